From an optimization exercise on the open Yosys and OpenROAD flow, aimed at a short achievable clock period and few clock cycles; shortcuts taken in it are not production practice. In this exercise RTL edits were held to simulation tests only and were not proved equivalent to the original. The runs stand in the order in which they began. Some may have run side by side, so a run need not build on the results above it, and the first need not be the original design. Not every run is shown, and edits may drop behaviour that the tests do not exercise. Power is estimated from default activity; no workload was simulated.

==> flow/design.v <==
module cybercobra_mc #(
    parameter logic [31:0] RESET_PC = 32'h0000_0000,
    parameter int          SW_W     = 16
) (
    input  logic            clk_i,
    input  logic            rst_i,
    output logic            imem_req_o,
    output logic [31:0]     imem_addr_o,
    input  logic            imem_valid_i,
    input  logic [31:0]     imem_rdata_i,
    input  logic [SW_W-1:0] sw_i,
    input  logic            sw_valid_i,
    output logic            sw_ack_o,
    output logic [31:0]     out_o,
    output logic            halted_o
    ,
    output logic [31:0]     instret_o
);
    localparam logic [4:0] ALU_ADD  = 5'b00000;
    localparam logic [4:0] ALU_SLL  = 5'b00001;
    localparam logic [4:0] ALU_SLTS = 5'b00010;
    localparam logic [4:0] ALU_SLTU = 5'b00011;
    localparam logic [4:0] ALU_XOR  = 5'b00100;
    localparam logic [4:0] ALU_SRL  = 5'b00101;
    localparam logic [4:0] ALU_OR   = 5'b00110;
    localparam logic [4:0] ALU_AND  = 5'b00111;
    localparam logic [4:0] ALU_SUB  = 5'b01000;
    localparam logic [4:0] ALU_SRA  = 5'b01101;
    localparam logic [4:0] ALU_EQ   = 5'b11000;
    localparam logic [4:0] ALU_NE   = 5'b11001;
    localparam logic [4:0] ALU_LTS  = 5'b11100;
    localparam logic [4:0] ALU_GES  = 5'b11101;
    localparam logic [4:0] ALU_LTU  = 5'b11110;
    localparam logic [4:0] ALU_GEU  = 5'b11111;
    typedef enum logic [1:0] {
        ST_FETCH,
        ST_EXEC,
        ST_HALT
    } state_t;
    state_t      state_q, state_d;
    logic [31:0] pc_q;
    logic [31:0] ir_q;
    logic [31:0] out_q;
    logic [31:0] rf [32];
    logic        f_j, f_b;
    logic [1:0]  f_ws;
    logic [4:0]  f_alu_op, f_ra1, f_ra2, f_wa;
    logic [7:0]  f_offs;
    logic [22:0] f_const;
    assign f_j      = ir_q[31];
    assign f_b      = ir_q[30];
    assign f_ws     = ir_q[29:28];
    assign f_alu_op = ir_q[27:23];
    assign f_ra1    = ir_q[22:18];
    assign f_ra2    = ir_q[17:13];
    assign f_offs   = ir_q[12:5];
    assign f_wa     = ir_q[4:0];
    assign f_const  = ir_q[27:5];
    logic [31:0] rd1, rd2;
    logic [31:0] alu_res;
    logic        alu_flag;
    logic [31:0] sw_ext;
    logic [31:0] wr_data;
    logic        wr_en;
    logic        sw_wait;
    logic        halt_hit;
    logic        exec_done;
    logic        taken;
    logic [31:0] br_offs;
    logic [31:0] pc_next;
    assign rd1 = (f_ra1 == 5'd0) ? 32'd0 : rf[f_ra1];
    assign rd2 = (f_ra2 == 5'd0) ? 32'd0 : rf[f_ra2];
    always_comb begin
        alu_res  = 32'd0;
        alu_flag = 1'b0;
        case (f_alu_op)
            ALU_ADD:  alu_res  = rd1 + rd2;
            ALU_SUB:  alu_res  = rd1 - rd2;
            ALU_SLL:  alu_res  = rd1 << rd2[4:0];
            ALU_SLTS: alu_res  = {31'd0, $signed(rd1) < $signed(rd2)};
            ALU_SLTU: alu_res  = {31'd0, rd1 < rd2};
            ALU_XOR:  alu_res  = rd1 ^ rd2;
            ALU_SRL:  alu_res  = rd1 >> rd2[4:0];
            ALU_SRA:  alu_res  = $unsigned($signed(rd1) >>> rd2[4:0]);
            ALU_OR:   alu_res  = rd1 | rd2;
            ALU_AND:  alu_res  = rd1 & rd2;
            ALU_EQ:   alu_flag = (rd1 == rd2);
            ALU_NE:   alu_flag = (rd1 != rd2);
            ALU_LTS:  alu_flag = ($signed(rd1) < $signed(rd2));
            ALU_GES:  alu_flag = ($signed(rd1) >= $signed(rd2));
            ALU_LTU:  alu_flag = (rd1 < rd2);
            ALU_GEU:  alu_flag = (rd1 >= rd2);
            default:  alu_res  = 32'd0;
        endcase
    end
    assign sw_ext = 32'($signed(sw_i));
    always_comb begin
        wr_data = 32'd0;
        case (f_ws)
            2'b00:   wr_data = {{9{f_const[22]}}, f_const};
            2'b01:   wr_data = alu_res;
            2'b10:   wr_data = sw_ext;
            default: wr_data = 32'd0;
        endcase
    end
    assign wr_en    = !f_j && !f_b;
    assign sw_wait  = wr_en && (f_ws == 2'b10) && !sw_valid_i;
    assign halt_hit = f_j && (f_offs == 8'd0);
    assign taken   = f_j || (f_b && alu_flag);
    assign br_offs = {{22{f_offs[7]}}, f_offs, 2'b00};
    assign pc_next = pc_q + (taken ? br_offs : 32'd4);
    always_comb begin
        state_d    = state_q;
        imem_req_o = 1'b0;
        sw_ack_o   = 1'b0;
        halted_o   = 1'b0;
        exec_done  = 1'b0;
        case (state_q)
            ST_FETCH: begin
                imem_req_o = 1'b1;
                if (imem_valid_i) begin
                    state_d = ST_EXEC;
                end
            end
            ST_EXEC: begin
                if (!sw_wait) begin
                    exec_done = 1'b1;
                    sw_ack_o  = wr_en && (f_ws == 2'b10);
                    state_d   = halt_hit ? ST_HALT : ST_FETCH;
                end
            end
            ST_HALT: begin
                halted_o = 1'b1;
            end
            default: begin
                state_d = ST_FETCH;
            end
        endcase
    end
    always_ff @(posedge clk_i) begin
        if (rst_i) begin
            state_q <= ST_FETCH;
            pc_q    <= RESET_PC;
            ir_q    <= 32'd0;
            out_q   <= 32'd0;
        end else begin
            state_q <= state_d;
            if (state_q == ST_FETCH && imem_valid_i) begin
                ir_q <= imem_rdata_i;
            end
            if (exec_done) begin
                pc_q  <= pc_next;
                out_q <= rd1;
            end
        end
    end
    always_ff @(posedge clk_i) begin
        if (exec_done && wr_en && (f_wa != 5'd0)) begin
            rf[f_wa] <= wr_data;
        end
    end
    assign imem_addr_o = pc_q;
    assign out_o       = out_q;
    logic [31:0] instret_q;
    always_ff @(posedge clk_i) begin
        if (rst_i) begin
            instret_q <= 32'd0;
        end else if (exec_done) begin
            instret_q <= instret_q + 32'd1;
        end
    end
    assign instret_o = instret_q;
endmodule
==> flow/run.sh <==
#!/bin/bash
# synth_recipe.tcl (not shown) runs the flow's synth.tcl, then flattens the netlist and writes it again
# the make line also repeats each setting of config.mk as NAME=value (left out here)
make -C /OpenROAD-flow-scripts/flow DESIGN_CONFIG=/design/flow/config.mk WORK_HOME=/design/flow/orfs CLKGATE_MAP_FILE= SYNTH_SCRIPT=/design/flow/synth_recipe.tcl finish
==> flow/config.mk <==
export PLATFORM = sky130hd
export DESIGN_NAME = cybercobra_mc
export DESIGN_NICKNAME = cybercobra_mc
export VERILOG_FILES = /design/flow/design.v
export SDC_FILE = /design/flow/constraint.sdc
export NUM_CORES = 4
export LEC_CHECK = 0
export CAP_MARGIN = 20
export CORE_MARGIN = 2
export CORE_UTILIZATION = 40
export SLEW_MARGIN = 20
==> flow/constraint.sdc <==
create_clock -name core_clock -period 10.0 [get_ports {clk_i}]
set_input_delay 2.0000 -clock core_clock [delete_from_list [all_inputs] [get_ports {clk_i}]]
set_output_delay 2.0000 -clock core_clock [all_outputs]
set_load 0.01 [all_outputs]
==> results of run 1 <==
==> registers in the layout, summed over array words and instances, names as in the netlist, named ones only <==
signal / count
state_q: 2
pc_q: 30
ir_q: 32
out_q: 32
rf: 1024
instret_q: 32
==> cell usage after synthesis (22+ instances only) <==
cell,instances
nand3_1,39
buf_1,34
a211oi_1,45
nor2b_1,47
o22ai_1,42
nand2b_1,51
buf_2,60
xor2_1,29
o21ai_0,147
mux4_2,513
a21oi_1,264
ha_1,131
a221oi_1,30
a31oi_1,33
mux2_2,37
mux4_1,51
nor3_1,29
dfxtp_1,138
nand4_1,23
nor2_1,317
xnor2_1,34
buf_6,30
a21o_1,52
mux2i_1,185
inv_1,106
nand2_1,368
o21bai_1,22
edfxtp_1,1024
clkbuf_1,153
buf_4,26
==> report_power, final <==
| group | internal, µW | total [µW] | switching, µW |
|---|---|---|---|
| clock | 2780 | 4760 | 1980 |
| sequential | 5480 | 5560 | 75.1 |
| combinational | 1080 | 3120 | 2050 |
==> per-stage QoR <==
stage | cells | total power (µW) | area (µm²) | util [%] | hold slack (ps)
6_report | 6818 | 13400 | 72700 | 46.0 | 462
5_1_grt | 6814 | 13800 | 72700 | 46.0 | 494
3_3_place_gp | 6577 | 8690 | 68300 | 43.2 | 446
3_5_place_dp | 6585 | 8670 | 68500 | 43.4 | 450
2_1_floorplan | 4455 | 7520 | 63600 | - | 441
4_1_cts | 6813 | 13400 | 72700 | 46.0 | 463
==> routing by layer <==
metal	global-route usage (%)	wire length, µm	vias to the layer above
li1	-	-	18200
met1	39.9	95500	23100
met2	43.1	105000	2662
met3	6.51	24100	460
met4	12.9	12200	10
met5	0	61	-
==> area by class of cell <==
cell class / instances / area [µm²]
antenna: 4 / 10.0
clock buffer: 138 / 3110
multi-input combinational: 2860 / 28400
timing repair buffer: 381 / 3610
tap: 2072 / 2590
clock inverter: 90 / 1070
fill: 13700 / 85300
sequential: 1162 / 33500
inverter: 111 / 417
==> worst max-delay path by stage <==
stage / to / from / slack (ps) / cells past startpoint
floorplan: pc_q[31] / register / 1100 / 35
global placement: pc_q[30] / register / 810 / 28
detailed placement: pc_q[30] / register / 930 / 28
CTS: pc_q[30] / register / 880 / 28
global route: pc_q[30] / register / 480 / 29
finish: pc_q[30] / register / 720 / 28
==> worst register-to-register path, delay by kind of cell, from the launching register on <==
kind	cells	cell delay (ps)
compound gates	13	3490
simple gates	6	1790
fa+ha+maj	3	1130
buf+inv	4	1050
mux	2	960
flops	1	820
==> logic make-up (layout without fill, tap and decap cells) <==
kind of cell / after synthesis / in the layout / share of synthesized area, %
flip-flops: 1162 / 1162 / 52.8
AND/OR/NAND/NOR: 979 / 979 / 6.99
XOR/XNOR: 63 / 63 / 0.869
buffers and inverters: 433 / 720 / 3.60
AO/OA/AOI/OAI: 860 / 860 / 9.08
adder cells (fa/ha/maj): 134 / 134 / 2.68
other: 1 / 38 / 0.00591
multiplexers: 790 / 790 / 24.0
==> qor.txt, run 1 <==
die area - 162000 µm²
CTS H-tree depth - 3
Via Count - 44400
CTS tree - built
clock sink total - 1162
Max Cap Viol - 0
Final HPWL DP - 154 mm
Slew Limit Fails - 0
CTS resizes - 0
WP data arrival - 10000 ps
most frequent cells in the layout - edfxtp_1, mux4_2, nand2_1, nor2_1, a21oi_1
hold depth - 2
Slew headroom - 19.9%
vias in the first global route - 43000
Post-Place Setup Slack - 927 ps
Worst path max stage delay - 820 ps
port bufs - 148
CTS buffer count - 120
Leakage - 0.0242 µW
Die X - 402 µm
postcts setup bufs - 0
Slew @ Worst Pin - 1200 ps
Vias/cell - 6.52
final worst slack - 723 ps
CTS hold repair buffers - 0
final wirelength - 237 mm
clk buf depth - 3
status - finished clean
Crit Path Category - register to register
overall routing resource usage - 28.7%
initial antenna violation count - 11
R2R Path End - pc_q[30]
Initial Util - 40.2%
post-route ant nets - 0
slowest cell on the critical path - dfxtp_4
P per Cell Area - 185 nW/µm²
io pins - 151
final hold vios - 0
Post-synth top flop - edfxtp_1
count of different cell masters after synthesis - 100
first-pass GRT wire length - 330 mm
layout cell share with drive strength beyond 1 - 23.3%
syn_area_per_cell - 14.4 µm²
Yosys warnings - 1
floorplan row count - 146
startpoint types - register
Core Area - 158000 µm²
min-delay worst type - register to register
CP Buf/Inv Count - 4
Final setup viols - 0
crit-path max FO - 29
RSZ-0062 raised after global routing - false
fmax - 108 MHz
CP endpoint kind - register
worst-case reg-to-reg path depth - 28
WP data required - 10720 ps
register area share after synthesis - 52.8%
Root Buffer - clkbuf_16
commonest non-fill, non-tap cell in the layout - edfxtp_1
EDFF count, synth - 1024
Crit path max-delay family - compound AO/OA/AOI/OAI gates
drt initial violations - 6104
largest net degree at the start of global routing - 88
Yosys top cell by area - edfxtp_1
synthesized instance count - 4422
# DRC - 0
area of the mapped netlist - 63500 µm²
period utilization - 92.8%
nets@finish - 4822
asr flop ratio synth - 0%
Die Y - 402 µm
Peak supply drop - 0.000160 V
GPL Wtd Cong - 1.04
top cells by area, synth - edfxtp_1, mux4_2, dfxtp_1, mux2i_1, ha_1
Worst Clk Skew - 81.7 ps
1st-pass router iterations - 5
Worst-Skew Late Latency - 790 ps
Reg clk slew, reported paths - 70 ps
Final min period - 9280 ps
Hold Crit Endpoint - out_q[25]
setup TNS - 0 ps
Yosys reg bits - 1162
setup slack, reg-to-reg - 720 ps
Synth top area share - 48.4%
grt ovf - 0
hold_sp - out_q[25]
Layout area overhead - 14.5%
Routed WL per cell - 34.7 µm
Testbench counts, summed over its fixed seeds: cycles 160,000.
==> inputs of run 2 (changes only) <==
==> flow/design.v (replaced) <==
module cybercobra_mc #(
    parameter logic [31:0] RESET_PC = 32'h0000_0000,
    parameter int          SW_W     = 16
) (
    input  logic            clk_i,
    input  logic            rst_i,
    output logic            imem_req_o,
    output logic [31:0]     imem_addr_o,
    input  logic            imem_valid_i,
    input  logic [31:0]     imem_rdata_i,
    input  logic [SW_W-1:0] sw_i,
    input  logic            sw_valid_i,
    output logic            sw_ack_o,
    output logic [31:0]     out_o,
    output logic            halted_o
    ,
    output logic [31:0]     instret_o
);
    localparam logic [4:0] ALU_ADD  = 5'b00000;
    localparam logic [4:0] ALU_SLL  = 5'b00001;
    localparam logic [4:0] ALU_SLTS = 5'b00010;
    localparam logic [4:0] ALU_SLTU = 5'b00011;
    localparam logic [4:0] ALU_XOR  = 5'b00100;
    localparam logic [4:0] ALU_SRL  = 5'b00101;
    localparam logic [4:0] ALU_OR   = 5'b00110;
    localparam logic [4:0] ALU_AND  = 5'b00111;
    localparam logic [4:0] ALU_SUB  = 5'b01000;
    localparam logic [4:0] ALU_SRA  = 5'b01101;
    localparam logic [4:0] ALU_EQ   = 5'b11000;
    localparam logic [4:0] ALU_NE   = 5'b11001;
    localparam logic [4:0] ALU_LTS  = 5'b11100;
    localparam logic [4:0] ALU_GES  = 5'b11101;
    localparam logic [4:0] ALU_LTU  = 5'b11110;
    localparam logic [4:0] ALU_GEU  = 5'b11111;
    logic [31:0] rf [32];
    logic        xv_q;                  
    logic        x_j_q;                 
    logic        x_beq_q, x_bne_q, x_blt_q, x_bge_q;   
    logic        x_halt_q;              
    logic        x_sw_q;                
    logic        x_wen_q;               
    logic [4:0]  x_wa_q;
    logic        x_ws_alu_q;            
    logic        x_ws_sw_q;             
    logic [31:0] x_imm_q;               
    logic        x_add_q, x_sub_q, x_sll_q, x_srl_q, x_sra_q, x_slt_q;
    logic        x_xor_q, x_or_q, x_and_q;
    logic        x_sgn_q;               
    logic [31:0] opa_q, opb_q;          
    logic        a31c_q, b31c_q;        
    logic [31:0] seq_q;                 
    logic [31:0] tgt_q;                 
    logic        halted_q;
    logic [31:0] out_q;
    logic [31:0] instret_q;
    logic [31:0] sw_ext;
    assign sw_ext = 32'($signed(sw_i));
    logic        eq, lt;
    assign eq = (opa_q == opb_q);
    assign lt = {a31c_q, opa_q[30:0]} < {b31c_q, opb_q[30:0]};
    logic [31:0] alu_res;
    always_comb begin
        alu_res = ({32{x_add_q}} & (opa_q + opb_q))
                | ({32{x_sub_q}} & (opa_q - opb_q))
                | ({32{x_sll_q}} & (opa_q << opb_q[4:0]))
                | ({32{x_srl_q}} & (opa_q >> opb_q[4:0]))
                | ({32{x_sra_q}} & $unsigned($signed(opa_q) >>> opb_q[4:0]))
                | ({32{x_slt_q}} & {31'd0, lt})
                | ({32{x_xor_q}} & (opa_q ^ opb_q))
                | ({32{x_or_q}}  & (opa_q | opb_q))
                | ({32{x_and_q}} & (opa_q & opb_q));
    end
    logic [31:0] wr_data;
    assign wr_data = x_ws_alu_q ? alu_res : (x_ws_sw_q ? sw_ext : x_imm_q);
    logic taken;
    assign taken = x_j_q | (x_beq_q & eq) | (x_bne_q & ~eq) | (x_blt_q & lt) | (x_bge_q & ~lt);
    logic x_stall, x_done;
    assign x_stall = x_sw_q & ~sw_valid_i;
    assign x_done  = xv_q & ~x_stall;
    assign imem_addr_o = taken ? tgt_q : seq_q;
    assign imem_req_o  = ~halted_q;
    assign sw_ack_o    = x_sw_q & sw_valid_i;
    assign halted_o    = halted_q;
    assign out_o       = out_q;
    logic [31:0] fi;
    assign fi = imem_rdata_i;
    logic        f_j, f_b, f_w;
    logic [1:0]  f_ws;
    logic [4:0]  f_op, f_ra1, f_ra2, f_wa;
    logic [7:0]  f_offs;
    assign f_j    = fi[31];
    assign f_b    = fi[30] & ~fi[31];
    assign f_w    = ~fi[31] & ~fi[30];
    assign f_ws   = fi[29:28];
    assign f_op   = fi[27:23];
    assign f_ra1  = fi[22:18];
    assign f_ra2  = fi[17:13];
    assign f_offs = fi[12:5];
    assign f_wa   = fi[4:0];
    logic [31:0] rd1, rd2;
    always_comb begin
        if (x_wen_q && x_wa_q == f_ra1) rd1 = wr_data;
        else if (f_ra1 == 5'd0)         rd1 = 32'd0;
        else                            rd1 = rf[f_ra1];
        if (x_wen_q && x_wa_q == f_ra2) rd2 = wr_data;
        else if (f_ra2 == 5'd0)         rd2 = 32'd0;
        else                            rd2 = rf[f_ra2];
    end
    logic f_sgn;
    assign f_sgn = (f_op == ALU_SLTS) || (f_op == ALU_LTS) || (f_op == ALU_GES);
    logic [31:0] offs_ext;
    assign offs_ext = {{22{f_offs[7]}}, f_offs, 2'b00};
    logic [31:0] fpc_seq, fpc_tgt;
    assign fpc_seq = taken ? (tgt_q + 32'd4) : (seq_q + 32'd4);
    assign fpc_tgt = taken ? (tgt_q + offs_ext) : (seq_q + offs_ext);
    logic accept;
    assign accept = ~halted_q & ~x_stall & ~(xv_q & x_halt_q) & imem_valid_i;
    always_ff @(posedge clk_i) begin
        if (rst_i) begin
            xv_q     <= 1'b0;
            x_j_q    <= 1'b0;
            x_beq_q  <= 1'b0;
            x_bne_q  <= 1'b0;
            x_blt_q  <= 1'b0;
            x_bge_q  <= 1'b0;
            x_halt_q <= 1'b0;
            x_sw_q   <= 1'b0;
            x_wen_q  <= 1'b0;
            seq_q    <= RESET_PC;
            halted_q <= 1'b0;
            out_q    <= 32'd0;
            instret_q <= 32'd0;
        end else begin
            if (x_done) begin
                out_q     <= opa_q;
                instret_q <= instret_q + 32'd1;
                if (x_halt_q) halted_q <= 1'b1;
            end
            if (!x_stall) begin
                xv_q     <= accept;
                x_j_q    <= accept & f_j;
                x_beq_q  <= accept & f_b & (f_op == ALU_EQ);
                x_bne_q  <= accept & f_b & (f_op == ALU_NE);
                x_blt_q  <= accept & f_b & ((f_op == ALU_LTS) || (f_op == ALU_LTU));
                x_bge_q  <= accept & f_b & ((f_op == ALU_GES) || (f_op == ALU_GEU));
                x_halt_q <= accept & f_j & (f_offs == 8'd0);
                x_sw_q   <= accept & f_w & (f_ws == 2'b10);
                x_wen_q  <= accept & f_w & (f_wa != 5'd0);
                seq_q    <= accept ? fpc_seq : imem_addr_o;
            end
        end
    end
    always_ff @(posedge clk_i) begin
        if (accept) begin
            x_wa_q     <= f_wa;
            x_ws_alu_q <= f_ws == 2'b01;
            x_ws_sw_q  <= f_ws == 2'b10;
            x_imm_q    <= (f_ws == 2'b00) ? {{9{fi[27]}}, fi[27:5]} : 32'd0;
            x_add_q    <= f_op == ALU_ADD;
            x_sub_q    <= f_op == ALU_SUB;
            x_sll_q    <= f_op == ALU_SLL;
            x_srl_q    <= f_op == ALU_SRL;
            x_sra_q    <= f_op == ALU_SRA;
            x_slt_q    <= (f_op == ALU_SLTS) || (f_op == ALU_SLTU);
            x_xor_q    <= f_op == ALU_XOR;
            x_or_q     <= f_op == ALU_OR;
            x_and_q    <= f_op == ALU_AND;
            x_sgn_q    <= f_sgn;
            opa_q      <= rd1;
            opb_q      <= rd2;
            a31c_q     <= rd1[31] ^ f_sgn;
            b31c_q     <= rd2[31] ^ f_sgn;
            tgt_q      <= fpc_tgt;
        end
    end
    always_ff @(posedge clk_i) begin
        if (x_done && x_wen_q) begin
            rf[x_wa_q] <= wr_data;
        end
    end
    assign instret_o = instret_q;
endmodule
==> run 2 against run 1 <==
  * Via count grew 12%
  * Flip-flop and latch count is 105 higher
  * Critical endpoint is now imem_addr_o[16]
  * Utilization fell by 0.44 points
  * Worst setup slack better by 1100 ps
  * Critical path type is now register to primary output
  * Register-to-register slack better by 1400 ps
  * Still clean
==> qor.txt, run 2 <==
Crit Path Category - register to primary output
first-pass GRT wire length - 344 mm (+4.1%)
Die X - 419 µm (+4.1%)
Worst-Skew Late Latency - 800 ps (about the same)
Root Buffer - clkbuf_16
Vias/cell - 6.40 (-1.9%)
Largest register FFs - 1024 (unchanged)
Die Y - 419 µm (+4.1%)
Worst path max stage delay - 650 ps (-170 ps)
Slew @ Worst Pin - 1160 ps (-44.8 ps)
Area after DPL - 73300 µm² (+7.1%)
post-route ant nets - 0 (unchanged)
clk buf depth - 3 (unchanged)
Post-synth top flop - edfxtp_1
Via Count - 49800 (+12%)
count leader, synth - edfxtp_1
status - finished clean
CTS tree - built
register area share after synthesis - 53.7% (+0.90 points)
port bufs - 150 (+1.4%)
Reg clk slew, reported paths - 60 ps (about the same)
grt ovf - 0 (unchanged)
CP Buf/Inv Count - 4 (unchanged)
WP data arrival - 6220 ps (-3780 ps)
Crit path max-delay family - buffers and inverters
Final HPWL DP - 152 mm (-1.4%)
1st-pass router iterations - 11 (+6)
Leakage - 0.0266 µW (+9.9%)
Post-synth top cells - edfxtp_1, mux2i_1, nor2_1
Yosys top cell by area - edfxtp_1
top cells by area, synth - edfxtp_1, mux4_2, mux2i_1, dfxtp_1, o21ai_0
CTS buffer count - 143 (+19%)
CP endpoint kind - primary output
clock sink total - 1267 (+9.0%)
vias in the first global route - 48100 (+12%)
Slew headroom - 22.9% (+3.0 points)
largest net degree at the start of global routing - 110 (+25%)
RSZ-0062 raised after global routing - false
Peak supply drop - 0.000157 V (-1.5%)
final core occ - 45.6% (-0.44 points)
syn_area_per_cell - 13.0 µm² (-9.4%)
slowest cell on the critical path - mux2_4
area of the mapped netlist - 68900 µm² (+8.5%)
Final setup viols - 0 (unchanged)
floorplan row count - 152 (+4.1%)
most frequent cells in the layout - edfxtp_1, mux2i_1, o21ai_0, mux4_2, nor2_1
nets@finish - 5536 (+15%)
Placed Cells - 7516 (+14%)
Yosys warnings - 1 (unchanged)
EDFF count, synth - 1161 (+13%)
synthesized instance count - 5296 (+20%)
postcts setup bufs - 0 (unchanged)
Routed WL per cell - 30.8 µm (-11%)
cell mode on critical path - buf_4
fmax - 122 MHz (+13%)
count of different cell masters after synthesis - 94 (-6.0%)
WP data required - 8000 ps (-2720 ps)
Max Cap Viol - 0 (unchanged)
crit-path max FO - 40 (+38%)
# DRC - 0 (unchanged)
io pins - 151 (unchanged)
commonest non-fill, non-tap cell in the layout - edfxtp_1
overall routing resource usage - 26.9% (-1.9 points)
final wirelength - 240 mm (+1.5%)
startpoint types - register
CTS H-tree depth - 4 (+1)
Yosys reg bits - 1267 (+9.0%)
Core Area - 171000 µm² (+8.4%)
GPL Wtd Cong - 0.952 (-8.5%)
layout cell share with drive strength beyond 1 - 17.5% (-5.8 points)
Synth top area share - 50.6% (+2.2 points)
asr flop ratio synth - 0% (unchanged)
Initial Util - 40.2% (about the same)
initial antenna violation count - 17 (+6)
final instance area - 78100 µm² (+7.4%)
P per Cell Area - 176 nW/µm² (-4.9%)
Layout area overhead - 13.4%
Final min period - 8220 ps (-1060 ps)
final cell count without fillers - 7785 (+14%)
drt initial violations - 6177 (+1.2%)
register name with the most flops - rf
Slew Limit Fails - 0 (unchanged)
CTS resizes - 0 (unchanged)
crit path cell chain - buf_4 -> ha_1 -> inv_1 -> fa_1 -> nor3b_1 -> o31ai_4 -> a2111oi_4 -> o311ai_2 -> nand2_1 -> a221o_2 -> mux2_4 -> buf_4 -> mux2_2 -> clkdlybuf4s50_1
min-delay worst type - register to register
final hold vios - 0 (unchanged)
setup TNS - 0 ps (unchanged)
period utilization - 82.2% (-11 points)
Worst Clk Skew - 49.9 ps (-31.7 ps)
die area - 176000 µm² (+8.4%)
CTS hold repair buffers - 0 (unchanged)
-- run 2: kinds of logic after synthesis --
group,count (synthesis),synth area share [%]
compound gates,1351,12.7
xor+xnor,111,1.41
fa+ha+maj,132,2.43
buf+inv,502,2.90
flops,1267,53.7
mux,927,20.2
simple gates,1006,6.62
-- run 2: metal layers --
metal	part of all wire (%)	track usage, %	up-vias
met4	4.6	11.2	20
met1	39	35.1	25300
li1	-	-	21100
met3	9.1	5.55	594
met2	47	43.5	2727
met5	0.053	0	-
-- run 2: path summary, 6_finish.rpt --
| path | slack (ps) | from | endpoint | cells after the start |
|---|---|---|---|---|
| worst max-delay path | 1780 | opb_q[0] | imem_addr_o[16] | 14 |
| worst min-delay path | 460 | out_q[7] | out_q[7] | 2 |
| worst max register to register | 2100 | opb_q[0] | tgt_q[31] | 23 |
| worst min register to register | 460 | out_q[7] | out_q[7] | 2 |
-- run 2: tightest hold or removal path: stages, from the launching register on --
cell	delay (ps)
dfxtp_1	310
nand2_1	50
a21oi_1	50
-- run 2: power breakdown --
part	internal, µW	total (µW)	leakage (µW)	switching (µW)
Clock	3030	5300	0.00230	2270
Combinational	807	2300	0.0129	1490
Sequential	6020	6130	0.0114	105
Total	9850	13700	0.0266	3870
-- run 2: area by class of cell --
cell class / count / area [µm²]
clock inverters: 85 / 846
flip-flops and latches: 1267 / 37000
multi-input cells: 3527 / 30300
fillers: 15200 / 93300
inverters: 123 / 467
well taps: 2310 / 2890
repair buffers: 290 / 2780
diodes: 4 / 10.0
clock buffers: 179 / 3860
-- run 2: metrics by stage --
stage	total power, µW	worst slack (ps)	hold WS (ps)
after CTS	13700	1760	457
after global placement	8470	2180	443
after detailed placement	8470	2260	445
after floorplan	7650	2490	424
final	13700	1780	455
after global routing	14100	1500	473
Testbench counts for the RTL of run 2, summed over its fixed seeds: cycles 80,032.
==> inputs of run 3 (changes only) <==
--- a/flow/design.v
+++ b/flow/design.v
@@ -35,6 +35,6 @@
     logic [31:0] rf [32];
     logic        xv_q;                  
-    logic        x_j_q;                 
-    logic        x_beq_q, x_bne_q, x_blt_q, x_bge_q;   
+    logic        taken_q;               
+    logic        x_lt_q;                
     logic        x_halt_q;              
     logic        x_sw_q;                
@@ -46,7 +46,5 @@
     logic        x_add_q, x_sub_q, x_sll_q, x_srl_q, x_sra_q, x_slt_q;
     logic        x_xor_q, x_or_q, x_and_q;
-    logic        x_sgn_q;               
     logic [31:0] opa_q, opb_q;          
-    logic        a31c_q, b31c_q;        
     logic [31:0] seq_q;                 
     logic [31:0] tgt_q;                 
@@ -56,7 +54,4 @@
     logic [31:0] sw_ext;
     assign sw_ext = 32'($signed(sw_i));
-    logic        eq, lt;
-    assign eq = (opa_q == opb_q);
-    assign lt = {a31c_q, opa_q[30:0]} < {b31c_q, opb_q[30:0]};
     logic [31:0] alu_res;
     always_comb begin
@@ -66,5 +61,5 @@
                 | ({32{x_srl_q}} & (opa_q >> opb_q[4:0]))
                 | ({32{x_sra_q}} & $unsigned($signed(opa_q) >>> opb_q[4:0]))
-                | ({32{x_slt_q}} & {31'd0, lt})
+                | ({32{x_slt_q}} & {31'd0, x_lt_q})
                 | ({32{x_xor_q}} & (opa_q ^ opb_q))
                 | ({32{x_or_q}}  & (opa_q | opb_q))
@@ -73,10 +68,8 @@
     logic [31:0] wr_data;
     assign wr_data = x_ws_alu_q ? alu_res : (x_ws_sw_q ? sw_ext : x_imm_q);
-    logic taken;
-    assign taken = x_j_q | (x_beq_q & eq) | (x_bne_q & ~eq) | (x_blt_q & lt) | (x_bge_q & ~lt);
     logic x_stall, x_done;
     assign x_stall = x_sw_q & ~sw_valid_i;
     assign x_done  = xv_q & ~x_stall;
-    assign imem_addr_o = taken ? tgt_q : seq_q;
+    assign imem_addr_o = taken_q ? tgt_q : seq_q;
     assign imem_req_o  = ~halted_q;
     assign sw_ack_o    = x_sw_q & sw_valid_i;
@@ -109,9 +102,17 @@
     logic f_sgn;
     assign f_sgn = (f_op == ALU_SLTS) || (f_op == ALU_LTS) || (f_op == ALU_GES);
+    logic f_eq, f_lt, f_taken;
+    assign f_eq = (rd1 == rd2);
+    assign f_lt = {rd1[31] ^ f_sgn, rd1[30:0]} < {rd2[31] ^ f_sgn, rd2[30:0]};
+    assign f_taken = f_j
+                   | (f_b & (f_op == ALU_EQ) & f_eq)
+                   | (f_b & (f_op == ALU_NE) & ~f_eq)
+                   | (f_b & ((f_op == ALU_LTS) || (f_op == ALU_LTU)) & f_lt)
+                   | (f_b & ((f_op == ALU_GES) || (f_op == ALU_GEU)) & ~f_lt);
     logic [31:0] offs_ext;
     assign offs_ext = {{22{f_offs[7]}}, f_offs, 2'b00};
     logic [31:0] fpc_seq, fpc_tgt;
-    assign fpc_seq = taken ? (tgt_q + 32'd4) : (seq_q + 32'd4);
-    assign fpc_tgt = taken ? (tgt_q + offs_ext) : (seq_q + offs_ext);
+    assign fpc_seq = imem_addr_o + 32'd4;
+    assign fpc_tgt = imem_addr_o + offs_ext;
     logic accept;
     assign accept = ~halted_q & ~x_stall & ~(xv_q & x_halt_q) & imem_valid_i;
@@ -119,9 +120,5 @@
         if (rst_i) begin
             xv_q     <= 1'b0;
-            x_j_q    <= 1'b0;
-            x_beq_q  <= 1'b0;
-            x_bne_q  <= 1'b0;
-            x_blt_q  <= 1'b0;
-            x_bge_q  <= 1'b0;
+            taken_q  <= 1'b0;
             x_halt_q <= 1'b0;
             x_sw_q   <= 1'b0;
@@ -139,9 +136,5 @@
             if (!x_stall) begin
                 xv_q     <= accept;
-                x_j_q    <= accept & f_j;
-                x_beq_q  <= accept & f_b & (f_op == ALU_EQ);
-                x_bne_q  <= accept & f_b & (f_op == ALU_NE);
-                x_blt_q  <= accept & f_b & ((f_op == ALU_LTS) || (f_op == ALU_LTU));
-                x_bge_q  <= accept & f_b & ((f_op == ALU_GES) || (f_op == ALU_GEU));
+                taken_q  <= accept & f_taken;
                 x_halt_q <= accept & f_j & (f_offs == 8'd0);
                 x_sw_q   <= accept & f_w & (f_ws == 2'b10);
@@ -166,9 +159,7 @@
             x_or_q     <= f_op == ALU_OR;
             x_and_q    <= f_op == ALU_AND;
-            x_sgn_q    <= f_sgn;
+            x_lt_q     <= f_lt;
             opa_q      <= rd1;
             opb_q      <= rd2;
-            a31c_q     <= rd1[31] ^ f_sgn;
-            b31c_q     <= rd2[31] ^ f_sgn;
             tgt_q      <= fpc_tgt;
         end
--- a/flow/config.mk
+++ b/flow/config.mk
@@ -6,6 +6,8 @@
 export NUM_CORES = 4
 export LEC_CHECK = 0
+export ABC_CLOCK_PERIOD_IN_PS = 3000
 export CAP_MARGIN = 20
 export CORE_MARGIN = 2
 export CORE_UTILIZATION = 40
+export SETUP_SLACK_MARGIN = 5
 export SLEW_MARGIN = 20
==> run 3 against run 2 <==
  * Still clean on timing, DRC and antenna
  * Design area increased by 3.7%
  * Maximum frequency increased by 39%
  * Global-route usage increased by 2.0 points
  * Via count increased by 4.1%
  * Combinational power increased by 13%
  * Wire length increased by 8.6%
  * Register-to-register slack improved by 2100 ps
  * Sequential power decreased by 1%
  * First-iteration DRC count increased by 9.8%
  * Worst setup slack improved by 2300 ps
  * Power increased by 0.76%
  * Clock skew increased by 14 ps
  * Largest power group unchanged
==> qor.txt, run 3 <==
Root Buffer - clkbuf_16
Max Used Layer - met5
Layout area overhead - 17.9%
Slew @ Worst Pin - 1150 ps (-7.76 ps)
R2R Path End - taken_q
CP endpoint kind - register
EDFF count, synth - 1160 (-0.086%)
post-route ant nets - 0 (unchanged)
Worst-Skew Late Latency - 840 ps (+40 ps)
slowest cell on the critical path - o22ai_1
min-delay worst type - register to register
final wirelength - 261 mm (+8.6%)
period utilization - 59.0% (-23 points)
Power Internal - 9850 µW (about the same)
Crit Path Category - input pin to register
drt initial violations - 6785 (+9.8%)
count of different cell masters after synthesis - 96 (+2.1%)
P per Cell Area - 171 nW/µm² (-2.9%)
final instance area - 81000 µm² (+3.7%)
largest family of logic cells by synthesized area - multiplexers
Worst Clk Skew - 64.0 ps (+14.1 ps)
RSZ-0062 raised after global routing - true
initial antenna violation count - 18 (+1)
layout cell share with drive strength beyond 1 - 20.6% (+3.1 points)
register area share after synthesis - 53.7% (about the same)
first-pass GRT wire length - 364 mm (+5.7%)
fmax - 169 MHz (+39%)
Simple-Gate Fraction of Synth Area - 6.43% (-0.18 points)
met2 WL - 120 mm (+6.4%)
CP Capture Point - taken_q
WP data arrival - 6570 ps (+350 ps)
combinational share of power - 18.8% (+2.0 points)
XOR/XNOR Fraction of Synth Area - 1.52% (+0.11 points)
Final HPWL DP - 160 mm (+5.2%)
synthesized instance count - 5302 (+0.11%)
WP data required - 10670 ps (+2670 ps)
Synth top area share - 50.7% (+0.11 points)
setup TNS - 0 ps (unchanged)
sw power - 3980 µW (+2.8%)
detailed-routed wire length on met3 - 25.8 mm (+17%)
Yosys top cell by area - edfxtp_1
1st-pass router iterations - 6 (-5)
vias in the first global route - 49800 (+3.5%)
Slew Limit Fails - 0 (unchanged)
Slew headroom - 23.3% (+0.43 points)
Final setup viols - 0 (unchanged)
Reg clk slew, reported paths - 60 ps (about the same)
Yosys reg bits - 1262 (-0.39%)
worst-case reg-to-reg path depth - 24 (+4.3%)
crit-path max FO - 27 (-33%)
top cells by area, synth - edfxtp_1, mux4_2, mux2i_1, dfxtp_1, ha_1
floorplan row count - 152 (unchanged)
setup slack, reg-to-reg - 4210 ps (+2110 ps)
final hold vios - 0 (unchanged)
Area after DPL - 73200 µm² (-0.15%)
Worst R2R Start - opb_q[3]
asr flop ratio synth - 0% (unchanged)
area of the mapped netlist - 68700 µm² (-0.31%)
io pins - 151 (unchanged)
startpoint types - input pin
Post-synth top cells - edfxtp_1, mux2i_1, nor2_1
final core occ - 47.3% (+1.7 points)
Peak supply drop - 0.000191 V (+22%)
Via Count - 51900 (+4.1%)
CTS H-tree depth - 4 (unchanged)
clk buf depth - 3 (unchanged)
Final min period - 5900 ps (-2320 ps)
Worst path max stage delay - 490 ps (-160 ps)
most frequent cells in the layout - edfxtp_1, mux2i_1, nor2_1, mux4_2, a21oi_1
die area - 175000 µm² (-0.30%)
Leakage - 0.0282 µW (+6.1%)
overall routing resource usage - 28.9% (+2.0 points)
GPL Wtd Cong - 0.994 (+4.4%)
syn_area_per_cell - 13.0 µm² (-0.42%)
Routed WL per cell - 33.0 µm (+7.2%)
count leader, synth - edfxtp_1
compound-cell area share of the yosys netlist - 13.4% (+0.61 points)
crit path from - imem_rdata_i[21]
CTS tree - built
Largest register FFs - 1024 (unchanged)
Max Cap Viol - 0 (unchanged)
port bufs - 150 (unchanged)
Core Area - 171000 µm² (-0.11%)
# DRC - 0 (unchanged)
status - finished clean
Adder-Cell Fraction of Synth Area - 2.97% (+0.54 points)
Sw Share - 28.8% (+0.56 points)
clock sink total - 1262 (-0.39%)
Vias/cell - 6.57 (+2.7%)
Post-synth top flop - edfxtp_1
sequential group share of total power - 43.7% (-0.9 points)
Initial Util - 40.1% (-0.079 points)
Clock Power Share - 37.5% (-1.1 points)
grt ovf - 0 (unchanged)
Die X - 418 µm (-0.15%)
crit path cell chain - buf_4 -> inv_4 -> buf_6 -> a221oi_1 -> nor2_1 -> o211ai_1 -> o21ai_0 -> o22ai_1 -> ha_1 -> nand4_1 -> buf_4 -> nor4_1 -> nand4_1 -> nor4_2 -> a211oi_1 -> a211oi_1 -> a31oi_1
CTS buffer count - 142 (-0.70%)
commonest non-fill, non-tap cell in the layout - edfxtp_1
register name with the most flops - rf
nets@finish - 5754 (+3.9%)
Die Y - 418 µm (-0.15%)
M1 wire length - 97.3 mm (+3.8%)
mux cell area share after synthesis - 18.8% (-1.4 points)
largest net degree at the start of global routing - 127 (+15%)
Yosys warnings - 1 (unchanged)
[run 3: cell count changes in the layout (fill, tap and decap cells not counted), sizes merged, moves of 35 or more]
| cell | change |
|---|---|
| buf | +163 |
| o21ai | -82 |
| mux2i | +77 |
| mux2 | -73 |
| a221oi | +71 |
| inv | +43 |
| mux4 | -42 |
| nand2 | -35 |
[run 3: critical path: cells and delay by family]
family | cells | cell delay [ps]
AOI/OAI and AO/OA | 7 | 1890
adders and majority gates | 1 | 230
buffers and inverters | 4 | 1130
and+or+nand+nor | 5 | 1270
[run 3: cell type report]
class | instances | area (µm²)
antenna | 7 | 17.5
timing repair buffer | 472 | 5160
tap | 2233 | 2790
inverter | 166 | 646
fill | 14900 | 90200
timing repair inverter | 1 | 5.00
sequential | 1262 | 36900
multi-input combinational | 3496 | 31000
clock buffer | 174 | 3720
clock inverter | 82 | 813
[run 3: repair_timing]
| item | 4_1_cts | 5_1_grt |
|---|---|---|
| setup endpoints to repair | 674 | 99 |
| setup buffers | 110 | 37 |
| pin swaps | 59 | 45 |
| cloned | 17 | 10 |
| hold buffers | 0 | 0 |
| resized for setup | 179 | 120 |
[run 3: metal layers]
metal / GRT usage, % / up-vias
met5: 0 / -
met4: 15.9 / 14
met3: 6.15 / 769
met2: 46.0 / 3302
met1: 36.7 / 26200
li1: - / 21600
[run 3: how the worst min path moves through the flow]
stage                endpoint  depth (start not counted)  slack (ps)      start
finish              out_q[21]                          2         450  out_q[21]
global route        seq_q[16]                          2         470  seq_q[16]
CTS                 out_q[21]                          2         450  out_q[21]
detailed placement   seq_q[8]                          2         440   seq_q[8]
global placement     seq_q[5]                          2         430   seq_q[5]
floorplan           seq_q[18]                          2         430  seq_q[18]
[run 3: per-stage QoR]
step	power, µW	hold WS, ps	instances	setup WS [ps]
global route	14200	473	7890	4130
finish	13800	449	7893	4100
global placement	8390	434	7449	2070
detailed placement	8410	445	7456	2520
CTS	13700	455	7839	4300
floorplan	7600	427	5302	4220
[run 3: cells by family after synthesis]
logic type               after synthesis
AO/OA/AOI/OAI                       1350
XOR/XNOR                             119
adder cells (fa/ha/maj)              161
buffers and inverters                549
flip-flops                          1262
multiplexers                         889
AND/OR/NAND/NOR                      972
[run 3: power groups by stage]
stage | Clock, µW | Sequential [µW] | Combinational, µW
6_report | 5180 | 6050 | 2600
5_1_grt | 5430 | 6050 | 2730
4_1_cts | 5240 | 6050 | 2430
3_5_place_dp | 0 | 6180 | 2220
3_3_place_gp | 0 | 6180 | 2210
2_1_floorplan | 0 | 6140 | 1460
Testbench counts for the RTL of run 3, summed over its fixed seeds: cycles 80,032.
==> inputs of run 4 (changes only) <==
--- a/flow/config.mk
+++ b/flow/config.mk
@@ -6,5 +6,4 @@
 export NUM_CORES = 4
 export LEC_CHECK = 0
-export ABC_CLOCK_PERIOD_IN_PS = 3000
 export CAP_MARGIN = 20
 export CORE_MARGIN = 2
==> run 4 against run 3 <==
  * Clock skew is the same
  * Combinational power is essentially flat
  * Hold slack unchanged
  * Sequential power about the same
  * Global-route usage unchanged
  * Design area unchanged
  * Clock power about the same
  * Critical path depth unchanged
  * Non-clock buffer count did not move
  * Critical endpoint unchanged
  * Largest cell class unchanged
==> qor.txt, run 4 <==
Initial Util - 40.1% (unchanged)
Root Buffer - clkbuf_16
WP data required - 10670 ps (about the same)
Final setup viols - 0 (unchanged)
final cell count without fillers - 7893 (unchanged)
nets@finish - 5754 (unchanged)
Core Area - 171000 µm² (unchanged)
port bufs - 150 (unchanged)
top cells by area, synth - edfxtp_1, mux4_2, mux2i_1, dfxtp_1, ha_1
min-delay worst type - register to register
Hold Slack - 449 ps (unchanged)
Reg clk slew, reported paths - 60 ps (about the same)
CP endpoint kind - register
floorplan row count - 152 (unchanged)
area of the mapped netlist - 68700 µm² (unchanged)
1st-pass router iterations - 6 (unchanged)
io pins - 151 (unchanged)
total power - 13800 µW (unchanged)
Post-synth top flop - edfxtp_1
hold depth - 2 (unchanged)
Yosys top cell by area - edfxtp_1
CTS tree - built
Crit Path Category - input pin to register
Yosys warnings - 1 (unchanged)
CP Buf/Inv Count - 4 (unchanged)
initial antenna violation count - 18 (unchanged)
Worst-Skew Late Latency - 840 ps (about the same)
Via Count - 51900 (unchanged)
Die Y - 418 µm (unchanged)
Worst Clk Skew - 64.0 ps (unchanged)
Power Internal - 9850 µW (unchanged)
P per Cell Area - 171 nW/µm² (unchanged)
Yosys reg bits - 1262 (unchanged)
Hold Crit Endpoint - out_q[21]
layout cell share with drive strength beyond 1 - 20.6% (unchanged)
most frequent cells in the layout - edfxtp_1, mux2i_1, nor2_1, mux4_2, a21oi_1
Final HPWL DP - 160 mm (unchanged)
crit-path max FO - 27 (unchanged)
drt initial violations - 6785 (unchanged)
first-pass GRT wire length - 364 mm (unchanged)
hold_sp - out_q[21]
CTS buffer count - 142 (unchanged)
GPL Wtd Cong - 0.994 (unchanged)
vias in the first global route - 49800 (unchanged)
Slew Limit Fails - 0 (unchanged)
Synth top area share - 50.7% (unchanged)
worst-case reg-to-reg path depth - 24 (unchanged)
die area - 175000 µm² (unchanged)
final wirelength - 261 mm (unchanged)
# DRC - 0 (unchanged)
commonest non-fill, non-tap cell in the layout - edfxtp_1
R2R Path End - taken_q
setup TNS - 0 ps (unchanged)
count of different cell masters after synthesis - 96 (unchanged)
final hold vios - 0 (unchanged)
fmax - 169 MHz (unchanged)
syn_area_per_cell - 13.0 µm² (unchanged)
CTS H-tree depth - 4 (unchanged)
Final min period - 5900 ps (unchanged)
Peak supply drop - 0.000191 V (unchanged)
setup slack, reg-to-reg - 4210 ps (about the same)
Crit path max-delay family - compound AO/OA/AOI/OAI gates
Clock Power Share - 37.5% (about the same)
clk buf depth - 3 (unchanged)
WP data arrival - 6570 ps (about the same)
Sw Share - 28.8% (unchanged)
period utilization - 59.0% (unchanged)
Slew @ Worst Pin - 1150 ps (unchanged)
slowest cell on the critical path - o22ai_1
startpoint types - input pin
largest net degree at the start of global routing - 127 (unchanged)
Leakage - 0.0282 µW (unchanged)
EDFF count, synth - 1160 (unchanged)
synthesized instance count - 5302 (unchanged)
post-route ant nets - 0 (unchanged)
Worst R2R Start - opb_q[3]
Max Cap Viol - 0 (unchanged)
Routed WL per cell - 33.0 µm (unchanged)
register area share after synthesis - 53.7% (unchanged)
register name with the most flops - rf
Slew headroom - 23.3% (unchanged)
CTS hold repair buffers - 0 (unchanged)
crit path cell chain - buf_4 -> inv_4 -> buf_6 -> a221oi_1 -> nor2_1 -> o211ai_1 -> o21ai_0 -> o22ai_1 -> ha_1 -> nand4_1 -> buf_4 -> nor4_1 -> nand4_1 -> nor4_2 -> a211oi_1 -> a211oi_1 -> a31oi_1
overall routing resource usage - 28.9% (unchanged)
Placed Cells - 7456 (unchanged)
Die X - 418 µm (unchanged)
asr flop ratio synth - 0% (unchanged)
final core occ - 47.3% (unchanged)
status - finished clean
Layout area overhead - 17.9% (unchanged)
RSZ-0062 raised after global routing - true
Vias/cell - 6.57 (unchanged)
clock sink total - 1262 (unchanged)
sw power - 3980 µW (unchanged)
Worst path max stage delay - 490 ps (about the same)
count leader, synth - edfxtp_1
Post-synth top cells - edfxtp_1, mux2i_1, nor2_1
Largest register FFs - 1024 (unchanged)
combinational share of power - 18.8% (about the same)
grt ovf - 0 (unchanged)
sequential group share of total power - 43.7% (about the same)
run 4: area by class of cell:
type,instances,area [µm²]
Fill cell,14900,90200
Sequential cell,1262,36900
Multi-Input combinational cell,3496,31000
Timing Repair Buffer,472,5160
Clock buffer,174,3720
Tap cell,2233,2790
Clock inverter,82,813
Inverter,166,646
Antenna cell,7,17.5
Timing Repair inverter,1,5.00
run 4: worst min-delay path, stage by stage (launching register included):
cell and delay, ps:
dfxtp_1 300, nand2_1 50, a21oi_1 50
run 4: layer usage:
metal | part of all wire, % | wire length (µm) | up-vias | GRT usage, %
met2 | 46 | 120000 | 3302 | 46.0
met1 | 37 | 97300 | 26200 | 36.7
met4 | 6.6 | 17200 | 14 | 15.9
met5 | 0.034 | 88 | - | 0
li1 | - | - | 21600 | -
met3 | 9.9 | 25800 | 769 | 6.15
run 4: repair_timing:
item / CTS / global route
gates resized for setup: 179 / 120
gates cloned: 17 / 10
setup buffers: 110 / 37
pin swaps: 59 / 45
setup endpoints to repair: 674 / 99
run 4: how the worst max path moves through the flow:
stage / slack [ps] / from / end / depth (start not counted)
after floorplan: 4220 / imem_rdata_i[13] / taken_q / 21
after global placement: 2070 / imem_rdata_i[20] / taken_q / 20
after detailed placement: 2520 / imem_rdata_i[15] / taken_q / 20
after CTS: 4300 / opb_q[0] / taken_q / 24
after global routing: 4130 / opa_q[1] / taken_q / 24
final: 4100 / imem_rdata_i[21] / taken_q / 17
run 4: power by group through the flow:
stage,logic [µW],clock network [µW],registers (µW)
2_1_floorplan,1460,0,6140
3_3_place_gp,2210,0,6180
3_5_place_dp,2220,0,6180
4_1_cts,2430,5240,6050
5_1_grt,2730,5430,6050
6_report,2600,5180,6050
run 4: cell families after synthesis:
logic type | Yosys count | synth area share, %
buffers and inverters | 549 | 3.22
adder cells (fa/ha/maj) | 161 | 2.97
AND/OR/NAND/NOR | 972 | 6.43
XOR/XNOR | 119 | 1.52
multiplexers | 889 | 18.8
flip-flops | 1262 | 53.7
AO/OA/AOI/OAI | 1350 | 13.4
run 4: through the flow:
step / worst slack, ps / instance area [µm²]
2_1_floorplan: 4220 / 69100
6_report: 4100 / 81000
3_5_place_dp: 2520 / 73200
3_3_place_gp: 2070 / 73100
4_1_cts: 4300 / 79900
5_1_grt: 4130 / 81000
==> inputs of run 5 (changes only) <==
--- a/flow/design.v
+++ b/flow/design.v
@@ -33,5 +33,33 @@
     localparam logic [4:0] ALU_LTU  = 5'b11110;
     localparam logic [4:0] ALU_GEU  = 5'b11111;
-    logic [31:0] rf [32];
+    function automatic logic [31:0] add32(input logic [31:0] a, input logic [31:0] b,
+                                          input logic cin);
+        logic [31:0] g, p, gg, pp;
+        g = a & b;
+        p = a ^ b;
+        gg = g;
+        pp = p;
+        gg[0] = g[0] | (p[0] & cin);
+        for (int d = 1; d < 32; d = d * 2) begin
+            for (int i = 31; i >= d; i--) begin
+                gg[i] = gg[i] | (pp[i] & gg[i-d]);
+                pp[i] = pp[i] & pp[i-d];
+            end
+        end
+        add32 = p ^ {gg[30:0], cin};
+    endfunction
+    function automatic logic less32(input logic [31:0] a, input logic [31:0] b);
+        logic [31:0] g, e;
+        g = ~a & b;
+        e = ~(a ^ b);
+        for (int s = 1; s < 32; s = s * 2) begin
+            for (int i = 0; i < 32; i = i + 2 * s) begin
+                g[i] = g[i+s] | (e[i+s] & g[i]);
+                e[i] = e[i+s] & e[i];
+            end
+        end
+        less32 = g[0];
+    endfunction
+    logic [31:0] rf [1:31];
     logic        xv_q;                  
     logic        taken_q;               
@@ -52,10 +80,13 @@
     logic [31:0] out_q;
     logic [31:0] instret_q;
+    logic        wb_en_q;               
+    logic [4:0]  wb_wa_q;
+    logic [31:0] wb_data_q;
     logic [31:0] sw_ext;
     assign sw_ext = 32'($signed(sw_i));
     logic [31:0] alu_res;
     always_comb begin
-        alu_res = ({32{x_add_q}} & (opa_q + opb_q))
-                | ({32{x_sub_q}} & (opa_q - opb_q))
+        alu_res = ({32{x_add_q}} & add32(opa_q, opb_q, 1'b0))
+                | ({32{x_sub_q}} & add32(opa_q, ~opb_q, 1'b1))
                 | ({32{x_sll_q}} & (opa_q << opb_q[4:0]))
                 | ({32{x_srl_q}} & (opa_q >> opb_q[4:0]))
@@ -91,18 +122,25 @@
     assign f_offs = fi[12:5];
     assign f_wa   = fi[4:0];
-    logic [31:0] rd1, rd2;
+    logic [31:0] rf_now [1:31];
+    logic [31:0] rf1, rf2, rd1, rd2;
+    logic        fwd1, fwd2;
     always_comb begin
-        if (x_wen_q && x_wa_q == f_ra1) rd1 = wr_data;
-        else if (f_ra1 == 5'd0)         rd1 = 32'd0;
-        else                            rd1 = rf[f_ra1];
-        if (x_wen_q && x_wa_q == f_ra2) rd2 = wr_data;
-        else if (f_ra2 == 5'd0)         rd2 = 32'd0;
-        else                            rd2 = rf[f_ra2];
-    end
+        rf1 = 32'd0;
+        rf2 = 32'd0;
+        for (int i = 1; i < 32; i++) begin
+            rf_now[i] = (wb_en_q && wb_wa_q == 5'(i)) ? wb_data_q : rf[i];
+            rf1 = rf1 | ({32{f_ra1 == 5'(i)}} & rf_now[i]);
+            rf2 = rf2 | ({32{f_ra2 == 5'(i)}} & rf_now[i]);
+        end
+    end
+    assign fwd1 = x_wen_q && (x_wa_q == f_ra1);
+    assign fwd2 = x_wen_q && (x_wa_q == f_ra2);
+    assign rd1  = fwd1 ? wr_data : rf1;
+    assign rd2  = fwd2 ? wr_data : rf2;
     logic f_sgn;
     assign f_sgn = (f_op == ALU_SLTS) || (f_op == ALU_LTS) || (f_op == ALU_GES);
     logic f_eq, f_lt, f_taken;
-    assign f_eq = (rd1 == rd2);
-    assign f_lt = {rd1[31] ^ f_sgn, rd1[30:0]} < {rd2[31] ^ f_sgn, rd2[30:0]};
+    assign f_eq = ~|(rd1 ^ rd2);
+    assign f_lt = less32({rd1[31] ^ f_sgn, rd1[30:0]}, {rd2[31] ^ f_sgn, rd2[30:0]});
     assign f_taken = f_j
                    | (f_b & (f_op == ALU_EQ) & f_eq)
@@ -113,6 +151,6 @@
     assign offs_ext = {{22{f_offs[7]}}, f_offs, 2'b00};
     logic [31:0] fpc_seq, fpc_tgt;
-    assign fpc_seq = imem_addr_o + 32'd4;
-    assign fpc_tgt = imem_addr_o + offs_ext;
+    assign fpc_seq = add32(imem_addr_o, 32'd4, 1'b0);
+    assign fpc_tgt = add32(imem_addr_o, offs_ext, 1'b0);
     logic accept;
     assign accept = ~halted_q & ~x_stall & ~(xv_q & x_halt_q) & imem_valid_i;
@@ -128,5 +166,7 @@
             out_q    <= 32'd0;
             instret_q <= 32'd0;
+            wb_en_q   <= 1'b0;
         end else begin
+            wb_en_q <= x_done & x_wen_q;
             if (x_done) begin
                 out_q     <= opa_q;
@@ -166,6 +206,10 @@
     end
     always_ff @(posedge clk_i) begin
-        if (x_done && x_wen_q) begin
-            rf[x_wa_q] <= wr_data;
+        wb_wa_q   <= x_wa_q;
+        wb_data_q <= wr_data;
+    end
+    always_ff @(posedge clk_i) begin
+        for (int i = 1; i < 32; i++) begin
+            if (wb_en_q && wb_wa_q == 5'(i)) rf[i] <= wb_data_q;
         end
     end
==> run 5 against run 4 <==
  * Clock skew decreased by 26 ps
  * Largest cell class is now multi-input gates
  * Area after synthesis decreased by 2.4%
  * Clock power increased by 5.2%
  * Utilization increased by 2.0 points
  * Sequential power decreased by 11%
  * Cell count increased by 32%
  * Global-route usage increased by 14 points
  * Hold slack got worse by 2.4 ps
  * Non-clock buffer count increased by 195
  * Critical path depth increased by 5
==> qor.txt, run 5 <==
asr flop ratio synth - 0% (unchanged)
EDFF count, synth - 136 (-88%)
vias in the first global route - 62500 (+25%)
count leader, synth - dfxtp_1
Power Internal - 8890 µW (-9.7%)
Slew Limit Fails - 0 (unchanged)
min-delay worst type - register to register
Yosys top cell by area - dfxtp_1
Hold Slack - 447 ps (-2.36 ps)
final instance area - 82300 µm² (+1.6%)
P per Cell Area - 150 nW/µm² (-12%)
port bufs - 150 (unchanged)
most frequent cells in the layout - dfxtp_1, inv_1, mux2i_1, o22ai_1, nor2_1
Synth top area share - 33.8% (-17 points)
Worst Clk Skew - 38.3 ps (-25.7 ps)
syn_area_per_cell - 8.60 µm² (-34%)
Placed Cells - 9830 (+32%)
Area after DPL - 71600 µm² (-2.3%)
Yosys warnings - 3 (+2)
Peak supply drop - 0.000178 V (-6.7%)
Crit Path Category - input pin to register
floorplan row count - 150 (-1.3%)
Yosys reg bits - 1268 (+0.48%)
first-pass GRT wire length - 510 mm (+40%)
final wirelength - 382 mm (+47%)
setup TNS - 0 ps (unchanged)
Die Y - 413 µm (-1.2%)
status - finished clean
drt initial violations - 12000 (+77%)
period utilization - 55.7% (-3.3 points)
Post-synth top flop - dfxtp_1
Via Count - 68600 (+32%)
combinational share of power - 12.3% (-6.5 points)
Final setup viols - 0 (unchanged)
WP data arrival - 6290 ps (-280 ps)
CTS H-tree depth - 4 (unchanged)
Root Buffer - clkbuf_16
Largest register FFs - 992 (-3.1%)
met2 Resource Use GR - 58.4% (+12 points)
CTS tree - built
Routed WL per cell - 36.8 µm (+11%)
clock sink total - 1268 (+0.48%)
CTS hold repair buffers - 0 (unchanged)
GPL Wtd Cong - 1.05 (+5.9%)
grt ovf - 0 (unchanged)
# DRC - 0 (unchanged)
Slew @ Worst Pin - 1220 ps (+69.1 ps)
startpoint types - input pin
Worst-Skew Late Latency - 840 ps (about the same)
layout cell share with drive strength beyond 1 - 15.2% (-5.4 points)
clk buf depth - 3 (unchanged)
overall routing resource usage - 42.7% (+14 points)
Core Area - 167000 µm² (-2.5%)
Final min period - 5570 ps (-330 ps)
CTS buffer count - 145 (+2.1%)
post-route ant nets - 0 (unchanged)
area of the mapped netlist - 67000 µm² (-2.4%)
crit-path max FO - 21 (-22%)
GRT busiest layer - met2
top cells by area, synth - dfxtp_1, mux2i_1, o22ai_1, inv_1, edfxtp_1
nets@finish - 8262 (+44%)
GR Util met3 - 17.1% (+11 points)
WP data required - 10720 ps (+50 ps)
Final HPWL DP - 245 mm (+53%)
register area share after synthesis - 39.9% (-14 points)
1st-pass router iterations - 8 (+2)
Layout area overhead - 22.8%
Sw Share - 27.8% (-0.91 points)
synthesized instance count - 7792 (+47%)
Initial Util - 40.2% (about the same)
commonest non-fill, non-tap cell in the layout - dfxtp_1
sequential group share of total power - 43.5% (-0.2 points)
Clock Power Share - 44.2% (+6.7 points)
io pins - 151 (unchanged)
final cell count without fillers - 10400 (+32%)
Fillers - 15800 (+5.7%)
Reg clk slew, reported paths - 60 ps (about the same)
register name with the most flops - rf
met1 Use GR - 55.4% (+19 points)
Die X - 413 µm (-1.2%)
RSZ-0062 raised after global routing - true
fmax - 180 MHz (+5.9%)
largest net degree at the start of global routing - 72 (-43%)
final hold vios - 0 (unchanged)
initial antenna violation count - 29 (+11)
sw power - 3430 µW (-14%)
Slew headroom - 18.7% (-4.6 points)
die area - 171000 µm² (-2.4%)
CP endpoint kind - register
Post-synth top cells - dfxtp_1, inv_1, mux2i_1
Max Cap Viol - 0 (unchanged)
Leakage - 0.0404 µW (+43%)
count of different cell masters after synthesis - 102 (+6.3%)
Vias/cell - 6.61 (+0.61%)
-- run 5: cell count changes in the layout (fill, tap and decap cells not counted), sizes merged, moves of 83 or more --
cell    delta
a221oi   -188
inv      +962
buf      +200
edfxtp  -1024
o22ai    +970
nand2    +148
dfxtp   +1030
mux4     -270
mux2i    +540
a22oi    -124
nor2     +255
o211ai    -83
-- run 5: power by group through the flow --
| stage | sequential, µW | clock (µW) | combinational, µW |
|---|---|---|---|
| 4_1_cts | 5360 | 5470 | 1360 |
| 3_5_place_dp | 5480 | 0 | 1200 |
| 6_report | 5360 | 5450 | 1520 |
| 2_1_floorplan | 5410 | 0 | 722 |
| 5_1_grt | 5370 | 5660 | 1540 |
| 3_3_place_gp | 5470 | 0 | 1190 |
-- run 5: layer usage --
layer  vias up  part of all wire [%]
li1      28000                     -
met1     33100                    38
met2      5812                    39
met3      1747                    15
met4        30                   7.8
met5         -                 0.068
-- run 5: area by class of cell --
| cell class | count | area [µm²] | share of cell area [%] |
|---|---|---|---|
| multi-input cells | 4841 | 36800 | 44.7 |
| flip-flops and latches | 1268 | 26800 | 32.5 |
| repair buffers | 667 | 6870 | 8.36 |
| inverters | 1124 | 4260 | 5.18 |
| clock buffers | 210 | 4190 | 5.10 |
| well taps | 2204 | 2760 | 3.35 |
| clock inverters | 52 | 563 | 0.684 |
| diodes | 19 | 47.5 | 0.0578 |
| repair inverters | 1 | 5.00 | 0.00608 |
-- run 5: cell families (layout without fill, tap and decap cells) --
group | after synthesis | in the layout | synth area share [%]
xor+xnor | 110 | 110 | 1.44
fa+ha+maj | 162 | 162 | 3.06
flops | 1268 | 1268 | 39.9
simple gates | 1614 | 1620 | 11.2
compound gates | 1840 | 1840 | 17.4
buf+inv | 1689 | 2054 | 9.60
mux | 1109 | 1109 | 17.4
other cells | 0 | 19 | 0
-- run 5: repair_timing --
item	in CTS	in global routing
cloned	11	5
setup buffers	166	93
setup endpoints to repair	113	7
resized for setup	514	208
pin swaps	78	83
-- run 5: worst paths after layout --
check                                      start  endpoint  slack, ps  cells past startpoint
worst min-delay path                    seq_q[7]  seq_q[7]        450                      2
worst max-delay path            imem_rdata_i[18]   taken_q       4430                     22
worst min register to register          seq_q[7]  seq_q[7]        450                      2
worst max register to register        wb_wa_q[0]   taken_q       4480                     20
-- run 5: critical path, cell delays in order --
cell and delay (ps):
buf_2 260, nor2_4 140, buf_4 190, nand2_4 290, buf_12 310, o22ai_1 100, or3b_2 440, or4_1 460
o22ai_2 220, ha_2 220, a21o_1 100, a21o_1 130, a21oi_2 60, o21a_1 230, buf_4 150, a21oi_2 120
o21ai_2 80, a21oi_2 200, xnor2_1 140, o21ai_1 80, a32oi_1 180, nand3_1 100
-- run 5: per-stage QoR --
stage,power (µW),utilization [%],worst slack (ps)
after global routing,12600,49.3,4440
after floorplan,6130,-,3930
after CTS,12200,48.2,4600
after global placement,6660,42.9,2010
final,12300,49.3,4430
after detailed placement,6670,42.9,2110
Testbench counts for the RTL of run 5, summed over its fixed seeds: cycles 80,032.
==> inputs of run 6 (changes only) <==
==> flow/flow/run.sh (new file) <==
#!/bin/bash
set -euo pipefail
bash standard.sh SETUP_SLACK_MARGIN=5.8 finish > standard_flow.log 2>&1
==> flow/standard.sh (new file) <==
#!/bin/bash
# synth_recipe.tcl (not shown) runs the flow's synth.tcl, then flattens the netlist and writes it again
# the make line also repeats each setting of config.mk as NAME=value (left out here)
make -C /OpenROAD-flow-scripts/flow DESIGN_CONFIG=/design/flow/config.mk WORK_HOME=/design/flow/orfs CLKGATE_MAP_FILE= SYNTH_SCRIPT=/design/flow/synth_recipe.tcl "${@:-finish}"
removed: flow/run.sh
==> run 6 against run 5 <==
  * Cell count is 0.20% lower
  * Power increased by 0.86%
  * Clock-buffer cell count down 9
  * Clock power increased by 2%
  * Worst setup slack lost 280 ps
  * Wire length decreased by 1.3%
  * Global-route usage fell by 0.43 points
  * Non-clock buffer count down 15
  * Critical path type unchanged
==> qor.txt, run 6 <==
register name with the most flops - rf
GR Util met3 - 19.7% (+2.5 points)
Crit path max-delay family - simple AND/OR/NAND/NOR gates
Reg clk slew, reported paths - 60 ps (about the same)
Post-synth top cells - dfxtp_1, inv_1, mux2i_1
Routed WL per cell - 36.4 µm (-1.1%)
syn_area_per_cell - 8.60 µm² (unchanged)
synthesized instance count - 7792 (unchanged)
nets@finish - 8243 (-0.23%)
WP data arrival - 6610 ps (+320 ps)
Yosys top cell by area - dfxtp_1
setup TNS - 0 ps (unchanged)
drt initial violations - 11500 (-3.7%)
CP endpoint kind - register
met1 Use GR - 53.1% (-2.4 points)
RSZ-0062 raised after global routing - true
vias in the first global route - 63300 (+1.3%)
GRT busiest layer - met2
Worst Clk Skew - 44.9 ps (+6.62 ps)
WP data required - 10760 ps (+40 ps)
top cells by area, synth - dfxtp_1, mux2i_1, o22ai_1, inv_1, edfxtp_1
CTS buffer count - 143 (-1.4%)
Largest register FFs - 992 (unchanged)
Worst path max stage delay - 510 ps (+50 ps)
min-delay worst type - register to register
startpoint types - input pin
final hold vios - 0 (unchanged)
Slew headroom - 15.6% (-3.1 points)
commonest non-fill, non-tap cell in the layout - dfxtp_1
CP Buf/Inv Count - 3 (-1)
# DRC - 0 (unchanged)
Max Cap Viol - 0 (unchanged)
Final min period - 5850 ps (+276 ps)
Area after DPL - 71500 µm² (-0.11%)
Root Buffer - clkbuf_16
Crit Path Category - input pin to register
first-pass GRT wire length - 507 mm (-0.55%)
asr flop ratio synth - 0% (unchanged)
count leader, synth - dfxtp_1
1st-pass router iterations - 13 (+5)
Die Y - 413 µm (unchanged)
CTS H-tree depth - 4 (unchanged)
final instance area - 82400 µm² (+0.23%)
die area - 171000 µm² (unchanged)
Synth top area share - 33.8% (unchanged)
final wirelength - 378 mm (-1.3%)
floorplan row count - 150 (unchanged)
initial antenna violation count - 34 (+17%)
GPL Wtd Cong - 1.05 (-0.26%)
most frequent cells in the layout - dfxtp_1, inv_1, mux2i_1, o22ai_1, nor2_1
Via Count - 68800 (+0.21%)
largest net degree at the start of global routing - 76 (+5.6%)
final core occ - 49.4% (+0.11 points)
Slew Limit Fails - 0 (unchanged)
clock sink total - 1268 (unchanged)
Vias/cell - 6.64 (+0.41%)
Worst-Skew Late Latency - 850 ps (about the same)
Fillers - 15600 (-0.81%)
layout cell share with drive strength beyond 1 - 15.5% (+0.23 points)
count of different cell masters after synthesis - 102 (unchanged)
P per Cell Area - 151 nW/µm² (+0.63%)
Final setup viols - 0 (unchanged)
status - finished clean
period utilization - 58.5% (+2.8 points)
Yosys warnings - 3 (unchanged)
area of the mapped netlist - 67000 µm² (unchanged)
Leakage - 0.0410 µW (+1.5%)
CTS tree - built
Die X - 413 µm (unchanged)
clk buf depth - 3 (unchanged)
met2 Resource Use GR - 56.9% (-1.5 points)
crit path cell chain - clkdlybuf4s15_2 -> nor2b_4 -> buf_4 -> nand2_8 -> buf_12 -> o22ai_1 -> nor4_2 -> nand3_1 -> nor2_1 -> a21oi_1 -> ha_2 -> nand4_1 -> or2_2 -> nor3_1 -> nand3_2 -> or4b_1 -> nand3_1
grt ovf - 0 (unchanged)
io pins - 151 (unchanged)
overall routing resource usage - 42.3% (-0.43 points)
Initial Util - 40.2% (unchanged)
crit-path max FO - 20 (-4.8%)
EDFF count, synth - 136 (unchanged)
Slew @ Worst Pin - 1260 ps (+46.5 ps)
Yosys reg bits - 1268 (unchanged)
port bufs - 150 (unchanged)
Final HPWL DP - 234 mm (-4.2%)
Post-synth top flop - dfxtp_1
Core Area - 167000 µm² (unchanged)
Peak supply drop - 0.000139 V (-22%)
post-route ant nets - 0 (unchanged)
cell mode on critical path - nand3_1
register area share after synthesis - 39.9% (unchanged)
slowest cell on the critical path - ha_2
Layout area overhead - 23.0%
fmax - 171 MHz (-4.7%)
run 6: worst paths after layout:
check | from | endpoint | slack [ps] | cells after the start
worst max-delay path | imem_rdata_i[14] | taken_q | 4150 | 17
worst min-delay path | seq_q[29] | seq_q[29] | 450 | 2
worst max register to register | opb_q[1] | taken_q | 4240 | 24
worst min register to register | seq_q[29] | seq_q[29] | 450 | 2
run 6: where the power goes:
group          leakage, µW  internal [µW]  switching [µW]
Sequential          0.0105           5260             146
Combinational       0.0281            504             972
Clock              0.00240           3220            2340
Total               0.0410           8980            3450
run 6: metrics by stage:
step                worst slack (ps)  power (µW)  hold slack, ps  cells
global placement                2100        6660             436   9812
global route                    4310       12700             473  10400
CTS                             4480       12300             451  10300
detailed placement              2090        6670             442   9812
floorplan                       3930        6140             408   7792
finish                          4150       12400             449  10400
run 6: worst reg2reg max path, cell delays in order (launching register included):
cell       delay [ps]
edfxtp_1          420
buf_12            180
buf_4             160
buf_4             150
bufbuf_16         280
a21oi_1           200
o21ai_0           100
o21ai_1           480
mux2i_1           300
o2111ai_1         600
o41ai_4           160
buf_4             200
inv_1             220
o22ai_4           220
ha_1              460
nand4_1           140
or2_2             320
o211ai_1          210
o21ai_1           100
a21oi_2           140
buf_6             140
xnor2_2           120
o21ai_1            70
a32oi_1           160
nand3_1           100
run 6: kinds of logic after synthesis:
logic type | share of synthesized area (%)
compound gates | 17.4
buf+inv | 9.60
simple gates | 11.2
flops | 39.9
mux | 17.4
fa+ha+maj | 3.06
xor+xnor | 1.44
run 6: layout make-up:
type,instances,area [µm²],area share [%]
clock buffer,201,4140,5.02
antenna,17,42.5,0.0516
timing repair buffer,652,6920,8.40
tap,2204,2760,3.34
multi-input combinational,4840,36800,44.7
inverter,1124,4260,5.16
sequential,1268,26800,32.5
clock inverter,59,741,0.898
run 6: per-layer routing:
| layer | vias up | share of wire [%] | routed length (µm) |
|---|---|---|---|
| li1 | 27900 | - | - |
| met1 | 32800 | 37 | 141000 |
| met2 | 6107 | 38 | 144000 |
| met3 | 1920 | 16 | 58900 |
| met4 | 34 | 8.8 | 33200 |
| met5 | - | 0.077 | 289 |
run 6: timing repair:
item / CTS / global route
hold buffers: 0 / 0
resized for setup: 579 / 167
setup buffers: 192 / 65
endpoints found under the setup margin: 215 / 68
pin swaps: 87 / 45
endpoints found under the hold margin: 0 / 0
gates cloned: 16 / 3
==> inputs of run 7 (changes only) <==
--- a/flow/design.v
+++ b/flow/design.v
@@ -63,6 +63,8 @@
     logic [31:0] rf [1:31];
     logic        xv_q;                  
-    logic        taken_q;               
-    logic        x_lt_q;                
+    logic        x_j_q;                 
+    logic        x_beq_q, x_bne_q, x_blt_q, x_bge_q;   
+    logic        x_pred_q;              
+    logic        x_sgn_q;               
     logic        x_halt_q;              
     logic        x_sw_q;                
@@ -77,4 +79,5 @@
     logic [31:0] seq_q;                 
     logic [31:0] tgt_q;                 
+    logic [31:0] fa_q;                  
     logic        halted_q;
     logic [31:0] out_q;
@@ -85,4 +88,9 @@
     logic [31:0] sw_ext;
     assign sw_ext = 32'($signed(sw_i));
+    logic eq, lt, taken, redirect;
+    assign eq = ~|(opa_q ^ opb_q);
+    assign lt = less32({opa_q[31] ^ x_sgn_q, opa_q[30:0]}, {opb_q[31] ^ x_sgn_q, opb_q[30:0]});
+    assign taken = x_j_q | (x_beq_q & eq) | (x_bne_q & ~eq) | (x_blt_q & lt) | (x_bge_q & ~lt);
+    assign redirect = xv_q & (taken ^ x_pred_q);
     logic [31:0] alu_res;
     always_comb begin
@@ -92,5 +100,5 @@
                 | ({32{x_srl_q}} & (opa_q >> opb_q[4:0]))
                 | ({32{x_sra_q}} & $unsigned($signed(opa_q) >>> opb_q[4:0]))
-                | ({32{x_slt_q}} & {31'd0, x_lt_q})
+                | ({32{x_slt_q}} & {31'd0, lt})
                 | ({32{x_xor_q}} & (opa_q ^ opb_q))
                 | ({32{x_or_q}}  & (opa_q | opb_q))
@@ -102,5 +110,5 @@
     assign x_stall = x_sw_q & ~sw_valid_i;
     assign x_done  = xv_q & ~x_stall;
-    assign imem_addr_o = taken_q ? tgt_q : seq_q;
+    assign imem_addr_o = fa_q;
     assign imem_req_o  = ~halted_q;
     assign sw_ack_o    = x_sw_q & sw_valid_i;
@@ -140,27 +148,38 @@
     logic f_sgn;
     assign f_sgn = (f_op == ALU_SLTS) || (f_op == ALU_LTS) || (f_op == ALU_GES);
-    logic f_eq, f_lt, f_taken;
-    assign f_eq = ~|(rd1 ^ rd2);
-    assign f_lt = less32({rd1[31] ^ f_sgn, rd1[30:0]}, {rd2[31] ^ f_sgn, rd2[30:0]});
-    assign f_taken = f_j
-                   | (f_b & (f_op == ALU_EQ) & f_eq)
-                   | (f_b & (f_op == ALU_NE) & ~f_eq)
-                   | (f_b & ((f_op == ALU_LTS) || (f_op == ALU_LTU)) & f_lt)
-                   | (f_b & ((f_op == ALU_GES) || (f_op == ALU_GEU)) & ~f_lt);
+    logic f_pred;
+    assign f_pred = f_j | (f_b & f_offs[7]);
     logic [31:0] offs_ext;
     assign offs_ext = {{22{f_offs[7]}}, f_offs, 2'b00};
     logic [31:0] fpc_seq, fpc_tgt;
-    assign fpc_seq = add32(imem_addr_o, 32'd4, 1'b0);
-    assign fpc_tgt = add32(imem_addr_o, offs_ext, 1'b0);
+    logic [31:0] fa_hi_inc, fa_hi_dec, fa_lo_sum;
+    assign fpc_seq   = add32(fa_q, 32'd4, 1'b0);
+    assign fa_hi_inc = add32({10'd0, fa_q[31:10]}, 32'd1, 1'b0);
+    assign fa_hi_dec = add32({10'd0, fa_q[31:10]}, 32'hFFFF_FFFF, 1'b0);
+    assign fa_lo_sum = add32({24'd0, fa_q[9:2]}, {24'd0, f_offs}, 1'b0);
+    always_comb begin
+        fpc_tgt[1:0] = fa_q[1:0];
+        fpc_tgt[9:2] = fa_lo_sum[7:0];
+        case ({f_offs[7], fa_lo_sum[8]})
+            2'b01:   fpc_tgt[31:10] = fa_hi_inc[21:0];
+            2'b10:   fpc_tgt[31:10] = fa_hi_dec[21:0];
+            default: fpc_tgt[31:10] = fa_q[31:10];
+        endcase
+    end
     logic accept;
-    assign accept = ~halted_q & ~x_stall & ~(xv_q & x_halt_q) & imem_valid_i;
+    assign accept = ~halted_q & ~x_stall & ~redirect & ~(xv_q & x_halt_q) & imem_valid_i;
     always_ff @(posedge clk_i) begin
         if (rst_i) begin
             xv_q     <= 1'b0;
-            taken_q  <= 1'b0;
+            x_j_q    <= 1'b0;
+            x_beq_q  <= 1'b0;
+            x_bne_q  <= 1'b0;
+            x_blt_q  <= 1'b0;
+            x_bge_q  <= 1'b0;
+            x_pred_q <= 1'b0;
             x_halt_q <= 1'b0;
             x_sw_q   <= 1'b0;
             x_wen_q  <= 1'b0;
-            seq_q    <= RESET_PC;
+            fa_q     <= RESET_PC;
             halted_q <= 1'b0;
             out_q    <= 32'd0;
@@ -176,14 +195,20 @@
             if (!x_stall) begin
                 xv_q     <= accept;
-                taken_q  <= accept & f_taken;
+                x_j_q    <= accept & f_j;
+                x_beq_q  <= accept & f_b & (f_op == ALU_EQ);
+                x_bne_q  <= accept & f_b & (f_op == ALU_NE);
+                x_blt_q  <= accept & f_b & ((f_op == ALU_LTS) || (f_op == ALU_LTU));
+                x_bge_q  <= accept & f_b & ((f_op == ALU_GES) || (f_op == ALU_GEU));
+                x_pred_q <= accept & f_pred;
                 x_halt_q <= accept & f_j & (f_offs == 8'd0);
                 x_sw_q   <= accept & f_w & (f_ws == 2'b10);
                 x_wen_q  <= accept & f_w & (f_wa != 5'd0);
-                seq_q    <= accept ? fpc_seq : imem_addr_o;
-            end
-        end
-    end
-    always_ff @(posedge clk_i) begin
-        if (accept) begin
+            end
+            if (redirect)    fa_q <= taken ? tgt_q : seq_q;
+            else if (accept) fa_q <= f_pred ? fpc_tgt : fpc_seq;
+        end
+    end
+    always_ff @(posedge clk_i) begin
+        if (!x_stall) begin
             x_wa_q     <= f_wa;
             x_ws_alu_q <= f_ws == 2'b01;
@@ -199,7 +224,8 @@
             x_or_q     <= f_op == ALU_OR;
             x_and_q    <= f_op == ALU_AND;
-            x_lt_q     <= f_lt;
+            x_sgn_q    <= f_sgn;
             opa_q      <= rd1;
             opb_q      <= rd2;
+            seq_q      <= fpc_seq;
             tgt_q      <= fpc_tgt;
         end
==> run 7 against run 6 <==
  * Still clean
  * Clock-buffer cell count increased by 9
  * First-iteration DRC count increased by 9.7%
  * Die area increased by 1.9%
  * Combinational power decreased by 34%
  * Maximum frequency increased by 33%
  * Global-route usage decreased by 5.1 points
  * Hold slack improved by 3.7 ps
  * Cell count decreased by 2.0%
  * Synthesized cell count increased by 0.76%
  * Wire length decreased by 9.9%
  * Register-to-register slack improved by 1500 ps
  * Largest cell class unchanged
==> qor.txt, run 7 <==
clk buf depth - 3 (unchanged)
CTS buffer count - 144 (+0.70%)
1st-pass router iterations - 13 (unchanged)
synthesized instance count - 7851 (+0.76%)
register area share after synthesis - 40.6% (+0.70 points)
Initial Util - 40.3% (+0.15 points)
grt ovf - 0 (unchanged)
CP endpoint kind - register
Largest register FFs - 992 (unchanged)
Slew headroom - 19.3% (+3.7 points)
Synth top area share - 33.3% (-0.50 points)
Die Y - 417 µm (+0.96%)
Root Buffer - clkbuf_16
startpoint types - input pin
CTS tree - built
Final min period - 4410 ps (-1440 ps)
period utilization - 44.1% (-14 points)
Die X - 417 µm (+0.96%)
io pins - 151 (unchanged)
Post-synth top cells - inv_1, dfxtp_1, mux2i_1
Worst-Skew Late Latency - 830 ps (-20 ps)
min-delay worst type - register to register
GR Util met3 - 15.3% (-4.3 points)
Vias/cell - 6.61 (-0.40%)
asr flop ratio synth - 0% (unchanged)
crit-path max FO - 33 (+65%)
register name with the most flops - rf
Final setup viols - 0 (unchanged)
Layout area overhead - 17.2%
final hold vios - 0 (unchanged)
vias in the first global route - 62300 (-1.6%)
Reg clk slew, reported paths - 60 ps (about the same)
clock sink total - 1303 (+2.8%)
post-route ant nets - 0 (unchanged)
Via Count - 67200 (-2.4%)
WP data arrival - 4910 ps (-1700 ps)
Leakage - 0.0398 µW (-2.9%)
Worst path max stage delay - 560 ps (+50 ps)
count of different cell masters after synthesis - 85 (-17%)
mux cell area share after synthesis - 17.6% (+0.22 points)
Adder-Cell Fraction of Synth Area - 2.66% (-0.40 points)
final wirelength - 340 mm (-9.9%)
most frequent cells in the layout - inv_1, dfxtp_1, mux2i_1, o22ai_1, nor2_1
final cell count without fillers - 10200 (-2.0%)
count leader, synth - inv_1
layout cell share with drive strength beyond 1 - 11.8% (-3.7 points)
Slew @ Worst Pin - 1210 ps (-54.1 ps)
first-pass GRT wire length - 467 mm (-7.9%)
XOR/XNOR Fraction of Synth Area - 1.12% (-0.32 points)
Simple-Gate Fraction of Synth Area - 11.2% (+0.028 points)
commonest non-fill, non-tap cell in the layout - inv_1
# DRC - 0 (unchanged)
largest net degree at the start of global routing - 73 (-3.9%)
met1 Use GR - 47.4% (-5.7 points)
largest family of logic cells by synthesized area - multiplexers
GPL Wtd Cong - 1.00 (-4.6%)
Yosys warnings - 3 (unchanged)
Slew Limit Fails - 0 (unchanged)
port bufs - 150 (unchanged)
syn_area_per_cell - 8.70 µm² (+1.2%)
Max Cap Viol - 0 (unchanged)
Yosys top cell by area - dfxtp_1
area of the mapped netlist - 68300 µm² (+2.0%)
RSZ-0062 raised after global routing - true
Final HPWL DP - 199 mm (-15%)
Routed WL per cell - 33.5 µm (-8.1%)
EDFF count, synth - 166 (+22%)
WP data required - 10500 ps (-260 ps)
crit path cell chain - clkdlybuf4s15_2 -> nor3_2 -> nand2_2 -> buf_6 -> o21ai_0 -> nor4_1 -> nand3_1 -> o21ai_1 -> nor2_1
Core Area - 169000 µm² (+1.6%)
nets@finish - 8013 (-2.8%)
floorplan row count - 151 (+0.67%)
Peak supply drop - 0.000172 V (+23%)
status - finished clean
Worst Clk Skew - 55.3 ps (+10.3 ps)
setup TNS - 0 ps (unchanged)
top cells by area, synth - dfxtp_1, mux2i_1, o22ai_1, edfxtp_1, inv_1
Post-synth top flop - dfxtp_1
overall routing resource usage - 37.2% (-5.1 points)
Placed Cells - 9765 (-0.48%)
GRT busiest layer - met2
met2 Resource Use GR - 51.5% (-5.4 points)
drt initial violations - 12700 (+9.7%)
initial antenna violation count - 11 (-68%)
CTS hold repair buffers - 0 (unchanged)
P per Cell Area - 153 nW/µm² (+1.2%)
fmax - 227 MHz (+33%)
slowest cell on the critical path - clkdlybuf4s15_2
CTS H-tree depth - 4 (unchanged)
compound-cell area share of the yosys netlist - 17.0% (-0.38 points)
die area - 174000 µm² (+1.9%)
Crit Path Category - input pin to register
Yosys reg bits - 1303 (+2.8%)
## run 7: changes by cell type after synthesis, moves of 28 or more
cell,delta
nor4_1,+63
nor2_1,-77
edfxtp_1,+30
nor3b_1,+30
clkbuf_1,+78
nor3_1,+41
o22ai_1,-36
inv_1,+28
nand3_1,+33
## run 7: metrics by stage
step / cell area, µm² / hold WS [ps] / setup WS (ps) / utilization [%] / power (µW)
floorplan: 68500 / 408 / 5030 / - / 6100
global placement: 72000 / 434 / 3510 / 42.5 / 6450
detailed placement: 72000 / 449 / 3570 / 42.5 / 6460
CTS: 79100 / 457 / 5610 / 46.7 / 12100
global route: 80000 / 471 / 5510 / 47.2 / 12500
finish: 80000 / 453 / 5590 / 47.2 / 12200
## run 7: path summary, 6_finish.rpt
path                                        from             to  slack [ps]  cells after the start
worst min-delay path                   out_q[23]      out_q[23]         450                      2
worst max-delay path            imem_rdata_i[15]      opb_q[23]        5590                      9
worst min register to register         out_q[23]      out_q[23]         450                      2
worst max register to register          opb_q[1]  wb_data_q[25]        5690                     12
## run 7: worst max-delay path: cells and delay by family
family                 cells  cell delay [ps]
AO/OA/AOI/OAI              2              750
AND/OR/NAND/NOR            5             1000
buffers and inverters      2             1110
## run 7: final cells by class
| class | count | area (µm²) |
|---|---|---|
| Timing Repair Buffer | 424 | 4260 |
| Sequential cell | 1303 | 27800 |
| Antenna cell | 4 | 10.0 |
| Clock buffer | 210 | 4250 |
| Clock inverter | 57 | 802 |
| Multi-Input combinational cell | 4797 | 35900 |
| Inverter | 1148 | 4340 |
| Tap cell | 2218 | 2780 |
| Fill cell | 16100 | 89400 |
## run 7: logic make-up (layout without fill, tap and decap cells)
group | count (synthesis) | after routing
other | 0 | 4
buffers and inverters | 1756 | 1839
XOR/XNOR | 87 | 87
multiplexers | 1131 | 1134
flip-flops | 1303 | 1303
AO/OA/AOI/OAI | 1806 | 1808
adder cells (fa/ha/maj) | 143 | 143
AND/OR/NAND/NOR | 1625 | 1625
## run 7: routing by layer
metal / up-vias / routed length (µm)
met1: 31900 / 125000
li1: 27700 / -
met5: - / 284
met4: 20 / 27800
met2: 5819 / 133000
met3: 1723 / 53500
## run 7: power by group
part	leakage [µW]	switching, µW	internal (µW)
Combinational	0.0262	630	342
Clock	0.00247	2380	3300
Sequential	0.0112	179	5390
## run 7: what timing repair did
item,in CTS,in global routing
gates resized for setup,323,134
endpoints found under the hold margin,0,0
setup buffers,85,33
setup endpoints to repair,204,94
cloned,4,3
pin swaps,56,56
Testbench counts for the RTL of run 7, summed over its fixed seeds: cycles 83,557.
==> inputs of run 8 (changes only) <==
--- a/flow/design.v
+++ b/flow/design.v
@@ -66,4 +66,6 @@
     logic        x_beq_q, x_bne_q, x_blt_q, x_bge_q;   
     logic        x_pred_q;              
+    logic        x_b_q;                 
+    logic [5:0]  x_bix_q;               
     logic        x_sgn_q;               
     logic        x_halt_q;              
@@ -148,6 +150,13 @@
     logic f_sgn;
     assign f_sgn = (f_op == ALU_SLTS) || (f_op == ALU_LTS) || (f_op == ALU_GES);
+    logic [1:0]  bp_ctr [64];
+    logic [63:0] bp_v;
+    logic [5:0]  f_bix;
+    logic        bp_hit, bp_taken;
+    assign f_bix    = fa_q[7:2];
+    assign bp_hit   = bp_v[f_bix];
+    assign bp_taken = bp_ctr[f_bix][1];
     logic f_pred;
-    assign f_pred = f_j | (f_b & f_offs[7]);
+    assign f_pred = f_j | (f_b & (bp_hit ? bp_taken : f_offs[7]));
     logic [31:0] offs_ext;
     assign offs_ext = {{22{f_offs[7]}}, f_offs, 2'b00};
@@ -178,4 +187,6 @@
             x_bge_q  <= 1'b0;
             x_pred_q <= 1'b0;
+            x_b_q    <= 1'b0;
+            bp_v     <= 64'd0;
             x_halt_q <= 1'b0;
             x_sw_q   <= 1'b0;
@@ -201,8 +212,10 @@
                 x_bge_q  <= accept & f_b & ((f_op == ALU_GES) || (f_op == ALU_GEU));
                 x_pred_q <= accept & f_pred;
+                x_b_q    <= accept & f_b;
                 x_halt_q <= accept & f_j & (f_offs == 8'd0);
                 x_sw_q   <= accept & f_w & (f_ws == 2'b10);
                 x_wen_q  <= accept & f_w & (f_wa != 5'd0);
             end
+            if (xv_q && x_b_q) bp_v[x_bix_q] <= 1'b1;
             if (redirect)    fa_q <= taken ? tgt_q : seq_q;
             else if (accept) fa_q <= f_pred ? fpc_tgt : fpc_seq;
@@ -225,4 +238,5 @@
             x_and_q    <= f_op == ALU_AND;
             x_sgn_q    <= f_sgn;
+            x_bix_q    <= f_bix;
             opa_q      <= rd1;
             opb_q      <= rd2;
@@ -232,4 +246,11 @@
     end
     always_ff @(posedge clk_i) begin
+        if (xv_q && x_b_q) begin
+            if (!bp_v[x_bix_q])                        bp_ctr[x_bix_q] <= taken ? 2'd2 : 2'd1;
+            else if (taken && bp_ctr[x_bix_q] != 2'd3)  bp_ctr[x_bix_q] <= bp_ctr[x_bix_q] + 2'd1;
+            else if (!taken && bp_ctr[x_bix_q] != 2'd0) bp_ctr[x_bix_q] <= bp_ctr[x_bix_q] - 2'd1;
+        end
+    end
+    always_ff @(posedge clk_i) begin
         wb_wa_q   <= x_wa_q;
         wb_data_q <= wr_data;
==> run 8 against run 7 <==
  * Still clean on timing, DRC and antenna
  * Die area up 13%
  * Critical path depth rose by 14
  * Register-to-register slack improved by 70 ps
  * Sequential power up 19%
  * Sequential share of layout area rose by 2.2 points
  * Synthesized cell count rose by 7.5%
  * Global-route usage decreased by 2.4 points
  * Clock-buffer cell count increased by 12
  * Worst setup slack lost 23 ps
  * Non-clock buffer count increased by 26
  * Largest cell class unchanged
  * Largest power group is now sequential cells
==> qor.txt, run 8 <==
1st-pass router iterations - 15 (+2)
WP data required - 10730 ps (+230 ps)
total power - 14600 µW (+19%)
count leader, synth - dfxtp_1
setup slack, reg-to-reg - 5760 ps (+70 ps)
Fillers - 18100 (+12%)
fmax - 226 MHz (-0.51%)
drt initial violations - 11900 (-5.6%)
Post-synth top flop - dfxtp_1
Adder-Cell Fraction of Synth Area - 2.44% (-0.22 points)
Slew headroom - 18.8% (-0.54 points)
Final HPWL DP - 213 mm (+6.7%)
Slew @ Worst Pin - 1220 ps (+8.12 ps)
top cells by area, synth - dfxtp_1, mux2i_1, edfxtp_1, o22ai_1, inv_1
area of the mapped netlist - 77500 µm² (+13%)
clock sink total - 1514 (+16%)
CTS tree - built
nets@finish - 8613 (+7.5%)
Die Y - 444 µm (+6.5%)
syn_area_per_cell - 9.19 µm² (+5.6%)
Layout area overhead - 16.6%
Core Area - 193000 µm² (+14%)
Yosys warnings - 3 (unchanged)
register name with the most flops - rf
CP Buf/Inv Count - 6 (+4)
Leakage - 0.0433 µW (+8.8%)
asr flop ratio synth - 0% (unchanged)
Final setup viols - 0 (unchanged)
layout cell share with drive strength beyond 1 - 13.2% (+1.4 points)
crit path cell chain - buf_8 -> ha_4 -> inv_4 -> fa_2 -> nor2b_2 -> o21ai_2 -> nand2_1 -> and2_4 -> o21ai_2 -> nand2b_1 -> a21o_1 -> nand2_1 -> nand2b_1 -> buf_4 -> ha_4 -> clkinvlp_4 -> buf_6 -> buf_8 -> o22ai_4 -> a21oi_2 -> a21oi_2 -> mux2i_1 -> a2111oi_2
most frequent cells in the layout - dfxtp_1, inv_1, mux2i_1, o22ai_1, nor2_1
register area share after synthesis - 43.0% (+2.3 points)
Simple-Gate Fraction of Synth Area - 10.7% (-0.54 points)
Slew Limit Fails - 0 (unchanged)
GPL Wtd Cong - 1.02 (+2.2%)
clk buf depth - 3 (unchanged)
Reg clk slew, reported paths - 60 ps (about the same)
Final min period - 4430 ps (+22.6 ps)
hold depth - 2 (unchanged)
io pins - 151 (unchanged)
Worst R2R Start - opb_q[1]
CTS hold repair buffers - 0 (unchanged)
FF/Latch Area - 33300 µm² (+20%)
Via Count - 72100 (+7.4%)
crit-path max FO - 6 (-82%)
Initial Util - 40.3% (-0.049 points)
# DRC - 0 (unchanged)
mux cell area share after synthesis - 18.5% (+0.92 points)
P per Cell Area - 161 nW/µm² (+5.6%)
count of different cell masters after synthesis - 91 (+7.1%)
area of the multi-input gates - 39300 µm² (+9.6%)
min-delay worst type - register to register
Worst Clk Skew - 116 ps (+60.4 ps)
CP endpoint kind - register
hold_sp - out_q[6]
largest family of logic cells by synthesized area - multiplexers
period utilization - 44.3% (+0.23 points)
XOR/XNOR Fraction of Synth Area - 1.08% (-0.031 points)
EDFF count, synth - 300 (+81%)
largest net degree at the start of global routing - 91 (+25%)
CTS H-tree depth - 4 (unchanged)
port bufs - 150 (unchanged)
slowest cell on the critical path - a2111oi_2
final wirelength - 358 mm (+5.4%)
vias in the first global route - 68000 (+9.1%)
overall routing resource usage - 34.8% (-2.4 points)
floorplan row count - 161 (+6.6%)
Largest regs - rf (992), bp_ctr (128), bp_v (64)
worst-case reg-to-reg path depth - 10 (-2)
Post-synth top cells - dfxtp_1, inv_1, mux2i_1
Root Buffer - clkbuf_16
CTS buffer count - 162 (+13%)
compound-cell area share of the yosys netlist - 15.5% (-1.5 points)
Largest register FFs - 992 (unchanged)
RSZ-0062 raised after global routing - true
Crit Path Category - input pin to register
Routed WL per cell - 32.3 µm (-3.5%)
Crit path max-delay family - compound AO/OA/AOI/OAI gates
Peak supply drop - 0.000195 V (+14%)
setup TNS - 0 ps (unchanged)
initial antenna violation count - 21 (+10)
Yosys reg bits - 1514 (+16%)
R2R Path End - opa_q[5]
Vias/cell - 6.50 (-1.6%)
Synth top area share - 31.3% (-2.0 points)
startpoint types - input pin
grt ovf - 0 (unchanged)
Worst path max stage delay - 410 ps (-150 ps)
Hold Crit Endpoint - out_q[6]
post-route ant nets - 0 (unchanged)
final hold vios - 0 (unchanged)
synthesized instance count - 8439 (+7.5%)
Die X - 444 µm (+6.5%)
Yosys top cell by area - dfxtp_1
Max Cap Viol - 0 (unchanged)
WP data arrival - 5160 ps (+250 ps)
Worst-Skew Late Latency - 880 ps (+50 ps)
commonest non-fill, non-tap cell in the layout - dfxtp_1
first-pass GRT wire length - 500 mm (+6.9%)
die area - 197000 µm² (+13%)
status - finished clean
## run 8: cells by family after synthesis
group                    Yosys count
AO/OA/AOI/OAI                   1869
AND/OR/NAND/NOR                 1777
multiplexers                    1247
buffers and inverters           1787
adder cells (fa/ha/maj)          149
XOR/XNOR                          96
flip-flops                      1514
## run 8: power breakdown
group / total (µW) / switching (µW) / internal [µW] / leakage, µW
registers: 6630 / 255 / 6370 / 0.0130
logic: 1550 / 949 / 603 / 0.0275
clock network: 6400 / 2770 / 3630 / 0.00277
## run 8: worst max path at each step
stage / startpoint / endpoint / slack, ps / depth (start not counted)
floorplan: imem_rdata_i[5] / fa_q[13] / 5160 / 22
global placement: imem_rdata_i[5] / fa_q[23] / 3740 / 22
detailed placement: imem_rdata_i[5] / fa_q[23] / 3810 / 22
CTS: imem_rdata_i[5] / fa_q[13] / 5660 / 22
global route: imem_rdata_i[5] / fa_q[24] / 5490 / 23
finish: imem_rdata_i[5] / fa_q[24] / 5570 / 23
## run 8: what timing repair did
item	CTS	global route
pin swaps	48	58
gates cloned	6	4
endpoints found under the setup margin	433	376
setup buffers	108	27
resized for setup	341	162
## run 8: area by class of cell
cell class | count | share of cell area (%)
Antenna cell | 18 | 0.0498
Clock buffer | 222 | 5.16
Clock inverter | 77 | 1.14
Inverter | 1144 | 4.80
Multi-Input combinational cell | 5140 | 43.5
Sequential cell | 1514 | 36.9
Tap cell | 2526 | 3.49
Timing Repair Buffer | 450 | 5.03
## run 8: routing by layer
layer	vias up	track usage, %	part of all wire (%)
met2	5798	50.3	41
met4	11	22.4	8.7
met3	1814	12.8	13
li1	30000	-	-
met5	-	0.366	0.021
met1	34600	43.6	37
## run 8: tightest hold or removal path, stage by stage (launching register included)
cell and delay, ps:
dfxtp_1 310, nand2_1 50, a21oi_1 50
## run 8: metrics by stage
| step | setup WS, ps | hold WS, ps | utilization, % | cell area (µm²) | instances |
|---|---|---|---|---|---|
| after floorplan | 5160 | 408 | - | 77900 | 8439 |
| after CTS | 5660 | 454 | 46.4 | 89400 | 11000 |
| after global placement | 3740 | 443 | 42.3 | 81400 | 10600 |
| after global routing | 5490 | 477 | 46.9 | 90400 | 11100 |
| after detailed placement | 3810 | 445 | 42.3 | 81400 | 10600 |
| final | 5570 | 451 | 47.0 | 90400 | 11100 |
Testbench counts for the RTL of run 8, summed over its fixed seeds: cycles 82,645.
==> inputs of run 9 (changes only) <==
==> flow/flow/run.sh (replaced) <==
#!/bin/bash
set -euo pipefail
bash standard.sh SETUP_SLACK_MARGIN=5.8 'BUFFER_PORTS_ARGS=-buffer_cell sky130_fd_sc_hd__buf_6' finish > standard_flow.log 2>&1
==> run 9 against run 8 <==
  * Wire length increased by 0.64%
  * Critical path depth decreased by 15
  * Maximum frequency down 1.3%
  * Power down 2.3%
  * First-iteration DRC count decreased by 0.40%
  * Combinational power is 7% lower
  * Critical path type unchanged
  * Critical endpoint is now opb_q[2]
  * Largest cell class unchanged
  * Largest power group unchanged
  * Highest routed layer unchanged
==> qor.txt, run 9 <==
clock sink total - 1514 (unchanged)
drt initial violations - 11900 (-0.40%)
Layout area overhead - 14.8%
crit-path max FO - 32 (+26)
CP endpoint kind - register
P per Cell Area - 160 nW/µm² (-0.75%)
CTS H-tree depth - 4 (unchanged)
final wirelength - 361 mm (+0.64%)
WP data arrival - 5010 ps (-150 ps)
Adder-Cell Fraction of Synth Area - 2.44% (unchanged)
count leader, synth - dfxtp_1
# DRC - 0 (unchanged)
Sw Share - 27.0% (-0.22 points)
layout cell share with drive strength beyond 1 - 13.5% (+0.38 points)
overall routing resource usage - 35.0% (+0.13 points)
XOR/XNOR Fraction of Synth Area - 1.08% (unchanged)
largest net degree at the start of global routing - 99 (+8.8%)
Worst-Skew Late Latency - 860 ps (-20 ps)
first-pass GRT wire length - 500 mm (+0.16%)
Final HPWL DP - 215 mm (+0.82%)
Slew headroom - 18.8% (about the same)
R2R Path End - opb_q[2]
compound-cell area share of the yosys netlist - 15.5% (unchanged)
Final min period - 4490 ps (+57.6 ps)
startpoint types - input pin
Simple-Gate Fraction of Synth Area - 10.7% (unchanged)
Die Y - 444 µm (unchanged)
Leakage - 0.0429 µW (-1.0%)
min-delay worst type - register to register
grt ovf - 0 (unchanged)
synthesized instance count - 8439 (unchanged)
WP data required - 10520 ps (-210 ps)
port bufs - 150 (unchanged)
final hold vios - 0 (unchanged)
Yosys warnings - 3 (unchanged)
Initial Util - 40.3% (unchanged)
Reg clk slew, reported paths - 60 ps (about the same)
Worst path max stage delay - 810 ps (+400 ps)
period utilization - 44.9% (+0.58 points)
hold depth - 2 (unchanged)
setup slack, reg-to-reg - 5650 ps (-110 ps)
clk buf depth - 3 (unchanged)
Vias/cell - 6.53 (+0.43%)
sequential group share of total power - 46.5% (+1.0 points)
Yosys top cell by area - dfxtp_1
Fillers - 18300 (+1.0%)
Via Count - 72100 (-0.025%)
Yosys reg bits - 1514 (unchanged)
syn_area_per_cell - 9.19 µm² (unchanged)
Hold Slack - 468 ps (+17.0 ps)
Clock Power Share - 43.3% (-0.6 points)
Post-synth top cells - dfxtp_1, inv_1, mux2i_1
Post-synth top flop - dfxtp_1
Root Buffer - clkbuf_16
slowest cell on the critical path - buf_4
CTS tree - built
floorplan row count - 161 (unchanged)
status - finished clean
Slew Limit Fails - 0 (unchanged)
setup TNS - 0 ps (unchanged)
most frequent cells in the layout - dfxtp_1, inv_1, mux2i_1, o22ai_1, nor2_1
Worst R2R Start - wb_wa_q[1]
Worst Clk Skew - 80.1 ps (-35.6 ps)
nets@finish - 8569 (-0.51%)
Core Area - 193000 µm² (unchanged)
final cell count without fillers - 11000 (-0.45%)
Peak supply drop - 0.000184 V (-5.7%)
count of different cell masters after synthesis - 91 (unchanged)
mux cell area share after synthesis - 18.5% (unchanged)
io pins - 151 (unchanged)
Synth top area share - 31.3% (unchanged)
Power Internal - 10400 µW (-2.1%)
Routed WL per cell - 32.7 µm (+1.1%)
Stages on worst setup path - 8 (-65%)
top cells by area, synth - dfxtp_1, mux2i_1, edfxtp_1, o22ai_1, inv_1
Largest regs - rf (992), bp_ctr (128), bp_v (64)
Crit Path Category - input pin to register
FF/Latch Area - 33300 µm² (about the same)
area of the multi-input gates - 38700 µm² (-1.5%)
asr flop ratio synth - 0% (unchanged)
Final setup viols - 0 (unchanged)
post-route ant nets - 0 (unchanged)
commonest non-fill, non-tap cell in the layout - dfxtp_1
Die X - 444 µm (unchanged)
crit path cell chain - buf_6 -> and3b_1 -> nand2_2 -> buf_4 -> o22ai_1 -> or4_1 -> nor4_2 -> a22oi_1
Placed Cells - 10600 (unchanged)
Largest register FFs - 992 (unchanged)
CTS hold repair buffers - 0 (unchanged)
sw power - 3850 µW (-3.1%)
combinational share of power - 10.1% (-0.5 points)
largest family of logic cells by synthesized area - multiplexers
fmax - 223 MHz (-1.3%)
CP Capture Point - opb_q[2]
RSZ-0062 raised after global routing - true
Crit path max-delay family - simple AND/OR/NAND/NOR gates
1st-pass router iterations - 13 (-2)
final core occ - 46.2% (-0.75 points)
die area - 197000 µm² (unchanged)
GPL Wtd Cong - 0.999 (-2.4%)
Slew @ Worst Pin - 1220 ps (-0.0808 ps)
EDFF count, synth - 300 (unchanged)
initial antenna violation count - 14 (-33%)
register name with the most flops - rf
crit path from - imem_rdata_i[16]
register area share after synthesis - 43.0% (unchanged)
CP Buf/Inv Count - 2 (-4)
CTS buffer count - 162 (unchanged)
area of the mapped netlist - 77500 µm² (unchanged)
vias in the first global route - 67800 (-0.25%)
worst-case reg-to-reg path depth - 8 (-2)
Max Cap Viol - 0 (unchanged)
-- run 9: metal layers --
metal / up-vias / GRT usage (%) / share of wire, %
li1: 29800 / - / -
met1: 34700 / 43.2 / 37
met2: 5758 / 50.4 / 41
met3: 1781 / 13.5 / 14
met4: 30 / 22.8 / 8.5
met5: - / 1.10 / 0.14
-- run 9: area by class of cell --
| cell class | count | share of cell area, % |
|---|---|---|
| Multi-Input combinational cell | 5139 | 43.5 |
| Sequential cell | 1514 | 37.5 |
| Clock buffer | 232 | 5.24 |
| Inverter | 1144 | 4.87 |
| Timing Repair Buffer | 407 | 4.50 |
| Tap cell | 2526 | 3.55 |
| Clock inverter | 71 | 0.832 |
| Antenna cell | 8 | 0.0225 |
-- run 9: power by group through the flow --
stage | clock, µW | sequential [µW] | combinational, µW
after floorplan | 0 | 6570 | 944
after global placement | 0 | 6760 | 1250
after detailed placement | 0 | 6760 | 1260
after CTS | 6190 | 6620 | 1330
after global routing | 6420 | 6640 | 1500
final | 6170 | 6630 | 1440
-- run 9: how the worst min path moves through the flow --
| stage | slack, ps | to | from |
|---|---|---|---|
| after floorplan | 410 | wb_wa_q[2] | x_wa_q[2] |
| after global placement | 440 | x_beq_q | x_beq_q |
| after detailed placement | 460 | wb_wa_q[4] | x_wa_q[4] |
| after CTS | 470 | out_q[0] | out_q[0] |
| after global routing | 480 | out_q[14] | out_q[14] |
| final | 470 | out_q[0] | out_q[0] |
-- run 9: cell families after synthesis --
logic type / count (synthesis)
AO/OA/AOI/OAI: 1869
XOR/XNOR: 96
adder cells (fa/ha/maj): 149
buffers and inverters: 1787
flip-flops: 1514
multiplexers: 1247
AND/OR/NAND/NOR: 1777
-- run 9: per-stage QoR --
stage	instance area [µm²]	worst slack [ps]	power (µW)
2_1_floorplan	77900	5160	7510
3_3_place_gp	81600	4200	8010
3_5_place_dp	81700	4320	8020
4_1_cts	88200	5670	14100
5_1_grt	89000	5580	14600
6_report	89000	5510	14200
-- run 9: worst min-delay path, cell delays in order (launching register included) --
cell and delay (ps):
dfxtp_1 310, nand2_1 50, a21oi_1 50
-- run 9: timing repair --
| action | CTS | global route |
|---|---|---|
| gates cloned | 2 | 2 |
| setup buffers | 75 | 22 |
| setup endpoints to repair | 419 | 305 |
| pin swaps | 18 | 34 |
| gates resized for setup | 102 | 128 |
==> inputs of run 10 (changes only) <==
--- a/flow/design.v
+++ b/flow/design.v
@@ -68,4 +68,5 @@
     logic        x_b_q;                 
     logic [5:0]  x_bix_q;               
+    logic [5:0]  x_hist_q;              
     logic        x_sgn_q;               
     logic        x_halt_q;              
@@ -73,5 +74,4 @@
     logic        x_wen_q;               
     logic [4:0]  x_wa_q;
-    logic        x_ws_alu_q;            
     logic        x_ws_sw_q;             
     logic [31:0] x_imm_q;               
@@ -108,5 +108,5 @@
     end
     logic [31:0] wr_data;
-    assign wr_data = x_ws_alu_q ? alu_res : (x_ws_sw_q ? sw_ext : x_imm_q);
+    assign wr_data = alu_res | ({32{x_ws_sw_q}} & sw_ext) | x_imm_q;
     logic x_stall, x_done;
     assign x_stall = x_sw_q & ~sw_valid_i;
@@ -150,11 +150,14 @@
     logic f_sgn;
     assign f_sgn = (f_op == ALU_SLTS) || (f_op == ALU_LTS) || (f_op == ALU_GES);
+    logic [5:0]  bh [64];
+    logic [63:0] bh_v;
     logic [1:0]  bp_ctr [64];
     logic [63:0] bp_v;
-    logic [5:0]  f_bix;
+    logic [5:0]  f_bix, f_hist;
     logic        bp_hit, bp_taken;
     assign f_bix    = fa_q[7:2];
-    assign bp_hit   = bp_v[f_bix];
-    assign bp_taken = bp_ctr[f_bix][1];
+    assign f_hist   = bh[f_bix];
+    assign bp_hit   = bh_v[f_bix] & bp_v[f_hist];
+    assign bp_taken = bp_ctr[f_hist][1];
     logic f_pred;
     assign f_pred = f_j | (f_b & (bp_hit ? bp_taken : f_offs[7]));
@@ -189,4 +192,6 @@
             x_b_q    <= 1'b0;
             bp_v     <= 64'd0;
+            bh_v     <= 64'd0;
+            for (int i = 0; i < 64; i++) bh[i] <= 6'd0;
             x_halt_q <= 1'b0;
             x_sw_q   <= 1'b0;
@@ -217,5 +222,9 @@
                 x_wen_q  <= accept & f_w & (f_wa != 5'd0);
             end
-            if (xv_q && x_b_q) bp_v[x_bix_q] <= 1'b1;
+            if (xv_q && x_b_q) begin
+                bp_v[x_hist_q] <= 1'b1;
+                bh_v[x_bix_q]  <= 1'b1;
+                bh[x_bix_q]    <= {bh[x_bix_q][4:0], taken};
+            end
             if (redirect)    fa_q <= taken ? tgt_q : seq_q;
             else if (accept) fa_q <= f_pred ? fpc_tgt : fpc_seq;
@@ -225,18 +234,18 @@
         if (!x_stall) begin
             x_wa_q     <= f_wa;
-            x_ws_alu_q <= f_ws == 2'b01;
             x_ws_sw_q  <= f_ws == 2'b10;
             x_imm_q    <= (f_ws == 2'b00) ? {{9{fi[27]}}, fi[27:5]} : 32'd0;
-            x_add_q    <= f_op == ALU_ADD;
-            x_sub_q    <= f_op == ALU_SUB;
-            x_sll_q    <= f_op == ALU_SLL;
-            x_srl_q    <= f_op == ALU_SRL;
-            x_sra_q    <= f_op == ALU_SRA;
-            x_slt_q    <= (f_op == ALU_SLTS) || (f_op == ALU_SLTU);
-            x_xor_q    <= f_op == ALU_XOR;
-            x_or_q     <= f_op == ALU_OR;
-            x_and_q    <= f_op == ALU_AND;
+            x_add_q    <= (f_ws == 2'b01) && (f_op == ALU_ADD);
+            x_sub_q    <= (f_ws == 2'b01) && (f_op == ALU_SUB);
+            x_sll_q    <= (f_ws == 2'b01) && (f_op == ALU_SLL);
+            x_srl_q    <= (f_ws == 2'b01) && (f_op == ALU_SRL);
+            x_sra_q    <= (f_ws == 2'b01) && (f_op == ALU_SRA);
+            x_slt_q    <= (f_ws == 2'b01) && ((f_op == ALU_SLTS) || (f_op == ALU_SLTU));
+            x_xor_q    <= (f_ws == 2'b01) && (f_op == ALU_XOR);
+            x_or_q     <= (f_ws == 2'b01) && (f_op == ALU_OR);
+            x_and_q    <= (f_ws == 2'b01) && (f_op == ALU_AND);
             x_sgn_q    <= f_sgn;
             x_bix_q    <= f_bix;
+            x_hist_q   <= f_hist;
             opa_q      <= rd1;
             opb_q      <= rd2;
@@ -247,7 +256,7 @@
     always_ff @(posedge clk_i) begin
         if (xv_q && x_b_q) begin
-            if (!bp_v[x_bix_q])                        bp_ctr[x_bix_q] <= taken ? 2'd2 : 2'd1;
-            else if (taken && bp_ctr[x_bix_q] != 2'd3)  bp_ctr[x_bix_q] <= bp_ctr[x_bix_q] + 2'd1;
-            else if (!taken && bp_ctr[x_bix_q] != 2'd0) bp_ctr[x_bix_q] <= bp_ctr[x_bix_q] - 2'd1;
+            if (!bp_v[x_hist_q])                         bp_ctr[x_hist_q] <= taken ? 2'd2 : 2'd1;
+            else if (taken && bp_ctr[x_hist_q] != 2'd3)  bp_ctr[x_hist_q] <= bp_ctr[x_hist_q] + 2'd1;
+            else if (!taken && bp_ctr[x_hist_q] != 2'd0) bp_ctr[x_hist_q] <= bp_ctr[x_hist_q] - 2'd1;
         end
     end
==> run 10 against run 9 <==
  * Register-to-register slack worse by 290 ps
  * Power is 53% higher
  * Die area up 28%
  * Hold slack worse by 12 ps
==> qor.txt, run 10 <==
final instance area - 118000 µm² (+33%)
M1 wire length - 170 mm (+28%)
top cells by area, synth - dfxtp_1, edfxtp_1, mux2i_1, mux4_2, o22ai_1
Synth top area share - 25.8% (-5.5 points)
slowest cell on the critical path - mux4_2
CP endpoint kind - register
Area after DPL - 105000 µm² (+28%)
fmax - 215 MHz (-3.3%)
io pins - 151 (unchanged)
setup TNS - 0 ps (unchanged)
Power Internal - 14800 µW (+42%)
Vias/cell - 6.43 (-1.5%)
Largest register FFs - 992 (unchanged)
Crit Path Category - register to register
clk buf depth - 3 (unchanged)
commonest non-fill, non-tap cell in the layout - dfxtp_1
first-pass GRT wire length - 629 mm (+26%)
cell mode on critical path - buf_12
detailed-routed wire length on met3 - 60.4 mm (+22%)
crit path cell chain - buf_12 -> buf_12 -> mux4_2 -> mux4_2 -> and2_4 -> o31a_1 -> nand2_4 -> mux2_2 -> a2111oi_4 -> a31oi_1 -> o22ai_2 -> o221ai_4 -> buf_12 -> buf_16 -> a21boi_2 -> o21ai_1 -> a22oi_1
Slew @ Worst Pin - 1230 ps (+7.77 ps)
vias in the first global route - 84900 (+25%)
die area - 253000 µm² (+28%)
Via Count - 89900 (+25%)
Final HPWL DP - 271 mm (+26%)
Routed WL per cell - 32.4 µm (-0.73%)
Worst path max stage delay - 530 ps (-280 ps)
Final min period - 4640 ps (+152 ps)
Max Cap Viol - 0 (unchanged)
CTS hold repair buffers - 0 (unchanged)
Core Area - 248000 µm² (+29%)
clock sink total - 1973 (+30%)
drt initial violations - 14700 (+23%)
status - finished clean
synthesized instance count - 10300 (+23%)
Initial Util - 40.1% (-0.12 points)
post-route ant nets - 0 (unchanged)
startpoint types - register
Slew headroom - 18.0% (-0.76 points)
crit-path max FO - 8 (-75%)
Yosys warnings - 3 (unchanged)
EDFF count, synth - 689 (+130%)
Worst-Skew Late Latency - 910 ps (+50 ps)
Post-Place Setup Slack - 2490 ps (-1830 ps)
Leakage - 0.0534 µW (+25%)
most frequent cells in the layout - dfxtp_1, nor2_1, mux2i_1, inv_1, o22ai_1
Post-synth top flop - dfxtp_1
register name with the most flops - rf
Die X - 503 µm (+13%)
Fillers - 23000 (+26%)
area of the mapped netlist - 99600 µm² (+28%)
final hold vios - 0 (unchanged)
count leader, synth - nor2_1
P per Cell Area - 185 nW/µm² (+16%)
Largest regs - rf (992), bh (384), bp_ctr (128)
Yosys reg bits - 1973 (+30%)
final worst slack - 5360 ps (-152 ps)
1st-pass router iterations - 13 (unchanged)
grt ovf - 0 (unchanged)
RSZ-0062 raised after global routing - true
Max Used Layer - met5
CTS H-tree depth - 4 (unchanged)
Worst Clk Skew - 66.8 ps (-13.2 ps)
met2 WL - 187 mm (+27%)
register area share after synthesis - 46.6% (+3.6 points)
nets@finish - 10700 (+24%)
# DRC - 0 (unchanged)
Final setup viols - 0 (unchanged)
min-delay worst type - register to register
Layout area overhead - 18.5%
Peak supply drop - 0.000181 V (-1.6%)
floorplan row count - 183 (+14%)
CTS buffer count - 205 (+27%)
Sw Share - 32.2% (+5.2 points)
sw power - 7020 µW (+82%)
asr flop ratio synth - 0% (unchanged)
Slew Limit Fails - 0 (unchanged)
Die Y - 503 µm (+13%)
Root Buffer - clkbuf_16
initial antenna violation count - 19 (+5)
overall routing resource usage - 34.3% (-0.62 points)
final wirelength - 453 mm (+26%)
GPL Wtd Cong - 0.968 (-3.1%)
CTS tree - built
Yosys top cell by area - dfxtp_1
sequential group share of total power - 41.2% (-5.3 points)
port bufs - 150 (unchanged)
Post-synth top cells - nor2_1, dfxtp_1, mux2i_1
Clock Power Share - 35.8% (-7.5 points)
Hold Slack - 456 ps (-12.1 ps)
layout cell share with drive strength beyond 1 - 17.6% (+4.1 points)
syn_area_per_cell - 9.63 µm² (+4.8%)
WP data arrival - 5420 ps (+410 ps)
WP data required - 10770 ps (+250 ps)
count of different cell masters after synthesis - 88 (-3.3%)
Reg clk slew, reported paths - 60 ps (about the same)
combinational share of power - 23.0% (+13 points)
largest net degree at the start of global routing - 91 (-8.1%)
period utilization - 46.4% (+1.5 points)
hold_sp - x_beq_q
-- run 10: layer usage --
metal | vias to the layer above | GRT usage [%]
met5 | - | 0.324
met4 | 20 | 21.6
met3 | 1950 | 11.5
met2 | 7057 | 49.2
met1 | 43600 | 44.3
li1 | 37200 | -
-- run 10: cells by family after synthesis --
logic type | after synthesis | synth area share, %
xor gates and xnor gates | 95 | 0.835
AOI/OAI and AO/OA | 2187 | 13.9
DFF | 1973 | 46.6
muxes | 1473 | 18.3
and+or+nand+nor | 2523 | 11.0
adders and majority gates | 153 | 1.95
buffers and inverters | 1944 | 7.44
-- run 10: cell type report --
| type | count | area (µm²) | share of cell area, % |
|---|---|---|---|
| well taps | 3330 | 4170 | 3.53 |
| clock inverters | 98 | 943 | 0.799 |
| repair inverters | 2 | 18.8 | 0.0159 |
| flip-flops and latches | 1973 | 46400 | 39.3 |
| diodes | 13 | 32.5 | 0.0276 |
| inverters | 1161 | 4450 | 3.77 |
| multi-input cells | 6451 | 49300 | 41.8 |
| repair buffers | 655 | 6790 | 5.75 |
| clock buffers | 287 | 5840 | 4.95 |
-- run 10: critical path: cells and delay by family, from the launching register on --
family                 cells  cell delay (ps)
buffers and inverters      4              620
DFF                        1              440
AOI/OAI and AO/OA          8             1680
muxes                      3             1410
and+or+nand+nor            2              390
-- run 10: stage by stage --
step           cells  utilization (%)  total power [µW]
2_1_floorplan  10300                -             11600
3_3_place_gp   13300             42.2             12900
3_5_place_dp   13300             42.2             12900
4_1_cts        13800             46.6             21300
5_1_grt        14000             47.5             22400
6_report       14000             47.5             21800
-- run 10: worst paths after layout --
check	slack (ps)	cells past startpoint	endpoint
setup / recovery	5360	17	register
hold / removal	460	2	x_beq_q
setup reg to reg	5360	17	register
hold reg to reg	460	2	x_beq_q
-- run 10: what timing repair did --
action / CTS / global route
setup buffers: 164 / 115
resized for setup: 464 / 315
endpoints found under the setup margin: 815 / 446
cloned: 31 / 5
pin swaps: 136 / 107
-- run 10: power by group through the flow --
stage | logic (µW) | registers [µW] | clock network (µW)
final | 5030 | 8990 | 7810
after detailed placement | 3770 | 9170 | 0
after global routing | 5220 | 9010 | 8150
after floorplan | 2750 | 8870 | 0
after CTS | 4520 | 8970 | 7820
after global placement | 3740 | 9160 | 0
Testbench counts for the RTL of run 10, summed over its fixed seeds: cycles 81,908.
==> inputs of run 11 (changes only) <==
--- a/flow/config.mk
+++ b/flow/config.mk
@@ -8,5 +8,5 @@
 export CAP_MARGIN = 20
 export CORE_MARGIN = 2
-export CORE_UTILIZATION = 40
+export CORE_UTILIZATION = 55
 export SETUP_SLACK_MARGIN = 5
 export SLEW_MARGIN = 20
==> run 11 against run 10 <==
  * Power rose by 1.1%
  * Sequential share of layout area rose by 0.62 points
  * Flip-flop and latch count did not move
  * Critical path type unchanged
==> qor.txt, run 11 <==
Hold Slack - 440 ps (-16.0 ps)
nets@finish - 10600 (-0.67%)
syn_area_per_cell - 9.63 µm² (unchanged)
Routed WL per cell - 34.0 µm (+4.9%)
FF/Latch Area - 46400 µm² (about the same)
total power - 22100 µW (+1.1%)
1st-pass router iterations - 10 (-3)
Yosys warnings - 3 (unchanged)
area of the mapped netlist - 99600 µm² (unchanged)
top cells by area, synth - dfxtp_1, edfxtp_1, mux2i_1, mux4_2, o22ai_1
Slew Limit Fails - 0 (unchanged)
Area after DPL - 104000 µm² (-1.2%)
Root Buffer - clkbuf_16
vias in the first global route - 83600 (-1.5%)
crit-path max FO - 13 (+5)
crit path cell chain - buf_12 -> buf_16 -> mux4_2 -> mux4_2 -> and2_0 -> o31a_1 -> nand2_4 -> inv_8 -> mux4_2 -> o22ai_1 -> or3_4 -> o22ai_4 -> o31a_4 -> buf_12 -> and3_1 -> o21ai_1 -> a22oi_2
Yosys top cell by area - dfxtp_1
CTS H-tree depth - 4 (unchanged)
register area share after synthesis - 46.6% (unchanged)
Crit Path Category - register to register
CTS tree - built
hold_sp - x_wa_q[0]
layout cell share with drive strength beyond 1 - 16.4% (-1.2 points)
post-route ant nets - 0 (unchanged)
area of the multi-input gates - 49100 µm² (-0.57%)
commonest non-fill, non-tap cell in the layout - dfxtp_1
Die Y - 430 µm (-15%)
Post-synth top cells - nor2_1, dfxtp_1, mux2i_1
WP data required - 10760 ps (about the same)
CP endpoint kind - register
Vias/cell - 6.92 (+7.6%)
Slew headroom - 18.8% (+0.76 points)
detailed-routed wire length on met3 - 57.7 mm (-4.5%)
CTS buffer count - 205 (unchanged)
floorplan row count - 156 (-15%)
Die X - 430 µm (-15%)
Max Used Layer - met5
Final min period - 4820 ps (+179 ps)
slowest cell on the critical path - mux4_2
clock sink total - 1973 (unchanged)
largest net degree at the start of global routing - 146 (+60%)
drt initial violations - 15000 (+2.5%)
final hold vios - 0 (unchanged)
met2 WL - 182 mm (-2.6%)
Worst Clk Skew - 87.2 ps (+20.4 ps)
RSZ-0062 raised after global routing - true
min-delay worst type - register to register
fmax - 207 MHz (-3.7%)
io pins - 151 (unchanged)
Slew @ Worst Pin - 1210 ps (-20.5 ps)
Worst path max stage delay - 540 ps (about the same)
startpoint types - register
WP data arrival - 5580 ps (+160 ps)
Final setup viols - 0 (unchanged)
# DRC - 0 (unchanged)
Worst-Skew Late Latency - 930 ps (+20 ps)
die area - 185000 µm² (-27%)
Largest register FFs - 992 (unchanged)
overall routing resource usage - 45.9% (+12 points)
Peak supply drop - 0.000195 V (+7.9%)
Core Area - 180000 µm² (-27%)
asr flop ratio synth - 0% (unchanged)
final instance area - 116000 µm² (-1.6%)
Final HPWL DP - 264 mm (-2.6%)
setup TNS - 0 ps (unchanged)
Post-synth top flop - dfxtp_1
Largest regs - rf (992), bh (384), bp_ctr (128)
period utilization - 48.2% (+1.8 points)
Synth top area share - 25.8% (unchanged)
final wirelength - 440 mm (-2.8%)
clk buf depth - 3 (unchanged)
Yosys reg bits - 1973 (unchanged)
Max Cap Viol - 0 (unchanged)
count leader, synth - nor2_1
status - finished clean
most frequent cells in the layout - dfxtp_1, nor2_1, mux2i_1, inv_1, o22ai_1
cell mode on critical path - mux4_2
synthesized instance count - 10300 (unchanged)
Via Count - 89600 (-0.31%)
initial antenna violation count - 26 (+7)
P per Cell Area - 190 nW/µm² (+2.7%)
register name with the most flops - rf
Leakage - 0.0533 µW (-0.32%)
Layout area overhead - 16.6%
grt ovf - 0 (unchanged)
EDFF count, synth - 689 (unchanged)
M1 wire length - 157 mm (-7.2%)
Fillers - 14900 (-35%)
count of different cell masters after synthesis - 88 (unchanged)
first-pass GRT wire length - 612 mm (-2.6%)
port bufs - 150 (unchanged)
GPL Wtd Cong - 0.998 (+3.1%)
Initial Util - 55.2% (+15 points)
Reg clk slew, reported paths - 60 ps (about the same)
run 11: cell counts after synthesis:
No cell type changed its count.
run 11: worst max-delay path: cells and delay by family (launching register included):
| family | cells | cell delay, ps |
|---|---|---|
| AO/OA/AOI/OAI | 6 | 1490 |
| buffers and inverters | 4 | 620 |
| flip-flops | 1 | 370 |
| multiplexers | 3 | 1250 |
| AND/OR/NAND/NOR | 4 | 930 |
run 11: kinds of logic (layout without fill, tap and decap cells):
kind of cell    Yosys count  in the layout  share of synthesized area, %
fa+ha+maj               153            153                          1.95
simple gates           2523           2531                          11.0
mux                    1473           1473                          18.3
xor+xnor                 95             95                         0.835
flops                  1973           1973                          46.6
compound gates         2187           2196                          13.9
other cells               0             21                             0
buf+inv                1944           2136                          7.44
run 11: routing by layer:
| layer | track usage [%] | vias to the layer above |
|---|---|---|
| li1 | - | 37100 |
| met1 | 58.0 | 43000 |
| met2 | 66.0 | 7348 |
| met3 | 13.3 | 2182 |
| met4 | 36.0 | 26 |
| met5 | 0.494 | - |
run 11: repair_timing:
action / in CTS / in global routing
setup endpoints to repair: 1011 / 592
resized for setup: 387 / 281
pin swaps: 108 / 89
setup buffers: 139 / 83
cloned: 29 / 2
hold buffers: 0 / 0
run 11: per-stage QoR:
step	std cells	worst slack, ps	util (%)
after detailed placement	12300	2530	57.4
after CTS	12800	5380	63.3
after global routing	12900	5200	64.4
final	12900	5180	64.4
after floorplan	10300	5350	-
after global placement	12300	2660	57.4
run 11: area by class of cell:
cell class                 instances  area share [%]
inverter                        1161            3.81
clock buffer                     277            4.97
clock inverter                   109            1.09
timing repair buffer             589            5.34
antenna                           21          0.0452
sequential                      1973            40.0
multi-input combinational       6448            42.2
tap                             2370            2.55
run 11: final timing paths:
path | slack, ps | cells past startpoint | end
max | 5180 | 17 | fa_q[4]
min | 440 | 0 | wb_wa_q[0]
min reg2reg | 440 | 0 | wb_wa_q[0]
max reg2reg | 5180 | 17 | fa_q[4]
run 11: power by group:
part | internal, µW | switching [µW]
sequential | 8600 | 380
clock | 4530 | 3510
combinational | 1870 | 3160
total | 15000 | 7050
==> inputs of run 12 (changes only) <==
--- a/flow/design.v
+++ b/flow/design.v
@@ -61,4 +61,27 @@
         less32 = g[0];
     endfunction
+    function automatic logic [8:0] csum8(input logic [7:0] a, input logic [7:0] b);
+        logic [7:0] s0, s1, c0, c1;
+        logic       n0, n1;
+        s0 = a ^ b;
+        s1 = ~(a ^ b);
+        c0 = a & b;
+        c1 = a | b;
+        for (int w = 1; w < 8; w = w * 2) begin
+            for (int i = 0; i < 8; i = i + 2 * w) begin
+                for (int j = i + w; j < i + 2 * w; j++) begin
+                    n0 = c0[i] ? s1[j] : s0[j];
+                    n1 = c1[i] ? s1[j] : s0[j];
+                    s0[j] = n0;
+                    s1[j] = n1;
+                end
+                n0 = c0[i] ? c1[i+w] : c0[i+w];
+                n1 = c1[i] ? c1[i+w] : c0[i+w];
+                c0[i] = n0;
+                c1[i] = n1;
+            end
+        end
+        csum8 = {c0[0], s0};
+    endfunction
     logic [31:0] rf [1:31];
     logic        xv_q;                  
@@ -79,7 +102,10 @@
     logic        x_xor_q, x_or_q, x_and_q;
     logic [31:0] opa_q, opb_q;          
-    logic [31:0] seq_q;                 
-    logic [31:0] tgt_q;                 
-    logic [31:0] fa_q;                  
+    logic [21:0] fhi_q, fhp_q, fhm_q;
+    logic [1:0]  fsel_q;
+    logic [7:0]  flo_q;
+    logic [21:0] x_hb_q, x_hbp_q, x_hbm_q;
+    logic [1:0]  x_ssel_q, x_tsel_q;
+    logic [7:0]  x_slo_q, x_tlo_q;
     logic        halted_q;
     logic [31:0] out_q;
@@ -112,5 +138,13 @@
     assign x_stall = x_sw_q & ~sw_valid_i;
     assign x_done  = xv_q & ~x_stall;
-    assign imem_addr_o = fa_q;
+    logic [21:0] na_hi;                 
+    always_comb begin
+        case (fsel_q)
+            2'b01:   na_hi = fhp_q;
+            2'b10:   na_hi = fhm_q;
+            default: na_hi = fhi_q;
+        endcase
+    end
+    assign imem_addr_o = {na_hi, flo_q, RESET_PC[1:0]};
     assign imem_req_o  = ~halted_q;
     assign sw_ack_o    = x_sw_q & sw_valid_i;
@@ -156,5 +190,5 @@
     logic [5:0]  f_bix, f_hist;
     logic        bp_hit, bp_taken;
-    assign f_bix    = fa_q[7:2];
+    assign f_bix    = flo_q[5:0];
     assign f_hist   = bh[f_bix];
     assign bp_hit   = bh_v[f_bix] & bp_v[f_hist];
@@ -162,21 +196,13 @@
     logic f_pred;
     assign f_pred = f_j | (f_b & (bp_hit ? bp_taken : f_offs[7]));
-    logic [31:0] offs_ext;
-    assign offs_ext = {{22{f_offs[7]}}, f_offs, 2'b00};
-    logic [31:0] fpc_seq, fpc_tgt;
-    logic [31:0] fa_hi_inc, fa_hi_dec, fa_lo_sum;
-    assign fpc_seq   = add32(fa_q, 32'd4, 1'b0);
-    assign fa_hi_inc = add32({10'd0, fa_q[31:10]}, 32'd1, 1'b0);
-    assign fa_hi_dec = add32({10'd0, fa_q[31:10]}, 32'hFFFF_FFFF, 1'b0);
-    assign fa_lo_sum = add32({24'd0, fa_q[9:2]}, {24'd0, f_offs}, 1'b0);
-    always_comb begin
-        fpc_tgt[1:0] = fa_q[1:0];
-        fpc_tgt[9:2] = fa_lo_sum[7:0];
-        case ({f_offs[7], fa_lo_sum[8]})
-            2'b01:   fpc_tgt[31:10] = fa_hi_inc[21:0];
-            2'b10:   fpc_tgt[31:10] = fa_hi_dec[21:0];
-            default: fpc_tgt[31:10] = fa_q[31:10];
-        endcase
-    end
+    logic [21:0] na_hp, na_hm;
+    logic [8:0]  seq_lo, tgt_lo;
+    logic [1:0]  seq_sel, tgt_sel;
+    assign na_hp   = na_hi + 22'd1;
+    assign na_hm   = na_hi - 22'd1;
+    assign seq_lo  = {1'b0, flo_q} + 9'd1;
+    assign seq_sel = {1'b0, seq_lo[8]};
+    assign tgt_lo  = csum8(flo_q, f_offs);
+    assign tgt_sel = (f_offs[7] == tgt_lo[8]) ? 2'b00 : (tgt_lo[8] ? 2'b01 : 2'b10);
     logic accept;
     assign accept = ~halted_q & ~x_stall & ~redirect & ~(xv_q & x_halt_q) & imem_valid_i;
@@ -197,5 +223,7 @@
             x_sw_q   <= 1'b0;
             x_wen_q  <= 1'b0;
-            fa_q     <= RESET_PC;
+            fhi_q    <= RESET_PC[31:10];
+            fsel_q   <= 2'b00;
+            flo_q    <= RESET_PC[9:2];
             halted_q <= 1'b0;
             out_q    <= 32'd0;
@@ -227,6 +255,13 @@
                 bh[x_bix_q]    <= {bh[x_bix_q][4:0], taken};
             end
-            if (redirect)    fa_q <= taken ? tgt_q : seq_q;
-            else if (accept) fa_q <= f_pred ? fpc_tgt : fpc_seq;
+            if (redirect) begin
+                fhi_q  <= x_hb_q;
+                fsel_q <= taken ? x_tsel_q : x_ssel_q;
+                flo_q  <= taken ? x_tlo_q : x_slo_q;
+            end else if (accept) begin
+                fhi_q  <= na_hi;
+                fsel_q <= f_pred ? tgt_sel : seq_sel;
+                flo_q  <= f_pred ? tgt_lo[7:0] : seq_lo[7:0];
+            end
         end
     end
@@ -250,6 +285,23 @@
             opa_q      <= rd1;
             opb_q      <= rd2;
-            seq_q      <= fpc_seq;
-            tgt_q      <= fpc_tgt;
+            x_hb_q     <= na_hi;
+            x_hbp_q    <= na_hp;
+            x_hbm_q    <= na_hm;
+            x_ssel_q   <= seq_sel;
+            x_slo_q    <= seq_lo[7:0];
+            x_tsel_q   <= tgt_sel;
+            x_tlo_q    <= tgt_lo[7:0];
+        end
+    end
+    always_ff @(posedge clk_i) begin
+        if (rst_i) begin
+            fhp_q <= RESET_PC[31:10] + 22'd1;
+            fhm_q <= RESET_PC[31:10] - 22'd1;
+        end else if (redirect) begin
+            fhp_q <= x_hbp_q;
+            fhm_q <= x_hbm_q;
+        end else if (accept) begin
+            fhp_q <= na_hp;
+            fhm_q <= na_hm;
         end
     end
--- a/flow/config.mk
+++ b/flow/config.mk
@@ -8,5 +8,5 @@
 export CAP_MARGIN = 20
 export CORE_MARGIN = 2
-export CORE_UTILIZATION = 55
+export CORE_UTILIZATION = 40
 export SETUP_SLACK_MARGIN = 5
 export SLEW_MARGIN = 20
==> run 12 against run 11 <==
  * Now fails the layout checks on slew limit
  * Power increased by 4.6%
  * Critical path depth decreased by 8
  * First-iteration DRC count decreased by 3.4%
  * Register-to-register slack improved by 260 ps
  * Worst setup slack improved by 180 ps
  * Utilization decreased by 16 points
  * Global-route usage decreased by 12 points
  * Clock skew decreased by 2.3 ps
  * Flip-flop and latch count increased by 65
  * Non-clock buffer count increased by 125
  * Critical endpoint is now imem_addr_o[24]
==> qor.txt, run 12 <==
die area - 259000 µm² (+40%)
Die X - 509 µm (+18%)
Via Count - 91400 (+2.0%)
WP data arrival - 2640 ps (-2940 ps)
Slew @ Worst Pin - 1780 ps (+572 ps)
post-route ant nets - 0 (unchanged)
Routed WL per cell - 32.4 µm (-4.7%)
Initial Util - 40.2% (-15 points)
overall routing resource usage - 34.0% (-12 points)
Worst Clk Skew - 85.0 ps (-2.25 ps)
register name with the most flops - rf
hold_sp - x_bne_q
Largest register FFs - 992 (unchanged)
SO Faults - slew limit
Reg clk slew, reported paths - 60 ps (about the same)
Post-synth top cells - nor2_1, dfxtp_1, inv_1
Vias/cell - 6.41 (-7.4%)
Post-synth top flop - dfxtp_1
initial antenna violation count - 20 (-23%)
CP endpoint kind - primary output
WP data required - 8000 ps (-2760 ps)
nets@finish - 10900 (+3.1%)
top cells by area, synth - dfxtp_1, edfxtp_1, mux2i_1, o22ai_1, mux4_2
Fillers - 23300 (+56%)
largest net degree at the start of global routing - 199 (+36%)
hold depth - 2 (+2)
Synth top area share - 26.1% (+0.27 points)
clock sink total - 2038 (+3.3%)
floorplan row count - 185 (+19%)
count leader, synth - nor2_1
Peak supply drop - 0.000195 V (about the same)
Worst-Skew Late Latency - 910 ps (-20 ps)
Post-Place Setup Slack - 2930 ps (+395 ps)
Final HPWL DP - 279 mm (+5.6%)
Placed Cells - 13500 (+9.8%)
asr flop ratio synth - 0% (unchanged)
# DRC - 0 (unchanged)
crit-path max FO - 4 (-9)
final wirelength - 463 mm (+5.1%)
area of the mapped netlist - 102000 µm² (+2.3%)
status - finished with violations
Slew Limit Fails - 93 (+93)
worst-case reg-to-reg path depth - 20 (+3)
Crit Path Category - register to primary output
Root Buffer - clkbuf_16
P per Cell Area - 188 nW/µm² (-0.71%)
Leakage - 0.0553 µW (+3.7%)
total power - 23100 µW (+4.6%)
Final min period - 4640 ps (-177 ps)
CTS hold repair buffers - 0 (unchanged)
drt initial violations - 14500 (-3.4%)
Max Cap Viol - 0 (unchanged)
Final setup viols - 0 (unchanged)
startpoint types - register
commonest non-fill, non-tap cell in the layout - dfxtp_1
EDFF count, synth - 711 (+3.2%)
Die Y - 509 µm (+18%)
Yosys warnings - 3 (unchanged)
register area share after synthesis - 47.0% (+0.46 points)
fmax - 215 MHz (+3.8%)
setup TNS - 0 ps (unchanged)
period utilization - 46.4% (-1.8 points)
port bufs - 148 (-1.3%)
most frequent cells in the layout - dfxtp_1, nor2_1, inv_1, mux2i_1, o22ai_1
Core Area - 254000 µm² (+41%)
final cell count without fillers - 14300 (+10%)
layout cell share with drive strength beyond 1 - 18.0% (+1.6 points)
area of the multi-input gates - 50200 µm² (+2.3%)
final hold vios - 0 (unchanged)
grt ovf - 0 (unchanged)
setup slack, reg-to-reg - 5440 ps (+260 ps)
CTS H-tree depth - 4 (unchanged)
count of different cell masters after synthesis - 104 (+18%)
CTS tree - built
min-delay worst type - register to register
first-pass GRT wire length - 637 mm (+4.1%)
vias in the first global route - 86000 (+2.9%)
RSZ-0062 raised after global routing - true
GPL Wtd Cong - 0.983 (-1.4%)
Largest regs - rf (992), bh (384), bp_ctr (128)
Hold Crit Endpoint - x_bne_q
final core occ - 48.3% (-16 points)
FF/Latch Area - 47900 µm² (+3.3%)
Yosys top cell by area - dfxtp_1
Slew headroom - -18.5% (-37 points)
clk buf depth - 3 (unchanged)
final worst slack - 5360 ps (+177 ps)
Layout area overhead - 20.2%
syn_area_per_cell - 9.66 µm² (+0.38%)
CTS buffer count - 212 (+3.4%)
Yosys reg bits - 2038 (+3.3%)
synthesized instance count - 10500 (+1.9%)
io pins - 151 (unchanged)
1st-pass router iterations - 10 (unchanged)
-- run 12: cell types whose count changed in the layout (fill, tap and decap cells not counted), sizes merged, moves of 43 or more --
cell	change
nor2b	+70
dfxtp	+43
buf	+117
nor2	+57
inv	+53
-- run 12: layout make-up --
| type | count | area share [%] |
|---|---|---|
| Inverter | 1202 | 3.74 |
| Antenna cell | 17 | 0.0347 |
| Multi-Input combinational cell | 6529 | 41.0 |
| Clock buffer | 302 | 5.06 |
| Sequential cell | 2038 | 39.2 |
| Tap cell | 3366 | 3.44 |
| Timing Repair inverter | 6 | 0.0521 |
| Timing Repair Buffer | 714 | 6.34 |
| Clock inverter | 100 | 1.17 |
-- run 12: layer usage --
| layer | vias to the layer above | global-route usage [%] | wire length, µm |
|---|---|---|---|
| li1 | 37900 | - | - |
| met1 | 44200 | 44.0 | 173000 |
| met2 | 7291 | 49.7 | 193000 |
| met3 | 1978 | 9.53 | 58300 |
| met4 | 6 | 21.9 | 38700 |
| met5 | - | 0 | 36 |
-- run 12: metrics by stage --
stage | area [µm²] | hold WS, ps
6_report | 122000 | 455
5_1_grt | 122000 | 475
4_1_cts | 120000 | 465
3_5_place_dp | 107000 | 436
3_3_place_gp | 107000 | 436
2_1_floorplan | 102000 | 407
-- run 12: kinds of logic after synthesis --
group,count (synthesis),synth area share (%)
adders and majority gates,159,1.97
and+or+nand+nor,2674,11.6
buffers and inverters,1982,7.60
muxes,1438,17.5
DFF,2038,47.0
AOI/OAI and AO/OA,2133,13.3
other,1,0.00368
xor gates and xnor gates,117,1.01
-- run 12: worst max-delay path: stages, from the launching register on --
cell and delay, ps:
dfxtp_4 370, ha_4 300, buf_12 140, clkinvlp_4 110
buf_12 150, buf_16 140, o21ai_4 200, inv_2 80
buf_6 120, buf_6 110
-- run 12: timing repair --
action                                  in CTS  in global routing
setup buffers                              228                 82
gates cloned                                37                 13
resized for setup                          579                355
endpoints found under the setup margin     750                542
pin swaps                                  128                168
-- run 12: worst max path at each step --
stage	end	from	slack, ps	cells after the start
after CTS	imem_addr_o[24]	fsel_q[0]	5430	9
after detailed placement	register	register	2930	15
after floorplan	fsel_q[1]	imem_rdata_i[5]	5600	13
after global routing	imem_addr_o[24]	fsel_q[0]	5290	10
after global placement	fsel_q[0]	register	2960	15
final	imem_addr_o[24]	fsel_q[1]	5360	9
-- run 12: where the power goes --
group          switching (µW)  internal (µW)
clock network            3690           4930
logic                    3160           1960
registers                 370           8960
Testbench counts for the RTL of run 12, summed over its fixed seeds: cycles 81,908.
==> inputs of run 13 (changes only) <==
--- a/flow/design.v
+++ b/flow/design.v
@@ -91,5 +91,4 @@
     logic        x_b_q;                 
     logic [5:0]  x_bix_q;               
-    logic [5:0]  x_hist_q;              
     logic        x_sgn_q;               
     logic        x_halt_q;              
@@ -102,9 +101,11 @@
     logic        x_xor_q, x_or_q, x_and_q;
     logic [31:0] opa_q, opb_q;          
+    logic        stalled_q;             
+    logic [31:0] opa_hold_q;            
     logic [21:0] fhi_q, fhp_q, fhm_q;
-    logic [1:0]  fsel_q;
+    logic [2:0]  fsel_q;
     logic [7:0]  flo_q;
     logic [21:0] x_hb_q, x_hbp_q, x_hbm_q;
-    logic [1:0]  x_ssel_q, x_tsel_q;
+    logic [2:0]  x_ssel_q, x_tsel_q;
     logic [7:0]  x_slo_q, x_tlo_q;
     logic        halted_q;
@@ -139,11 +140,5 @@
     assign x_done  = xv_q & ~x_stall;
     logic [21:0] na_hi;                 
-    always_comb begin
-        case (fsel_q)
-            2'b01:   na_hi = fhp_q;
-            2'b10:   na_hi = fhm_q;
-            default: na_hi = fhi_q;
-        endcase
-    end
+    assign na_hi = ({22{fsel_q[0]}} & fhi_q) | ({22{fsel_q[1]}} & fhp_q) | ({22{fsel_q[2]}} & fhm_q);
     assign imem_addr_o = {na_hi, flo_q, RESET_PC[1:0]};
     assign imem_req_o  = ~halted_q;
@@ -166,43 +161,40 @@
     assign f_offs = fi[12:5];
     assign f_wa   = fi[4:0];
-    logic [31:0] rf_now [1:31];
     logic [31:0] rf1, rf2, rd1, rd2;
-    logic        fwd1, fwd2;
+    logic        fwd1, fwd2, wbf1, wbf2;
     always_comb begin
         rf1 = 32'd0;
         rf2 = 32'd0;
         for (int i = 1; i < 32; i++) begin
-            rf_now[i] = (wb_en_q && wb_wa_q == 5'(i)) ? wb_data_q : rf[i];
-            rf1 = rf1 | ({32{f_ra1 == 5'(i)}} & rf_now[i]);
-            rf2 = rf2 | ({32{f_ra2 == 5'(i)}} & rf_now[i]);
+            rf1 = rf1 | ({32{f_ra1 == 5'(i)}} & rf[i]);
+            rf2 = rf2 | ({32{f_ra2 == 5'(i)}} & rf[i]);
         end
     end
     assign fwd1 = x_wen_q && (x_wa_q == f_ra1);
     assign fwd2 = x_wen_q && (x_wa_q == f_ra2);
-    assign rd1  = fwd1 ? wr_data : rf1;
-    assign rd2  = fwd2 ? wr_data : rf2;
+    assign wbf1 = wb_en_q && (wb_wa_q == f_ra1);
+    assign wbf2 = wb_en_q && (wb_wa_q == f_ra2);
+    assign rd1  = fwd1 ? wr_data : (wbf1 ? wb_data_q : rf1);
+    assign rd2  = fwd2 ? wr_data : (wbf2 ? wb_data_q : rf2);
     logic f_sgn;
     assign f_sgn = (f_op == ALU_SLTS) || (f_op == ALU_LTS) || (f_op == ALU_GES);
-    logic [5:0]  bh [64];
-    logic [63:0] bh_v;
     logic [1:0]  bp_ctr [64];
     logic [63:0] bp_v;
-    logic [5:0]  f_bix, f_hist;
+    logic [5:0]  f_bix;
     logic        bp_hit, bp_taken;
     assign f_bix    = flo_q[5:0];
-    assign f_hist   = bh[f_bix];
-    assign bp_hit   = bh_v[f_bix] & bp_v[f_hist];
-    assign bp_taken = bp_ctr[f_hist][1];
+    assign bp_hit   = bp_v[f_bix];
+    assign bp_taken = bp_ctr[f_bix][1];
     logic f_pred;
     assign f_pred = f_j | (f_b & (bp_hit ? bp_taken : f_offs[7]));
     logic [21:0] na_hp, na_hm;
     logic [8:0]  seq_lo, tgt_lo;
-    logic [1:0]  seq_sel, tgt_sel;
+    logic [2:0]  seq_sel, tgt_sel;
     assign na_hp   = na_hi + 22'd1;
     assign na_hm   = na_hi - 22'd1;
     assign seq_lo  = {1'b0, flo_q} + 9'd1;
-    assign seq_sel = {1'b0, seq_lo[8]};
+    assign seq_sel = seq_lo[8] ? 3'b010 : 3'b001;
     assign tgt_lo  = csum8(flo_q, f_offs);
-    assign tgt_sel = (f_offs[7] == tgt_lo[8]) ? 2'b00 : (tgt_lo[8] ? 2'b01 : 2'b10);
+    assign tgt_sel = (f_offs[7] == tgt_lo[8]) ? 3'b001 : (tgt_lo[8] ? 3'b010 : 3'b100);
     logic accept;
     assign accept = ~halted_q & ~x_stall & ~redirect & ~(xv_q & x_halt_q) & imem_valid_i;
@@ -218,11 +210,9 @@
             x_b_q    <= 1'b0;
             bp_v     <= 64'd0;
-            bh_v     <= 64'd0;
-            for (int i = 0; i < 64; i++) bh[i] <= 6'd0;
             x_halt_q <= 1'b0;
             x_sw_q   <= 1'b0;
             x_wen_q  <= 1'b0;
             fhi_q    <= RESET_PC[31:10];
-            fsel_q   <= 2'b00;
+            fsel_q   <= 3'b001;
             flo_q    <= RESET_PC[9:2];
             halted_q <= 1'b0;
@@ -233,5 +223,5 @@
             wb_en_q <= x_done & x_wen_q;
             if (x_done) begin
-                out_q     <= opa_q;
+                out_q     <= stalled_q ? opa_hold_q : opa_q;
                 instret_q <= instret_q + 32'd1;
                 if (x_halt_q) halted_q <= 1'b1;
@@ -250,9 +240,5 @@
                 x_wen_q  <= accept & f_w & (f_wa != 5'd0);
             end
-            if (xv_q && x_b_q) begin
-                bp_v[x_hist_q] <= 1'b1;
-                bh_v[x_bix_q]  <= 1'b1;
-                bh[x_bix_q]    <= {bh[x_bix_q][4:0], taken};
-            end
+            if (xv_q && x_b_q) bp_v[x_bix_q] <= 1'b1;
             if (redirect) begin
                 fhi_q  <= x_hb_q;
@@ -282,7 +268,4 @@
             x_sgn_q    <= f_sgn;
             x_bix_q    <= f_bix;
-            x_hist_q   <= f_hist;
-            opa_q      <= rd1;
-            opb_q      <= rd2;
             x_hb_q     <= na_hi;
             x_hbp_q    <= na_hp;
@@ -295,4 +278,10 @@
     end
     always_ff @(posedge clk_i) begin
+        opa_q      <= rd1;
+        opb_q      <= rd2;
+        stalled_q  <= x_stall;
+        if (!stalled_q) opa_hold_q <= opa_q;
+    end
+    always_ff @(posedge clk_i) begin
         if (rst_i) begin
             fhp_q <= RESET_PC[31:10] + 22'd1;
@@ -308,7 +297,7 @@
     always_ff @(posedge clk_i) begin
         if (xv_q && x_b_q) begin
-            if (!bp_v[x_hist_q])                         bp_ctr[x_hist_q] <= taken ? 2'd2 : 2'd1;
-            else if (taken && bp_ctr[x_hist_q] != 2'd3)  bp_ctr[x_hist_q] <= bp_ctr[x_hist_q] + 2'd1;
-            else if (!taken && bp_ctr[x_hist_q] != 2'd0) bp_ctr[x_hist_q] <= bp_ctr[x_hist_q] - 2'd1;
+            if (!bp_v[x_bix_q])                        bp_ctr[x_bix_q] <= taken ? 2'd2 : 2'd1;
+            else if (taken && bp_ctr[x_bix_q] != 2'd3)  bp_ctr[x_bix_q] <= bp_ctr[x_bix_q] + 2'd1;
+            else if (!taken && bp_ctr[x_bix_q] != 2'd0) bp_ctr[x_bix_q] <= bp_ctr[x_bix_q] - 2'd1;
         end
     end
==> run 13 against run 12 <==
  * Now clean on timing, DRC and antenna
  * Largest cell class is now registers
  * Global-route usage is 0.33 points lower
  * Die area down 25%
  * Via count decreased by 29%
  * Largest power group unchanged
  * Clock skew down 18 ps
==> qor.txt, run 13 <==
GRT busiest layer - met2
Synth top area share - 49.3% (+23 points)
Crit path max-delay family - simple AND/OR/NAND/NOR gates
Post-synth top cells - edfxtp_1, nor2_1, a22oi_1
Crit Path Category - input pin to register
setup TNS - 0 ps (unchanged)
crit-path max FO - 21 (+17)
final wirelength - 341 mm (-26%)
1st-pass router iterations - 13 (+3)
register area share after synthesis - 58.8% (+12 points)
WP data arrival - 5100 ps (+2460 ps)
largest net degree at the start of global routing - 97 (-51%)
Yosys warnings - 2 (-1)
met1 Use GR - 42.2% (-1.9 points)
Root Buffer - clkbuf_16
floorplan row count - 160 (-14%)
final cell count without fillers - 9175 (-36%)
Yosys reg bits - 1614 (-21%)
overall routing resource usage - 33.7% (-0.33 points)
period utilization - 43.7% (-2.7 points)
count of different cell masters after synthesis - 101 (-2.9%)
Placed Cells - 8708 (-35%)
startpoint types - input pin
clock sink total - 1614 (-21%)
CTS buffer count - 165 (-22%)
WP data required - 10730 ps (+2730 ps)
final core occ - 47.2% (-1.1 points)
Yosys top cell by area - edfxtp_1
Slew headroom - 9.91% (+28 points)
min-delay worst type - register to register
die area - 194000 µm² (-25%)
clk buf depth - 3 (unchanged)
Worst-Skew Late Latency - 860 ps (-50 ps)
CTS hold repair buffers - 0 (unchanged)
Worst Clk Skew - 67.4 ps (-17.5 ps)
final hold vios - 0 (unchanged)
Largest regs - rf (992), bp_ctr (128), bp_v (64)
Worst path max stage delay - 680 ps (+310 ps)
Final HPWL DP - 200 mm (-28%)
CP endpoint kind - register
CP Buf/Inv Count - 2 (-5)
nets@finish - 6713 (-38%)
initial antenna violation count - 12 (-40%)
Routed WL per cell - 37.2 µm (+15%)
io pins - 151 (unchanged)
Largest register FFs - 992 (unchanged)
GR Util met3 - 13.7% (+4.1 points)
Initial Util - 40.2% (about the same)
Via Count - 65100 (-29%)
Core Area - 190000 µm² (-25%)
Area after DPL - 81500 µm² (-24%)
register name with the most flops - rf
drt initial violations - 14300 (-1.6%)
layout cell share with drive strength beyond 1 - 18.3% (+0.28 points)
Max Cap Viol - 0 (unchanged)
EDFF count, synth - 1251 (+76%)
fmax - 229 MHz (+6.2%)
first-pass GRT wire length - 465 mm (-27%)
crit path cell chain - buf_6 -> nand3b_1 -> nor2_4 -> buf_4 -> a22oi_1 -> nand4_1 -> nor4_1 -> nand2_1 -> o21ai_1 -> mux2i_1
most frequent cells in the layout - edfxtp_1, a22oi_1, nor2_1, nand2_1, dfxtp_1
Leakage - 0.0306 µW (-45%)
post-route ant nets - 0 (unchanged)
top cells by area, synth - edfxtp_1, dfxtp_1, a22oi_1, mux4_2, nor2_1
Vias/cell - 7.09 (+11%)
Reg clk slew, reported paths - 60 ps (about the same)
# DRC - 0 (unchanged)
CTS tree - built
Die Y - 441 µm (-13%)
Peak supply drop - 0.000187 V (-4.5%)
area of the mapped netlist - 76300 µm² (-25%)
vias in the first global route - 60600 (-30%)
Slew @ Worst Pin - 1350 ps (-428 ps)
synthesized instance count - 6330 (-40%)
GPL Wtd Cong - 0.999 (+1.6%)
slowest cell on the critical path - nor2_4
Post-synth top flop - edfxtp_1
met2 Resource Use GR - 48.6% (-1.1 points)
Final min period - 4370 ps (-273 ps)
Final setup viols - 0 (unchanged)
setup slack, reg-to-reg - 5830 ps (+390 ps)
P per Cell Area - 207 nW/µm² (+9.8%)
count leader, synth - edfxtp_1
commonest non-fill, non-tap cell in the layout - edfxtp_1
syn_area_per_cell - 12.0 µm² (+25%)
status - finished clean
Die X - 441 µm (-13%)
Layout area overhead - 17.3%
Slew Limit Fails - 0 (-100%)
port bufs - 148 (unchanged)
RSZ-0062 raised after global routing - true
grt ovf - 0 (unchanged)
asr flop ratio synth - 0% (unchanged)
CTS H-tree depth - 4 (unchanged)
Hold Slack - 473 ps (+18.3 ps)
final instance area - 89500 µm² (-27%)
run 13: cell count changes after synthesis, sizes merged, moves of 148 or more:
| cell | before | now |
|---|---|---|
| inv | 1198 | 196 |
| mux2i | 1154 | 167 |
| dfxtp | 1327 | 363 |
| o22ai | 976 | 55 |
| nor2 | 1345 | 573 |
| edfxtp | 711 | 1251 |
| a22oi | 52 | 548 |
| clkbuf | 557 | 349 |
| a221oi | 18 | 202 |
| nand2 | 567 | 384 |
| a22o | 14 | 189 |
| mux4 | 264 | 116 |
run 13: per-stage QoR:
step	power, µW	setup slack, ps
3_3_place_gp	11700	2820
3_5_place_dp	11800	4280
4_1_cts	18200	5650
6_report	18500	5630
2_1_floorplan	10500	5150
5_1_grt	19000	5650
run 13: path summary, 6_finish.rpt:
kind | endpoint | from | depth (start not counted)
max | opa_q[2] | imem_rdata_i[21] | 10
min | opa_hold_q[26] | opa_hold_q[26] | 2
max reg2reg | bp_ctr[10][1] | opa_q[13] | 13
min reg2reg | opa_hold_q[26] | opa_hold_q[26] | 2
run 13: power by group:
group          switching (µW)  internal [µW]
clock                    2800           3540
combinational            2290           1390
sequential                556           7930
run 13: logic make-up after synthesis:
group / Yosys count / synth area share, %
other: 1 / 0.00492
adder cells (fa/ha/maj): 155 / 2.57
XOR/XNOR: 119 / 1.37
multiplexers: 308 / 5.99
AO/OA/AOI/OAI: 1840 / 17.9
flip-flops: 1614 / 58.8
AND/OR/NAND/NOR: 1632 / 9.97
buffers and inverters: 661 / 3.42
run 13: worst register-to-register path: cells and delay by family (launching register included):
kind,cells,cell delay (ps)
flip-flops,1,470
buffers and inverters,2,360
AO/OA/AOI/OAI,5,1310
multiplexers,1,360
adder cells (fa/ha/maj),1,430
AND/OR/NAND/NOR,4,930
run 13: layout make-up:
type                            count  area [µm²]
Fill cell                       16800      100000
Sequential cell                  1614       44900
Multi-Input combinational cell   4057       30500
Clock buffer                      222        4640
Timing Repair Buffer              467        4550
Tap cell                         2511        3140
Clock inverter                     90         927
Inverter                          201         806
Antenna cell                       13        32.5
run 13: timing repair:
item	in CTS	in global routing
hold endpoints to repair	0	0
resized for setup	142	153
setup buffers	81	52
cloned	3	5
endpoints found under the setup margin	443	409
pin swaps	40	23
run 13: metal layers:
metal / part of all wire (%) / vias to the layer above
met2: 42 / 6216
met5: 0.047 / -
met4: 7.8 / 16
met1: 35 / 31700
li1: - / 25400
met3: 16 / 1733
Testbench counts for the RTL of run 13, summed over its fixed seeds: cycles 82,645.
==> inputs of run 14 (changes only) <==
--- a/flow/design.v
+++ b/flow/design.v
@@ -91,4 +91,6 @@
     logic        x_b_q;                 
     logic [5:0]  x_bix_q;               
+    logic [5:0]  x_hist_q;              
+    logic        x_hv_q;                
     logic        x_sgn_q;               
     logic        x_halt_q;              
@@ -179,11 +181,18 @@
     logic f_sgn;
     assign f_sgn = (f_op == ALU_SLTS) || (f_op == ALU_LTS) || (f_op == ALU_GES);
+    logic [5:0]  bh [64];
+    logic [63:0] bh_v;
     logic [1:0]  bp_ctr [64];
     logic [63:0] bp_v;
-    logic [5:0]  f_bix;
-    logic        bp_hit, bp_taken;
+    logic [5:0]  f_bix, f_hist;
+    logic        f_hv, bp_hit, bp_taken;
+    logic [5:0]  bhs_q, bhh_q;          
+    logic        bhvs_q, bhvh_q;        
+    logic        nseq_q, nhold_q;       
     assign f_bix    = flo_q[5:0];
-    assign bp_hit   = bp_v[f_bix];
-    assign bp_taken = bp_ctr[f_bix][1];
+    assign f_hist   = nseq_q ? bhs_q : bhh_q;
+    assign f_hv     = (nseq_q & bhvs_q) | (nhold_q & bhvh_q);
+    assign bp_hit   = f_hv & bp_v[f_hist];
+    assign bp_taken = bp_ctr[f_hist][1];
     logic f_pred;
     assign f_pred = f_j | (f_b & (bp_hit ? bp_taken : f_offs[7]));
@@ -210,4 +219,7 @@
             x_b_q    <= 1'b0;
             bp_v     <= 64'd0;
+            bh_v     <= 64'd0;
+            nseq_q   <= 1'b0;
+            nhold_q  <= 1'b0;
             x_halt_q <= 1'b0;
             x_sw_q   <= 1'b0;
@@ -240,5 +252,10 @@
                 x_wen_q  <= accept & f_w & (f_wa != 5'd0);
             end
-            if (xv_q && x_b_q) bp_v[x_bix_q] <= 1'b1;
+            if (xv_q && x_b_q) begin
+                bh_v[x_bix_q] <= 1'b1;
+                if (x_hv_q) bp_v[x_hist_q] <= 1'b1;
+            end
+            nseq_q  <= ~redirect & accept & ~f_pred;
+            nhold_q <= ~redirect & ~accept;
             if (redirect) begin
                 fhi_q  <= x_hb_q;
@@ -268,4 +285,6 @@
             x_sgn_q    <= f_sgn;
             x_bix_q    <= f_bix;
+            x_hist_q   <= f_hist;
+            x_hv_q     <= f_hv;
             x_hb_q     <= na_hi;
             x_hbp_q    <= na_hp;
@@ -278,4 +297,10 @@
     end
     always_ff @(posedge clk_i) begin
+        bhs_q  <= bh[seq_lo[5:0]];
+        bhvs_q <= bh_v[seq_lo[5:0]];
+        bhh_q  <= bh[flo_q[5:0]];
+        bhvh_q <= bh_v[flo_q[5:0]];
+    end
+    always_ff @(posedge clk_i) begin
         opa_q      <= rd1;
         opb_q      <= rd2;
@@ -297,7 +322,10 @@
     always_ff @(posedge clk_i) begin
         if (xv_q && x_b_q) begin
-            if (!bp_v[x_bix_q])                        bp_ctr[x_bix_q] <= taken ? 2'd2 : 2'd1;
-            else if (taken && bp_ctr[x_bix_q] != 2'd3)  bp_ctr[x_bix_q] <= bp_ctr[x_bix_q] + 2'd1;
-            else if (!taken && bp_ctr[x_bix_q] != 2'd0) bp_ctr[x_bix_q] <= bp_ctr[x_bix_q] - 2'd1;
+            bh[x_bix_q] <= bh_v[x_bix_q] ? {bh[x_bix_q][4:0], taken} : {5'd0, taken};
+            if (x_hv_q) begin
+                if (!bp_v[x_hist_q])                         bp_ctr[x_hist_q] <= taken ? 2'd2 : 2'd1;
+                else if (taken && bp_ctr[x_hist_q] != 2'd3)  bp_ctr[x_hist_q] <= bp_ctr[x_hist_q] + 2'd1;
+                else if (!taken && bp_ctr[x_hist_q] != 2'd0) bp_ctr[x_hist_q] <= bp_ctr[x_hist_q] - 2'd1;
+            end
         end
     end
==> run 14 against run 13 <==
  * Worst setup slack worse by 67 ps
  * Flip-flop and latch count increased by 471
  * Via count rose by 26%
  * Clock power grew 25%
  * Global-route usage decreased by 0.95 points
  * Critical endpoint is now opb_q[14]
  * Critical path depth is 1 lower
  * Hold slack better by 5.2 ps
  * First-iteration DRC count rose by 18%
  * Area after synthesis rose by 33%
  * Largest cell class unchanged
  * Sequential power grew about 30%
  * Utilization shrank 0.80 points
  * Clock skew decreased by 1.1 ps
==> qor.txt, run 14 <==
slowest cell on the critical path - buf_4
vias in the first global route - 76200 (+26%)
Layout area overhead - 15.1%
CP endpoint kind - register
GPL Wtd Cong - 1.01 (+0.77%)
drt initial violations - 16900 (+18%)
CTS tree - built
grt ovf - 0 (unchanged)
area of the mapped netlist - 101000 µm² (+33%)
Post-synth top cells - edfxtp_1, nor2_1, mux4_2
Crit Path Category - input pin to register
startpoint types - input pin
Core Area - 252000 µm² (+33%)
Adder-Cell Fraction of Synth Area - 1.98% (-0.59 points)
Die X - 507 µm (+15%)
RSZ-0062 raised after global routing - true
Area after DPL - 108000 µm² (+32%)
# DRC - 0 (unchanged)
CTS buffer count - 206 (+25%)
overall routing resource usage - 32.7% (-0.95 points)
Largest register FFs - 992 (unchanged)
Max Cap Viol - 0 (unchanged)
mux cell area share after synthesis - 13.2% (+7.2 points)
Synth top area share - 48.6% (-0.62 points)
floorplan row count - 184 (+15%)
Root Buffer - clkbuf_16
syn_area_per_cell - 12.9 µm² (+7.4%)
CTS H-tree depth - 4 (unchanged)
Final HPWL DP - 263 mm (+31%)
P per Cell Area - 220 nW/µm² (+6.1%)
nets@finish - 8152 (+21%)
Leakage - 0.0386 µW (+26%)
final hold vios - 0 (unchanged)
clk buf depth - 3 (unchanged)
most frequent cells in the layout - edfxtp_1, nor2_1, mux4_2, a22oi_1, nand2_1
compound-cell area share of the yosys netlist - 14.3% (-3.6 points)
Post-synth top flop - edfxtp_1
io pins - 151 (unchanged)
Routed WL per cell - 38.0 µm (+2.3%)
final instance area - 117000 µm² (+30%)
Post-Place Setup Slack - 4130 ps (-147 ps)
fmax - 225 MHz (-1.5%)
die area - 257000 µm² (+33%)
initial antenna violation count - 20 (+8)
Worst-Skew Late Latency - 910 ps (+50 ps)
clock sink total - 2085 (+29%)
Yosys reg bits - 2085 (+29%)
layout cell share with drive strength beyond 1 - 21.0% (+2.7 points)
Simple-Gate Fraction of Synth Area - 9.05% (-0.92 points)
setup TNS - 0 ps (unchanged)
status - finished clean
Largest regs - rf (992), bh (384), bp_ctr (128)
commonest non-fill, non-tap cell in the layout - edfxtp_1
count of different cell masters after synthesis - 93 (-7.9%)
Yosys top cell by area - edfxtp_1
largest family of logic cells by synthesized area - compound AO/OA/AOI/OAI gates
WP data required - 10700 ps (-30 ps)
min-delay worst type - register to register
Final min period - 4440 ps (+67.3 ps)
largest net degree at the start of global routing - 113 (+16%)
final wirelength - 437 mm (+28%)
Slew headroom - 20.3% (+10 points)
count leader, synth - edfxtp_1
period utilization - 44.4% (+0.67 points)
port bufs - 148 (unchanged)
register name with the most flops - rf
asr flop ratio synth - 0% (unchanged)
Slew Limit Fails - 0 (unchanged)
Via Count - 81800 (+26%)
Yosys warnings - 2 (unchanged)
Reg clk slew, reported paths - 60 ps (about the same)
final worst slack - 5560 ps (-67.3 ps)
Slew @ Worst Pin - 1190 ps (-159 ps)
XOR/XNOR Fraction of Synth Area - 1.01% (-0.36 points)
Final setup viols - 0 (unchanged)
Die Y - 507 µm (+15%)
EDFF count, synth - 1642 (+31%)
crit path cell chain - buf_6 -> or3b_2 -> nor2_4 -> buf_4 -> a22o_1 -> a221oi_1 -> nand4_1 -> o22ai_1 -> mux2i_1
Worst Clk Skew - 66.4 ps (-1.08 ps)
Worst path max stage delay - 710 ps (+30 ps)
post-route ant nets - 0 (unchanged)
1st-pass router iterations - 17 (+4)
WP data arrival - 5140 ps (+40 ps)
first-pass GRT wire length - 600 mm (+29%)
register area share after synthesis - 57.4% (-1.4 points)
top cells by area, synth - edfxtp_1, mux4_2, dfxtp_1, a22oi_1, nor2_1
synthesized instance count - 7836 (+24%)
crit-path max FO - 27 (+29%)
Initial Util - 40.3% (+0.10 points)
Peak supply drop - 0.000193 V (+3.6%)
Vias/cell - 7.12 (+0.41%)
==> run 14: cells by family (layout without fill, tap and decap cells) <==
logic type | Yosys count | in the layout
compound gates | 1973 | 1973
xor+xnor | 117 | 117
fa+ha+maj | 159 | 159
buf+inv | 798 | 1080
flops | 2085 | 2085
mux | 695 | 695
other cells | 1 | 26
simple gates | 2008 | 2011
==> run 14: critical path: cells and delay by family <==
family / cells / cell delay [ps]
buffers and inverters: 2 / 850
and+or+nand+nor: 3 / 1090
muxes: 1 / 600
AOI/OAI and AO/OA: 3 / 510
==> run 14: report_power, final <==
part           leakage (µW)  switching, µW  internal, µW
clock               0.00327           3580          4320
combinational        0.0164           4150          2620
sequential           0.0189            707         10200
==> run 14: area by class of cell <==
cell class | instances | area [µm²]
Timing Repair inverter | 2 | 12.5
Multi-Input combinational cell | 4957 | 41800
Clock inverter | 118 | 1280
Fill cell | 22000 | 135000
Timing Repair Buffer | 483 | 4670
Inverter | 206 | 822
Sequential cell | 2085 | 58300
Antenna cell | 24 | 60.1
Clock buffer | 271 | 5490
Tap cell | 3348 | 4190
==> run 14: repair_timing <==
action,4_1_cts,5_1_grt
setup endpoints to repair,837,607
gates resized for setup,164,121
pin swaps,28,36
cloned,7,4
hold buffers,0,0
setup buffers,69,53
==> run 14: worst paths after layout <==
path | endpoint | from | slack (ps) | depth (start not counted)
setup / recovery | opb_q[14] | imem_rdata_i[15] | 5560 | 9
hold / removal | fhi_q[0] | x_hb_q[0] | 480 | 2
setup reg to reg | opb_q[23] | opb_q[3] | 5780 | 13
hold reg to reg | fhi_q[0] | x_hb_q[0] | 480 | 2
==> run 14: through the flow <==
stage | util, % | hold slack (ps) | cells | total power (µW)
after floorplan | - | 407 | 7837 | 14800
after global routing | 46.3 | 500 | 11500 | 26300
final | 46.4 | 478 | 11500 | 25600
after CTS | 45.9 | 481 | 11400 | 25300
after global placement | 42.7 | 453 | 10900 | 17100
after detailed placement | 42.7 | 466 | 10900 | 17200
==> run 14: layer usage <==
layer | vias up | global-route usage, % | part of all wire [%] | routed length [µm]
li1 | 31600 | - | - | -
met1 | 40600 | 42.2 | 36 | 157000
met2 | 7595 | 46.8 | 42 | 182000
met3 | 2000 | 13.7 | 16 | 67900
met4 | 27 | 16.9 | 6.8 | 29900
met5 | - | 0.815 | 0.13 | 579
Testbench counts for the RTL of run 14, summed over its fixed seeds: cycles 82,215.
==> inputs of run 15 (changes only) <==
==> flow/design.v: back to that of run 13 <==
==> flow/flow/run.sh (replaced) <==
#!/bin/bash
set -euo pipefail
bash standard.sh SETUP_SLACK_MARGIN=6.2 'BUFFER_PORTS_ARGS=-buffer_cell sky130_fd_sc_hd__buf_6' finish > standard_flow.log 2>&1
==> run 15 against run 14 <==
  * Still clean on timing, DRC and antenna
  * Combinational power decreased by 33%
  * Clock-buffer cell count decreased by 42
  * Wire length is 16% lower
  * Clock skew fell by 8.1 ps
  * Design area fell by 19%
  * Global-route usage rose by 3.6 points
  * Worst setup slack better by 84 ps
  * Critical path type is now input pin to primary output
  * Critical endpoint is now sw_ack_o
  * Largest power group unchanged
==> qor.txt, run 15 <==
top cells by area, synth - edfxtp_1, dfxtp_1, a22oi_1, mux4_2, nor2_1
vias in the first global route - 63300 (-17%)
Core Area - 190000 µm² (-25%)
clock sink total - 1614 (-23%)
FF/Latch Area - 45000 µm² (-23%)
initial antenna violation count - 27 (+35%)
post-route ant nets - 0 (unchanged)
Final HPWL DP - 207 mm (-21%)
synthesized instance count - 6330 (-19%)
Max Cap Viol - 0 (unchanged)
count leader, synth - edfxtp_1
hold depth - 2 (unchanged)
Routed WL per cell - 39.1 µm (+2.8%)
die area - 194000 µm² (-25%)
P per Cell Area - 208 nW/µm² (-5.3%)
register area share after synthesis - 58.8% (+1.4 points)
setup slack, reg-to-reg - 5740 ps (-40 ps)
Slew @ Worst Pin - 1220 ps (+28.2 ps)
fmax - 230 MHz (+1.9%)
Worst-Skew Late Latency - 860 ps (-50 ps)
CTS tree - built
largest net degree at the start of global routing - 139 (+23%)
Fillers - 16200 (-26%)
worst-case reg-to-reg path depth - 25 (+12)
Post-Place Setup Slack - 3950 ps (-183 ps)
EDFF count, synth - 1251 (-24%)
Initial Util - 40.2% (-0.10 points)
startpoint types - input pin
Largest regs - rf (992), bp_ctr (128), bp_v (64)
CTS hold repair buffers - 0 (unchanged)
crit-path max FO - 2 (-93%)
asr flop ratio synth - 0% (unchanged)
drt initial violations - 15000 (-11%)
Yosys warnings - 2 (unchanged)
clk buf depth - 3 (unchanged)
final core occ - 49.8% (+3.5 points)
setup TNS - 0 ps (unchanged)
1st-pass router iterations - 20 (+3)
count of different cell masters after synthesis - 101 (+8.6%)
final wirelength - 368 mm (-16%)
Hold Crit Endpoint - fhm_q[1]
floorplan row count - 160 (-13%)
hold_sp - x_hbm_q[1]
Vias/cell - 7.21 (+1.2%)
R2R Path End - fhm_q[16]
Post-synth top cells - edfxtp_1, nor2_1, a22oi_1
Largest register FFs - 992 (unchanged)
nets@finish - 6961 (-15%)
area of the multi-input gates - 32200 µm² (-23%)
CTS buffer count - 167 (-19%)
WP data required - 8000 ps (-2700 ps)
Reg clk slew, reported paths - 60 ps (about the same)
period utilization - 43.5% (-0.84 points)
Via Count - 68000 (-17%)
Final min period - 4350 ps (-83.8 ps)
Layout area overhead - 24.0%
Slew Limit Fails - 0 (unchanged)
CTS H-tree depth - 4 (unchanged)
overall routing resource usage - 36.3% (+3.6 points)
CP endpoint kind - primary output
grt ovf - 0 (unchanged)
Yosys top cell by area - edfxtp_1
final hold vios - 0 (unchanged)
most frequent cells in the layout - edfxtp_1, a22oi_1, nor2_1, nand2_1, buf_4
syn_area_per_cell - 12.0 µm² (-6.9%)
final instance area - 94600 µm² (-19%)
crit path from - sw_valid_i
Root Buffer - clkbuf_16
Worst Clk Skew - 58.3 ps (-8.08 ps)
commonest non-fill, non-tap cell in the layout - edfxtp_1
register name with the most flops - rf
port bufs - 148 (unchanged)
GPL Wtd Cong - 1.03 (+1.9%)
Yosys reg bits - 1614 (-23%)
RSZ-0062 raised after global routing - true
layout cell share with drive strength beyond 1 - 24.4% (+3.3 points)
Die X - 441 µm (-13%)
Post-synth top flop - edfxtp_1
# DRC - 0 (unchanged)
area of the mapped netlist - 76300 µm² (-25%)
Die Y - 441 µm (-13%)
final cell count without fillers - 9428 (-18%)
final worst slack - 5650 ps (+83.8 ps)
Area after DPL - 81900 µm² (-24%)
Leakage - 0.0325 µW (-16%)
Peak supply drop - 0.000186 V (-3.9%)
status - finished clean
Crit Path Category - input pin to primary output
Worst R2R Start - fsel_q[2]
Slew headroom - 18.6% (-1.7 points)
Synth top area share - 49.3% (+0.62 points)
Final setup viols - 0 (unchanged)
min-delay worst type - register to register
io pins - 151 (unchanged)
WP data arrival - 2350 ps (-2790 ps)
Placed Cells - 8710 (-20%)
first-pass GRT wire length - 497 mm (-17%)
==> run 15: cell families after synthesis <==
family / Yosys count / share of synthesized area (%)
compound gates: 1840 / 17.9
simple gates: 1632 / 9.97
flops: 1614 / 58.8
buf+inv: 661 / 3.42
mux: 308 / 5.99
fa+ha+maj: 155 / 2.57
xor+xnor: 119 / 1.37
other cells: 1 / 0.00492
==> run 15: what timing repair did <==
item / CTS / global route
gates resized for setup: 475 / 285
endpoints found under the setup margin: 473 / 465
cloned: 18 / 16
pin swaps: 111 / 116
setup buffers: 239 / 111
hold endpoints to repair: 0 / 0
==> run 15: critical path, cell delays in order <==
cell and delay, ps:
buf_6 90, and2_4 150, buf_6 110
==> run 15: how the worst max path moves through the flow <==
stage,endpoint,slack (ps),cells past startpoint
after floorplan,fsel_q[0],5150,14
after global placement,opa_q[30],1800,11
after detailed placement,x_beq_q,3950,13
after CTS,fsel_q[0],5650,16
after global routing,fhm_q[16],5620,25
final,sw_ack_o,5650,3
==> run 15: power breakdown <==
group          internal (µW)  switching, µW
Sequential              7940            607
Combinational           1800           2730
Clock                   3780           2810
==> run 15: layout make-up <==
type	instances	area share, %
Antenna cell	20	0.0529
Clock buffer	229	5.00
Clock inverter	83	1.10
Inverter	201	0.920
Multi-Input combinational cell	4060	34.0
Sequential cell	1614	47.6
Tap cell	2511	3.32
Timing Repair Buffer	710	7.99
==> run 15: layer usage <==
metal | GRT usage, % | wire length [µm] | vias up
met5 | 0.571 | 459 | -
met4 | 25.0 | 34400 | 20
met3 | 14.9 | 58100 | 2215
met2 | 52.3 | 152000 | 7046
met1 | 44.2 | 123000 | 32700
li1 | - | - | 25900
==> run 15: stage by stage <==
step / hold slack, ps / power [µW]
after floorplan: 407 / 10500
after global placement: 437 / 11900
after detailed placement: 460 / 12000
after CTS: 473 / 19000
after global routing: 494 / 20100
final: 474 / 19700
Testbench counts for the RTL of run 15, summed over its fixed seeds: cycles 82,645.
==> inputs of run 16 (changes only) <==
==> flow/flow/run.sh (replaced) <==
#!/bin/bash
set -euo pipefail
bash standard.sh SETUP_SLACK_MARGIN=5.8 'BUFFER_PORTS_ARGS=-buffer_cell sky130_fd_sc_hd__buf_6' finish > standard_flow.log 2>&1
--- a/flow/config.mk
+++ b/flow/config.mk
@@ -8,5 +8,5 @@
 export CAP_MARGIN = 20
 export CORE_MARGIN = 2
-export CORE_UTILIZATION = 40
+export CORE_UTILIZATION = 46
 export SETUP_SLACK_MARGIN = 5
 export SLEW_MARGIN = 20
==> run 16 against run 15 <==
  * Flip-flop and latch count stayed put
  * Global-route usage increased by 2.6 points
  * Critical path type is now input pin to register
  * Register-to-register slack improved by 30 ps
  * Clock-buffer cell count is 10 lower
  * Power is 4.9% lower
  * Sequential share of layout area grew 2.8 points
  * Clock power about the same
  * Still clean
  * Die area fell by 13%
  * First-iteration DRC count rose by 5.2%
  * Synthesized cell count stayed put
  * Critical endpoint is now opa_q[24]
  * Via count decreased by 4.3%
  * Sequential power is 0.9% lower
==> qor.txt, run 16 <==
status - finished clean
Clock Power Share - 35.1% (+1.6 points)
count of different cell masters after synthesis - 101 (unchanged)
RSZ-0062 raised after global routing - true
io pins - 151 (unchanged)
top cells by area, synth - edfxtp_1, dfxtp_1, a22oi_1, mux4_2, nor2_1
commonest non-fill, non-tap cell in the layout - edfxtp_1
Slew Limit Fails - 0 (unchanged)
die area - 169000 µm² (-13%)
overall routing resource usage - 39.0% (+2.6 points)
clk buf depth - 3 (unchanged)
Peak supply drop - 0.000178 V (-4.2%)
Root Buffer - clkbuf_16
Die X - 411 µm (-6.7%)
port bufs - 148 (unchanged)
Crit Path Category - input pin to register
syn_area_per_cell - 12.0 µm² (unchanged)
Yosys warnings - 2 (unchanged)
Final setup viols - 0 (unchanged)
CTS buffer count - 170 (+1.8%)
period utilization - 46.2% (+2.7 points)
EDFF count, synth - 1251 (unchanged)
final hold vios - 0 (unchanged)
Slew headroom - 10.1% (-8.6 points)
count leader, synth - edfxtp_1
nets@finish - 6718 (-3.5%)
# DRC - 0 (unchanged)
floorplan row count - 149 (-6.9%)
Sw Share - 30.5% (-0.79 points)
Initial Util - 46.3% (+6.1 points)
sw power - 5700 µW (-7.3%)
Post-synth top flop - edfxtp_1
startpoint types - input pin
Via Count - 65000 (-4.3%)
combinational share of power - 19.6% (-3.4 points)
crit-path max FO - 35 (+33)
WP data required - 10660 ps (+2660 ps)
Vias/cell - 7.34 (+1.9%)
setup TNS - 0 ps (unchanged)
layout cell share with drive strength beyond 1 - 18.4% (-5.9 points)
Layout area overhead - 16.9%
Largest register FFs - 992 (unchanged)
post-route ant nets - 0 (unchanged)
GPL Wtd Cong - 0.992 (-3.4%)
synthesized instance count - 6330 (unchanged)
Worst Clk Skew - 102 ps (+44.2 ps)
vias in the first global route - 60800 (-3.9%)
Final min period - 4620 ps (+269 ps)
Routed WL per cell - 38.4 µm (-1.7%)
first-pass GRT wire length - 467 mm (-6.1%)
register area share after synthesis - 58.8% (unchanged)
final instance area - 89100 µm² (-5.7%)
most frequent cells in the layout - edfxtp_1, a22oi_1, nor2_1, nand2_1, dfxtp_1
Die Y - 411 µm (-6.7%)
CTS tree - built
sequential group share of total power - 45.3% (+1.8 points)
grt ovf - 0 (unchanged)
min-delay worst type - register to register
1st-pass router iterations - 15 (-25%)
final wirelength - 340 mm (-7.7%)
CP endpoint kind - register
initial antenna violation count - 13 (-52%)
CTS H-tree depth - 4 (unchanged)
Yosys reg bits - 1614 (unchanged)
total power - 18700 µW (-4.9%)
drt initial violations - 15800 (+5.2%)
Largest regs - rf (992), bp_ctr (128), bp_v (64)
final cell count without fillers - 8853 (-6.1%)
area of the mapped netlist - 76300 µm² (unchanged)
Post-synth top cells - edfxtp_1, nor2_1, a22oi_1
register name with the most flops - rf
Yosys top cell by area - edfxtp_1
largest net degree at the start of global routing - 99 (-29%)
Slew @ Worst Pin - 1340 ps (+116 ps)
Leakage - 0.0306 µW (-5.8%)
Max Cap Viol - 0 (unchanged)
Post-Place Setup Slack - 4380 ps (+428 ps)
Area after DPL - 81200 µm² (-0.95%)
Final HPWL DP - 195 mm (-6.1%)
fmax - 216 MHz (-5.8%)
asr flop ratio synth - 0% (unchanged)
P per Cell Area - 210 nW/µm² (+0.84%)
Synth top area share - 49.3% (unchanged)
WP data arrival - 5280 ps (+2930 ps)
Power Internal - 13000 µW (-3.9%)
Core Area - 165000 µm² (-13%)
final worst slack - 5380 ps (-269 ps)
Reg clk slew, reported paths - 60 ps (about the same)
clock sink total - 1614 (unchanged)
Worst-Skew Late Latency - 890 ps (+30 ps)
Placed Cells - 8400 (-3.6%)
-- run 16: cell counts after synthesis --
Identical to the previous run, type by type.
-- run 16: timing repair --
action	in CTS	in global routing
hold buffers	0	0
gates cloned	1	2
resized for setup	156	125
hold endpoints to repair	0	0
setup buffers	57	66
pin swaps	31	28
endpoints found under the setup margin	437	354
-- run 16: critical path: stages --
cell and delay [ps]:
buf_6 140, xor2_1 170, nor4_1 470, nand3_4 650, buf_6 510, o21ai_0 1090
mux2i_1 190
-- run 16: cell type report --
class,count,area (µm²)
antenna,6,15.0
clock buffer,219,4580
clock inverter,100,1240
fill,13800,75700
inverter,201,785
multi-input combinational,4057,30500
sequential,1614,44900
tap,2189,2740
timing repair buffer,467,4350
-- run 16: cell families after synthesis --
group	synth area share (%)
adder cells (fa/ha/maj)	2.57
other	0.00492
multiplexers	5.99
AND/OR/NAND/NOR	9.97
buffers and inverters	3.42
AO/OA/AOI/OAI	17.9
flip-flops	58.8
XOR/XNOR	1.37
-- run 16: routing by layer --
metal / up-vias / wire length (µm) / GRT usage, % / share of wire [%]
met4: 39 / 26300 / 21.6 / 7.7
li1: 25400 / - / - / -
met2: 6429 / 137000 / 55.1 / 40
met5: - / 650 / 1.87 / 0.19
met3: 1860 / 57100 / 17.9 / 17
met1: 31300 / 119000 / 49.1 / 35
-- run 16: path summary, 6_finish.rpt --
check                         from            end  slack (ps)  cells past startpoint
setup / recovery  imem_rdata_i[20]      opa_q[24]        5380                      7
hold reg to reg         x_hbm_q[1]       fhm_q[1]         460                      2
hold / removal          x_hbm_q[1]       fhm_q[1]         460                      2
setup reg to reg         opb_q[31]  bp_ctr[60][0]        5770                     13
-- run 16: power groups by stage --
| stage | combinational, µW | clock, µW | sequential [µW] |
|---|---|---|---|
| floorplan | 2110 | 0 | 8340 |
| global placement | 3190 | 0 | 8570 |
| detailed placement | 3210 | 0 | 8580 |
| CTS | 3400 | 6580 | 8440 |
| global route | 3870 | 6850 | 8510 |
| finish | 3660 | 6560 | 8470 |
-- run 16: metrics by stage --
step	hold WS [ps]	util, %
3_3_place_gp	435	49.2
2_1_floorplan	407	-
4_1_cts	458	53.4
6_report	456	54.1
3_5_place_dp	443	49.2
5_1_grt	492	54.1

==> re-timing with driven ports <==
In the flow no input, the clock included, has a driving cell. The finished layouts below were timed again as built, in two steps.
Step 1 assumes that a clkbuf_16 drives the clock port and a buf_2 every other input.
Step 2 adds t to the input delays and takes it off the output delays; t is the mean of the earliest and latest rising clock arrival at the registers after step 1. Input paths then give back, and output paths get back, about the clock's delay inside the block.
Slacks: no drivers / after step 1 / after step 2; pairs: no drivers / after step 1.
run	t, ns	setup slack, ns	cell pins on the clock port's net
run 1	0.833	0.723 / 0.723 / 0.723	1
run 2	0.863	1.782 / 1.697 / 2.100	1
run 3	0.895	4.099 / 3.870 / 2.975	1
run 4	0.895	4.099 / 3.870 / 2.975	1
run 5	0.907	4.429 / 4.478 / 3.583	1
run 6	0.924	4.154 / 4.209 / 3.284	1
run 7	0.885	5.591 / 5.617 / 4.733	1
run 8	0.916	5.569 / 5.612 / 4.696	1
run 9	0.914	5.511 / 5.487 / 4.573	1
run 10	0.963	5.359 / 5.287 / 4.324	1
run 11	0.976	5.180 / 5.180 / 4.383	1
run 12	0.970	5.357 / 5.257 / 4.589	1
run 13	0.914	5.630 / 5.546 / 4.631	1
run 14	0.980	5.563 / 5.469 / 4.488	1
run 15	0.921	5.646 / 5.599 / 4.871	1
run 16	0.923	5.378 / 5.381 / 4.458	1
